This is an optimization exercise on Yosys and OpenROAD, whose aim is small area, a short achievable clock period and few clock cycles per item, not a production implementation. RTL that was checked went through simulation tests only; none was proved equivalent to the original. Runs are listed by start time; runs that overlapped did not see each other's results, and the first one shown may already differ from the original design. Some runs may be left out. An edit can pass the tests and still lose a function that they never use. No functional check of the RTL was part of runs 9 to 12 and 21.

$ cat run.sh
#!/bin/bash
# synth_recipe.tcl (not shown) runs the flow's synth.tcl, then flattens the netlist and writes it again
# the make line also repeats each setting of config.mk as NAME=value (left out here)
make -C /OpenROAD-flow-scripts/flow DESIGN_CONFIG=/design/flow/config.mk WORK_HOME=/design/flow/orfs CLKGATE_MAP_FILE= SYNTH_SCRIPT=/design/flow/synth_recipe.tcl finish
$ cat config.mk
export PLATFORM = sky130hd
export DESIGN_NAME = aes128_iter_encrypt
export DESIGN_NICKNAME = aes128_iter_encrypt
export VERILOG_FILES = /design/flow/design.v
export SDC_FILE = /design/flow/constraint.sdc
export NUM_CORES = 4
export LEC_CHECK = 0
export CAP_MARGIN = 20
export CORE_MARGIN = 2
export CORE_UTILIZATION = 18
export PLACE_DENSITY = 0.35
export SLEW_MARGIN = 20
$ cat constraint.sdc
create_clock -name core_clock -period 9.0 [get_ports {clk}]
set_input_delay 1.8000 -clock core_clock [delete_from_list [all_inputs] [get_ports {clk}]]
set_output_delay 1.8000 -clock core_clock [all_outputs]
set_load 0.01 [all_outputs]
$ cat design.v
module aes128_iter_encrypt #(
  parameter int Nb = 128,
  parameter int UNROLL = 1
) (
  input  logic          clk,
  input  logic          reset,
  input  logic          in_valid,
  output logic          in_ready,
  input  logic [Nb-1:0] plain_text,
  input  logic [Nb-1:0] round_key,
  output logic          out_valid,
  input  logic          out_ready,
  output logic [Nb-1:0] cipher_text,
  output logic          busy
);
  localparam int NR = 10;
  localparam logic [1:0] IDLE = 2'd0, RUN = 2'd1, DONE = 2'd2;
  localparam logic [2047:0] SBOX = {
    128'h637c777bf26b6fc53001672bfed7ab76, 128'hca82c97dfa5947f0add4a2af9ca472c0,
    128'hb7fd9326363ff7cc34a5e5f171d83115, 128'h04c723c31896059a071280e2eb27b275,
    128'h09832c1a1b6e5aa0523bd6b329e32f84, 128'h53d100ed20fcb15b6acbbe394a4c58cf,
    128'hd0efaafb434d338545f9027f503c9fa8, 128'h51a3408f929d38f5bcb6da2110fff3d2,
    128'hcd0c13ec5f974417c4a77e3d645d1973, 128'h60814fdc222a908846eeb814de5e0bdb,
    128'he0323a0a4906245cc2d3ac629195e479, 128'he7c8376d8dd54ea96c56f4ea657aae08,
    128'hba78252e1ca6b4c6e8dd741f4bbd8b8a, 128'h703eb5664803f60e613557b986c11d9e,
    128'he1f8981169d98e949b1e87e9ce5528df, 128'h8ca1890dbfe6426841992d0fb054bb16};
  if (Nb != 128 || !(UNROLL == 1 || UNROLL == 2 || UNROLL == 5 || UNROLL == 10)) begin : g_bad_param
    $error("aes128_iter_encrypt: Nb must be 128 and UNROLL one of 1, 2, 5, 10");
  end
  function automatic logic [7:0] sb(input logic [7:0] x);
    sb = SBOX[2047-8*{24'd0, x} -: 8];
  endfunction
  function automatic logic [7:0] xt(input logic [7:0] b);
    xt = {b[6:0], 1'b0} ^ (b[7] ? 8'h1b : 8'h00);
  endfunction
  function automatic logic [7:0] rcon(input logic [3:0] r);
    rcon = r == 4'd9 ? 8'h1b : r == 4'd10 ? 8'h36 : 8'h01 << (r - 4'd1);
  endfunction
  function automatic logic [31:0] mix_col(input logic [31:0] c);
    logic [7:0] a0, a1, a2, a3;
    {a0, a1, a2, a3} = c;
    mix_col = {xt(a0) ^ xt(a1) ^ a1 ^ a2 ^ a3, a0 ^ xt(a1) ^ xt(a2) ^ a2 ^ a3,
            a0 ^ a1 ^ xt(a2) ^ xt(a3) ^ a3, xt(a0) ^ a0 ^ a1 ^ a2 ^ xt(a3)};
  endfunction
  function automatic logic [127:0] enc_round(input logic [127:0] s, input logic [127:0] k, input logic last);
    logic [127:0] t;
    for (int i = 0; i < 16; i++) t[127-8*i -: 8] = sb(s[127-8*((i+4*(i%4))%16) -: 8]);
    for (int c = 0; c < 4; c++) if (!last) t[127-32*c -: 32] = mix_col(t[127-32*c -: 32]);
    enc_round = t ^ k;
  endfunction
  function automatic logic [127:0] next_key(input logic [127:0] k, input logic [3:0] r);
    logic [31:0] w0, w1, w2, w3, t;
    {w0, w1, w2, w3} = k;
    t = {sb(w3[23:16]), sb(w3[15:8]), sb(w3[7:0]), sb(w3[31:24])} ^ {rcon(r), 24'h0};
    w0 = w0 ^ t;
    w1 = w1 ^ w0;
    w2 = w2 ^ w1;
    w3 = w3 ^ w2;
    next_key = {w0, w1, w2, w3};
  endfunction
  logic [1:0] fsm_q, fsm_d;
  logic [127:0] st_q, st_d, key_q, key_d, ct_q, ct_d, s_run, k_run;
  logic [3:0] rnd_q, rnd_d;
  logic ov_q, ov_d, fin, accept;
  assign in_ready = fsm_q == IDLE || (fsm_q == DONE && out_ready);
  assign accept = in_valid && in_ready;
  assign fin = rnd_q + 4'(UNROLL - 1) == 4'(NR);
  assign out_valid = ov_q;
  assign cipher_text = ct_q;
  assign busy = fsm_q == RUN;
  always_comb begin
    s_run = st_q;
    k_run = key_q;
    for (int i = 0; i < UNROLL; i++) begin
      k_run = next_key(k_run, rnd_q + 4'(i));
      s_run = enc_round(s_run, k_run, rnd_q + 4'(i) == 4'(NR));
    end
  end
  always_comb begin
    fsm_d = fsm_q;
    st_d = st_q;
    key_d = key_q;
    rnd_d = rnd_q;
    ct_d = ct_q;
    ov_d = ov_q;
    if (fsm_q == RUN) begin
      st_d = s_run;
      key_d = k_run;
      rnd_d = rnd_q + 4'(UNROLL);
      if (fin) begin
        ct_d = s_run;
        ov_d = 1'b1;
        fsm_d = DONE;
      end
    end else if (fsm_q == DONE && out_ready) begin
      ov_d = 1'b0;
      fsm_d = IDLE;
    end
    if (accept) begin
      st_d = plain_text ^ round_key;
      key_d = round_key;
      rnd_d = 4'd1;
      fsm_d = RUN;
    end
  end
  always_ff @(posedge clk or negedge reset) begin
    if (!reset) begin
      fsm_q <= IDLE;
      st_q <= '0;
      key_q <= '0;
      ct_q <= '0;
      rnd_q <= '0;
      ov_q <= 1'b0;
    end else begin
      fsm_q <= fsm_d;
      st_q <= st_d;
      key_q <= key_d;
      ct_q <= ct_d;
      rnd_q <= rnd_d;
      ov_q <= ov_d;
    end
  end
endmodule
==> run summary, run 1 <==
number of CTS-inserted buffers 72; Critical R2R Capture st_q[96]; Synthesized Nets roughly 18000; number of vias per cell 6.12; Fill cells 73000; Final Slew Violations 0; area occupied by multi-input gates 96800 um^2; Cell Area, Synth roughly 110000 um^2; pin count of the biggest net entering global routing about 100; RD Place Congestion between 1 and 1.5; Synth area leaders dfrtp_1, o21ai_0, a21oi_1; synthesized instance count ~18000; clock sink count slightly below 400; Synth area leader dfrtp_1; worst-path maximum fanout 45; IO Pins around 400; crit path DAT between 8000 and 9000 ps; outcome complete, no violations; Via Count between 150k and 200k; cts hold-fix bufs 0; Synth async-reset ratio 100%; Final Skew 68.4 ps; Max Cap Violations 0; layout cell share with drive strength beyond 1 9.76%; Worst setup EP type flip-flop; Post-synth EDFFs 0; later-pin clock latency in the skew report slightly above 900 ps; synthesized area per cell approximately 6.5 um^2; Initial Utilization between 10% and 20%; area grow syn2layout 14.5%; Hold Fails Final Rpt 0; HPWL after detailed placement 671 mm; register area share after synthesis 8.54%; DR DRC count 0; final setup TNS 0 ps; RSZ-0062 raised after global routing false; CTS resizes 0; ys flop type dfrtp_1; Yosys top cell area share 8.54%; Core Region about 640000 um^2; TritonCTS clock tree built; first-pass GRT wire length approximately 1200 mm; number of port buffers 390; H-tree Lvls 3; Netlist cell types 134; FP Rows just under 300; postcts setup bufs 0; f_max 129 MHz; hold_sp ct_q[113]; DR pass1 iterations 10; worst hold stages 2; hold crit path type reg -> reg; total grt overflow 0; final wirelength between 900 and 1000 mm; synth warn 1; DR iter-0 viols roughly 25000; final setup fails 0; RR Startpoint st_q[40]; post-layout net count roughly 18000; Hold Path Sink ct_q[113]; r2r setup slk roughly 1300 ps; Die ar. between 600000 and 700000 um^2; initial antenna violation count 56; wire length per cell about 35 um; FF+latch area just under 10000 um^2; crit path time final about 7700 ps; clk buf depth 4; total track usage about a quarter; CP Launch Type flip-flop; FF+latch count, synth 391; critical setup path kind reg -> reg; Die Span X roughly 800 um; worst-case reg-to-reg path depth 17; Clock Tree Root clkbuf_16; worst-margin pin slew about 1300 ps; Clock transition at path regs around 60 ps; CP required about 9700 ps; Die Ht between 800 and 900 um; period utilisation layout ~86%; number of global-route vias before repair 143000; Post-DRT Antenna Nets 0; Worst slew margin between 10% and 20%
[routing by layer]
layer	global-route usage, %	vias to the layer above	wire (um)
met5	0	-	157
met4	14.2	22	61000
met3	5.54	1834	88600
met2	39.4	10500	379000
met1	35.1	77600	372000
li1	-	66000	-
[how the worst max path moves through the flow]
stage,slack (ps),end,start,depth (start not counted)
6_report,1270,st_q[96],st_q[40],17
3_3_place_gp,1380,st_q[96],st_q[40],17
2_1_floorplan,2900,st_q[44],st_q[65],26
3_5_place_dp,1540,st_q[96],st_q[40],17
4_1_cts,1480,st_q[96],st_q[40],17
5_1_grt,1140,st_q[96],st_q[40],17
[state kept, by name, summed over array words and instances, names as in the netlist]
signal  cells
ct_q      128
key_q     128
fsm_q       2
rnd_q       4
st_q      128
ov_q        1
[stage by stage]
step	worst slack (ps)	cells	area (um^2)	util (%)	hold slack (ps)
final	1270	25500	131000	20.6	477
after global routing	1140	25500	131000	20.6	507
after CTS	1480	25400	131000	20.6	484
after detailed placement	1540	25300	129000	20.3	471
after global placement	1380	25300	129000	20.2	459
after floorplan	2900	17700	115000	-	472
[placed cells by master (no fill, tap or decap), types with 163 or more instances in the layout]
cell	instances
a311oi_1	178
nand2b_1	270
nor2_1	1364
o311ai_0	208
nand3_1	495
nor2b_1	242
clkdlybuf4s50_1	388
o22ai_1	208
a21oi_1	1507
a31oi_1	427
a221oi_1	185
o21ai_0	1838
nor3_1	620
xor2_1	313
dfrtp_1	349
buf_4	864
o211ai_1	455
o221ai_1	169
xnor2_1	600
nand2_1	1765
ha_1	301
o31ai_1	170
a211oi_1	416
a221o_1	163
inv_1	211
[logic make-up after synthesis]
group | Yosys count | share of synthesized area (%)
mux | 193 | 2.07
compound gates | 7533 | 44.3
fa+ha+maj | 322 | 3.52
buf+inv | 2350 | 8.26
simple gates | 5898 | 24.8
flops | 391 | 8.54
xor+xnor | 1044 | 8.50
[area by class of cell]
type / count / area share (%)
multi-input combinational: 15000 / 73.7
timing repair buffer: 1270 / 8.14
tap: 8407 / 8.01
sequential: 391 / 7.49
clock buffer: 94 / 1.54
inverter: 261 / 0.752
clock inverter: 32 / 0.286
antenna: 27 / 0.0515
[synthesized netlist by cell type (122+ instances only)]
master        n
a311oi_1    179
dfrtp_1     391
a221o_1     163
a31oi_1     427
inv_1       211
o311ai_0    208
o31ai_1     178
a211oi_1    418
nor2b_1     243
nand4_1     122
ha_1        321
nand2_1    1776
a21oi_1    1508
o221ai_1    169
o211ai_1    455
o2111ai_1   147
mux2i_1     126
o21ai_0    1840
a22oi_1     156
buf_1       214
or3_1       148
nand3_1     495
xor2_1      331
nand2b_1    271
xnor2_1     653
a221oi_1    185
buf_2       411
nor3b_1     122
o22ai_1     208
nor3_1      624
clkbuf_1   1434
nor2_1     1398
a2111oi_0   147
[worst max-delay path, stage by stage, from the launching register on]
cell	delay [ps]
dfrtp_2	610
inv_1	670
ha_1	490
buf_4	310
nor3b_1	700
xnor2_2	450
buf_4	450
nor2_1	740
a22oi_1	160
a21oi_1	320
o32ai_1	170
a211oi_2	570
xor2_1	600
xnor2_1	210
xnor2_1	150
mux2i_1	120
xnor2_1	610
o21ai_0	150
Testbench counts, summed over its fixed seeds: cycles 8,808, items 800.
Power of run 1 is not shown: default switching activity piles up to over one toggle a cycle in this logic, so the estimate is an artifact.
==> run 2, diff against run 1 <==
==> design.v (replaced) <==
module aes128_iter_encrypt #(
  parameter int Nb = 128,
  parameter int UNROLL = 1
) (
  input  logic          clk,
  input  logic          reset,
  input  logic          in_valid,
  output logic          in_ready,
  input  logic [Nb-1:0] plain_text,
  input  logic [Nb-1:0] round_key,
  output logic          out_valid,
  input  logic          out_ready,
  output logic [Nb-1:0] cipher_text,
  output logic          busy
);
  localparam int NR = 10;
  function automatic logic [3:0] gm4(input logic [3:0] a, input logic [3:0] b);
    logic [3:0] p, aa;
    p = 4'd0;
    aa = a;
    for (int i = 0; i < 4; i++) begin
      if (b[i]) p = p ^ aa;
      aa = {aa[2:0], 1'b0} ^ (aa[3] ? 4'h3 : 4'h0);
    end
    gm4 = p;
  endfunction
  function automatic logic [3:0] gi4(input logic [3:0] a);
    case (a)
      4'd0: gi4 = 4'd0;
      4'd1: gi4 = 4'd1;
      4'd2: gi4 = 4'd9;
      4'd3: gi4 = 4'd14;
      4'd4: gi4 = 4'd13;
      4'd5: gi4 = 4'd11;
      4'd6: gi4 = 4'd7;
      4'd7: gi4 = 4'd6;
      4'd8: gi4 = 4'd15;
      4'd9: gi4 = 4'd2;
      4'd10: gi4 = 4'd12;
      4'd11: gi4 = 4'd5;
      4'd12: gi4 = 4'd10;
      4'd13: gi4 = 4'd4;
      4'd14: gi4 = 4'd3;
      4'd15: gi4 = 4'd8;
      default: gi4 = 4'd0;
    endcase
  endfunction
  function automatic logic [11:0] sba(input logic [7:0] x);
    logic [7:0] t;
    logic [3:0] ah, al, d, di, sl, sq;
    t[0] = x[0]^x[2]^x[5]^x[7];
    t[1] = x[2]^x[5]^x[6]^x[7];
    t[2] = x[2];
    t[3] = x[3]^x[4];
    t[4] = x[1]^x[5]^x[7];
    t[5] = x[2]^x[3];
    t[6] = x[1]^x[4]^x[6]^x[7];
    t[7] = x[5]^x[7];
    ah = t[7:4];
    al = t[3:0];
    sl[0] = ah[2]^ah[3];
    sl[1] = ah[0]^ah[1];
    sl[2] = ah[1]^ah[2];
    sl[3] = ah[0]^ah[1]^ah[2];
    sq[0] = al[0]^al[2];
    sq[1] = al[2];
    sq[2] = al[1]^al[3];
    sq[3] = al[3];
    d = sl ^ sq ^ gm4(ah, al);
    di = gi4(d);
    sba = {ah, al, di};
  endfunction
  function automatic logic [7:0] sbb(input logic [11:0] m);
    logic [7:0] u;
    u = {gm4(m[11:8], m[3:0]), gm4(m[7:4] ^ m[11:8], m[3:0])};
    sbb[0] = u[0]^u[1]^u[2]^u[3]^u[5]^u[7] ^ 1'b1;
    sbb[1] = u[0]^u[1]^u[4] ^ 1'b1;
    sbb[2] = u[0]^u[2]^u[3]^u[5]^u[6]^u[7];
    sbb[3] = u[0]^u[1]^u[2]^u[3]^u[6];
    sbb[4] = u[0]^u[3]^u[4];
    sbb[5] = u[1]^u[2]^u[5]^u[6] ^ 1'b1;
    sbb[6] = u[4]^u[5]^u[6] ^ 1'b1;
    sbb[7] = u[1]^u[2]^u[3];
  endfunction
  function automatic logic [7:0] xt(input logic [7:0] b);
    xt = {b[6:0], 1'b0} ^ (b[7] ? 8'h1b : 8'h00);
  endfunction
  function automatic logic [7:0] rcon(input logic [3:0] r);
    rcon = r == 4'd9 ? 8'h1b : r == 4'd10 ? 8'h36 : 8'h01 << (r - 4'd1);
  endfunction
  function automatic logic [31:0] mix_col(input logic [31:0] c);
    logic [7:0] a0, a1, a2, a3;
    {a0, a1, a2, a3} = c;
    mix_col = {xt(a0) ^ xt(a1) ^ a1 ^ a2 ^ a3, a0 ^ xt(a1) ^ xt(a2) ^ a2 ^ a3,
            a0 ^ a1 ^ xt(a2) ^ xt(a3) ^ a3, xt(a0) ^ a0 ^ a1 ^ a2 ^ xt(a3)};
  endfunction
  logic [127:0] s2_st, s2_key, s1_key;
  logic [191:0] s1_u;
  logic [47:0] s1_uk;
  logic [3:0] s2_rnd, s1_rnd;
  logic s2_v, s1_v;
  logic s2_fin, stall, accept;
  assign s2_fin = s2_v && s2_rnd == 4'(NR);
  assign out_valid = s2_fin;
  assign cipher_text = s2_st;
  assign stall = s2_fin && !out_ready;
  assign in_ready = !s1_v && !stall;
  assign accept = in_valid && in_ready;
  assign busy = s1_v || (s2_v && !s2_fin);
  logic [191:0] a_u;
  logic [47:0] a_uk;
  always_comb begin
    for (int i = 0; i < 16; i++) a_u[191-12*i -: 12] = sba(s2_st[127-8*((i+4*(i%4))%16) -: 8]);
    a_uk = {sba(s2_key[23:16]), sba(s2_key[15:8]), sba(s2_key[7:0]), sba(s2_key[31:24])};
  end
  logic [127:0] b_st, b_key, t;
  logic [31:0] w0, w1, w2, w3, tk;
  logic last;
  always_comb begin
    last = s1_rnd == 4'(NR - 1);
    tk = {sbb(s1_uk[47:36]), sbb(s1_uk[35:24]), sbb(s1_uk[23:12]), sbb(s1_uk[11:0])} ^ {rcon(s1_rnd + 4'd1), 24'h0};
    {w0, w1, w2, w3} = s1_key;
    w0 = w0 ^ tk;
    w1 = w1 ^ w0;
    w2 = w2 ^ w1;
    w3 = w3 ^ w2;
    b_key = {w0, w1, w2, w3};
    for (int i = 0; i < 16; i++) t[127-8*i -: 8] = sbb(s1_u[191-12*i -: 12]);
    for (int c = 0; c < 4; c++) if (!last) t[127-32*c -: 32] = mix_col(t[127-32*c -: 32]);
    b_st = t ^ b_key;
  end
  always_ff @(posedge clk) begin
    if (!stall) begin
      s1_u <= a_u;
      s1_uk <= a_uk;
      s1_key <= s2_key;
      if (s1_v) begin
        s2_st <= b_st;
        s2_key <= b_key;
      end else if (accept) begin
        s2_st <= plain_text ^ round_key;
        s2_key <= round_key;
      end
    end
  end
  always_ff @(posedge clk or negedge reset) begin
    if (!reset) begin
      s1_v <= 1'b0;
      s2_v <= 1'b0;
      s1_rnd <= '0;
      s2_rnd <= '0;
    end else if (!stall) begin
      s1_v <= s2_v && !s2_fin;
      s1_rnd <= s2_rnd;
      s2_v <= s1_v || accept;
      s2_rnd <= s1_v ? s1_rnd + 4'd1 : 4'd0;
    end
  end
endmodule
==> run 2 against run 1 <==
  * Still clean on timing, DRC and antenna
  * Wire length decreased by 73%
  * Flip-flop and latch count increased by 239
  * Utilization up 0.78 points
  * Global-route usage fell by 13 points
  * Die area is 46% lower
  * Fmax up 42%
  * Critical path depth down 13
  * Clock-buffer cell count increased by 10
  * Worst hold slack got worse by 68 ps
  * First-iteration DRC count decreased by 87%
  * Critical path type is now in -> out
==> run summary, run 2 <==
outcome complete, no violations; DR pass1 iterations 5 (-5); total grt overflow 0 (unchanged); Crit path largest cell delay 800 ps (+60 ps); CP Launch Type input port; final setup fails 0 (unchanged); CP startpoint out_ready; most frequent cells after synthesis xnor2_1, nand2_1, xor2_1; number of port buffers 390 (unchanged); most common cell after layout, fill and taps aside xnor2_1; critical setup path kind in -> out; later-pin clock latency in the skew report 730 ps (-180 ps); Final Slew Violations 0 (unchanged); dpl cell area 70200 um^2 (-45%); wire length per cell 21.6 um (-39%); RR Startpoint s1_rnd[0]; most frequent cell after synthesis xnor2_1; FF+latch count, synth 630 (+61%); number of vias per cell 4.11 (-33%); hold crit path type reg -> reg; number of CTS-inserted buffers 91 (+26%); post-layout net count 7000 (-60%); synthesized area per cell 9.57 um^2 (+48%); max reg flops 192; clock sink count 630 (+61%); total track usage 13.5% (-13 points); RD Place Congestion 0.833 (-18%); Synthesized Nets 6868 (-62%); pin count of the biggest net entering global routing 163 (+57%); area grow syn2layout 18.7%; FP Rows 215 (-27%); Final Skew 53.4 ps (-15.0 ps); DR DRC count 0 (unchanged); TritonCTS clock tree built; layout cell share with drive strength beyond 1 7.01% (-2.8 points); crit path DAT 3630 ps (-4790 ps); Fill cells 37100 (-49%); initial antenna violation count 22 (-61%); Finished Cell Area 73400 um^2 (-44%); Worst slew margin 22.9% (+13 points); Via Count 46200 (-70%); most frequent cells in the layout xnor2_1, nand2_1, xor2_1, edfxtp_1, a21oi_1; period utilisation layout 60.3% (-26 points); dpl ws 3530 ps (+2000 ps); Synth async-reset ratio 1.59% (-98 points); synthesized instance count 6461 (-64%); register area share after synthesis 30.5% (+22 points); ys flop type edfxtp_1; Initial Utilization 18.1% (+0.023 points); Die Span X 590 um (-26%); min setup slack post-route 3570 ps (+2300 ps); Clock Tree Root clkbuf_16; first-pass GRT wire length 340 mm (-72%); Critical Path, Cell by Cell clkdlybuf4s50_1, nor2_1, nor2_1, clkdlybuf4s50_1; final setup TNS 0 ps (unchanged); Die ar. 348000 um^2 (-46%); final wirelength 243 mm (-73%); f_max 184 MHz (+42%); number of global-route vias before repair 44500 (-69%); Hold Fails Final Rpt 0 (unchanged); Post-synth EDFFs 620 (+620); crit path time final 5430 ps (-2300 ps); Synth area leader edfxtp_1; Worst setup EP type output pin; IO Pins 391 (unchanged); clk buf depth 3 (-1); Yosys top cell area share 30.1% (+22 points); Reg with most FFs s1_u; Synth area leaders edfxtp_1, xnor2_1, xor2_1; RSZ-0062 raised after global routing false; slowest CP cell nor2_1; postcts setup bufs 0 (unchanged); Netlist cell types 92 (-31%); Post-DRT Antenna Nets 0 (unchanged); Clock transition at path regs 60 ps (about the same); synth warn 1 (unchanged); HPWL after detailed placement 193 mm (-71%); cts hold-fix bufs 0 (unchanged); CP required 7200 ps (-2500 ps); worst-margin pin slew 1150 ps (-168 ps); DR iter-0 viols 3219 (-87%); Core Region 342000 um^2 (-46%); worst-path maximum fanout 5 (-89%); hold_sp s2_key[80]; Die Ht 590 um (-26%); Max Cap Violations 0 (unchanged); CTS resizes 0 (unchanged); H-tree Lvls 3 (unchanged); Cell Area, Synth 61800 um^2 (-46%)
==> run 2: layout make-up <==
cell class | count | area (um^2) | area share, %
Timing Repair Buffer | 446 | 4350 | 5.93
Tap cell | 4557 | 5700 | 7.77
Sequential cell | 630 | 18900 | 25.7
Clock inverter | 61 | 737 | 1.00
Multi-Input combinational cell | 5240 | 40600 | 55.4
Inverter | 184 | 707 | 0.963
Clock buffer | 104 | 2390 | 3.26
Antenna cell | 2 | 5.00 | 0.00682
==> run 2: cell families (layout without fill, tap and decap cells) <==
family	after synthesis	after routing	share of synthesized area, %
fa+ha+maj	149	149	3.01
flops	630	630	30.5
simple gates	1648	1648	11.9
mux	258	258	4.75
compound gates	1191	1191	11.2
other cells	0	2	0
xor+xnor	1994	1994	34.8
buf+inv	591	795	3.82
==> run 2: path summary, 6_finish.rpt <==
check | to | slack (ps) | cells past startpoint
worst max register to register | s2_st[30] | 3770 | 13
min in group asynchronous | s1_rnd[0] | 1420 | 1
worst min register to register | s1_key[80] | 410 | 0
max in group asynchronous | s1_v | 7190 | 1
worst min-delay path | s1_key[80] | 410 | 0
worst max-delay path | in_ready | 3570 | 4
==> run 2: routing by layer <==
metal | global-route usage, % | routed length [um]
met3 | 1.64 | 9800
met1 | 18.4 | 112000
met5 | 0 | 0
met4 | 3.74 | 6520
met2 | 22.5 | 114000
==> run 2: stage by stage <==
step	cells	utilization (%)	hold WS [ps]
detailed placement	11100	20.5	405
floorplan	6461	-	400
global route	11200	21.4	418
finish	11200	21.4	409
global placement	11100	20.5	401
CTS	11200	21.4	412
==> run 2: worst max-delay path, delay by kind of cell <==
| family | cells | cell delay, ps |
|---|---|---|
| buffers and inverters | 2 | 940 |
| and+or+nand+nor | 2 | 890 |
Testbench counts for the RTL of run 2, summed over its fixed seeds: cycles 8,808, items 800.
Power of run 2 is left out for the same reason.
==> run 3, diff against run 2 <==
==> design.v (replaced) <==
module aes128_iter_encrypt #(
  parameter int Nb = 128,
  parameter int UNROLL = 1
) (
  input  logic          clk,
  input  logic          reset,
  input  logic          in_valid,
  output logic          in_ready,
  input  logic [Nb-1:0] plain_text,
  input  logic [Nb-1:0] round_key,
  output logic          out_valid,
  input  logic          out_ready,
  output logic [Nb-1:0] cipher_text,
  output logic          busy
);
  localparam int NR = 10;
  function automatic logic [7:0] rcon(input logic [3:0] r);
    rcon = r == 4'd9 ? 8'h1b : r == 4'd10 ? 8'h36 : 8'h01 << (r - 4'd1);
  endfunction
  logic [127:0] st_q, key_q, r_mc, r_last, r_key;
  logic [3:0] rnd_q;
  logic run_q, ov_q, last, accept;
  assign in_ready = !run_q && (!ov_q || out_ready);
  assign accept = in_valid && in_ready;
  assign last = rnd_q == 4'(NR);
  assign out_valid = ov_q;
  assign cipher_text = st_q;
  assign busy = run_q;
  aes_round u_round (
    .st(st_q), .key(key_q), .rc(rcon(rnd_q)),
    .nst_mc(r_mc), .nst_last(r_last), .nkey(r_key));
  always_ff @(posedge clk) begin
    if (accept) begin
      st_q <= plain_text ^ round_key;
      key_q <= round_key;
    end else begin
      if (run_q) st_q <= last ? r_last : r_mc;
      key_q <= r_key;
    end
  end
  always_ff @(posedge clk or negedge reset) begin
    if (!reset) begin
      run_q <= 1'b0;
      ov_q <= 1'b0;
      rnd_q <= '0;
    end else begin
      if (run_q) rnd_q <= rnd_q + 4'd1;
      if (run_q && last) begin
        run_q <= 1'b0;
        ov_q <= 1'b1;
      end else if (ov_q && out_ready) begin
        ov_q <= 1'b0;
      end
      if (accept) begin
        run_q <= 1'b1;
        rnd_q <= 4'd1;
      end
    end
  end
endmodule
module aes_round (
  input  logic [127:0] st,
  input  logic [127:0] key,
  input  logic [7:0]   rc,
  output logic [127:0] nst_mc,
  output logic [127:0] nst_last,
  output logic [127:0] nkey
);
  logic [127:0] a;
  logic [31:0] sk, p0, p1, p2, p3;
  for (genvar i = 0; i < 16; i++) begin : g_sb
    aes_sbox u_sb (.x(st[127-8*((i+4*(i%4))%16) -: 8]), .y(a[127-8*i -: 8]));
  end
  aes_sbox u_sk0 (.x(key[23:16]), .y(sk[31:24]));
  aes_sbox u_sk1 (.x(key[15:8]), .y(sk[23:16]));
  aes_sbox u_sk2 (.x(key[7:0]), .y(sk[15:8]));
  aes_sbox u_sk3 (.x(key[31:24]), .y(sk[7:0]));
  xv #(8) u_p0 (.a(key[127:120]), .b(rc), .y(p0[31:24]));
  assign p0[23:0] = key[119:96];
  xv #(32) u_p1 (.a(p0), .b(key[95:64]), .y(p1));
  xv #(32) u_p2 (.a(p1), .b(key[63:32]), .y(p2));
  xv #(32) u_p3 (.a(p2), .b(key[31:0]), .y(p3));
  xv #(128) u_nk (.a({p0, p1, p2, p3}), .b({sk, sk, sk, sk}), .y(nkey));
  xv #(128) u_ak (.a(a), .b(nkey), .y(nst_last));
  for (genvar c = 0; c < 4; c++) begin : g_mc
    logic [7:0] d [4];
    logic [7:0] e [4];
    logic [7:0] f [4];
    logic [7:0] t;
    for (genvar i = 0; i < 4; i++) begin : g_d
      xv #(8) u_d (.a(a[127-32*c-8*i -: 8]), .b(a[127-32*c-8*((i+1)%4) -: 8]), .y(d[i]));
    end
    xv #(8) u_t (.a(d[0]), .b(d[2]), .y(t));
    for (genvar i = 0; i < 4; i++) begin : g_o
      assign e[i][0] = d[i][7];
      assign e[i][2] = d[i][1];
      assign e[i][7:5] = d[i][6:4];
      xr u_e1 (.a(d[i][0]), .b(d[i][7]), .y(e[i][1]));
      xr u_e3 (.a(d[i][2]), .b(d[i][7]), .y(e[i][3]));
      xr u_e4 (.a(d[i][3]), .b(d[i][7]), .y(e[i][4]));
      xv #(8) u_f (.a(e[i]), .b(t), .y(f[i]));
      xv #(8) u_b (.a(f[i]), .b(nst_last[127-32*c-8*i -: 8]), .y(nst_mc[127-32*c-8*i -: 8]));
    end
  end
endmodule
module xv #(
  parameter int W = 8
) (
  input  logic [W-1:0] a,
  input  logic [W-1:0] b,
  output logic [W-1:0] y
);
  for (genvar i = 0; i < W; i++) begin : g
    xr u (.a(a[i]), .b(b[i]), .y(y[i]));
  end
endmodule
module aes_sbox (
  input  logic [7:0] x,
  output logic [7:0] y
);
  logic U0, U1, U2, U3, U4, U5, U6, U7;
  logic T1, T2, T3, T4, T5, T6, T7, T8, T9, T10, T11, T12, T13, T14, T15, T16, T17, T18, T19, T20, T21, T22, T23, T24, T25, T26, T27, M1, M2, M3, M4, M5, M6, M7, M8, M9, M10, M11, M12, M13, M14, M15, M16, M17, M18, M19, M20, M21, M22, M23, M24, M25, M26, M27, M28, M29, M30, M31, M32, M33, M34, M35, M36, M37, M38, M39, M40, M41, M42, M43, M44, M45, M46, M47, M48, M49, M50, M51, M52, M53, M54, M55, M56, M57, M58, M59, M60, M61, M62, M63, L0, L1, L2, L3, L4, L5, L6, L7, L8, L9, L10, L11, L12, L13, L14, L15, L16, L17, L18, L19, L20, L21, L22, L23, L24, L25, L26, L27, L28, L29;
  assign {U0, U1, U2, U3, U4, U5, U6, U7} = x;
  xr g_t1 (.a(U0), .b(U3), .y(T1));
  xr g_t2 (.a(U0), .b(U5), .y(T2));
  xr g_t3 (.a(U0), .b(U6), .y(T3));
  xr g_t4 (.a(U3), .b(U5), .y(T4));
  xr g_t5 (.a(U4), .b(U6), .y(T5));
  xr g_t6 (.a(T1), .b(T5), .y(T6));
  xr g_t7 (.a(U1), .b(U2), .y(T7));
  xr g_t8 (.a(U7), .b(T6), .y(T8));
  xr g_t9 (.a(U7), .b(T7), .y(T9));
  xr g_t10 (.a(T6), .b(T7), .y(T10));
  xr g_t11 (.a(U1), .b(U5), .y(T11));
  xr g_t12 (.a(U2), .b(U5), .y(T12));
  xr g_t13 (.a(T3), .b(T4), .y(T13));
  xr g_t14 (.a(T6), .b(T11), .y(T14));
  xr g_t15 (.a(T5), .b(T11), .y(T15));
  xr g_t16 (.a(T5), .b(T12), .y(T16));
  xr g_t17 (.a(T9), .b(T16), .y(T17));
  xr g_t18 (.a(U3), .b(U7), .y(T18));
  xr g_t19 (.a(T7), .b(T18), .y(T19));
  xr g_t20 (.a(T1), .b(T19), .y(T20));
  xr g_t21 (.a(U6), .b(U7), .y(T21));
  xr g_t22 (.a(T7), .b(T21), .y(T22));
  xr g_t23 (.a(T2), .b(T22), .y(T23));
  xr g_t24 (.a(T2), .b(T10), .y(T24));
  xr g_t25 (.a(T20), .b(T17), .y(T25));
  xr g_t26 (.a(T3), .b(T16), .y(T26));
  xr g_t27 (.a(T1), .b(T12), .y(T27));
  nd g_m1 (.a(T13), .b(T6), .y(M1));
  nd g_m2 (.a(T23), .b(T8), .y(M2));
  xn g_m3 (.a(T14), .b(M1), .y(M3));
  nd g_m4 (.a(T19), .b(U7), .y(M4));
  xr g_m5 (.a(M4), .b(M1), .y(M5));
  nd g_m6 (.a(T3), .b(T16), .y(M6));
  nd g_m7 (.a(T22), .b(T9), .y(M7));
  xn g_m8 (.a(T26), .b(M6), .y(M8));
  nd g_m9 (.a(T20), .b(T17), .y(M9));
  xr g_m10 (.a(M9), .b(M6), .y(M10));
  nd g_m11 (.a(T1), .b(T15), .y(M11));
  nd g_m12 (.a(T4), .b(T27), .y(M12));
  xr g_m13 (.a(M12), .b(M11), .y(M13));
  nd g_m14 (.a(T2), .b(T10), .y(M14));
  xr g_m15 (.a(M14), .b(M11), .y(M15));
  xn g_m16 (.a(M3), .b(M2), .y(M16));
  xr g_m17 (.a(M5), .b(T24), .y(M17));
  xn g_m18 (.a(M8), .b(M7), .y(M18));
  xr g_m19 (.a(M10), .b(M15), .y(M19));
  xr g_m20 (.a(M16), .b(M13), .y(M20));
  xr g_m21 (.a(M17), .b(M15), .y(M21));
  xr g_m22 (.a(M18), .b(M13), .y(M22));
  xr g_m23 (.a(M19), .b(T25), .y(M23));
  xn g_m24 (.a(M22), .b(M23), .y(M24));
  nd g_m25 (.a(M22), .b(M20), .y(M25));
  xr g_m26 (.a(M21), .b(M25), .y(M26));
  xn g_m27 (.a(M20), .b(M21), .y(M27));
  xr g_m28 (.a(M23), .b(M25), .y(M28));
  nr g_m29 (.a(M28), .b(M27), .y(M29));
  nr g_m30 (.a(M26), .b(M24), .y(M30));
  nd g_m31 (.a(M20), .b(M23), .y(M31));
  nr g_m32 (.a(M27), .b(M31), .y(M32));
  xr g_m33 (.a(M27), .b(M25), .y(M33));
  nd g_m34 (.a(M21), .b(M22), .y(M34));
  nr g_m35 (.a(M24), .b(M34), .y(M35));
  xr g_m36 (.a(M24), .b(M25), .y(M36));
  xr g_m37 (.a(M21), .b(M29), .y(M37));
  xr g_m38 (.a(M32), .b(M33), .y(M38));
  xr g_m39 (.a(M23), .b(M30), .y(M39));
  xr g_m40 (.a(M35), .b(M36), .y(M40));
  xr g_m41 (.a(M38), .b(M40), .y(M41));
  xr g_m42 (.a(M37), .b(M39), .y(M42));
  xr g_m43 (.a(M37), .b(M38), .y(M43));
  xr g_m44 (.a(M39), .b(M40), .y(M44));
  xr g_m45 (.a(M42), .b(M41), .y(M45));
  nd g_m46 (.a(M44), .b(T6), .y(M46));
  nd g_m47 (.a(M40), .b(T8), .y(M47));
  nd g_m48 (.a(M39), .b(U7), .y(M48));
  nd g_m49 (.a(M43), .b(T16), .y(M49));
  nd g_m50 (.a(M38), .b(T9), .y(M50));
  nd g_m51 (.a(M37), .b(T17), .y(M51));
  nd g_m52 (.a(M42), .b(T15), .y(M52));
  nd g_m53 (.a(M45), .b(T27), .y(M53));
  nd g_m54 (.a(M41), .b(T10), .y(M54));
  nd g_m55 (.a(M44), .b(T13), .y(M55));
  nd g_m56 (.a(M40), .b(T23), .y(M56));
  nd g_m57 (.a(M39), .b(T19), .y(M57));
  nd g_m58 (.a(M43), .b(T3), .y(M58));
  nd g_m59 (.a(M38), .b(T22), .y(M59));
  nd g_m60 (.a(M37), .b(T20), .y(M60));
  nd g_m61 (.a(M42), .b(T1), .y(M61));
  nd g_m62 (.a(M45), .b(T4), .y(M62));
  nd g_m63 (.a(M41), .b(T2), .y(M63));
  xr g_l0 (.a(M61), .b(M62), .y(L0));
  xr g_l1 (.a(M50), .b(M56), .y(L1));
  xr g_l2 (.a(M46), .b(M48), .y(L2));
  xr g_l3 (.a(M47), .b(M55), .y(L3));
  xr g_l4 (.a(M54), .b(M58), .y(L4));
  xr g_l5 (.a(M49), .b(M61), .y(L5));
  xn g_l6 (.a(M62), .b(L5), .y(L6));
  xn g_l7 (.a(M46), .b(L3), .y(L7));
  xr g_l8 (.a(M51), .b(M59), .y(L8));
  xr g_l9 (.a(M52), .b(M53), .y(L9));
  xn g_l10 (.a(M53), .b(L4), .y(L10));
  xn g_l11 (.a(M60), .b(L2), .y(L11));
  xr g_l12 (.a(M48), .b(M51), .y(L12));
  xn g_l13 (.a(M50), .b(L0), .y(L13));
  xr g_l14 (.a(M52), .b(M61), .y(L14));
  xn g_l15 (.a(M55), .b(L1), .y(L15));
  xn g_l16 (.a(M56), .b(L0), .y(L16));
  xn g_l17 (.a(M57), .b(L1), .y(L17));
  xn g_l18 (.a(M58), .b(L8), .y(L18));
  xn g_l19 (.a(M63), .b(L4), .y(L19));
  xr g_l20 (.a(L0), .b(L1), .y(L20));
  xr g_l21 (.a(L1), .b(L7), .y(L21));
  xr g_l22 (.a(L3), .b(L12), .y(L22));
  xr g_l23 (.a(L18), .b(L2), .y(L23));
  xr g_l24 (.a(L15), .b(L9), .y(L24));
  xr g_l25 (.a(L6), .b(L10), .y(L25));
  xr g_l26 (.a(L7), .b(L9), .y(L26));
  xr g_l27 (.a(L8), .b(L10), .y(L27));
  xr g_l28 (.a(L11), .b(L14), .y(L28));
  xr g_l29 (.a(L11), .b(L17), .y(L29));
  xr g_s0 (.a(L6), .b(L24), .y(y[7]));
  xn g_s1 (.a(L16), .b(L26), .y(y[6]));
  xn g_s2 (.a(L19), .b(L28), .y(y[5]));
  xr g_s3 (.a(L6), .b(L21), .y(y[4]));
  xr g_s4 (.a(L20), .b(L22), .y(y[3]));
  xr g_s5 (.a(L25), .b(L29), .y(y[2]));
  xn g_s6 (.a(L13), .b(L27), .y(y[1]));
  xn g_s7 (.a(L6), .b(L23), .y(y[0]));
endmodule
module xr (input logic a, input logic b, output logic y);
  assign y = a ^ b;
endmodule
module xn (input logic a, input logic b, output logic y);
  assign y = ~(a ^ b);
endmodule
module nd (input logic a, input logic b, output logic y);
  assign y = ~(a & b);
endmodule
module nr (input logic a, input logic b, output logic y);
  assign y = ~(a | b);
endmodule
--- a/config.mk
+++ b/config.mk
@@ -9,4 +9,6 @@
 export CORE_MARGIN = 2
-export CORE_UTILIZATION = 18
-export PLACE_DENSITY = 0.35
+export CORE_UTILIZATION = 45
+export PLACE_DENSITY = 0.6
 export SLEW_MARGIN = 20
+export SYNTH_HIERARCHICAL = 1
+export SYNTH_MINIMUM_KEEP_SIZE = 0
==> run 3 against run 2 <==
  * Synthesized cell count shrank 34%
  * Non-clock buffer count is 31 lower
  * Utilization is 31 points higher
==> run summary, run 3 <==
Worst slew margin 24.4% (+1.5 points); Clock Tree Root clkbuf_16; total track usage 29.2% (+16 points); first-pass GRT wire length 195 mm (-43%); number of global-route vias before repair 29100 (-35%); worst-path maximum fanout 5 (unchanged); Worst setup EP type flip-flop; Synth area leaders xor2_1, xnor2_1, edfxtp_1; Die ar. 89200 um^2 (-74%); r2r setup slk 1010 ps (-2760 ps); number of port buffers 390 (unchanged); post-layout net count 4951 (-29%); period utilisation layout 88.8% (+29 points); DR pass1 iterations 5 (unchanged); Fill cells 8274 (-78%); Post-DRT Antenna Nets 0 (unchanged); synth warn 24 (+23); number of vias per cell 4.98 (+21%); biggest regs key_q (128), st_q (128), rnd_q (4); hold crit path type reg -> reg; register area share after synthesis 16.8% (-14 points); cts hold-fix bufs 0 (unchanged); Finished Cell Area 45600 um^2 (-38%); H-tree Lvls 2 (-1); Die Span X 299 um (-49%); RSZ-0062 raised after global routing false; CTS resizes 0 (unchanged); TritonCTS clock tree built; clock sink count 262 (-58%); met1 usage 41.3% (+23 points); RR Startpoint st_q[103]; f_max 125 MHz (-32%); layout cell share with drive strength beyond 1 4.71% (-2.3 points); pin count of the biggest net entering global routing 120 (-26%); RD Place Congestion 0.996 (+20%); area grow syn2layout 16.6%; Die Ht 299 um (-49%); met3 Use GR 2.95% (+1.3 points); most frequent cell after synthesis xor2_1; final setup TNS 0 ps (unchanged); crit path DAT 8270 ps (+4640 ps); FF+latch area 6560 um^2 (-65%); Hold Path Sink ov_q; Yosys top cell area share 51.6% (+22 points); met2 Use GR 47.4% (+25 points); Synth area leader xor2_1; number of CTS-inserted buffers 38 (-58%); HPWL after detailed placement 112 mm (-42%); Final Skew 38.5 ps (-14.9 ps); Via Count 29200 (-37%); crit path time final 7990 ps (+2570 ps); critical setup path kind reg -> reg; CP Launch Type flip-flop; Final Slew Violations 0 (unchanged); Critical R2R Capture st_q[71]; Synthesized Nets 4546 (-34%); area occupied by multi-input gates 32200 um^2 (-21%); synthesized area per cell 9.14 um^2 (-4.5%); most frequent cells after synthesis xor2_1, nand2_1, xnor2_1; FP Rows 108 (-50%); ys flop type edfxtp_1; wire length per cell 22.9 um (+5.8%); Synth async-reset ratio 2.29% (+0.70 points); Post-synth EDFFs 128 (-79%); worst-margin pin slew 1130 ps (-22.3 ps); initial antenna violation count 0 (-100%); Netlist cell types 37 (-60%); IO Pins 391 (unchanged); worst hold stages 2 (+2); most common cell after layout, fill and taps aside xor2_1; Clock transition at path regs 60 ps (about the same); outcome complete, no violations; Top Usage Layer GRT met2; dpl cell area 44400 um^2 (-37%); DR DRC count 0 (unchanged); FF+latch count, synth 262 (-58%); hold_sp ov_q; Initial Utilization 45.2% (+27 points); DR iter-0 viols 1967 (-39%); final setup fails 0 (unchanged); total grt overflow 0 (unchanged); Core Region 86500 um^2 (-75%); later-pin clock latency in the skew report 580 ps (-150 ps); CP required 9270 ps (+2070 ps); final wirelength 134 mm (-45%); Hold Fails Final Rpt 0 (unchanged); postcts setup bufs 0 (unchanged); synthesized instance count 4279 (-34%); most frequent cells in the layout xor2_1, nand2_1, xnor2_1, clkdlybuf4s50_1, mux2i_1; Cell Area, Synth 39100 um^2 (-37%); Max Cap Violations 0 (unchanged); worst-case reg-to-reg path depth 22 (+9); clk buf depth 3 (unchanged)
-- run 3: worst max-delay path by stage --
stage / from / end / slack, ps / depth (start not counted)
2_1_floorplan: out_ready / st_q[0] / 2890 / 6
3_3_place_gp: st_q[7] / st_q[111] / 1170 / 22
3_5_place_dp: st_q[7] / st_q[111] / 1200 / 22
4_1_cts: st_q[7] / st_q[111] / 1100 / 22
5_1_grt: st_q[103] / st_q[71] / 600 / 22
6_report: st_q[103] / st_q[71] / 1010 / 22
-- run 3: modules after synthesis (local to each module, per instance), a selection --
module / area (um^2) / cells inside / flops+latches / copies in the design
xn: 8.76 / 1 / 0 / 400
nd: 3.75 / 1 / 0 / 600
nr: 3.75 / 1 / 0 / 80
aes128_iter_encrypt: 12900 / 895 / 262 / 1
xr: 8.76 / 1 / 0 / 2304
-- run 3: layout make-up --
cell class,instances,share of cell area [%]
inverters,4,0.0329
flip-flops and latches,262,14.4
well taps,1155,3.17
clock buffers,53,2.39
diodes,2,0.0110
multi-input cells,3963,70.7
clock inverters,16,0.305
repair buffers,415,9.00
-- run 3: cell families (layout without fill, tap and decap cells) --
| family | after synthesis | after routing | share of synthesized area (%) |
|---|---|---|---|
| compound gates | 23 | 23 | 0.384 |
| other cells | 0 | 2 | 0 |
| simple gates | 714 | 714 | 7.04 |
| buf+inv | 54 | 488 | 0.858 |
| flops | 262 | 262 | 16.8 |
| fa+ha+maj | 7 | 7 | 0.224 |
| xor+xnor | 2835 | 2835 | 63.5 |
| mux | 384 | 384 | 11.2 |
-- run 3: routing by layer --
metal  vias to the layer above  part of all wire, %  wire, um
met2                       815                   45     60900
met3                       139                  4.9      6520
met5                         -                    0         0
met1                     14000                   47     63100
met4                         0                  2.8      3700
li1                      14300                    -         -
-- run 3: critical path: stages, from the launching register on --
cell,delay [ps]
edfxtp_1,540
xor2_1,500
xor2_1,450
xor2_1,320
nand2_1,100
xor2_1,310
xor2_1,210
xor2_1,370
xnor2_1,230
xor2_1,220
xor2_1,420
xor2_1,310
xor2_1,210
nand2_1,140
xor2_1,310
xor2_1,220
xor2_1,620
xor2_1,630
xor2_1,470
xor2_1,330
xor2_1,130
mux2i_1,470
mux2i_1,160
-- run 3: per-stage QoR --
step	worst slack, ps	util [%]	cells	hold WS (ps)
CTS	1100	52.7	5868	657
detailed placement	1200	51.3	5799	642
global route	597	52.7	5868	705
global placement	1170	51.3	5799	640
finish	1010	52.7	5870	653
floorplan	2890	-	4279	623
Testbench counts for the RTL of run 3, summed over its fixed seeds: cycles 8,808, items 800.
Power of run 3 is left out for the same reason.
==> run 4, diff against run 3 <==
--- a/design.v
+++ b/design.v
@@ -19,22 +19,39 @@
   endfunction
-  logic [127:0] st_q, key_q, r_mc, r_last, r_key;
-  logic [3:0] rnd_q;
-  logic run_q, ov_q, last, accept;
-  assign in_ready = !run_q && (!ov_q || out_ready);
+  logic [127:0] s2_y, s2_k, s1_x, s1_k, ct_q;
+  logic [79:0] s1_m;
+  logic [19:0] s1_km;
+  logic [3:0] s2_rnd, s1_rnd;
+  logic s2_v, s1_v, ct_v;
+  logic s1_fin, leave, stall, accept;
+  assign s1_fin = s1_v && s1_rnd == 4'(NR - 1);
+  assign leave = s1_fin && (!ct_v || out_ready);
+  assign stall = s1_fin && ct_v && !out_ready;
+  assign in_ready = !s1_v || (s1_fin && !ct_v);
   assign accept = in_valid && in_ready;
-  assign last = rnd_q == 4'(NR);
-  assign out_valid = ov_q;
-  assign cipher_text = st_q;
-  assign busy = run_q;
-  aes_round u_round (
-    .st(st_q), .key(key_q), .rc(rcon(rnd_q)),
-    .nst_mc(r_mc), .nst_last(r_last), .nkey(r_key));
+  assign out_valid = ct_v;
+  assign cipher_text = ct_q;
+  assign busy = s1_v || s2_v;
+  logic [127:0] a_x;
+  logic [79:0] a_m;
+  logic [19:0] a_km;
+  stage_a u_a (
+    .y(s2_y), .k(s2_k), .mix(s2_rnd != 4'd0),
+    .x(a_x), .m(a_m), .km(a_km));
+  logic [127:0] b_y, b_k, b_ct, n_y, n_k;
+  logic ins;
+  stage_b u_b (
+    .x(s1_x), .m(s1_m), .k(s1_k), .km(s1_km), .rc(rcon(s1_rnd + 4'd1)),
+    .y(b_y), .nk(b_k), .ct(b_ct));
+  assign ins = !(s1_v && !s1_fin);
+  mxiv #(256) u_ins (.a({b_y, b_k}), .b({plain_text, round_key}), .s(ins), .y({n_y, n_k}));
   always_ff @(posedge clk) begin
-    if (accept) begin
-      st_q <= plain_text ^ round_key;
-      key_q <= round_key;
-    end else begin
-      if (run_q) st_q <= last ? r_last : r_mc;
-      key_q <= r_key;
+    if (!stall) begin
+      s1_x <= a_x;
+      s1_m <= a_m;
+      s1_k <= s2_k;
+      s1_km <= a_km;
+      s2_y <= n_y;
+      s2_k <= n_k;
     end
+    if (leave) ct_q <= b_ct;
   end
@@ -42,17 +59,16 @@
     if (!reset) begin
-      run_q <= 1'b0;
-      ov_q <= 1'b0;
-      rnd_q <= '0;
+      s1_v <= 1'b0;
+      s2_v <= 1'b0;
+      ct_v <= 1'b0;
+      s1_rnd <= '0;
+      s2_rnd <= '0;
     end else begin
-      if (run_q) rnd_q <= rnd_q + 4'd1;
-      if (run_q && last) begin
-        run_q <= 1'b0;
-        ov_q <= 1'b1;
-      end else if (ov_q && out_ready) begin
-        ov_q <= 1'b0;
-      end
-      if (accept) begin
-        run_q <= 1'b1;
-        rnd_q <= 4'd1;
+      if (!stall) begin
+        s1_v <= s2_v;
+        s1_rnd <= s2_rnd;
+        s2_v <= (s1_v && !s1_fin) || accept;
+        s2_rnd <= s1_v && !s1_fin ? s1_rnd + 4'd1 : 4'd0;
       end
+      if (leave) ct_v <= 1'b1;
+      else if (out_ready) ct_v <= 1'b0;
     end
@@ -60,26 +76,13 @@
 endmodule
-module aes_round (
-  input  logic [127:0] st,
-  input  logic [127:0] key,
-  input  logic [7:0]   rc,
-  output logic [127:0] nst_mc,
-  output logic [127:0] nst_last,
-  output logic [127:0] nkey
+module stage_a (
+  input  logic [127:0] y,
+  input  logic [127:0] k,
+  input  logic         mix,
+  output logic [127:0] x,
+  output logic [79:0]  m,
+  output logic [19:0]  km
 );
-  logic [127:0] a;
-  logic [31:0] sk, p0, p1, p2, p3;
-  for (genvar i = 0; i < 16; i++) begin : g_sb
-    aes_sbox u_sb (.x(st[127-8*((i+4*(i%4))%16) -: 8]), .y(a[127-8*i -: 8]));
-  end
-  aes_sbox u_sk0 (.x(key[23:16]), .y(sk[31:24]));
-  aes_sbox u_sk1 (.x(key[15:8]), .y(sk[23:16]));
-  aes_sbox u_sk2 (.x(key[7:0]), .y(sk[15:8]));
-  aes_sbox u_sk3 (.x(key[31:24]), .y(sk[7:0]));
-  xv #(8) u_p0 (.a(key[127:120]), .b(rc), .y(p0[31:24]));
-  assign p0[23:0] = key[119:96];
-  xv #(32) u_p1 (.a(p0), .b(key[95:64]), .y(p1));
-  xv #(32) u_p2 (.a(p1), .b(key[63:32]), .y(p2));
-  xv #(32) u_p3 (.a(p2), .b(key[31:0]), .y(p3));
-  xv #(128) u_nk (.a({p0, p1, p2, p3}), .b({sk, sk, sk, sk}), .y(nkey));
-  xv #(128) u_ak (.a(a), .b(nkey), .y(nst_last));
+  logic [127:0] g, s;
+  logic [31:0] kx;
+  xv #(128) u_g (.a(y), .b(k), .y(g));
   for (genvar c = 0; c < 4; c++) begin : g_mc
@@ -88,5 +91,6 @@
     logic [7:0] f [4];
+    logic [7:0] fn [4];
     logic [7:0] t;
     for (genvar i = 0; i < 4; i++) begin : g_d
-      xv #(8) u_d (.a(a[127-32*c-8*i -: 8]), .b(a[127-32*c-8*((i+1)%4) -: 8]), .y(d[i]));
+      xv #(8) u_d (.a(y[127-32*c-8*i -: 8]), .b(y[127-32*c-8*((i+1)%4) -: 8]), .y(d[i]));
     end
@@ -101,5 +105,45 @@
       xv #(8) u_f (.a(e[i]), .b(t), .y(f[i]));
-      xv #(8) u_b (.a(f[i]), .b(nst_last[127-32*c-8*i -: 8]), .y(nst_mc[127-32*c-8*i -: 8]));
+      for (genvar j = 0; j < 8; j++) begin : g_b
+        nd u_n (.a(f[i][j]), .b(mix), .y(fn[i][j]));
+        xn u_s (.a(g[127-32*c-8*i-7+j]), .b(fn[i][j]), .y(s[127-32*c-8*i-7+j]));
+      end
     end
   end
+  for (genvar i = 0; i < 16; i++) begin : g_sb
+    assign x[127-8*i -: 8] = s[127-8*((i+4*(i%4))%16) -: 8];
+    aes_sbox_a u_sa (.x(x[127-8*i -: 8]), .m(m[79-5*i -: 5]));
+  end
+  assign kx = {k[23:0], k[31:24]};
+  for (genvar i = 0; i < 4; i++) begin : g_kb
+    aes_sbox_an u_ka (.x(kx[31-8*i -: 8]), .m(km[19-5*i -: 5]));
+  end
+endmodule
+module stage_b (
+  input  logic [127:0] x,
+  input  logic [79:0]  m,
+  input  logic [127:0] k,
+  input  logic [19:0]  km,
+  input  logic [7:0]   rc,
+  output logic [127:0] y,
+  output logic [127:0] nk,
+  output logic [127:0] ct
+);
+  logic [31:0] sk, kx, p0, p1, p2, p3;
+  for (genvar i = 0; i < 16; i++) begin : g_sb
+    aes_sbox_b u_sb (.x(x[127-8*i -: 8]), .m(m[79-5*i -: 5]), .y(y[127-8*i -: 8]));
+  end
+  assign kx = {k[23:0], k[31:24]};
+  for (genvar i = 0; i < 4; i++) begin : g_kb
+    aes_sbox_bn u_kb (.x(kx[31-8*i -: 8]), .m(km[19-5*i -: 5]), .y(sk[31-8*i -: 8]));
+  end
+  xv #(8) u_p0 (.a(k[127:120]), .b(rc), .y(p0[31:24]));
+  assign p0[23:0] = k[119:96];
+  xv #(32) u_p1 (.a(p0), .b(k[95:64]), .y(p1));
+  xv #(32) u_p2 (.a(p1), .b(k[63:32]), .y(p2));
+  xv #(32) u_p3 (.a(p2), .b(k[31:0]), .y(p3));
+  xnv #(32) u_nk0 (.a(p0), .b(sk), .y(nk[127:96]));
+  xv #(32) u_nk1 (.a(p1), .b(sk), .y(nk[95:64]));
+  xnv #(32) u_nk2 (.a(p2), .b(sk), .y(nk[63:32]));
+  xv #(32) u_nk3 (.a(p3), .b(sk), .y(nk[31:0]));
+  xv #(128) u_ct (.a(y), .b(nk), .y(ct));
 endmodule
@@ -116,8 +160,31 @@
 endmodule
-module aes_sbox (
+module xnv #(
+  parameter int W = 8
+) (
+  input  logic [W-1:0] a,
+  input  logic [W-1:0] b,
+  output logic [W-1:0] y
+);
+  for (genvar i = 0; i < W; i++) begin : g
+    xn u (.a(a[i]), .b(b[i]), .y(y[i]));
+  end
+endmodule
+module mxiv #(
+  parameter int W = 8
+) (
+  input  logic [W-1:0] a,
+  input  logic [W-1:0] b,
+  input  logic         s,
+  output logic [W-1:0] y
+);
+  for (genvar i = 0; i < W; i++) begin : g
+    mxi u (.a(a[i]), .b(b[i]), .s(s), .y(y[i]));
+  end
+endmodule
+module aes_sbox_a (
   input  logic [7:0] x,
-  output logic [7:0] y
+  output logic [4:0] m
 );
   logic U0, U1, U2, U3, U4, U5, U6, U7;
-  logic T1, T2, T3, T4, T5, T6, T7, T8, T9, T10, T11, T12, T13, T14, T15, T16, T17, T18, T19, T20, T21, T22, T23, T24, T25, T26, T27, M1, M2, M3, M4, M5, M6, M7, M8, M9, M10, M11, M12, M13, M14, M15, M16, M17, M18, M19, M20, M21, M22, M23, M24, M25, M26, M27, M28, M29, M30, M31, M32, M33, M34, M35, M36, M37, M38, M39, M40, M41, M42, M43, M44, M45, M46, M47, M48, M49, M50, M51, M52, M53, M54, M55, M56, M57, M58, M59, M60, M61, M62, M63, L0, L1, L2, L3, L4, L5, L6, L7, L8, L9, L10, L11, L12, L13, L14, L15, L16, L17, L18, L19, L20, L21, L22, L23, L24, L25, L26, L27, L28, L29;
+  logic T1, T2, T3, T4, T5, T6, T7, T8, T9, T10, T11, T12, T13, T14, T15, T16, T17, T18, T19, T20, T21, T22, T23, T24, T26, T27, M1, M2, M3, M4, M5, M6, M7, M8, M9, M10, M11, M12, M13, M14, M15, M16, M17, M18;
   assign {U0, U1, U2, U3, U4, U5, U6, U7} = x;
@@ -147,3 +214,3 @@
   xr g_t24 (.a(T2), .b(T10), .y(T24));
-  xr g_t25 (.a(T20), .b(T17), .y(T25));
+  xr g_t25 (.a(T20), .b(T17), .y(m[0]));
   xr g_t26 (.a(T3), .b(T16), .y(T26));
@@ -168,6 +235,40 @@
   xn g_m18 (.a(M8), .b(M7), .y(M18));
-  xr g_m19 (.a(M10), .b(M15), .y(M19));
-  xr g_m20 (.a(M16), .b(M13), .y(M20));
-  xr g_m21 (.a(M17), .b(M15), .y(M21));
-  xr g_m22 (.a(M18), .b(M13), .y(M22));
+  xr g_m19 (.a(M10), .b(M15), .y(m[4]));
+  xr g_m20 (.a(M16), .b(M13), .y(m[3]));
+  xr g_m21 (.a(M17), .b(M15), .y(m[2]));
+  xr g_m22 (.a(M18), .b(M13), .y(m[1]));
+endmodule
+module aes_sbox_b (
+  input  logic [7:0] x,
+  input  logic [4:0] m,
+  output logic [7:0] y
+);
+  logic U0, U1, U2, U3, U4, U5, U6, U7;
+  logic M19, M20, M21, M22, T25;
+  logic T1, T2, T3, T4, T5, T6, T7, T8, T9, T10, T11, T12, T13, T15, T16, T17, T18, T19, T20, T21, T22, T23, T27, M23, M24, M25, M26, M27, M28, M29, M30, M31, M32, M33, M34, M35, M36, M37, M38, M39, M40, M41, M42, M43, M44, M45, M46, M47, M48, M49, M50, M51, M52, M53, M54, M55, M56, M57, M58, M59, M60, M61, M62, M63, L0, L1, L2, L3, L4, L5, L6, L7, L8, L9, L10, L11, L12, L13, L14, L15, L16, L17, L18, L19, L20, L21, L22, L23, L24, L25, L26, L27, L28, L29;
+  assign {U0, U1, U2, U3, U4, U5, U6, U7} = x;
+  assign {M19, M20, M21, M22, T25} = m;
+  xr g_t1 (.a(U0), .b(U3), .y(T1));
+  xr g_t2 (.a(U0), .b(U5), .y(T2));
+  xr g_t3 (.a(U0), .b(U6), .y(T3));
+  xr g_t4 (.a(U3), .b(U5), .y(T4));
+  xr g_t5 (.a(U4), .b(U6), .y(T5));
+  xr g_t6 (.a(T1), .b(T5), .y(T6));
+  xr g_t7 (.a(U1), .b(U2), .y(T7));
+  xr g_t8 (.a(U7), .b(T6), .y(T8));
+  xr g_t9 (.a(U7), .b(T7), .y(T9));
+  xr g_t10 (.a(T6), .b(T7), .y(T10));
+  xr g_t11 (.a(U1), .b(U5), .y(T11));
+  xr g_t12 (.a(U2), .b(U5), .y(T12));
+  xr g_t13 (.a(T3), .b(T4), .y(T13));
+  xr g_t15 (.a(T5), .b(T11), .y(T15));
+  xr g_t16 (.a(T5), .b(T12), .y(T16));
+  xr g_t17 (.a(T9), .b(T16), .y(T17));
+  xr g_t18 (.a(U3), .b(U7), .y(T18));
+  xr g_t19 (.a(T7), .b(T18), .y(T19));
+  xr g_t20 (.a(T1), .b(T19), .y(T20));
+  xr g_t21 (.a(U6), .b(U7), .y(T21));
+  xr g_t22 (.a(T7), .b(T21), .y(T22));
+  xr g_t23 (.a(T2), .b(T22), .y(T23));
+  xr g_t27 (.a(T1), .b(T12), .y(T27));
   xr g_m23 (.a(M19), .b(T25), .y(M23));
@@ -252,2 +353,172 @@
 endmodule
+module aes_sbox_an (
+  input  logic [7:0] x,
+  output logic [4:0] m
+);
+  logic U0, U1, U2, U3, U4, U5, U6, U7;
+  logic T1, T2, T3, T4, T5, T6, T7, T8, T9, T10, T11, T12, T13, T14, T15, T16, T17, T18, T19, T20, T21, T22, T23, T24, T26, T27, M1, M2, M3, M4, M5, M6, M7, M8, M9, M10, M11, M12, M13, M14, M15, M16, M17, M18;
+  assign {U0, U1, U2, U3, U4, U5, U6, U7} = x;
+  xr g_t1 (.a(U0), .b(U3), .y(T1));
+  xr g_t2 (.a(U0), .b(U5), .y(T2));
+  xr g_t3 (.a(U0), .b(U6), .y(T3));
+  xr g_t4 (.a(U3), .b(U5), .y(T4));
+  xr g_t5 (.a(U4), .b(U6), .y(T5));
+  xr g_t6 (.a(T1), .b(T5), .y(T6));
+  xr g_t7 (.a(U1), .b(U2), .y(T7));
+  xn g_t8 (.a(U7), .b(T6), .y(T8));
+  xn g_t9 (.a(U7), .b(T7), .y(T9));
+  xr g_t10 (.a(T6), .b(T7), .y(T10));
+  xr g_t11 (.a(U1), .b(U5), .y(T11));
+  xr g_t12 (.a(U2), .b(U5), .y(T12));
+  xr g_t13 (.a(T3), .b(T4), .y(T13));
+  xr g_t14 (.a(T6), .b(T11), .y(T14));
+  xr g_t15 (.a(T5), .b(T11), .y(T15));
+  xr g_t16 (.a(T5), .b(T12), .y(T16));
+  xr g_t17 (.a(T9), .b(T16), .y(T17));
+  xr g_t18 (.a(U3), .b(U7), .y(T18));
+  xn g_t19 (.a(T7), .b(T18), .y(T19));
+  xn g_t20 (.a(T1), .b(T19), .y(T20));
+  xr g_t21 (.a(U6), .b(U7), .y(T21));
+  xr g_t22 (.a(T7), .b(T21), .y(T22));
+  xr g_t23 (.a(T2), .b(T22), .y(T23));
+  xr g_t24 (.a(T2), .b(T10), .y(T24));
+  xr g_t25 (.a(T20), .b(T17), .y(m[0]));
+  xr g_t26 (.a(T3), .b(T16), .y(T26));
+  xr g_t27 (.a(T1), .b(T12), .y(T27));
+  nd g_m1 (.a(T13), .b(T6), .y(M1));
+  nd g_m2 (.a(T23), .b(T8), .y(M2));
+  xn g_m3 (.a(T14), .b(M1), .y(M3));
+  nr g_m4 (.a(T19), .b(U7), .y(M4));
+  xn g_m5 (.a(M4), .b(M1), .y(M5));
+  nd g_m6 (.a(T3), .b(T16), .y(M6));
+  nd g_m7 (.a(T22), .b(T9), .y(M7));
+  xn g_m8 (.a(T26), .b(M6), .y(M8));
+  nd g_m9 (.a(T20), .b(T17), .y(M9));
+  xr g_m10 (.a(M9), .b(M6), .y(M10));
+  nd g_m11 (.a(T1), .b(T15), .y(M11));
+  nd g_m12 (.a(T4), .b(T27), .y(M12));
+  xr g_m13 (.a(M12), .b(M11), .y(M13));
+  nd g_m14 (.a(T2), .b(T10), .y(M14));
+  xr g_m15 (.a(M14), .b(M11), .y(M15));
+  xn g_m16 (.a(M3), .b(M2), .y(M16));
+  xr g_m17 (.a(M5), .b(T24), .y(M17));
+  xn g_m18 (.a(M8), .b(M7), .y(M18));
+  xr g_m19 (.a(M10), .b(M15), .y(m[4]));
+  xr g_m20 (.a(M16), .b(M13), .y(m[3]));
+  xr g_m21 (.a(M17), .b(M15), .y(m[2]));
+  xr g_m22 (.a(M18), .b(M13), .y(m[1]));
+endmodule
+module aes_sbox_bn (
+  input  logic [7:0] x,
+  input  logic [4:0] m,
+  output logic [7:0] y
+);
+  logic U0, U1, U2, U3, U4, U5, U6, U7;
+  logic M19, M20, M21, M22, T25;
+  logic T1, T2, T3, T4, T5, T6, T7, T8, T9, T10, T11, T12, T13, T15, T16, T17, T18, T19, T20, T21, T22, T23, T27, M23, M24, M25, M26, M27, M28, M29, M30, M31, M32, M33, M34, M35, M36, M37, M38, M39, M40, M41, M42, M43, M44, M45, M46, M47, M48, M49, M50, M51, M52, M53, M54, M55, M56, M57, M58, M59, M60, M61, M62, M63, L0, L1, L2, L3, L4, L5, L6, L7, L8, L9, L10, L11, L12, L13, L14, L15, L16, L17, L18, L19, L20, L21, L22, L23, L24, L25, L26, L27, L28, L29;
+  assign {U0, U1, U2, U3, U4, U5, U6, U7} = x;
+  assign {M19, M20, M21, M22, T25} = m;
+  xr g_t1 (.a(U0), .b(U3), .y(T1));
+  xr g_t2 (.a(U0), .b(U5), .y(T2));
+  xr g_t3 (.a(U0), .b(U6), .y(T3));
+  xr g_t4 (.a(U3), .b(U5), .y(T4));
+  xr g_t5 (.a(U4), .b(U6), .y(T5));
+  xr g_t6 (.a(T1), .b(T5), .y(T6));
+  xr g_t7 (.a(U1), .b(U2), .y(T7));
+  xn g_t8 (.a(U7), .b(T6), .y(T8));
+  xn g_t9 (.a(U7), .b(T7), .y(T9));
+  xr g_t10 (.a(T6), .b(T7), .y(T10));
+  xr g_t11 (.a(U1), .b(U5), .y(T11));
+  xr g_t12 (.a(U2), .b(U5), .y(T12));
+  xr g_t13 (.a(T3), .b(T4), .y(T13));
+  xr g_t15 (.a(T5), .b(T11), .y(T15));
+  xr g_t16 (.a(T5), .b(T12), .y(T16));
+  xr g_t17 (.a(T9), .b(T16), .y(T17));
+  xr g_t18 (.a(U3), .b(U7), .y(T18));
+  xn g_t19 (.a(T7), .b(T18), .y(T19));
+  xn g_t20 (.a(T1), .b(T19), .y(T20));
+  xr g_t21 (.a(U6), .b(U7), .y(T21));
+  xr g_t22 (.a(T7), .b(T21), .y(T22));
+  xr g_t23 (.a(T2), .b(T22), .y(T23));
+  xr g_t27 (.a(T1), .b(T12), .y(T27));
+  xr g_m23 (.a(M19), .b(T25), .y(M23));
+  xn g_m24 (.a(M22), .b(M23), .y(M24));
+  nd g_m25 (.a(M22), .b(M20), .y(M25));
+  xr g_m26 (.a(M21), .b(M25), .y(M26));
+  xn g_m27 (.a(M20), .b(M21), .y(M27));
+  xr g_m28 (.a(M23), .b(M25), .y(M28));
+  nr g_m29 (.a(M28), .b(M27), .y(M29));
+  nr g_m30 (.a(M26), .b(M24), .y(M30));
+  nd g_m31 (.a(M20), .b(M23), .y(M31));
+  nr g_m32 (.a(M27), .b(M31), .y(M32));
+  xr g_m33 (.a(M27), .b(M25), .y(M33));
+  nd g_m34 (.a(M21), .b(M22), .y(M34));
+  nr g_m35 (.a(M24), .b(M34), .y(M35));
+  xr g_m36 (.a(M24), .b(M25), .y(M36));
+  xr g_m37 (.a(M21), .b(M29), .y(M37));
+  xr g_m38 (.a(M32), .b(M33), .y(M38));
+  xn g_m39 (.a(M23), .b(M30), .y(M39));
+  xr g_m40 (.a(M35), .b(M36), .y(M40));
+  xr g_m41 (.a(M38), .b(M40), .y(M41));
+  xn g_m42 (.a(M37), .b(M39), .y(M42));
+  xr g_m43 (.a(M37), .b(M38), .y(M43));
+  xn g_m44 (.a(M39), .b(M40), .y(M44));
+  xr g_m45 (.a(M42), .b(M41), .y(M45));
+  nd g_m46 (.a(M44), .b(T6), .y(M46));
+  nd g_m47 (.a(M40), .b(T8), .y(M47));
+  nr g_m48 (.a(M39), .b(U7), .y(M48));
+  nd g_m49 (.a(M43), .b(T16), .y(M49));
+  nd g_m50 (.a(M38), .b(T9), .y(M50));
+  nd g_m51 (.a(M37), .b(T17), .y(M51));
+  nd g_m52 (.a(M42), .b(T15), .y(M52));
+  nd g_m53 (.a(M45), .b(T27), .y(M53));
+  nd g_m54 (.a(M41), .b(T10), .y(M54));
+  nd g_m55 (.a(M44), .b(T13), .y(M55));
+  nd g_m56 (.a(M40), .b(T23), .y(M56));
+  nr g_m57 (.a(M39), .b(T19), .y(M57));
+  nd g_m58 (.a(M43), .b(T3), .y(M58));
+  nd g_m59 (.a(M38), .b(T22), .y(M59));
+  nd g_m60 (.a(M37), .b(T20), .y(M60));
+  nd g_m61 (.a(M42), .b(T1), .y(M61));
+  nd g_m62 (.a(M45), .b(T4), .y(M62));
+  nd g_m63 (.a(M41), .b(T2), .y(M63));
+  xr g_l0 (.a(M61), .b(M62), .y(L0));
+  xr g_l1 (.a(M50), .b(M56), .y(L1));
+  xn g_l2 (.a(M46), .b(M48), .y(L2));
+  xr g_l3 (.a(M47), .b(M55), .y(L3));
+  xr g_l4 (.a(M54), .b(M58), .y(L4));
+  xr g_l5 (.a(M49), .b(M61), .y(L5));
+  xn g_l6 (.a(M62), .b(L5), .y(L6));
+  xn g_l7 (.a(M46), .b(L3), .y(L7));
+  xr g_l8 (.a(M51), .b(M59), .y(L8));
+  xr g_l9 (.a(M52), .b(M53), .y(L9));
+  xn g_l10 (.a(M53), .b(L4), .y(L10));
+  xn g_l11 (.a(M60), .b(L2), .y(L11));
+  xn g_l12 (.a(M48), .b(M51), .y(L12));
+  xn g_l13 (.a(M50), .b(L0), .y(L13));
+  xr g_l14 (.a(M52), .b(M61), .y(L14));
+  xn g_l15 (.a(M55), .b(L1), .y(L15));
+  xn g_l16 (.a(M56), .b(L0), .y(L16));
+  xr g_l17 (.a(M57), .b(L1), .y(L17));
+  xn g_l18 (.a(M58), .b(L8), .y(L18));
+  xn g_l19 (.a(M63), .b(L4), .y(L19));
+  xr g_l20 (.a(L0), .b(L1), .y(L20));
+  xr g_l21 (.a(L1), .b(L7), .y(L21));
+  xr g_l22 (.a(L3), .b(L12), .y(L22));
+  xr g_l23 (.a(L18), .b(L2), .y(L23));
+  xr g_l24 (.a(L15), .b(L9), .y(L24));
+  xr g_l25 (.a(L6), .b(L10), .y(L25));
+  xr g_l26 (.a(L7), .b(L9), .y(L26));
+  xr g_l27 (.a(L8), .b(L10), .y(L27));
+  xr g_l28 (.a(L11), .b(L14), .y(L28));
+  xr g_l29 (.a(L11), .b(L17), .y(L29));
+  xr g_s0 (.a(L6), .b(L24), .y(y[7]));
+  xn g_s1 (.a(L16), .b(L26), .y(y[6]));
+  xn g_s2 (.a(L19), .b(L28), .y(y[5]));
+  xr g_s3 (.a(L6), .b(L21), .y(y[4]));
+  xr g_s4 (.a(L20), .b(L22), .y(y[3]));
+  xr g_s5 (.a(L25), .b(L29), .y(y[2]));
+  xn g_s6 (.a(L13), .b(L27), .y(y[1]));
+  xn g_s7 (.a(L6), .b(L23), .y(y[0]));
+endmodule
 module xr (input logic a, input logic b, output logic y);
@@ -264 +535,4 @@
 endmodule
+module mxi (input logic a, input logic b, input logic s, output logic y);
+  assign y = ~(s ? b : a);
+endmodule
==> run 4 against run 3 <==
  * Clock-buffer cell count increased by 50
  * Fmax grew 72%
  * Register-to-register slack better by 3400 ps
  * Worst hold slack got worse by 180 ps
  * Sequential share of layout area grew 19 points
  * Non-clock buffer count shrank 2
  * Global-route usage is 3.0 points lower
  * First-iteration DRC count grew 47%
  * Synthesized cell count up 21%
==> run summary, run 4 <==
RD Place Congestion 0.914 (-8.2%); Die ar. 131000 um^2 (+47%); most frequent cells in the layout xor2_1, edfxtp_1, nand2_1, xnor2_1, clkdlybuf4s50_1; pin count of the biggest net entering global routing 149 (+24%); synth warn 28 (+17%); Yosys top cell area share 40.3% (-11 points); final wirelength 175 mm (+30%); area occupied by multi-input gates 35100 um^2 (+8.8%); Worst slew margin 20.8% (-3.6 points); layout cell share with drive strength beyond 1 3.20% (-1.5 points); Synthesized Nets 5451 (+20%); RSZ-0062 raised after global routing false; initial antenna violation count 5 (+5); DR pass1 iterations 8 (+3); Compound-Gate Fraction of Synth Area 0.300% (-0.084 points); TritonCTS clock tree built; register area share after synthesis 39.1% (+22 points); ys flop type edfxtp_1; outcome complete, no violations; total track usage 26.2% (-3.0 points); CP required 9400 ps (+130 ps); Synth area leaders xor2_1, edfxtp_1, xnor2_1; Crit path largest cell delay 800 ps (+170 ps); crit path DAT 5040 ps (-3230 ps); slowest CP cell xor2_2; f_max 216 MHz (+72%); Via Count 37100 (+27%); most frequent cells after synthesis xor2_1, edfxtp_1, nand2_1; FF+latch area 22500 um^2 (+240%); Post-synth EDFFs 740 (+480%); critical setup path kind reg -> reg; FP Rows 131 (+21%); Hold Fails Final Rpt 0 (unchanged); Adder-Cell Fraction of Synth Area 0.152% (-0.072 points); postcts setup bufs 0 (unchanged); DR iter-0 viols 2897 (+47%); Final Skew 30.0 ps (-8.57 ps); Netlist cell types 41 (+11%); final setup TNS 0 ps (unchanged); share of synthesized area spent on multiplexers 4.56% (-6.6 points); Die Ht 362 um (+21%); number of port buffers 390 (unchanged); worst-margin pin slew 1180 ps (+53.5 ps); later-pin clock latency in the skew report 690 ps (+110 ps); number of global-route vias before repair 37100 (+28%); CP Launch Type flip-flop; main combinational cell family by area after synthesis XOR/XNOR gates; IO Pins 391 (unchanged); Most common cell on crit path xor2_1; Synth async-reset ratio 1.46% (-0.83 points); Synth area leader xor2_1; clk buf depth 3 (unchanged); Cell Area, Synth 57500 um^2 (+47%); synthesized instance count 5184 (+21%); post-layout net count 5952 (+20%); most frequent cell after synthesis xor2_1; first-pass GRT wire length 249 mm (+28%); HPWL after detailed placement 140 mm (+25%); Fill cells 11200 (+35%); Initial Utilization 45.2% (about the same); number of CTS-inserted buffers 91 (+140%); Worst setup EP type flip-flop; period utilisation layout 51.5% (-37 points); crit path time final 4640 ps (-3360 ps); clock sink count 751 (+190%); Core Region 127000 um^2 (+47%); total grt overflow 0 (unchanged); FF+latch count, synth 751 (+190%); Final Slew Violations 0 (unchanged); synthesized area per cell 11.1 um^2 (+22%); cts hold-fix bufs 0 (unchanged); simple-gate area share of the yosys netlist 5.62% (-1.4 points); most common cell after layout, fill and taps aside xor2_1; Post-DRT Antenna Nets 0 (unchanged); hold crit path type reg -> reg; CP delay by family, top XOR/XNOR gates; Die Span X 362 um (+21%); Clock Tree Root clkbuf_16; area grow syn2layout 16.1%; Max Cap Violations 0 (unchanged); number of vias per cell 5.00 (+0.33%); wire length per cell 23.6 um (+3.2%); Buf+Inv Stages, Crit Path 0 (unchanged); CTS resizes 0 (unchanged); final setup fails 0 (unchanged); DR DRC count 0 (unchanged); Clock transition at path regs 60 ps (about the same); H-tree Lvls 3 (+1); Critical Path, Cell by Cell xor2_1, xnor2_1, xor2_1, xor2_1, xor2_1, xor2_1, nand2_1, xnor2_1, xor2_1, xor2_2, xnor2_1, xor2_1; XOR/XNOR share of the synthesized area 50.2% (-13 points); Inserted Diodes 0 (-2); worst-path maximum fanout 4 (-1)
-- run 4: area by class of cell --
| type | count | area share, % |
|---|---|---|
| clock inverters | 60 | 0.914 |
| inverters | 7 | 0.0693 |
| repair buffers | 413 | 6.20 |
| flip-flops and latches | 751 | 33.7 |
| well taps | 1662 | 3.11 |
| multi-input cells | 4421 | 52.5 |
| clock buffers | 103 | 3.54 |
-- run 4: cell families (layout without fill, tap and decap cells) --
kind of cell	Yosys count	count (layout)
compound gates	18	18
xor+xnor	3295	3295
fa+ha+maj	7	7
buf+inv	12	583
flops	751	751
mux	261	261
simple gates	840	840
-- run 4: through the flow --
stage / util [%] / setup slack, ps / cell area [um^2] / hold WS [ps] / cells
after global placement: 50.2 / 4480 / 63800 / 451 / 7254
after global routing: 52.5 / 4110 / 66800 / 476 / 7417
after CTS: 52.5 / 4380 / 66800 / 470 / 7417
final: 52.5 / 4360 / 66800 / 469 / 7417
after detailed placement: 50.2 / 4380 / 63800 / 455 / 7254
after floorplan: - / 795 / 57500 / 448 / 5184
-- run 4: worst paths after layout --
kind / slack, ps / end / start / depth (start not counted)
max: 4360 / ct_q[58] / s1_km[15] / 12
min: 470 / s1_k[116] / s2_k[116] / 0
max reg2reg: 4360 / ct_q[58] / s1_km[15] / 12
min reg2reg: 470 / s1_k[116] / s2_k[116] / 0
max in group asynchronous: 7230 / s1_rnd[0] / reset / 1
min in group asynchronous: 1440 / ct_v / reset / 1
-- run 4: per-module statistics from Yosys, one instance, submodules excluded, a selection --
module               copies in the design  flops+latches  cells
mxi                                   256              0      1
nd                                    716              0      1
xr                                   2648              0      1
nr                                     92              0      1
aes128_iter_encrypt                     1            751    828
xn                                    644              0      1
-- run 4: per-layer routing --
layer	vias up	global-route usage, %	share of wire (%)
met4	2	8.53	3.5
met2	1024	42.5	46
li1	17800	-	-
met3	225	3.71	5.4
met5	-	0	0.0074
met1	18000	35.9	45
-- run 4: worst reg2reg max path, delay by kind of cell, from the launching register on --
kind             cells  cell delay (ps)
AND/OR/NAND/NOR      1              120
XOR/XNOR            11             3890
flip-flops           1              370
Testbench counts for the RTL of run 4, summed over its fixed seeds: cycles 8,040, items 800.
Power of run 4 is left out for the same reason.
==> run 5, diff against run 4 <==
==> flow/run.sh (new file) <==
#!/bin/bash
set -euo pipefail
sed -e 's/SETUP_SLACK_MARGIN=[0-9.]*/SETUP_SLACK_MARGIN=5.5/' standard.sh > standard_own.sh
grep -q 'SETUP_SLACK_MARGIN=5.5' standard_own.sh
bash standard_own.sh > make.log 2>&1
==> standard.sh (new file) <==
#!/bin/bash
# synth_recipe.tcl (not shown) runs the flow's synth.tcl, then flattens the netlist and writes it again
# the make line also repeats each setting of config.mk as NAME=value (left out here)
make -C /OpenROAD-flow-scripts/flow DESIGN_CONFIG=/design/flow/config.mk WORK_HOME=/design/flow/orfs CLKGATE_MAP_FILE= SYNTH_SCRIPT=/design/flow/synth_recipe.tcl "${@:-finish}"
--- a/config.mk
+++ b/config.mk
@@ -11,2 +11,3 @@
 export PLACE_DENSITY = 0.6
+export SETUP_SLACK_MARGIN = 5
 export SLEW_MARGIN = 20
removed: run.sh
==> run 5 against run 4 <==
  * Synthesized cell count unchanged
  * Setup slack better by 850 ps
  * Design area rose by 27%
  * Non-clock buffer count is 507 higher
==> run summary, run 5 <==
Critical R2R Capture ct_q[76]; RSZ-0062 raised after global routing true; DR DRC count 0 (unchanged); worst-case reg-to-reg path depth 16 (+4); clock sink count 751 (unchanged); Hold Fails Final Rpt 0 (unchanged); f_max 264 MHz (+22%); worst hold stages 0 (unchanged); slowest CP cell xnor2_1; CP required 9440 ps (+40 ps); Post-DRT Antenna Nets 0 (unchanged); Netlist cell types 41 (unchanged); Synth area leader xor2_1; HPWL after detailed placement 137 mm (-2.4%); Max Cap Violations 0 (unchanged); post-layout net count 6461 (+8.6%); Worst slew margin 15.0% (-5.8 points); Critical Path, Cell by Cell xor2_2, buf_6, xnor2_4, nor2_1, xnor2_2, xnor2_1, nand2_2, xor2_2, xnor2_4, buf_6, buf_6, xor2_2, buf_4, buf_12, xor2_4, xor2_1; DR iter-0 viols 2792 (-3.6%); Worst setup EP type flip-flop; first-pass GRT wire length 260 mm (+4.6%); Final Skew 31.9 ps (+1.89 ps); most frequent cell after synthesis xor2_1; Inserted Diodes 0 (unchanged); Die ar. 131000 um^2 (unchanged); register area share after synthesis 39.1% (unchanged); FP Rows 131 (unchanged); FF+latch count, synth 751 (unchanged); layout cell share with drive strength beyond 1 28.9% (+26 points); hold crit path type reg -> reg; synthesized instance count 5184 (unchanged); RD Place Congestion 0.915 (about the same); final setup fails 0 (unchanged); hold_sp s2_k[49]; Hold Path Sink s1_k[49]; DR pass1 iterations 5 (-3); crit path DAT 4230 ps (-810 ps); clk buf depth 3 (unchanged); most frequent cells after synthesis xor2_1, edfxtp_1, nand2_1; ys flop type edfxtp_1; critical setup path kind reg -> reg; worst-margin pin slew 1270 ps (+91.4 ps); Clock transition at path regs 60 ps (about the same); CP Launch Type flip-flop; final setup TNS 0 ps (unchanged); Die Span X 362 um (unchanged); Yosys top cell area share 40.3% (unchanged); Cell Area, Synth 57500 um^2 (unchanged); IO Pins 391 (unchanged); Clock Tree Root clkbuf_16; number of vias per cell 5.04 (+0.79%); pin count of the biggest net entering global routing 158 (+6.0%); total grt overflow 0 (unchanged); Synth area leaders xor2_1, edfxtp_1, xnor2_1; Core Region 127000 um^2 (unchanged); most frequent cells in the layout xor2_1, edfxtp_1, nand2_1, xor2_2, buf_4; synth warn 28 (unchanged); Die Ht 362 um (unchanged); initial antenna violation count 5 (unchanged); Via Count 40000 (+7.8%); synthesized area per cell 11.1 um^2 (unchanged); final wirelength 192 mm (+9.9%); Synthesized Nets 5451 (unchanged); wire length per cell 24.3 um (+2.8%); area grow syn2layout 46.9%; number of global-route vias before repair 39200 (+5.5%); TritonCTS clock tree built; RR Startpoint s1_km[9]; outcome complete, no violations; most common cell after layout, fill and taps aside xor2_1; r2r setup slk 5210 ps (+850 ps); Final Slew Violations 0 (unchanged); later-pin clock latency in the skew report 720 ps (+30 ps); crit path time final 3790 ps (-850 ps); worst-path maximum fanout 4 (unchanged); Post-synth EDFFs 740 (unchanged); Synth async-reset ratio 1.46% (unchanged); total track usage 27.4% (+1.2 points); Initial Utilization 45.2% (unchanged); H-tree Lvls 3 (unchanged); number of port buffers 390 (unchanged); period utilisation layout 42.1% (-9.4 points); Crit path largest cell delay 430 ps (-370 ps); number of CTS-inserted buffers 90 (-1.1%)
## run 5: cell counts after synthesis
Identical to the previous run, type by type.
## run 5: worst max-delay path by stage
stage / start / to / slack [ps]
global placement: out_ready / s1_k[33] / 4230
CTS: s1_km[9] / s2_k[75] / 5410
finish: s1_km[9] / ct_q[76] / 5210
detailed placement: out_ready / s1_k[17] / 4190
global route: s1_km[15] / s2_k[26] / 5120
floorplan: s1_rnd[1] / s2_k[0] / 2660
## run 5: kinds of logic after synthesis
group,after synthesis,share of synthesized area [%]
multiplexers,261,4.56
AND/OR/NAND/NOR,840,5.62
adder cells (fa/ha/maj),7,0.152
AO/OA/AOI/OAI,18,0.300
XOR/XNOR,3295,50.2
buffers and inverters,12,0.107
flip-flops,751,39.1
## run 5: modules after synthesis, one instance, submodules excluded, a selection
module / flip-flops and latches / times used
aes128_iter_encrypt: 751 / 1
mxi: 0 / 256
nd: 0 / 716
nr: 0 / 92
xn: 0 / 644
xr: 0 / 2648
## run 5: per-stage QoR
| step | std cells | util (%) | area, um^2 | worst slack, ps | hold slack [ps] |
|---|---|---|---|---|---|
| after floorplan | 5184 | - | 57700 | 2660 | 448 |
| after global placement | 7260 | 50.3 | 64000 | 4230 | 451 |
| after global routing | 7930 | 66.5 | 84500 | 5120 | 493 |
| after detailed placement | 7261 | 50.3 | 64000 | 4190 | 454 |
| final | 7930 | 66.5 | 84500 | 5210 | 473 |
| after CTS | 7622 | 59.0 | 75000 | 5410 | 474 |
## run 5: metal layers
layer | routed length [um] | GRT usage (%) | vias to the layer above
met4 | 9680 | 10.8 | 4
met3 | 10200 | 3.80 | 305
met5 | 26 | 0 | -
met1 | 79100 | 36.3 | 20200
met2 | 93400 | 45.4 | 1166
li1 | - | - | 18300
## run 5: layout make-up
type,instances,area (um^2)
fill,9105,42700
inverter,7,58.8
tap,1662,2080
sequential,751,22500
clock inverter,62,721
clock buffer,104,2320
timing repair buffer,920,8990
multi-input combinational,4423,47800
timing repair inverter,1,16.3
## run 5: what timing repair did
item,4_1_cts,5_1_grt
setup buffers,191,306
cloned,4,2
endpoints found under the setup margin,687,440
pin swaps,181,435
resized for setup,816,851
hold buffers,0,0
## run 5: worst max-delay path, delay by kind of cell, from the launching register on
kind	cells	cell delay [ps]
xor gates and xnor gates	9	1990
buffers and inverters	5	690
DFF	1	410
and+or+nand+nor	2	440
Power of run 5 is left out for the same reason.
==> run 6, diff against run 5 <==
==> run.sh (new file) <==
#!/bin/bash
# synth_recipe.tcl (not shown) runs the flow's synth.tcl, then flattens the netlist and writes it again
# the make line also repeats each setting of config.mk as NAME=value (left out here)
make -C /OpenROAD-flow-scripts/flow DESIGN_CONFIG=/design/flow/config.mk WORK_HOME=/design/flow/orfs CLKGATE_MAP_FILE= SYNTH_SCRIPT=/design/flow/synth_recipe.tcl finish
removed: flow/run.sh
removed: standard.sh
==> run 6 against run 5 <==
  * Largest cell class unchanged
  * Critical path depth is 6 lower
  * Non-clock buffer count fell by 451
  * Critical endpoint is now ct_q[32]
  * Utilization down 12 points
  * Sequential share of layout area grew 5.6 points
  * Die area stayed put
  * Critical path type unchanged
==> run summary, run 6 <==
most frequent cell after synthesis xor2_1; number of port buffers 390 (unchanged); Fill cells 11000 (+21%); dpl cell area 63800 um^2 (-0.34%); Worst slew margin 23.4% (+8.4 points); Netlist cell types 41 (unchanged); CP required 9430 ps (about the same); Synth area leader xor2_1; number of global-route vias before repair 37600 (-4.0%); initial antenna violation count 2 (-3); Synthesized Nets 5451 (unchanged); first-pass GRT wire length 253 mm (-2.6%); HPWL after detailed placement 142 mm (+3.6%); H-tree Lvls 3 (unchanged); final wirelength 179 mm (-6.7%); RSZ-0062 raised after global routing true; Final Instance Count excl. Fillers 7476 (-5.7%); register area share after synthesis 39.1% (unchanged); period utilisation layout 44.8% (+2.8 points); Clock Tree Root clkbuf_16; most frequent cells after synthesis xor2_1, edfxtp_1, nand2_1; DR DRC count 0 (unchanged); Die Span X 362 um (unchanged); Post-synth EDFFs 740 (unchanged); cts hold-fix bufs 0 (unchanged); total grt overflow 0 (unchanged); Top Metal Used met4; Synth async-reset ratio 1.46% (unchanged); later-pin clock latency in the skew report 730 ps (about the same); most common cell after layout, fill and taps aside xor2_1; critical setup path kind reg -> reg; Worst setup EP type flip-flop; Post-DRT Antenna Nets 0 (unchanged); Core Region 127000 um^2 (unchanged); Final Skew 45.9 ps (+14.1 ps); number of vias per cell 5.01 (-0.59%); ys flop type edfxtp_1; DR pass1 iterations 5 (unchanged); Clock transition at path regs 60 ps (about the same); number of CTS-inserted buffers 91 (+1.1%); cell count after placement 7248 (-0.18%); min setup slack post-route 4970 ps (-249 ps); crit path time final 4030 ps (+249 ps); FP Rows 131 (unchanged); area grow syn2layout 21.5%; final setup fails 0 (unchanged); layout cell share with drive strength beyond 1 9.27% (-20 points); Final Slew Violations 0 (unchanged); post-layout net count 6010 (-7.0%); Yosys top cell area share 40.3% (unchanged); most frequent cells in the layout xor2_1, edfxtp_1, nand2_1, xnor2_1, clkdlybuf4s50_1; area occupied by multi-input gates 37700 um^2 (-21%); wire length per cell 24.0 um (-1.1%); Cell Area, Synth 57500 um^2 (unchanged); Finished Cell Area 69900 um^2 (-17%); TritonCTS clock tree built; crit path DAT 4470 ps (+240 ps); Met1 Wirelength 79.5 mm (+0.57%); FF+latch area 22500 um^2 (about the same); Via Count 37400 (-6.3%); worst-path maximum fanout 4 (unchanged); RD Place Congestion 0.940 (+2.8%); met3 wire len 8.83 mm (-13%); FF+latch count, synth 751 (unchanged); clock sink count 751 (unchanged); clk buf depth 3 (unchanged); Die Ht 362 um (unchanged); f_max 248 MHz (-6.2%); synth warn 28 (unchanged); Max Cap Violations 0 (unchanged); CP Launch Type flip-flop; outcome complete, no violations; DR iter-0 viols 2903 (+4.0%); total track usage 26.7% (-0.67 points); IO Pins 391 (unchanged); pin count of the biggest net entering global routing 171 (+8.2%); hold crit path type reg -> reg; worst-margin pin slew 1140 ps (-125 ps); Synth area leaders xor2_1, edfxtp_1, xnor2_1; Hold Fails Final Rpt 0 (unchanged); Initial Utilization 45.2% (unchanged); final setup TNS 0 ps (unchanged); dpl ws 4440 ps (+246 ps); Die ar. 131000 um^2 (unchanged); met2 WL post-DR 83.7 mm (-10%); synthesized area per cell 11.1 um^2 (unchanged); synthesized instance count 5184 (unchanged)
[run 6: final timing paths]
check,startpoint,to,slack [ps],cells past startpoint
worst max-delay path,s1_m[20],ct_q[32],4970,10
max in group asynchronous,reset,s1_rnd[2],7170,1
worst max register to register,s1_m[20],ct_q[32],4970,10
worst min-delay path,s2_k[53],s1_k[53],470,0
min in group asynchronous,reset,ct_v,1440,1
worst min register to register,s2_k[53],s1_k[53],470,0
[run 6: cells by family (layout without fill, tap and decap cells)]
| kind of cell | count (synthesis) | in the layout | synth area share [%] |
|---|---|---|---|
| other | 0 | 2 | 0 |
| and+or+nand+nor | 840 | 842 | 5.62 |
| muxes | 261 | 261 | 4.56 |
| buffers and inverters | 12 | 638 | 0.107 |
| adders and majority gates | 7 | 7 | 0.152 |
| DFF | 751 | 751 | 39.1 |
| xor gates and xnor gates | 3295 | 3295 | 50.2 |
| AOI/OAI and AO/OA | 18 | 18 | 0.300 |
[run 6: area by class of cell]
type,count,share of cell area (%)
inverters,7,0.0806
clock inverters,50,0.816
clock buffers,112,3.40
repair buffers,469,6.65
diodes,2,0.00716
well taps,1662,2.98
multi-input cells,4423,53.9
flip-flops and latches,751,32.2
[run 6: per-module statistics from Yosys, one instance, submodules excluded, excerpt]
module	copies in the design	cell area [um^2]	cells	flip-flops and latches
nd	716	3.75	1	0
aes128_iter_encrypt	1	23100	828	751
nr	92	3.75	1	0
mxi	256	10.0	1	0
xr	2648	8.76	1	0
xn	644	8.76	1	0
[run 6: per-stage QoR]
step	util [%]	hold WS [ps]
final	54.9	465
after global routing	54.9	485
after CTS	53.3	458
after detailed placement	50.1	460
after global placement	50.1	453
after floorplan	-	448
[run 6: layer usage]
layer  vias to the layer above  track usage (%)
li1                      17800                -
met1                     18500             36.5
met2                       945             43.9
met3                       191             2.85
met4                         0             9.61
met5                         -                0
[run 6: critical path: stages, from the launching register on]
cell and delay (ps):
edfxtp_1 410, xor2_2 400, xnor2_1 210, nor2_1 230
xor2_2 320, xor2_1 290, nand2_1 210, xor2_1 430
xnor2_4 180, xnor2_1 550, xor2_1 500
[run 6: repair_timing]
action / in CTS / in global routing
pin swaps: 7 / 35
setup buffers: 14 / 48
resized for setup: 134 / 206
gates cloned: 2 / 0
setup endpoints to repair: 289 / 340
Power of run 6 is left out for the same reason.
==> run 7, diff against run 6 <==
--- a/config.mk
+++ b/config.mk
@@ -10,2 +10,3 @@
 export CORE_UTILIZATION = 45
+export CTS_BUF_LIST = sky130_fd_sc_hd__clkbuf_8
 export PLACE_DENSITY = 0.6
==> run 7 against run 6 <==
  * First-iteration DRC count decreased by 1.5%
  * Area after synthesis unchanged
  * Fmax up 2.8%
  * Non-clock buffer count rose by 8
  * Die area unchanged
  * Worst hold slack worse by 0.70 ps
  * Sequential share of layout area is 0.098 points higher
  * Flip-flop and latch count is the same
  * Synthesized cell count is the same
  * Clock skew up 7.7 ps
  * Final cell count increased by 1.2%
  * Highest routed layer unchanged
==> run summary, run 7 <==
DR iter-0 viols 2859 (-1.5%); HPWL after detailed placement 142 mm (unchanged); most frequent cell after synthesis xor2_1; Synth async-reset ratio 1.46% (unchanged); worst-path maximum fanout 4 (unchanged); Die Ht 362 um (unchanged); layout cell share with drive strength beyond 1 10.4% (+1.1 points); final setup TNS 0 ps (unchanged); share of synthesized area spent on multiplexers 4.56% (unchanged); Compound-Gate Fraction of Synth Area 0.300% (unchanged); FF+latch count, synth 751 (unchanged); most common cell after layout, fill and taps aside xor2_1; critical setup path kind reg -> reg; synth warn 28 (unchanged); synthesized instance count 5184 (unchanged); synthesized area per cell 11.1 um^2 (unchanged); Yosys top cell area share 40.3% (unchanged); TritonCTS clock tree built; simple-gate area share of the yosys netlist 5.62% (unchanged); XOR/XNOR share of the synthesized area 50.2% (unchanged); main combinational cell family by area after synthesis XOR/XNOR gates; Synth area leaders xor2_1, edfxtp_1, xnor2_1; number of vias per cell 5.00 (-0.18%); hold crit path type reg -> reg; pin count of the biggest net entering global routing 171 (unchanged); H-tree Lvls 4 (+1); CP required 9650 ps (+220 ps); Initial Utilization 45.2% (unchanged); Hold Fails Final Rpt 0 (unchanged); Via Count 37800 (+1.0%); total grt overflow 0 (unchanged); register area share after synthesis 39.1% (unchanged); most frequent cells in the layout xor2_1, edfxtp_1, nand2_1, xnor2_1, clkdlybuf4s50_1; final setup fails 0 (unchanged); f_max 255 MHz (+2.8%); worst-margin pin slew 1120 ps (-27.1 ps); number of port buffers 390 (unchanged); total track usage 26.9% (+0.23 points); number of CTS-inserted buffers 141 (+55%); final wirelength 180 mm (+0.50%); RD Place Congestion 0.940 (unchanged); crit path DAT 4570 ps (+100 ps); ys flop type edfxtp_1; IO Pins 391 (unchanged); Clock Tree Root clkbuf_8; post-layout net count 6068 (+0.97%); RSZ-0062 raised after global routing true; Post-DRT Antenna Nets 0 (unchanged); Post-synth EDFFs 740 (unchanged); Die Span X 362 um (unchanged); Fill cells 11100 (+0.87%); FP Rows 131 (unchanged); Synth area leader xor2_1; Adder-Cell Fraction of Synth Area 0.152% (unchanged); Max Cap Violations 0 (unchanged); number of global-route vias before repair 38100 (+1.2%); DR pass1 iterations 5 (unchanged); Hold Worst Slack 464 ps (-0.697 ps); area grow syn2layout 21.1%; later-pin clock latency in the skew report 900 ps (+170 ps); crit path time final 3920 ps (-110 ps); Die ar. 131000 um^2 (unchanged); period utilisation layout 43.6% (-1.2 points); Clock transition at path regs 60 ps (about the same); most frequent cells after synthesis xor2_1, edfxtp_1, nand2_1; clk buf depth 3 (unchanged); Core Region 127000 um^2 (unchanged); Netlist cell types 41 (unchanged); initial antenna violation count 2 (unchanged); CP Launch Type flip-flop; Worst setup EP type flip-flop; DR DRC count 0 (unchanged); Cell Area, Synth 57500 um^2 (unchanged); Final Skew 53.6 ps (+7.71 ps); wire length per cell 23.8 um (-0.70%); outcome complete, no violations; first-pass GRT wire length 255 mm (+0.51%); Synthesized Nets 5451 (unchanged); clock sink count 751 (unchanged); Final Slew Violations 0 (unchanged); Worst slew margin 25.2% (+1.8 points)
-- run 7: cell types whose count changed in the layout (fill, tap and decap cells not counted), moves of 6 or more --
cell       change
clkbuf_8     +143
clkbuf_16     -92
inv_1         +35
clkbuf_1      -20
clkinv_1      +19
clkinv_2      +10
xor2_1        -10
buf_4          +8
bufinv_16      -8
xnor2_1        -6
xnor2_2        +6
xor2_4         +6
-- run 7: final timing paths --
| check | depth (start not counted) | endpoint | slack [ps] | from |
|---|---|---|---|---|
| worst min-delay path | 0 | s1_k[53] | 460 | s2_k[53] |
| min in group asynchronous | 1 | s1_v | 1260 | reset |
| worst max register to register | 13 | ct_q[45] | 5080 | s1_km[9] |
| max in group asynchronous | 1 | s1_rnd[1] | 7370 | reset |
| worst max-delay path | 13 | ct_q[45] | 5080 | s1_km[9] |
| worst min register to register | 0 | s1_k[53] | 460 | s2_k[53] |
-- run 7: logic make-up (layout without fill, tap and decap cells) --
| logic type | count (synthesis) | after routing |
|---|---|---|
| other | 0 | 2 |
| adders and majority gates | 7 | 7 |
| and+or+nand+nor | 840 | 842 |
| AOI/OAI and AO/OA | 18 | 18 |
| muxes | 261 | 261 |
| DFF | 751 | 751 |
| buffers and inverters | 12 | 728 |
| xor gates and xnor gates | 3295 | 3295 |
-- run 7: modules after synthesis (local to each module, per instance), a selection --
module,flops+latches,copies in the design
xn,0,644
nr,0,92
xr,0,2648
nd,0,716
mxi,0,256
aes128_iter_encrypt,751,1
-- run 7: layout make-up --
class	count	area (um^2)	share of cell area, %
Clock inverter	101	522	0.749
Multi-Input combinational cell	4423	37800	54.3
Tap cell	1662	2080	2.98
Timing Repair Buffer	477	4700	6.75
Sequential cell	751	22500	32.3
Inverter	7	56.3	0.0808
Clock buffer	143	1970	2.82
Antenna cell	2	5.00	0.00718
-- run 7: worst max-delay path, cell delays in order (launching register included) --
cell,delay [ps]
edfxtp_1,410
xor2_2,320
xnor2_2,180
xor2_1,240
xor2_2,310
xnor2_1,180
nand2_1,210
xnor2_2,210
xnor2_1,290
xor2_1,170
xnor2_2,370
buf_4,220
xnor2_1,170
xor2_1,400
-- run 7: metrics by stage --
stage          worst slack [ps]  utilization [%]  cell area, um^2  std cells
2_1_floorplan              2660                -            57600       5184
3_3_place_gp               4390             50.1            63700       7248
3_5_place_dp               4440             50.1            63800       7248
4_1_cts                    4810             52.9            67300       7508
5_1_grt                    4880             54.8            69700       7566
6_report                   5080             54.8            69700       7566
-- run 7: timing repair --
action / in CTS / in global routing
setup buffers: 14 / 56
resized for setup: 133 / 233
setup endpoints to repair: 293 / 344
gates cloned: 2 / 0
pin swaps: 9 / 36
hold buffers: 0 / 0
-- run 7: metal layers --
metal  track usage (%)  vias to the layer above  routed length (um)  part of all wire, %
li1                  -                    17900                   -                    -
met4              11.2                        0                7550                  4.2
met3              3.54                      220                8970                  5.0
met2              43.5                     1063               84000                   47
met1              36.5                    18700               79700                   44
met5                 0                        -                   0                    0
Power of run 7 is left out for the same reason.
==> run 8, diff against run 7 <==
==> flow/run.sh (new file) <==
#!/bin/bash
# The standard layout (standard.sh, which passes its arguments to ORFS's make), with
# these ORFS settings added or overridden on make's command line:
#   BUFFER_PORTS_ARGS=-buffer_cell sky130_fd_sc_hd__buf_2
# make's output goes to make.log; each ORFS step writes its own log under orfs/logs.
set -euo pipefail
bash standard.sh BUFFER_PORTS_ARGS=-buffer_cell\ sky130_fd_sc_hd__buf_2 finish > make.log 2>&1
==> standard.sh (new file) <==
#!/bin/bash
# synth_recipe.tcl (not shown) runs the flow's synth.tcl, then flattens the netlist and writes it again
# the make line also repeats each setting of config.mk as NAME=value (left out here)
make -C /OpenROAD-flow-scripts/flow DESIGN_CONFIG=/design/flow/config.mk WORK_HOME=/design/flow/orfs CLKGATE_MAP_FILE= SYNTH_SCRIPT=/design/flow/synth_recipe.tcl "${@:-finish}"
--- a/config.mk
+++ b/config.mk
@@ -10,3 +10,2 @@
 export CORE_UTILIZATION = 45
-export CTS_BUF_LIST = sky130_fd_sc_hd__clkbuf_8
 export PLACE_DENSITY = 0.6
removed: run.sh
==> run 8 against run 7 <==
  * Synthesized cell count is the same
  * First-iteration DRC count fell by 1.2%
  * Final cell count fell by 1.2%
  * Critical path type unchanged
  * Still clean
==> run summary, run 8 <==
number of vias per cell 5.05 (+0.98%); Post-synth EDFFs 740 (unchanged); Synth async-reset ratio 1.46% (unchanged); share of synthesized area spent on multiplexers 4.56% (unchanged); FF+latch count, synth 751 (unchanged); Synth area leader xor2_1; Core Region 127000 um^2 (unchanged); RD Place Congestion 0.969 (+3.1%); Cell Area, Synth 57500 um^2 (unchanged); register area share after synthesis 39.1% (unchanged); CP startpoint s1_rnd[1]; crit path time final 3960 ps (+32.8 ps); RR Startpoint s1_rnd[1]; cell count after placement 7245 (-0.041%); Netlist cell types 41 (unchanged); Final Instance Count excl. Fillers 7477 (-1.2%); first-pass GRT wire length 249 mm (-2.3%); layout cell share with drive strength beyond 1 16.2% (+5.8 points); wire length per cell 23.7 um (-0.38%); final setup fails 0 (unchanged); Critical R2R Capture s2_y[87]; worst-path maximum fanout 110 (+106); main combinational cell family by area after synthesis XOR/XNOR gates; DR DRC count 0 (unchanged); XOR/XNOR share of the synthesized area 50.2% (unchanged); Hold Path Sink s1_k[54]; Worst setup EP type flip-flop; crit path DAT 4360 ps (-210 ps); number of port buffers 390 (unchanged); clock sink count 751 (unchanged); synthesized instance count 5184 (unchanged); slowest CP cell clkinvlp_4; simple-gate area share of the yosys netlist 5.62% (unchanged); RSZ-0062 raised after global routing true; Compound-Gate Fraction of Synth Area 0.300% (unchanged); Hold Fails Final Rpt 0 (unchanged); Yosys top cell area share 40.3% (unchanged); H-tree Lvls 3 (-1); number of CTS-inserted buffers 92 (-35%); DR pass1 iterations 6 (+1); critical setup path kind reg -> reg; hold crit path type reg -> reg; Via Count 37700 (-0.21%); worst-margin pin slew 1140 ps (+22.8 ps); most frequent cells in the layout xor2_1, edfxtp_1, nand2_1, xnor2_1, buf_2; DR iter-0 viols 2825 (-1.2%); HPWL after detailed placement 140 mm (-1.1%); synth warn 28 (unchanged); post-layout net count 6001 (-1.1%); most frequent cell after synthesis xor2_1; Die Span X 362 um (unchanged); period utilisation layout 44.0% (+0.36 points); cts hold-fix bufs 0 (unchanged); total track usage 26.2% (-0.73 points); final wirelength 177 mm (-1.6%); Crit path largest cell delay 560 ps (+150 ps); IO Pins 391 (unchanged); synthesized area per cell 11.1 um^2 (unchanged); Adder-Cell Fraction of Synth Area 0.152% (unchanged); number of global-route vias before repair 37600 (-1.2%); Critical Path, Cell by Cell inv_2, ha_4, nand2_1, and2_1, clkinvlp_4, buf_16, clkbuf_8, mux2i_1; Post-DRT Antenna Nets 0 (unchanged); most common cell after layout, fill and taps aside xor2_1; worst-case reg-to-reg path depth 8 (-5); most frequent cells after synthesis xor2_1, edfxtp_1, nand2_1; total grt overflow 0 (unchanged); pin count of the biggest net entering global routing 239 (+40%); ys flop type edfxtp_1; Die Ht 362 um (unchanged); later-pin clock latency in the skew report 700 ps (-200 ps); r2r setup slk 5040 ps (-30 ps); CP Launch Type flip-flop; Final Skew 33.6 ps (-20.0 ps); Clock transition at path regs 60 ps (about the same); Max Cap Violations 0 (unchanged); Final Slew Violations 0 (unchanged); hold_sp s2_k[54]; Synthesized Nets 5451 (unchanged); Die ar. 131000 um^2 (unchanged); FP Rows 131 (unchanged); clk buf depth 3 (unchanged); Final Util 53.6% (-1.2 points); outcome complete, no violations; area grow syn2layout 18.4%; TritonCTS clock tree built; Synth area leaders xor2_1, edfxtp_1, xnor2_1; CP required 9410 ps (-240 ps); initial antenna violation count 6 (+4); Initial Utilization 45.2% (unchanged); final setup TNS 0 ps (unchanged); worst hold stages 0 (unchanged); f_max 253 MHz (-0.83%); Worst slew margin 23.8% (-1.4 points); Clock Tree Root clkbuf_16
==> run 8: cell counts after synthesis <==
No cell type changed its count.
==> run 8: worst max-delay path by stage <==
stage | end | cells after the start
6_report | s2_y[87] | 8
2_1_floorplan | s2_k[0] | 7
3_5_place_dp | ct_q[18] | 12
3_3_place_gp | ct_q[6] | 12
5_1_grt | ct_q[7] | 13
4_1_cts | s1_m[32] | 11
==> run 8: kinds of logic after synthesis <==
family	count (synthesis)
buffers and inverters	12
AND/OR/NAND/NOR	840
adder cells (fa/ha/maj)	7
XOR/XNOR	3295
AO/OA/AOI/OAI	18
multiplexers	261
flip-flops	751
==> run 8: modules after synthesis, one instance, submodules excluded, a selection <==
| module | cells inside | cell area [um^2] | flip-flops and latches |
|---|---|---|---|
| nr | 1 | 3.75 | 0 |
| xn | 1 | 8.76 | 0 |
| nd | 1 | 3.75 | 0 |
| xr | 1 | 8.76 | 0 |
| aes128_iter_encrypt | 828 | 23100 | 751 |
| mxi | 1 | 10.0 | 0 |
==> run 8: metrics by stage <==
stage / setup slack [ps] / hold slack (ps) / cell area, um^2
after detailed placement: 4530 / 457 / 61800
after CTS: 4920 / 471 / 65900
after global routing: 4900 / 488 / 68100
after global placement: 4480 / 453 / 61800
final: 5040 / 470 / 68100
after floorplan: 2660 / 448 / 57600
==> run 8: cell type report <==
| type | instances | area [um^2] |
|---|---|---|
| Timing Repair inverter | 1 | 5.00 |
| Clock buffer | 112 | 2420 |
| Clock inverter | 62 | 642 |
| Timing Repair Buffer | 460 | 2640 |
| Inverter | 7 | 56.3 |
| Sequential cell | 751 | 22500 |
| Fill cell | 11300 | 59100 |
| Multi-Input combinational cell | 4421 | 37800 |
| Tap cell | 1662 | 2080 |
| Antenna cell | 1 | 2.50 |
==> run 8: critical path: cells and delay by family, from the launching register on <==
| kind | cells | cell delay, ps |
|---|---|---|
| DFF | 1 | 490 |
| buffers and inverters | 4 | 1630 |
| muxes | 1 | 530 |
| adders and majority gates | 1 | 190 |
| and+or+nand+nor | 2 | 500 |
==> run 8: timing repair <==
action	4_1_cts	5_1_grt
endpoints found under the setup margin	296	317
gates resized for setup	121	232
pin swaps	8	30
gates cloned	0	1
setup buffers	15	41
hold endpoints to repair	0	0
==> run 8: layer usage <==
layer  track usage [%]  up-vias  share of wire (%)
met4              10.7        0                4.3
met5                 0        -                  0
met3              3.33      200                5.6
met1              35.6    18700                 44
li1                  -    17700                  -
met2              42.3     1093                 46
Power of run 8 is left out for the same reason.
==> run 9, diff against run 8 <==
--- a/design.v
+++ b/design.v
@@ -21,6 +21,8 @@
   logic [79:0] s1_m;
-  logic [19:0] s1_km;
+  logic [15:0] s1_km;
   logic [3:0] s2_rnd, s1_rnd;
-  logic s2_v, s1_v, ct_v;
+  logic s2_v, s1_v, ct_v, ir_q, busy_q;
   logic s1_fin, leave, stall, accept;
+  logic s1_v_d, s2_v_d, ct_v_d;
+  logic [3:0] s1_rnd_d, s2_rnd_d;
   assign s1_fin = s1_v && s1_rnd == 4'(NR - 1);
@@ -28,3 +30,3 @@
   assign stall = s1_fin && ct_v && !out_ready;
-  assign in_ready = !s1_v || (s1_fin && !ct_v);
+  assign in_ready = ir_q;
   assign accept = in_valid && in_ready;
@@ -32,6 +34,6 @@
   assign cipher_text = ct_q;
-  assign busy = s1_v || s2_v;
+  assign busy = busy_q;
   logic [127:0] a_x;
   logic [79:0] a_m;
-  logic [19:0] a_km;
+  logic [15:0] a_km;
   stage_a u_a (
@@ -57,2 +59,15 @@
   end
+  always_comb begin
+    s1_v_d = s1_v;
+    s1_rnd_d = s1_rnd;
+    s2_v_d = s2_v;
+    s2_rnd_d = s2_rnd;
+    if (!stall) begin
+      s1_v_d = s2_v;
+      s1_rnd_d = s2_rnd;
+      s2_v_d = (s1_v && !s1_fin) || accept;
+      s2_rnd_d = s1_v && !s1_fin ? s1_rnd + 4'd1 : 4'd0;
+    end
+    ct_v_d = leave || (ct_v && !out_ready);
+  end
   always_ff @(posedge clk or negedge reset) begin
@@ -64,11 +79,12 @@
       s2_rnd <= '0;
+      ir_q <= 1'b1;
+      busy_q <= 1'b0;
     end else begin
-      if (!stall) begin
-        s1_v <= s2_v;
-        s1_rnd <= s2_rnd;
-        s2_v <= (s1_v && !s1_fin) || accept;
-        s2_rnd <= s1_v && !s1_fin ? s1_rnd + 4'd1 : 4'd0;
-      end
-      if (leave) ct_v <= 1'b1;
-      else if (out_ready) ct_v <= 1'b0;
+      s1_v <= s1_v_d;
+      s1_rnd <= s1_rnd_d;
+      s2_v <= s2_v_d;
+      s2_rnd <= s2_rnd_d;
+      ct_v <= ct_v_d;
+      ir_q <= !s1_v_d || (s1_rnd_d == 4'(NR - 1) && !ct_v_d);
+      busy_q <= s1_v_d || s2_v_d;
     end
@@ -82,3 +98,3 @@
   output logic [79:0]  m,
-  output logic [19:0]  km
+  output logic [15:0]  km
 );
@@ -117,3 +133,3 @@
   for (genvar i = 0; i < 4; i++) begin : g_kb
-    aes_sbox_an u_ka (.x(kx[31-8*i -: 8]), .m(km[19-5*i -: 5]));
+    aes_sbox_akn u_ka (.x(kx[31-8*i -: 8]), .m(km[15-4*i -: 4]));
   end
@@ -124,3 +140,3 @@
   input  logic [127:0] k,
-  input  logic [19:0]  km,
+  input  logic [15:0]  km,
   input  logic [7:0]   rc,
@@ -136,3 +152,3 @@
   for (genvar i = 0; i < 4; i++) begin : g_kb
-    aes_sbox_bn u_kb (.x(kx[31-8*i -: 8]), .m(km[19-5*i -: 5]), .y(sk[31-8*i -: 8]));
+    aes_sbox_bkn u_kb (.x(kx[31-8*i -: 8]), .m(km[15-4*i -: 4]), .y(sk[31-8*i -: 8]));
   end
@@ -353,8 +369,8 @@
 endmodule
-module aes_sbox_an (
+module aes_sbox_akn (
   input  logic [7:0] x,
-  output logic [4:0] m
+  output logic [3:0] m
 );
   logic U0, U1, U2, U3, U4, U5, U6, U7;
-  logic T1, T2, T3, T4, T5, T6, T7, T8, T9, T10, T11, T12, T13, T14, T15, T16, T17, T18, T19, T20, T21, T22, T23, T24, T26, T27, M1, M2, M3, M4, M5, M6, M7, M8, M9, M10, M11, M12, M13, M14, M15, M16, M17, M18;
+  logic T1, T2, T3, T4, T5, T6, T7, T8, T9, T10, T11, T12, T13, T14, T15, T16, T17, T18, T19, T20, T21, T22, T23, T24, T25, T26, T27, M1, M2, M3, M4, M5, M6, M7, M8, M9, M10, M11, M12, M13, M14, M15, M16, M17, M18, M19;
   assign {U0, U1, U2, U3, U4, U5, U6, U7} = x;
@@ -384,3 +400,3 @@
   xr g_t24 (.a(T2), .b(T10), .y(T24));
-  xr g_t25 (.a(T20), .b(T17), .y(m[0]));
+  xr g_t25 (.a(T20), .b(T17), .y(T25));
   xr g_t26 (.a(T3), .b(T16), .y(T26));
@@ -405,3 +421,3 @@
   xn g_m18 (.a(M8), .b(M7), .y(M18));
-  xr g_m19 (.a(M10), .b(M15), .y(m[4]));
+  xr g_m19 (.a(M10), .b(M15), .y(M19));
   xr g_m20 (.a(M16), .b(M13), .y(m[3]));
@@ -409,6 +425,7 @@
   xr g_m22 (.a(M18), .b(M13), .y(m[1]));
+  xr g_m23 (.a(M19), .b(T25), .y(m[0]));
 endmodule
-module aes_sbox_bn (
+module aes_sbox_bkn (
   input  logic [7:0] x,
-  input  logic [4:0] m,
+  input  logic [3:0] m,
   output logic [7:0] y
@@ -416,6 +433,6 @@
   logic U0, U1, U2, U3, U4, U5, U6, U7;
-  logic M19, M20, M21, M22, T25;
-  logic T1, T2, T3, T4, T5, T6, T7, T8, T9, T10, T11, T12, T13, T15, T16, T17, T18, T19, T20, T21, T22, T23, T27, M23, M24, M25, M26, M27, M28, M29, M30, M31, M32, M33, M34, M35, M36, M37, M38, M39, M40, M41, M42, M43, M44, M45, M46, M47, M48, M49, M50, M51, M52, M53, M54, M55, M56, M57, M58, M59, M60, M61, M62, M63, L0, L1, L2, L3, L4, L5, L6, L7, L8, L9, L10, L11, L12, L13, L14, L15, L16, L17, L18, L19, L20, L21, L22, L23, L24, L25, L26, L27, L28, L29;
+  logic M20, M21, M22, M23;
+  logic T1, T2, T3, T4, T5, T6, T7, T8, T9, T10, T11, T12, T13, T15, T16, T17, T18, T19, T20, T21, T22, T23, T27, M24, M25, M26, M27, M28, M29, M30, M31, M32, M33, M34, M35, M36, M37, M38, M39, M40, M41, M42, M43, M44, M45, M46, M47, M48, M49, M50, M51, M52, M53, M54, M55, M56, M57, M58, M59, M60, M61, M62, M63, L0, L1, L2, L3, L4, L5, L6, L7, L8, L9, L10, L11, L12, L13, L14, L15, L16, L17, L18, L19, L20, L21, L22, L23, L24, L25, L26, L27, L28, L29;
   assign {U0, U1, U2, U3, U4, U5, U6, U7} = x;
-  assign {M19, M20, M21, M22, T25} = m;
+  assign {M20, M21, M22, M23} = m;
   xr g_t1 (.a(U0), .b(U3), .y(T1));
@@ -443,3 +460,2 @@
   xr g_t27 (.a(T1), .b(T12), .y(T27));
-  xr g_m23 (.a(M19), .b(T25), .y(M23));
   xn g_m24 (.a(M22), .b(M23), .y(M24));
==> run.sh (new file) <==
#!/bin/bash
# synth_recipe.tcl (not shown) runs the flow's synth.tcl, then flattens the netlist and writes it again
# the make line also repeats each setting of config.mk as NAME=value (left out here)
make -C /OpenROAD-flow-scripts/flow DESIGN_CONFIG=/design/flow/config.mk WORK_HOME=/design/flow/orfs CLKGATE_MAP_FILE= SYNTH_SCRIPT=/design/flow/synth_recipe.tcl finish
removed: flow/run.sh
removed: standard.sh
==> run 9 against run 8 <==
  * Setup slack better by 30 ps
  * Flip-flop and latch count down 2
  * Area after synthesis down 0.22%
  * Final cell count down 0.29%
  * Worst hold slack worse by 13 ps
  * Sequential share of layout area down 0.81 points
  * Wire length down 2.0%
  * Critical path type unchanged
  * Highest routed layer unchanged
==> run summary, run 9 <==
TritonCTS clock tree built; Yosys top cell area share 40.4% (+0.091 points); DR DRC count 0 (unchanged); Final Slew Violations 0 (unchanged); DR pass1 iterations 5 (-1); Core Region 127000 um^2 (-0.13%); CP Launch Type flip-flop; Synth async-reset ratio 1.74% (+0.27 points); final setup TNS 0 ps (unchanged); worst-margin pin slew 1150 ps (+11.8 ps); total track usage 26.0% (-0.21 points); final wirelength 174 mm (-2.0%); ys flop type edfxtp_1; Initial Utilization 45.2% (about the same); hold crit path type reg -> reg; crit path DAT 4370 ps (about the same); Worst setup EP type flip-flop; initial antenna violation count 3 (-3); f_max 255 MHz (+0.75%); number of CTS-inserted buffers 90 (-2.2%); Finished Cell Area 69600 um^2 (+2.2%); H-tree Lvls 3 (unchanged); pin count of the biggest net entering global routing 162 (-32%); worst hold stages 1 (+1); Most common cell on crit path xor2_1; first-pass GRT wire length 246 mm (-1.0%); total grt overflow 0 (unchanged); CP required 9440 ps (+30 ps); area grow syn2layout 21.3%; post-layout net count 5984 (-0.28%); Cell Area, Synth 57400 um^2 (-0.22%); Netlist cell types 38 (-7.3%); synthesized area per cell 11.1 um^2 (-0.15%); IO Pins 391 (unchanged); outcome complete, no violations; Hold Fails Final Rpt 0 (unchanged); Worst slew margin 23.2% (-0.62 points); RSZ-0062 raised after global routing true; critical setup path kind reg -> reg; FF+latch count, synth 749 (-0.27%); Hold Path Sink ir_q; dpl cell area 63700 um^2 (+3.1%); crit path time final 3930 ps (-29.5 ps); clock sink count 749 (-0.27%); synthesized instance count 5180 (-0.077%); Synth area leader xor2_1; layout cell share with drive strength beyond 1 8.60% (-7.6 points); wire length per cell 23.3 um (-1.7%); Clock transition at path regs 60 ps (about the same); Final Skew 37.2 ps (+3.59 ps); slowest CP cell edfxtp_1; Max Cap Violations 0 (unchanged); Die Ht 361 um (-0.11%); number of port buffers 390 (unchanged); Critical Path, Cell by Cell xor2_1, xor2_2, xor2_1, nand2_1, xnor2_2, xor2_2, xor2_1, xor2_1, nand2_1, xor2_1, xor2_1; RR Startpoint s2_y[17]; Synth area leaders xor2_1, edfxtp_1, xnor2_1; Final Instance Count excl. Fillers 7455 (-0.29%); cts hold-fix bufs 0 (unchanged); most frequent cells after synthesis xor2_1, edfxtp_1, nand2_1; Post-synth EDFFs 736 (-0.54%); RD Place Congestion 0.921 (-4.9%); cell count after placement 7247 (+0.028%); clk buf depth 3 (unchanged); Die ar. 130000 um^2 (-0.22%); Synthesized Nets 5447 (-0.073%); register area share after synthesis 39.1% (about the same); HPWL after detailed placement 138 mm (-1.5%); number of global-route vias before repair 37400 (-0.60%); DR iter-0 viols 2604 (-7.8%); period utilisation layout 43.6% (-0.33 points); number of vias per cell 4.97 (-1.5%); hold_sp s2_v; most frequent cell after synthesis xor2_1; later-pin clock latency in the skew report 720 ps (+20 ps); worst-path maximum fanout 4 (-96%); Crit path largest cell delay 550 ps (about the same); Clock Tree Root clkbuf_16; r2r setup slk 5070 ps (+30 ps); final setup fails 0 (unchanged); synth warn 28 (unchanged); Via Count 37100 (-1.8%); most common cell after layout, fill and taps aside xor2_1; most frequent cells in the layout xor2_1, edfxtp_1, nand2_1, xnor2_1, clkdlybuf4s50_1; Post-DRT Antenna Nets 0 (unchanged); worst-case reg-to-reg path depth 11 (+3); Critical R2R Capture s1_m[34]; FP Rows 131 (unchanged); Die Span X 361 um (-0.11%)
-- run 9: cell count changes after synthesis, sizes merged, moves of 3 or more --
cell    before  now
a21oi        1    5
edfxtp     740  736
nand2b       3    0
o21ai        3    7
or2          5    0
nand2      723  727
a22o         7    4
buf          4    1
-- run 9: area by class of cell --
cell class	count	area [um^2]
Fill cell	11000	57400
Timing Repair Buffer	444	4530
Clock buffer	107	2340
Clock inverter	59	656
Sequential cell	749	22400
Inverter	6	36.3
Tap cell	1662	2080
Antenna cell	2	5.00
Multi-Input combinational cell	4426	37600
-- run 9: metal layers --
layer  up-vias  GRT usage [%]  part of all wire [%]
li1      17700              -                     -
met1     18300           34.9                    44
met2       894           43.7                    48
met3       191           2.67                   4.6
met4         0           9.01                   3.6
met5         -              0                     0
-- run 9: worst max-delay path, delay by kind of cell (launching register included) --
kind / cells / cell delay [ps]
DFF: 1 / 550
xor gates and xnor gates: 9 / 2840
and+or+nand+nor: 2 / 280
-- run 9: Yosys stat by module (local to each module, per instance), a selection --
module,times used,flip-flops and latches,cell area (um^2),cells
nd,716,0,3.75,1
xr,2648,0,8.76,1
nr,92,0,3.75,1
xn,644,0,8.76,1
aes128_iter_encrypt,1,749,23000,824
mxi,256,0,10.0,1
-- run 9: worst max path at each step --
| stage | start | end | slack, ps | depth (start not counted) |
|---|---|---|---|---|
| after floorplan | s1_rnd[1] | s2_k[0] | 2730 | 5 |
| after global placement | s2_rnd[2] | s1_m[32] | 4360 | 10 |
| after detailed placement | s2_rnd[1] | s1_m[34] | 4320 | 10 |
| after CTS | s1_km[14] | ct_q[58] | 4900 | 11 |
| after global routing | s1_km[13] | s2_k[26] | 4940 | 14 |
| final | s2_y[17] | s1_m[34] | 5070 | 11 |
-- run 9: cell families after synthesis --
group,share of synthesized area [%]
AOI/OAI and AO/OA,0.264
xor gates and xnor gates,50.3
adders and majority gates,0.153
buffers and inverters,0.0588
DFF,39.1
muxes,4.52
and+or+nand+nor,5.69
-- run 9: per-stage QoR --
stage / utilization, % / hold WS [ps] / setup slack [ps]
2_1_floorplan: - / 427 / 2730
3_3_place_gp: 50.1 / 442 / 4360
3_5_place_dp: 50.1 / 457 / 4320
4_1_cts: 53.3 / 455 / 4900
5_1_grt: 54.8 / 483 / 4940
6_report: 54.8 / 456 / 5070
-- run 9: timing repair --
item | 4_1_cts | 5_1_grt
gates cloned | 1 | 1
gates resized for setup | 126 | 192
endpoints found under the setup margin | 245 | 273
setup buffers | 6 | 32
pin swaps | 6 | 20
Power of run 9 is left out for the same reason.
==> run 10, diff against run 9 <==
==> flow/run.sh (new file) <==
#!/bin/bash
# The standard layout (standard.sh, which passes its arguments to ORFS's make), with
# these ORFS settings added or overridden on make's command line:
#   BUFFER_PORTS_ARGS=-buffer_cell sky130_fd_sc_hd__buf_1
# make's output goes to make.log; each ORFS step writes its own log under orfs/logs.
set -euo pipefail
bash standard.sh BUFFER_PORTS_ARGS=-buffer_cell\ sky130_fd_sc_hd__buf_1 finish > make.log 2>&1
==> standard.sh (new file) <==
#!/bin/bash
# synth_recipe.tcl (not shown) runs the flow's synth.tcl, then flattens the netlist and writes it again
# the make line also repeats each setting of config.mk as NAME=value (left out here)
make -C /OpenROAD-flow-scripts/flow DESIGN_CONFIG=/design/flow/config.mk WORK_HOME=/design/flow/orfs CLKGATE_MAP_FILE= SYNTH_SCRIPT=/design/flow/synth_recipe.tcl "${@:-finish}"
--- a/config.mk
+++ b/config.mk
@@ -10,2 +10,3 @@
 export CORE_UTILIZATION = 45
+export CTS_BUF_LIST = sky130_fd_sc_hd__clkbuf_8
 export PLACE_DENSITY = 0.6
removed: run.sh
==> run 10 against run 9 <==
  * Via count is 0.96% higher
  * Clock skew is 5.3 ps higher
  * Critical path depth stayed put
  * Design area is 3.8% lower
  * Non-clock buffer count is 6 higher
  * Utilization is 2.1 points lower
  * Synthesized cell count stayed put
==> run summary, run 10 <==
number of port buffers 390 (unchanged); TritonCTS clock tree built; Die Span X 361 um (unchanged); cts hold-fix bufs 0 (unchanged); r2r setup slk 5070 ps (about the same); post-layout net count 6039 (+0.92%); DR iter-0 viols 2749 (+5.6%); Final Skew 42.5 ps (+5.27 ps); Compound-Gate Fraction of Synth Area 0.264% (unchanged); Synth area leader xor2_1; Die ar. 130000 um^2 (unchanged); Via Count 37400 (+0.96%); pin count of the biggest net entering global routing 173 (+6.8%); synthesized area per cell 11.1 um^2 (unchanged); final setup fails 0 (unchanged); area grow syn2layout 16.7%; ys flop type edfxtp_1; H-tree Lvls 4 (+1); Crit path largest cell delay 510 ps (-40 ps); Post-DRT Antenna Nets 0 (unchanged); crit path time final 3930 ps (+3.62 ps); IO Pins 391 (unchanged); number of CTS-inserted buffers 141 (+57%); XOR/XNOR share of the synthesized area 50.3% (unchanged); Synth area leaders xor2_1, edfxtp_1, xnor2_1; Final Util 52.7% (-2.1 points); HPWL after detailed placement 138 mm (-0.23%); Final Slew Violations 0 (unchanged); FP Rows 131 (unchanged); Most common cell on crit path xor2_1; critical setup path kind reg -> reg; final wirelength 173 mm (-0.32%); Synth async-reset ratio 1.74% (unchanged); total grt overflow 0 (unchanged); final setup TNS 0 ps (unchanged); register area share after synthesis 39.1% (unchanged); slowest CP cell xnor2_2; number of vias per cell 4.96 (-0.23%); Clock Tree Root clkbuf_8; FF+latch count, synth 749 (unchanged); total track usage 25.9% (-0.12 points); Core Region 127000 um^2 (unchanged); period utilisation layout 43.7% (about the same); most frequent cell after synthesis xor2_1; Post-synth EDFFs 736 (unchanged); outcome complete, no violations; number of global-route vias before repair 37800 (+1.1%); synth warn 28 (unchanged); worst-margin pin slew 1100 ps (-53.5 ps); Cell Area, Synth 57400 um^2 (unchanged); most frequent cells in the layout xor2_1, edfxtp_1, nand2_1, xnor2_1, buf_1; Critical Path, Cell by Cell nand2_1, xor2_1, nor2_1, xnor2_1, xnor2_1, nand2_1, xor2_1, xnor2_4, xnor2_2, xor2_1, xor2_2; f_max 254 MHz (about the same); Adder-Cell Fraction of Synth Area 0.153% (unchanged); initial antenna violation count 4 (+1); Hold Fails Final Rpt 0 (unchanged); main combinational cell family by area after synthesis XOR/XNOR gates; clk buf depth 3 (unchanged); clock sink count 749 (unchanged); Worst slew margin 26.7% (+3.6 points); most common cell after layout, fill and taps aside xor2_1; most frequent cells after synthesis xor2_1, edfxtp_1, nand2_1; Fill cells 11300 (+2.0%); Max Cap Violations 0 (unchanged); CP Launch Type flip-flop; first-pass GRT wire length 245 mm (-0.40%); Worst setup EP type flip-flop; Initial Utilization 45.2% (unchanged); later-pin clock latency in the skew report 900 ps (+180 ps); simple-gate area share of the yosys netlist 5.69% (unchanged); hold crit path type reg -> reg; synthesized instance count 5180 (unchanged); DR DRC count 0 (unchanged); CP required 9660 ps (+220 ps); Clock transition at path regs 60 ps (about the same); share of synthesized area spent on multiplexers 4.52% (unchanged); Yosys top cell area share 40.4% (unchanged); RD Place Congestion 0.917 (-0.43%); worst-path maximum fanout 4 (unchanged); wire length per cell 23.0 um (-1.5%); RSZ-0062 raised after global routing true; DR pass1 iterations 5 (unchanged); layout cell share with drive strength beyond 1 9.48% (+0.88 points); Synthesized Nets 5447 (unchanged); Netlist cell types 38 (unchanged); Die Ht 361 um (unchanged); crit path DAT 4600 ps (+230 ps)
==> run 10: cell count changes in the layout (fill, tap and decap cells not counted), moves of 16 or more <==
cell / change
clkbuf_1: -16
clkbuf_16: -91
inv_1: +38
clkbuf_8: +145
buf_1: +390
clkdlybuf4s50_1: -390
==> run 10: metrics by stage <==
stage | hold slack (ps) | cell area (um^2) | setup WS, ps | instances
detailed placement | 454 | 61200 | 4300 | 7250
global placement | 449 | 61200 | 4320 | 7250
global route | 473 | 67000 | 4880 | 7542
floorplan | 427 | 57500 | 2730 | 5180
CTS | 469 | 64800 | 4810 | 7504
finish | 468 | 67000 | 5070 | 7544
==> run 10: area by class of cell <==
cell class                 instances  area (um^2)  area share, %
multi-input combinational       4424        37500           56.1
sequential                       749        22400           33.5
timing repair buffer             450         2110           3.15
tap                             1662         2080           3.10
clock buffer                     145         2000           2.98
clock inverter                   104          778           1.16
inverter                           6         36.3         0.0542
antenna                            4         10.0         0.0149
==> run 10: worst max-delay path: cells and delay by family (launching register included) <==
kind | cells | cell delay [ps]
simple gates | 3 | 530
xor+xnor | 8 | 2760
flops | 1 | 420
==> run 10: repair_timing <==
action / in CTS / in global routing
cloned: 0 / 0
hold endpoints to repair: 0 / 0
endpoints found under the setup margin: 190 / 292
resized for setup: 96 / 221
setup buffers: 5 / 36
pin swaps: 2 / 20
==> run 10: path summary, 6_finish.rpt <==
path / start / to / depth (start not counted)
max in group asynchronous: reset / s1_rnd[1] / 1
min in group asynchronous: reset / s1_rnd[0] / 1
worst min register to register: s2_v / ir_q / 1
worst max register to register: s1_km[5] / ct_q[72] / 11
worst min-delay path: s2_v / ir_q / 1
worst max-delay path: s1_km[5] / ct_q[72] / 11
==> run 10: per-module statistics from Yosys (local to each module, per instance), excerpt <==
module / cells / flops+latches / times used
xr: 1 / 0 / 2648
mxi: 1 / 0 / 256
nr: 1 / 0 / 92
nd: 1 / 0 / 716
xn: 1 / 0 / 644
aes128_iter_encrypt: 824 / 749 / 1
==> run 10: cells by family after synthesis <==
kind of cell	after synthesis
compound gates	22
fa+ha+maj	7
buf+inv	7
simple gates	842
mux	259
flops	749
xor+xnor	3294
==> run 10: per-layer routing <==
layer  track usage [%]  up-vias  wire (um)
met5                 0        -          0
met4              9.49        0       6080
met3              3.64      212       8620
met2              42.7      993      82900
met1              34.6    18400      75900
li1                  -    17900          -
Power of run 10 is left out for the same reason.
==> run 11, diff against run 10 <==
--- a/flow/run.sh
+++ b/flow/run.sh
@@ -4,4 +4,5 @@
 #   BUFFER_PORTS_ARGS=-buffer_cell sky130_fd_sc_hd__buf_1
+#   SETUP_SLACK_MARGIN=5.3
 # make's output goes to make.log; each ORFS step writes its own log under orfs/logs.
 set -euo pipefail
-bash standard.sh BUFFER_PORTS_ARGS=-buffer_cell\ sky130_fd_sc_hd__buf_1 finish > make.log 2>&1
+bash standard.sh BUFFER_PORTS_ARGS=-buffer_cell\ sky130_fd_sc_hd__buf_1 SETUP_SLACK_MARGIN=5.3 finish > make.log 2>&1
==> run 11 against run 10 <==
  * Final cell count is 1.4% higher
  * Global-route usage rose by 0.78 points
  * Utilization increased by 3.7 points
  * Worst hold slack is essentially flat
  * Critical endpoint is now s2_k[26]
  * Clock skew shrank 5.0 ps
  * Still clean
==> run summary, run 11 <==
outcome complete, no violations; worst-case reg-to-reg path depth 13 (+2); dpl ws 4470 ps (+170 ps); IO Pins 391 (unchanged); register area share after synthesis 39.1% (unchanged); Final Skew 37.5 ps (-5.03 ps); layout cell share with drive strength beyond 1 17.5% (+8.0 points); Synthesized Nets 5447 (unchanged); Clock Tree Root clkbuf_8; pin count of the biggest net entering global routing 132 (-24%); DR DRC count 0 (unchanged); CP Launch Type flip-flop; crit path DAT 4240 ps (-360 ps); synthesized area per cell 11.1 um^2 (unchanged); later-pin clock latency in the skew report 890 ps (about the same); CP required 9600 ps (-60 ps); total track usage 26.7% (+0.78 points); crit path time final 3640 ps (-293 ps); synth warn 28 (unchanged); Core Region 127000 um^2 (unchanged); min setup slack post-route 5360 ps (+293 ps); Via Count 38200 (+2.1%); final setup fails 0 (unchanged); most frequent cells after synthesis xor2_1, edfxtp_1, nand2_1; Die ar. 130000 um^2 (unchanged); DR pass1 iterations 7 (+2); RR Startpoint s1_rnd[0]; HPWL after detailed placement 138 mm (+0.39%); hold crit path type reg -> reg; most frequent cell after synthesis xor2_1; total grt overflow 0 (unchanged); RD Place Congestion 0.944 (+3.0%); number of vias per cell 4.99 (+0.67%); first-pass GRT wire length 253 mm (+3.0%); Post-DRT Antenna Nets 0 (unchanged); Initial Utilization 45.2% (unchanged); final wirelength 179 mm (+3.3%); Post-synth EDFFs 736 (unchanged); Netlist cell types 38 (unchanged); initial antenna violation count 8 (+4); worst-margin pin slew 1090 ps (-13.0 ps); Hold Fails Final Rpt 0 (unchanged); Synth area leader xor2_1; RSZ-0062 raised after global routing true; Max Cap Violations 0 (unchanged); Yosys top cell area share 40.4% (unchanged); r2r setup slk 5360 ps (+290 ps); Synth area leaders xor2_1, edfxtp_1, xnor2_1; Hold Path Sink s1_k[118]; FP Rows 131 (unchanged); critical setup path kind reg -> reg; area grow syn2layout 24.8%; Critical R2R Capture s2_k[26]; worst hold stages 0 (-1); DR iter-0 viols 2604 (-5.3%); Synth async-reset ratio 1.74% (unchanged); final setup TNS 0 ps (unchanged); Cell Area, Synth 57400 um^2 (unchanged); worst-path maximum fanout 6 (+2); Final Slew Violations 0 (unchanged); number of port buffers 390 (unchanged); f_max 275 MHz (+8.1%); synthesized instance count 5180 (unchanged); most common cell after layout, fill and taps aside xor2_1; clk buf depth 3 (unchanged); Worst setup EP type flip-flop; Fill cells 10800 (-3.9%); FF+latch count, synth 749 (unchanged); Die Ht 361 um (unchanged); hold_sp s2_k[118]; ys flop type edfxtp_1; Clock transition at path regs 60 ps (about the same); period utilisation layout 40.4% (-3.3 points); TritonCTS clock tree built; most frequent cells in the layout xor2_1, edfxtp_1, nand2_1, xnor2_1, buf_1; number of CTS-inserted buffers 139 (-1.4%); Die Span X 361 um (unchanged); H-tree Lvls 4 (unchanged); Worst slew margin 27.6% (+0.87 points); clock sink count 749 (unchanged); wire length per cell 23.4 um (+1.9%); post-layout net count 6153 (+1.9%); number of global-route vias before repair 38600 (+2.1%)
[run 11: cell counts after synthesis]
Identical to the previous run, type by type.
[run 11: through the flow]
step | std cells | utilization [%] | cell area (um^2) | hold slack, ps
final | 7653 | 56.4 | 71600 | 468
after global routing | 7653 | 56.4 | 71600 | 468
after CTS | 7555 | 53.2 | 67600 | 466
after detailed placement | 7252 | 48.2 | 61300 | 457
after global placement | 7252 | 48.2 | 61300 | 452
after floorplan | 5180 | - | 57500 | 446
[run 11: kinds of logic after synthesis]
logic type	Yosys count	share of synthesized area [%]
buffers and inverters	7	0.0588
AO/OA/AOI/OAI	22	0.264
multiplexers	259	4.52
AND/OR/NAND/NOR	842	5.69
adder cells (fa/ha/maj)	7	0.153
XOR/XNOR	3294	50.3
flip-flops	749	39.1
[run 11: worst max-delay path, cell delays in order (launching register included)]
cell and delay [ps]:
dfrtp_2 410, buf_4 160, ha_1 280, nor3b_1 260, mux2_2 410, nand2_1 100, a21oi_2 100, xor2_2 360
xor2_4 200, buf_12 150, xor2_1 360, xor2_1 210, xor2_1 260, mux2i_1 110
[run 11: how the worst max path moves through the flow]
stage / end / startpoint / cells past startpoint / slack (ps)
after floorplan: s2_k[0] / s1_rnd[1] / 5 / 2730
after CTS: ct_q[79] / s1_m[45] / 11 / 5220
after global placement: s1_m[35] / out_ready / 5 / 4520
after global routing: ct_q[90] / s1_km[12] / 12 / 5160
final: s2_k[26] / s1_rnd[0] / 13 / 5360
after detailed placement: s1_m[37] / out_ready / 5 / 4470
[run 11: area by class of cell]
| cell class | instances | area (um^2) | share of cell area, % |
|---|---|---|---|
| Inverter | 6 | 36.3 | 0.0506 |
| Tap cell | 1662 | 2080 | 2.90 |
| Clock buffer | 143 | 1970 | 2.75 |
| Multi-Input combinational cell | 4426 | 41300 | 57.7 |
| Clock inverter | 102 | 676 | 0.943 |
| Antenna cell | 1 | 2.50 | 0.00349 |
| Sequential cell | 749 | 22400 | 31.3 |
| Timing Repair Buffer | 564 | 3140 | 4.38 |
[run 11: per-module statistics from Yosys, one instance, submodules excluded, a selection]
module / cell area [um^2] / flops+latches / times used / cells
xr: 8.76 / 0 / 2648 / 1
nd: 3.75 / 0 / 716 / 1
nr: 3.75 / 0 / 92 / 1
mxi: 10.0 / 0 / 256 / 1
aes128_iter_encrypt: 23000 / 749 / 1 / 824
xn: 8.76 / 0 / 644 / 1
[run 11: timing repair]
| action | CTS | global route |
|---|---|---|
| setup buffers | 56 | 97 |
| resized for setup | 385 | 402 |
| hold buffers | 0 | 0 |
| endpoints found under the setup margin | 324 | 482 |
| pin swaps | 44 | 86 |
| gates cloned | 2 | 0 |
[run 11: layer usage]
metal  vias to the layer above  track usage, %  share of wire (%)
met1                     19100            35.3                 43
met3                       265            3.53                4.8
li1                      17800               -                  -
met2                      1037            45.2                 49
met4                         8            8.70                3.3
met5                         -               0              0.022
Power of run 11 is left out for the same reason.
==> run 12, diff against run 11 <==
==> flow/run.sh (replaced) <==
#!/bin/bash
# The standard layout (standard.sh, which passes its arguments to ORFS's make), with
# these ORFS settings added or overridden on make's command line:
#   BUFFER_PORTS_ARGS=-buffer_cell sky130_fd_sc_hd__buf_1
#   SETUP_SLACK_MARGIN=5.6
# make's output goes to make.log; each ORFS step writes its own log under orfs/logs.
set -euo pipefail
bash standard.sh BUFFER_PORTS_ARGS=-buffer_cell\ sky130_fd_sc_hd__buf_1 SETUP_SLACK_MARGIN=5.6 finish > make.log 2>&1
==> run 12 against run 11 <==
  * Still clean on timing, DRC and antenna
  * Critical path depth stayed put
  * Utilization is 10 points higher
  * Global-route usage is 1.5 points higher
  * Worst hold slack worse by 6.9 ps
  * Flip-flop and latch count stayed put
  * Wire length is 12% higher
  * Final cell count is 7.2% higher
  * Sequential share of layout area is 4.9 points lower
  * Fmax is 0.94% higher
  * Critical endpoint is now s2_k[95]
==> run summary, run 12 <==
outcome complete, no violations; final setup fails 0 (unchanged); DR iter-0 viols 3243 (+25%); synthesized area per cell 11.1 um^2 (unchanged); critical setup path kind reg -> reg; Synth area leaders xor2_1, edfxtp_1, xnor2_1; clock sink count 749 (unchanged); period utilisation layout 40.0% (-0.38 points); final setup TNS 0 ps (unchanged); Final Skew 61.5 ps (+24.0 ps); most frequent cell after synthesis xor2_1; slowest CP cell edfxtp_1; CP Launch Type flip-flop; Critical Path, Cell by Cell xnor2_2, xor2_2, xor2_2, buf_6, xor2_4, xor2_4, nand2_4, xor2_4, xor2_4, xor2_4, buf_12, xor2_4, mux2i_1; later-pin clock latency in the skew report 900 ps (about the same); f_max 277 MHz (+0.94%); DR DRC count 0 (unchanged); Netlist cell types 38 (unchanged); Clock Tree Root clkbuf_8; total grt overflow 0 (unchanged); Clock transition at path regs 70 ps (about the same); DR pass1 iterations 7 (unchanged); area grow syn2layout 47.9%; final wirelength 202 mm (+12%); Post-synth EDFFs 736 (unchanged); Synthesized Nets 5447 (unchanged); Synth area leader xor2_1; synthesized instance count 5180 (unchanged); H-tree Lvls 4 (unchanged); RD Place Congestion 0.959 (+1.5%); Die Ht 361 um (unchanged); Yosys top cell area share 40.4% (unchanged); Final Slew Violations 0 (unchanged); most frequent cells after synthesis xor2_1, edfxtp_1, nand2_1; post-layout net count 6701 (+8.9%); RSZ-0062 raised after global routing true; Crit path largest cell delay 490 ps (+80 ps); crit path DAT 4160 ps (-80 ps); Buf+Inv Stages, Crit Path 2 (unchanged); Core Region 127000 um^2 (unchanged); Max Cap Violations 0 (unchanged); number of CTS-inserted buffers 143 (+2.9%); CP required 9560 ps (-40 ps); Post-DRT Antenna Nets 0 (unchanged); Hold Fails Final Rpt 0 (unchanged); cts hold-fix bufs 0 (unchanged); initial antenna violation count 1 (-7); Cell Area, Synth 57400 um^2 (unchanged); r2r setup slk 5400 ps (+30 ps); first-pass GRT wire length 268 mm (+5.9%); most frequent cells in the layout xor2_1, edfxtp_1, nand2_1, buf_4, xor2_2; HPWL after detailed placement 139 mm (+0.40%); synth warn 28 (unchanged); crit path time final 3600 ps (-33.9 ps); Die Span X 361 um (unchanged); worst-margin pin slew 1230 ps (+147 ps); Synth async-reset ratio 1.74% (unchanged); most common cell after layout, fill and taps aside xor2_1; Most common cell on crit path xor2_4; Via Count 41700 (+9.1%); CP delay by family, top XOR/XNOR gates; ys flop type edfxtp_1; FF+latch count, synth 749 (unchanged); total track usage 28.2% (+1.5 points); Fill cells 8904 (-18%); IO Pins 391 (unchanged); wire length per cell 24.6 um (+5.0%); pin count of the biggest net entering global routing 163 (+23%); register area share after synthesis 39.1% (unchanged); Initial Utilization 45.2% (unchanged); clk buf depth 3 (unchanged); Worst slew margin 17.5% (-10 points); number of global-route vias before repair 40600 (+5.2%); hold crit path type reg -> reg; TritonCTS clock tree built; number of port buffers 390 (unchanged); worst-path maximum fanout 4 (-2); Worst setup EP type flip-flop; number of vias per cell 5.08 (+1.8%); layout cell share with drive strength beyond 1 34.8% (+17 points); Die ar. 130000 um^2 (unchanged); FP Rows 131 (unchanged)
run 12: path summary, 6_finish.rpt:
kind / startpoint / end / depth (start not counted)
hold reg to reg: s2_k[49] / s1_k[49] / 0
min in group asynchronous: reset / s1_rnd[2] / 1
hold / removal: s2_k[49] / s1_k[49] / 0
setup reg to reg: s1_km[12] / s2_k[95] / 13
max in group asynchronous: reset / s2_rnd[3] / 1
setup / recovery: s1_km[12] / s2_k[95] / 13
run 12: cell families after synthesis:
group	count (synthesis)	synth area share, %
simple gates	842	5.69
buf+inv	7	0.0588
fa+ha+maj	7	0.153
mux	259	4.52
flops	749	39.1
compound gates	22	0.264
xor+xnor	3294	50.3
run 12: Yosys stat by module (local to each module, per instance), excerpt:
module | cells | copies in the design
aes128_iter_encrypt | 824 | 1
mxi | 1 | 256
xn | 1 | 644
xr | 1 | 2648
nd | 1 | 716
nr | 1 | 92
run 12: final cells by class:
| type | count | area [um^2] | area share [%] |
|---|---|---|---|
| Tap cell | 1662 | 2080 | 2.45 |
| Timing Repair Buffer | 1107 | 8120 | 9.56 |
| Clock buffer | 150 | 2060 | 2.43 |
| Inverter | 6 | 43.8 | 0.0516 |
| Antenna cell | 2 | 5.00 | 0.00590 |
| Clock inverter | 99 | 438 | 0.516 |
| Multi-Input combinational cell | 4427 | 49700 | 58.6 |
| Sequential cell | 749 | 22400 | 26.4 |
run 12: timing repair:
item / in CTS / in global routing
cloned: 2 / 3
endpoints found under the setup margin: 695 / 676
hold endpoints to repair: 0 / 0
setup buffers: 309 / 382
resized for setup: 1022 / 893
pin swaps: 253 / 523
run 12: routing by layer:
layer  vias up  GRT usage, %  routed length (um)
met5         -             0                   0
met4         0          9.52                9740
met3       358          4.98               13300
met2      1561          46.7               97900
met1     21200          37.4               80600
li1      18600             -                   -
run 12: through the flow:
stage | cell area [um^2] | setup slack, ps | instances | util (%) | hold WS (ps)
5_1_grt | 84900 | 5280 | 8202 | 66.8 | 469
4_1_cts | 74900 | 5470 | 7815 | 59.0 | 458
6_report | 84900 | 5400 | 8202 | 66.8 | 461
3_3_place_gp | 61300 | 4340 | 7255 | 48.3 | 453
3_5_place_dp | 61400 | 4310 | 7255 | 48.3 | 455
2_1_floorplan | 57600 | 2730 | 5180 | - | 446
Power of run 12 is left out for the same reason.
==> run 13, diff against run 12 <==
--- a/design.v
+++ b/design.v
@@ -19,4 +19,4 @@
   endfunction
-  logic [127:0] s2_y, s2_k, s1_x, s1_k, ct_q;
-  logic [79:0] s1_m;
+  logic [127:0] s2_y, s2_k, s1_k, ct_q;
+  logic [207:0] s1_m;
   logic [15:0] s1_km;
@@ -35,4 +35,3 @@
   assign busy = busy_q;
-  logic [127:0] a_x;
-  logic [79:0] a_m;
+  logic [207:0] a_m;
   logic [15:0] a_km;
@@ -40,3 +39,3 @@
     .y(s2_y), .k(s2_k), .mix(s2_rnd != 4'd0),
-    .x(a_x), .m(a_m), .km(a_km));
+    .m(a_m), .km(a_km));
   logic [127:0] b_y, b_k, b_ct, n_y, n_k;
@@ -44,3 +43,3 @@
   stage_b u_b (
-    .x(s1_x), .m(s1_m), .k(s1_k), .km(s1_km), .rc(rcon(s1_rnd + 4'd1)),
+    .m(s1_m), .k(s1_k), .km(s1_km), .rc(rcon(s1_rnd + 4'd1)),
     .y(b_y), .nk(b_k), .ct(b_ct));
@@ -50,3 +49,2 @@
     if (!stall) begin
-      s1_x <= a_x;
       s1_m <= a_m;
@@ -96,7 +94,6 @@
   input  logic         mix,
-  output logic [127:0] x,
-  output logic [79:0]  m,
+  output logic [207:0] m,
   output logic [15:0]  km
 );
-  logic [127:0] g, s;
+  logic [127:0] g, s, x;
   logic [31:0] kx;
@@ -129,3 +126,3 @@
     assign x[127-8*i -: 8] = s[127-8*((i+4*(i%4))%16) -: 8];
-    aes_sbox_a u_sa (.x(x[127-8*i -: 8]), .m(m[79-5*i -: 5]));
+    aes_sbox_a u_sa (.x(x[127-8*i -: 8]), .m(m[207-13*i -: 13]));
   end
@@ -137,4 +134,3 @@
 module stage_b (
-  input  logic [127:0] x,
-  input  logic [79:0]  m,
+  input  logic [207:0] m,
   input  logic [127:0] k,
@@ -148,3 +144,3 @@
   for (genvar i = 0; i < 16; i++) begin : g_sb
-    aes_sbox_b u_sb (.x(x[127-8*i -: 8]), .m(m[79-5*i -: 5]), .y(y[127-8*i -: 8]));
+    aes_sbox_b u_sb (.m(m[207-13*i -: 13]), .y(y[127-8*i -: 8]));
   end
@@ -201,41 +197,41 @@
   input  logic [7:0] x,
-  output logic [4:0] m
+  output logic [12:0] m
 );
   logic U0, U1, U2, U3, U4, U5, U6, U7;
-  logic T1, T2, T3, T4, T5, T6, T7, T8, T9, T10, T11, T12, T13, T14, T15, T16, T17, T18, T19, T20, T21, T22, T23, T24, T26, T27, M1, M2, M3, M4, M5, M6, M7, M8, M9, M10, M11, M12, M13, M14, M15, M16, M17, M18;
+  logic T4, T5, T7, T10, T11, T12, T13, T14, T16, T17, T18, T20, T21, T22, T23, T24, T26, T27, M1, M2, M3, M4, M5, M6, M7, M8, M9, M10, M11, M12, M13, M14, M15, M16, M17, M18;
   assign {U0, U1, U2, U3, U4, U5, U6, U7} = x;
-  xr g_t1 (.a(U0), .b(U3), .y(T1));
-  xr g_t2 (.a(U0), .b(U5), .y(T2));
-  xr g_t3 (.a(U0), .b(U6), .y(T3));
+  xr g_t1 (.a(U0), .b(U3), .y(m[7]));
+  xr g_t2 (.a(U0), .b(U5), .y(m[6]));
+  xr g_t3 (.a(U0), .b(U6), .y(m[5]));
   xr g_t4 (.a(U3), .b(U5), .y(T4));
   xr g_t5 (.a(U4), .b(U6), .y(T5));
-  xr g_t6 (.a(T1), .b(T5), .y(T6));
+  xr g_t6 (.a(m[7]), .b(T5), .y(m[4]));
   xr g_t7 (.a(U1), .b(U2), .y(T7));
-  xr g_t8 (.a(U7), .b(T6), .y(T8));
-  xr g_t9 (.a(U7), .b(T7), .y(T9));
-  xr g_t10 (.a(T6), .b(T7), .y(T10));
+  xr g_t8 (.a(U7), .b(m[4]), .y(m[3]));
+  xr g_t9 (.a(U7), .b(T7), .y(m[2]));
+  xr g_t10 (.a(m[4]), .b(T7), .y(T10));
   xr g_t11 (.a(U1), .b(U5), .y(T11));
   xr g_t12 (.a(U2), .b(U5), .y(T12));
-  xr g_t13 (.a(T3), .b(T4), .y(T13));
-  xr g_t14 (.a(T6), .b(T11), .y(T14));
-  xr g_t15 (.a(T5), .b(T11), .y(T15));
+  xr g_t13 (.a(m[5]), .b(T4), .y(T13));
+  xr g_t14 (.a(m[4]), .b(T11), .y(T14));
+  xr g_t15 (.a(T5), .b(T11), .y(m[1]));
   xr g_t16 (.a(T5), .b(T12), .y(T16));
-  xr g_t17 (.a(T9), .b(T16), .y(T17));
+  xr g_t17 (.a(m[2]), .b(T16), .y(T17));
   xr g_t18 (.a(U3), .b(U7), .y(T18));
-  xr g_t19 (.a(T7), .b(T18), .y(T19));
-  xr g_t20 (.a(T1), .b(T19), .y(T20));
+  xr g_t19 (.a(T7), .b(T18), .y(m[0]));
+  xr g_t20 (.a(m[7]), .b(m[0]), .y(T20));
   xr g_t21 (.a(U6), .b(U7), .y(T21));
   xr g_t22 (.a(T7), .b(T21), .y(T22));
-  xr g_t23 (.a(T2), .b(T22), .y(T23));
-  xr g_t24 (.a(T2), .b(T10), .y(T24));
-  xr g_t25 (.a(T20), .b(T17), .y(m[0]));
-  xr g_t26 (.a(T3), .b(T16), .y(T26));
-  xr g_t27 (.a(T1), .b(T12), .y(T27));
-  nd g_m1 (.a(T13), .b(T6), .y(M1));
-  nd g_m2 (.a(T23), .b(T8), .y(M2));
+  xr g_t23 (.a(m[6]), .b(T22), .y(T23));
+  xr g_t24 (.a(m[6]), .b(T10), .y(T24));
+  xr g_t25 (.a(T20), .b(T17), .y(m[8]));
+  xr g_t26 (.a(m[5]), .b(T16), .y(T26));
+  xr g_t27 (.a(m[7]), .b(T12), .y(T27));
+  nd g_m1 (.a(T13), .b(m[4]), .y(M1));
+  nd g_m2 (.a(T23), .b(m[3]), .y(M2));
   xn g_m3 (.a(T14), .b(M1), .y(M3));
-  nd g_m4 (.a(T19), .b(U7), .y(M4));
+  nd g_m4 (.a(m[0]), .b(U7), .y(M4));
   xr g_m5 (.a(M4), .b(M1), .y(M5));
-  nd g_m6 (.a(T3), .b(T16), .y(M6));
-  nd g_m7 (.a(T22), .b(T9), .y(M7));
+  nd g_m6 (.a(m[5]), .b(T16), .y(M6));
+  nd g_m7 (.a(T22), .b(m[2]), .y(M7));
   xn g_m8 (.a(T26), .b(M6), .y(M8));
@@ -243,6 +239,6 @@
   xr g_m10 (.a(M9), .b(M6), .y(M10));
-  nd g_m11 (.a(T1), .b(T15), .y(M11));
+  nd g_m11 (.a(m[7]), .b(m[1]), .y(M11));
   nd g_m12 (.a(T4), .b(T27), .y(M12));
   xr g_m13 (.a(M12), .b(M11), .y(M13));
-  nd g_m14 (.a(T2), .b(T10), .y(M14));
+  nd g_m14 (.a(m[6]), .b(T10), .y(M14));
   xr g_m15 (.a(M14), .b(M11), .y(M15));
@@ -251,40 +247,24 @@
   xn g_m18 (.a(M8), .b(M7), .y(M18));
-  xr g_m19 (.a(M10), .b(M15), .y(m[4]));
-  xr g_m20 (.a(M16), .b(M13), .y(m[3]));
-  xr g_m21 (.a(M17), .b(M15), .y(m[2]));
-  xr g_m22 (.a(M18), .b(M13), .y(m[1]));
+  xr g_m19 (.a(M10), .b(M15), .y(m[12]));
+  xr g_m20 (.a(M16), .b(M13), .y(m[11]));
+  xr g_m21 (.a(M17), .b(M15), .y(m[10]));
+  xr g_m22 (.a(M18), .b(M13), .y(m[9]));
 endmodule
 module aes_sbox_b (
-  input  logic [7:0] x,
-  input  logic [4:0] m,
+  input  logic [12:0] m,
   output logic [7:0] y
 );
-  logic U0, U1, U2, U3, U4, U5, U6, U7;
-  logic M19, M20, M21, M22, T25;
-  logic T1, T2, T3, T4, T5, T6, T7, T8, T9, T10, T11, T12, T13, T15, T16, T17, T18, T19, T20, T21, T22, T23, T27, M23, M24, M25, M26, M27, M28, M29, M30, M31, M32, M33, M34, M35, M36, M37, M38, M39, M40, M41, M42, M43, M44, M45, M46, M47, M48, M49, M50, M51, M52, M53, M54, M55, M56, M57, M58, M59, M60, M61, M62, M63, L0, L1, L2, L3, L4, L5, L6, L7, L8, L9, L10, L11, L12, L13, L14, L15, L16, L17, L18, L19, L20, L21, L22, L23, L24, L25, L26, L27, L28, L29;
-  assign {U0, U1, U2, U3, U4, U5, U6, U7} = x;
-  assign {M19, M20, M21, M22, T25} = m;
-  xr g_t1 (.a(U0), .b(U3), .y(T1));
-  xr g_t2 (.a(U0), .b(U5), .y(T2));
-  xr g_t3 (.a(U0), .b(U6), .y(T3));
-  xr g_t4 (.a(U3), .b(U5), .y(T4));
-  xr g_t5 (.a(U4), .b(U6), .y(T5));
-  xr g_t6 (.a(T1), .b(T5), .y(T6));
-  xr g_t7 (.a(U1), .b(U2), .y(T7));
-  xr g_t8 (.a(U7), .b(T6), .y(T8));
-  xr g_t9 (.a(U7), .b(T7), .y(T9));
-  xr g_t10 (.a(T6), .b(T7), .y(T10));
-  xr g_t11 (.a(U1), .b(U5), .y(T11));
-  xr g_t12 (.a(U2), .b(U5), .y(T12));
-  xr g_t13 (.a(T3), .b(T4), .y(T13));
-  xr g_t15 (.a(T5), .b(T11), .y(T15));
-  xr g_t16 (.a(T5), .b(T12), .y(T16));
-  xr g_t17 (.a(T9), .b(T16), .y(T17));
-  xr g_t18 (.a(U3), .b(U7), .y(T18));
-  xr g_t19 (.a(T7), .b(T18), .y(T19));
+  logic M19, M20, M21, M22, T25, T1, T2, T3, T6, T8, T9, T15, T19;
+  logic T10, T20, T22, T23, T27, T4, U7, T13, T16, T17, M23, M24, M25, M26, M27, M28, M29, M30, M31, M32, M33, M34, M35, M36, M37, M38, M39, M40, M41, M42, M43, M44, M45, M46, M47, M48, M49, M50, M51, M52, M53, M54, M55, M56, M57, M58, M59, M60, M61, M62, M63, L0, L1, L2, L3, L4, L5, L6, L7, L8, L9, L10, L11, L12, L13, L14, L15, L16, L17, L18, L19, L20, L21, L22, L23, L24, L25, L26, L27, L28, L29;
+  assign {M19, M20, M21, M22, T25, T1, T2, T3, T6, T8, T9, T15, T19} = m;
+  xr g_t10 (.a(T8), .b(T9), .y(T10));
   xr g_t20 (.a(T1), .b(T19), .y(T20));
-  xr g_t21 (.a(U6), .b(U7), .y(T21));
-  xr g_t22 (.a(T7), .b(T21), .y(T22));
+  xr g_t22 (.a(T3), .b(T20), .y(T22));
   xr g_t23 (.a(T2), .b(T22), .y(T23));
-  xr g_t27 (.a(T1), .b(T12), .y(T27));
+  xr g_t27 (.a(T15), .b(T10), .y(T27));
+  xr g_t4 (.a(T1), .b(T2), .y(T4));
+  xr g_u7 (.a(T6), .b(T8), .y(U7));
+  xr g_t13 (.a(T3), .b(T4), .y(T13));
+  xr g_t16 (.a(T6), .b(T27), .y(T16));
+  xr g_t17 (.a(T9), .b(T16), .y(T17));
   xr g_m23 (.a(M19), .b(T25), .y(M23));
==> flow/run.sh (replaced) <==
#!/bin/bash
# The standard layout (standard.sh, which passes its arguments to ORFS's make), with
# these ORFS settings added or overridden on make's command line:
#   BUFFER_PORTS_ARGS=-buffer_cell sky130_fd_sc_hd__buf_1
#   SETUP_SLACK_MARGIN=5.3
# make's output goes to make.log; each ORFS step writes its own log under orfs/logs.
set -euo pipefail
bash standard.sh BUFFER_PORTS_ARGS=-buffer_cell\ sky130_fd_sc_hd__buf_1 SETUP_SLACK_MARGIN=5.3 finish > make.log 2>&1
==> run 13 against run 12 <==
  * Wire length decreased by 12%
  * Non-clock buffer count is 460 lower
  * Worst hold slack lost 6.7 ps
  * Still clean
==> run summary, run 13 <==
post-layout net count 6030 (-10%); Critical Path, Cell by Cell xor2_2, xor2_2, buf_4, xor2_2, nand2_1, xnor2_4, xor2_4, xor2_4, xor2_1, nand2_1, xor2_1, xor2_1; CP required 9610 ps (+50 ps); ys flop type edfxtp_1; most frequent cell after synthesis xor2_1; HPWL after detailed placement 134 mm (-3.8%); register area share after synthesis 40.3% (+1.3 points); Cell Area, Synth 55600 um^2 (-3.2%); clock sink count 749 (unchanged); Hold Fails Final Rpt 0 (unchanged); total track usage 27.1% (-1.1 points); number of vias per cell 4.98 (-2.0%); pin count of the biggest net entering global routing 158 (-3.1%); dpl cell area 59400 um^2 (-3.2%); Die Span X 355 um (-1.6%); first-pass GRT wire length 247 mm (-7.6%); Post-synth EDFFs 736 (unchanged); synthesized instance count 4972 (-4.0%); Synth async-reset ratio 1.74% (unchanged); synth warn 28 (unchanged); Max Cap Violations 0 (unchanged); IO Pins 391 (unchanged); final setup fails 0 (unchanged); Top Metal Used met4; number of global-route vias before repair 37500 (-7.7%); most frequent cells in the layout xor2_1, edfxtp_1, nand2_1, xnor2_1, buf_1; Die ar. 126000 um^2 (-3.1%); Yosys top cell area share 39.8% (-0.65 points); Clock Tree Root clkbuf_8; met3 wire len 10.8 mm (-19%); total grt overflow 0 (unchanged); RR Startpoint s2_y[121]; FP Rows 128 (-2.3%); FF+latch count, synth 749 (unchanged); Initial Utilization 45.5% (+0.30 points); met2 WL post-DR 83.5 mm (-15%); H-tree Lvls 4 (unchanged); Synth area leader edfxtp_1; crit path time final 3710 ps (+106 ps); period utilisation layout 41.2% (+1.2 points); TritonCTS clock tree built; number of CTS-inserted buffers 141 (-1.4%); initial antenna violation count 2 (+1); Met1 Wirelength 75.7 mm (-6.1%); later-pin clock latency in the skew report 890 ps (about the same); Crit path largest cell delay 540 ps (+50 ps); RSZ-0062 raised after global routing true; hold_sp s2_k[55]; Post-DRT Antenna Nets 0 (unchanged); Worst slew margin 34.0% (+16 points); DR DRC count 0 (unchanged); crit path DAT 4320 ps (+160 ps); Finished Cell Area 70600 um^2 (-17%); f_max 269 MHz (-2.9%); outcome complete, no violations; worst-path maximum fanout 5 (+1); Via Count 37300 (-10%); Reg with most FFs s1_m; slowest CP cell edfxtp_1; Synthesized Nets 5239 (-3.8%); number of port buffers 390 (unchanged); final setup TNS 0 ps (unchanged); layout cell share with drive strength beyond 1 19.4% (-15 points); Worst setup EP type flip-flop; final wirelength 177 mm (-12%); Fill cells 10200 (+15%); Die Ht 355 um (-1.6%); CP startpoint s2_y[121]; worst-margin pin slew 990 ps (-243 ps); most common cell after layout, fill and taps aside xor2_1; Core Region 122000 um^2 (-3.8%); Final Slew Violations 0 (unchanged); RD Place Congestion 0.948 (-1.1%); hold crit path type reg -> reg; DR pass1 iterations 5 (-2); cts hold-fix bufs 0 (unchanged); DR iter-0 viols 3049 (-6.0%); Clock transition at path regs 60 ps (about the same); most frequent cells after synthesis xor2_1, edfxtp_1, nand2_1; area grow syn2layout 27.0%; critical setup path kind reg -> reg; Final Skew 38.7 ps (-22.8 ps); wire length per cell 23.6 um (-3.9%); synthesized area per cell 11.2 um^2 (+0.88%); max reg flops roughly 210; Netlist cell types 38 (unchanged); Synth area leaders edfxtp_1, xor2_1, xnor2_1; CP Launch Type flip-flop; clk buf depth 3 (unchanged)
-- run 13: worst max-delay path: cells and delay by family, from the launching register on --
family / cells / cell delay (ps)
buf+inv: 1 / 190
simple gates: 2 / 300
xor+xnor: 9 / 2410
flops: 1 / 540
-- run 13: final cells by class --
type / count / area, um^2 / share of cell area (%)
Timing Repair Buffer: 647 / 3750 / 5.31
Antenna cell: 2 / 5.00 / 0.00709
Clock buffer: 146 / 2010 / 2.85
Inverter: 6 / 36.3 / 0.0514
Clock inverter: 105 / 619 / 0.877
Sequential cell: 749 / 22400 / 31.8
Tap cell: 1625 / 2030 / 2.88
Multi-Input combinational cell: 4218 / 39700 / 56.3
-- run 13: metal layers --
layer,up-vias,global-route usage [%]
met5,-,0
met4,0,10.9
met3,257,4.90
met2,1139,43.6
met1,18600,36.1
li1,17400,-
-- run 13: cell families after synthesis --
| logic type | synth area share [%] |
|---|---|
| xor gates and xnor gates | 48.6 |
| and+or+nand+nor | 5.88 |
| DFF | 40.3 |
| muxes | 4.67 |
| AOI/OAI and AO/OA | 0.272 |
| buffers and inverters | 0.0608 |
| adders and majority gates | 0.158 |
-- run 13: final timing paths --
kind | to | slack, ps | cells past startpoint
worst max-delay path | s1_m[77] | 5290 | 12
worst min-delay path | s1_k[55] | 450 | 0
worst max register to register | s1_m[77] | 5290 | 12
worst min register to register | s1_k[55] | 450 | 0
max in group asynchronous | s1_rnd[1] | 7590 | 1
min in group asynchronous | s2_rnd[0] | 930 | 1
-- run 13: per-stage QoR --
step / setup WS, ps / hold slack, ps / cells / utilization [%]
3_5_place_dp: 4450 / 454 / 7005 / 48.6
2_1_floorplan: 2730 / 446 / 4972 / -
6_report: 5290 / 455 / 7498 / 57.8
3_3_place_gp: 4450 / 451 / 7005 / 48.6
4_1_cts: 5250 / 456 / 7345 / 53.8
5_1_grt: 5200 / 461 / 7498 / 57.8
-- run 13: per-module statistics from Yosys (local to each module, per instance), excerpt --
module | area, um^2 | flip-flops and latches | cells | copies in the design
nr | 3.75 | 0 | 1 | 92
aes128_iter_encrypt | 23000 | 749 | 824 | 1
xn | 8.76 | 0 | 1 | 644
mxi | 10.0 | 0 | 1 | 256
xr | 8.76 | 0 | 1 | 2440
nd | 3.75 | 0 | 1 | 716
-- run 13: what timing repair did --
action	4_1_cts	5_1_grt
setup buffers	87	151
gates cloned	2	0
gates resized for setup	366	447
setup endpoints to repair	350	390
pin swaps	57	135
Testbench counts for the RTL of run 13, summed over its fixed seeds: cycles 8,040, items 800.
Power of run 13 is left out for the same reason.
==> run 14, diff against run 13 <==
==> flow/run.sh (replaced) <==
#!/bin/bash
# The standard layout (standard.sh, which passes its arguments to ORFS's make), with
# these ORFS settings added or overridden on make's command line:
#   BUFFER_PORTS_ARGS=-buffer_cell sky130_fd_sc_hd__buf_1
#   SETUP_SLACK_MARGIN=5
# make's output goes to make.log; each ORFS step writes its own log under orfs/logs.
set -euo pipefail
bash standard.sh BUFFER_PORTS_ARGS=-buffer_cell\ sky130_fd_sc_hd__buf_1 SETUP_SLACK_MARGIN=5 finish > make.log 2>&1
==> run 14 against run 13 <==
  * Still clean
  * Fmax down 6.2%
  * Via count down 2.3%
  * Final cell count down 2.6%
  * Clock-buffer cell count up 2
  * Utilization down 4.8 points
  * Die area unchanged
  * Critical path depth unchanged
  * Global-route usage down 0.40 points
  * Critical endpoint is now s2_k[31]
  * Largest cell class unchanged
==> run summary, run 14 <==
outcome complete, no violations; wire length per cell 23.6 um (-0.18%); Final Skew 59.6 ps (+20.9 ps); area grow syn2layout 16.5%; Post-DRT Antenna Nets 0 (unchanged); worst-case reg-to-reg path depth 12 (unchanged); number of global-route vias before repair 36900 (-1.5%); max reg flops 208 (unchanged); CP required 9560 ps (-50 ps); critical setup path kind reg -> reg; RSZ-0062 raised after global routing true; DR iter-0 viols 2858 (-6.3%); crit path time final 3960 ps (+247 ps); DR DRC count 0 (unchanged); HPWL after detailed placement 135 mm (+1.1%); met3 Use GR 4.51% (-0.38 points); Reg with most FFs s1_m; synthesized area per cell 11.2 um^2 (unchanged); Clock transition at path regs 60 ps (about the same); crit path DAT 4520 ps (+200 ps); period utilisation layout 44.0% (+2.7 points); total track usage 26.7% (-0.40 points); total grt overflow 0 (unchanged); Die ar. 126000 um^2 (unchanged); most frequent cells after synthesis xor2_1, edfxtp_1, nand2_1; clock sink count 749 (unchanged); r2r setup slk 5040 ps (-250 ps); f_max 253 MHz (-6.2%); Worst Setup EP s2_k[31]; Hold Fails Final Rpt 0 (unchanged); CP Launch Type flip-flop; most frequent cells in the layout xor2_1, edfxtp_1, nand2_1, xnor2_1, buf_1; Post-synth EDFFs 736 (unchanged); Top Usage Layer GRT met2; Critical R2R Capture s2_k[31]; CP startpoint s1_rnd[0]; Cell Area, Synth 55600 um^2 (unchanged); RD Place Congestion 0.944 (-0.42%); met2 Use GR 43.1% (-0.50 points); synth warn 28 (unchanged); TritonCTS clock tree built; Die Span X 355 um (unchanged); post-layout net count 5826 (-3.4%); Yosys top cell area share 39.8% (unchanged); IO Pins 391 (unchanged); H-tree Lvls 4 (unchanged); Worst slew margin 26.2% (-7.8 points); Die Ht 355 um (unchanged); number of vias per cell 5.00 (+0.38%); Core Region 122000 um^2 (unchanged); Synth area leaders edfxtp_1, xor2_1, xnor2_1; worst-margin pin slew 1110 ps (+117 ps); Synthesized Nets 5239 (unchanged); number of port buffers 390 (unchanged); final setup TNS 0 ps (unchanged); Via Count 36500 (-2.3%); initial antenna violation count 4 (+2); layout cell share with drive strength beyond 1 9.46% (-10 points); pin count of the biggest net entering global routing 136 (-14%); synthesized instance count 4972 (unchanged); FP Rows 128 (unchanged); later-pin clock latency in the skew report 880 ps (about the same); register area share after synthesis 40.3% (unchanged); most frequent cell after synthesis xor2_1; Clock Tree Root clkbuf_8; clk buf depth 3 (unchanged); first-pass GRT wire length 244 mm (-1.5%); worst-path maximum fanout 11 (+6); number of CTS-inserted buffers 143 (+1.4%); ys flop type edfxtp_1; RR Startpoint s1_rnd[0]; Max Cap Violations 0 (unchanged); Synth async-reset ratio 1.74% (unchanged); most common cell after layout, fill and taps aside xor2_1; final setup fails 0 (unchanged); hold crit path type reg -> reg; DR pass1 iterations 5 (unchanged); FF+latch count, synth 749 (unchanged); Final Slew Violations 0 (unchanged); final wirelength 172 mm (-2.8%); Fill cells 10900 (+7.0%); Initial Utilization 45.5% (unchanged); met1 usage 35.5% (-0.58 points); Netlist cell types 38 (unchanged); Worst setup EP type flip-flop; Synth area leader edfxtp_1
==> run 14: layout make-up <==
class | instances | area [um^2] | area share, %
antenna | 2 | 5.00 | 0.00773
clock buffer | 148 | 2040 | 3.14
tap | 1625 | 2030 | 3.14
clock inverter | 112 | 781 | 1.21
multi-input combinational | 4218 | 35400 | 54.7
sequential | 749 | 22400 | 34.6
timing repair buffer | 441 | 2010 | 3.11
inverter | 6 | 36.3 | 0.0560
==> run 14: worst min-delay path by stage <==
stage | from | endpoint | slack [ps] | depth (start not counted)
after floorplan | s2_v | ir_q | 430 | 1
after global placement | s2_k[43] | s1_k[43] | 450 | 0
after detailed placement | s2_v | ir_q | 460 | 1
after CTS | s2_k[41] | s1_k[41] | 460 | 0
after global routing | s2_k[43] | s1_k[43] | 480 | 0
final | s2_v | ir_q | 460 | 1
==> run 14: logic make-up (layout without fill, tap and decap cells) <==
logic type | count (synthesis) | in the layout | synth area share (%)
buf+inv | 7 | 707 | 0.0608
flops | 749 | 749 | 40.3
mux | 259 | 259 | 4.67
other cells | 0 | 2 | 0
xor+xnor | 3086 | 3086 | 48.6
compound gates | 22 | 22 | 0.272
fa+ha+maj | 7 | 7 | 0.158
simple gates | 842 | 844 | 5.88
==> run 14: modules after synthesis (local to each module, per instance), excerpt <==
module               flops+latches  times used  cell area, um^2
nd                               0         716             3.75
aes128_iter_encrypt            749           1            23000
mxi                              0         256             10.0
xn                               0         644             8.76
xr                               0        2440             8.76
nr                               0          92             3.75
==> run 14: through the flow <==
step | cells | util, % | hold WS, ps | setup slack [ps] | cell area (um^2)
final | 7301 | 53.0 | 458 | 5040 | 64800
after global routing | 7300 | 53.0 | 479 | 4770 | 64800
after CTS | 7270 | 51.6 | 464 | 4910 | 63000
after detailed placement | 7008 | 48.6 | 457 | 4520 | 59400
after global placement | 7008 | 48.6 | 451 | 4550 | 59400
after floorplan | 4972 | - | 427 | 2730 | 55700
==> run 14: critical path, stage by stage (launching register included) <==
cell	delay, ps
dfrtp_2	490
inv_1	150
ha_1	380
nor2b_1	60
o21ai_0	300
mux2i_1	290
and4bb_2	320
xor2_4	300
xor2_4	280
xor2_2	340
xor2_1	260
xor2_2	360
mux2i_1	120
==> run 14: layer usage <==
layer / routed length (um) / share of wire (%)
met3: 10700 / 6.2
met2: 80000 / 46
met5: 0 / 0
met4: 7410 / 4.3
met1: 73900 / 43
==> run 14: timing repair <==
| action | CTS | global route |
|---|---|---|
| setup endpoints to repair | 165 | 283 |
| pin swaps | 2 | 23 |
| cloned | 2 | 0 |
| gates resized for setup | 108 | 182 |
| hold buffers | 0 | 0 |
| setup buffers | 0 | 29 |
Power of run 14 is left out for the same reason.
==> run 15, diff against run 14 <==
--- a/design.v
+++ b/design.v
@@ -23,3 +23,3 @@
   logic [3:0] s2_rnd, s1_rnd;
-  logic s2_v, s1_v, ct_v, ir_q, busy_q;
+  logic s2_v, s1_v, ct_v, ir_q, busy_q, s2_mix;
   logic s1_fin, leave, stall, accept;
@@ -38,3 +38,3 @@
   stage_a u_a (
-    .y(s2_y), .k(s2_k), .mix(s2_rnd != 4'd0),
+    .y(s2_y), .k(s2_k), .mix(s2_mix),
     .m(a_m), .km(a_km));
@@ -74,2 +74,3 @@
       s2_v <= 1'b0;
+      s2_mix <= 1'b0;
       ct_v <= 1'b0;
@@ -84,2 +85,3 @@
       s2_rnd <= s2_rnd_d;
+      if (!stall) s2_mix <= s1_v && !s1_fin;
       ct_v <= ct_v_d;
==> flow/run.sh (replaced) <==
#!/bin/bash
# The standard layout (standard.sh, which passes its arguments to ORFS's make), with
# these ORFS settings added or overridden on make's command line:
#   BUFFER_PORTS_ARGS=-buffer_cell sky130_fd_sc_hd__buf_1
#   SETUP_SLACK_MARGIN=5.15
# make's output goes to make.log; each ORFS step writes its own log under orfs/logs.
set -euo pipefail
bash standard.sh BUFFER_PORTS_ARGS=-buffer_cell\ sky130_fd_sc_hd__buf_1 SETUP_SLACK_MARGIN=5.15 finish > make.log 2>&1
==> run 15 against run 14 <==
  * Non-clock buffer count rose by 59
  * Critical endpoint is now s1_m[207]
  * Fmax is 4.0% higher
  * Area after synthesis is essentially flat
  * Flip-flop and latch count increased by 1
  * Sequential share of layout area shrank 1.1 points
  * Critical path type unchanged
  * First-iteration DRC count fell by 2.1%
  * Clock skew down 21 ps
  * Via count up 0.22%
  * Wire length decreased by 0.37%
  * Global-route usage decreased by 0.37 points
==> run summary, run 15 <==
most frequent cells after synthesis xor2_1, edfxtp_1, nand2_1; post-layout net count 5887 (+1.0%); number of CTS-inserted buffers 143 (unchanged); cts hold-fix bufs 0 (unchanged); Worst setup EP type flip-flop; hold crit path type reg -> reg; most common cell after layout, fill and taps aside xor2_1; clk buf depth 3 (unchanged); Hold Fails Final Rpt 0 (unchanged); most frequent cells in the layout xor2_1, edfxtp_1, nand2_1, xnor2_1, buf_1; synth warn 28 (unchanged); Via Count 36600 (+0.22%); Synthesized Nets 5242 (+0.057%); Worst slew margin 29.3% (+3.1 points); Cell Area, Synth 55600 um^2 (about the same); RD Place Congestion 0.925 (-2.0%); synthesized area per cell 11.2 um^2 (about the same); outcome complete, no violations; later-pin clock latency in the skew report 880 ps (about the same); cell count after placement 7010 (+0.029%); initial antenna violation count 6 (+2); Max Cap Violations 0 (unchanged); IO Pins 391 (unchanged); min setup slack post-route 5190 ps (+150 ps); layout cell share with drive strength beyond 1 13.5% (+4.0 points); crit path DAT 4400 ps (-120 ps); Core Region 122000 um^2 (unchanged); Post-DRT Antenna Nets 0 (unchanged); final setup fails 0 (unchanged); worst-margin pin slew 1060 ps (-46.2 ps); Clock transition at path regs 60 ps (about the same); clock sink count 750 (+0.13%); CP Launch Type flip-flop; number of vias per cell 4.98 (-0.41%); r2r setup slk 5190 ps (+150 ps); CP required 9590 ps (+30 ps); worst-path maximum fanout 4 (-7); H-tree Lvls 4 (unchanged); Synth area leaders edfxtp_1, xor2_1, xnor2_1; f_max 263 MHz (+4.0%); final setup TNS 0 ps (unchanged); number of port buffers 390 (unchanged); register area share after synthesis 40.4% (about the same); Reg with most FFs s1_m; DR iter-0 viols 2798 (-2.1%); Clock Tree Root clkbuf_8; RSZ-0062 raised after global routing true; dpl ws 4000 ps (-527 ps); Die Span X 356 um (about the same); FP Rows 128 (unchanged); Synth async-reset ratio 1.87% (+0.13 points); area grow syn2layout 20.5%; Post-synth EDFFs 736 (unchanged); most frequent cell after synthesis xor2_1; Final Slew Violations 0 (unchanged); Final Skew 38.9 ps (-20.7 ps); DR pass1 iterations 5 (unchanged); DR DRC count 0 (unchanged); period utilisation layout 42.3% (-1.7 points); total grt overflow 0 (unchanged); Netlist cell types 40 (+5.3%); final wirelength 171 mm (-0.37%); TritonCTS clock tree built; crit path time final 3810 ps (-150 ps); first-pass GRT wire length 240 mm (-1.7%); Hold Worst Slack 452 ps (-6.79 ps); pin count of the biggest net entering global routing 119 (-13%); Initial Utilization 45.5% (about the same); number of global-route vias before repair 36800 (-0.34%); HPWL after detailed placement 133 mm (-1.7%); total track usage 26.3% (-0.37 points); Yosys top cell area share 39.7% (about the same); max reg flops 208 (unchanged); wire length per cell 23.3 um (-1.0%); critical setup path kind reg -> reg; Die Ht 356 um (about the same); ys flop type edfxtp_1; Final Instance Count excl. Fillers 7347 (+0.63%); Die ar. 126000 um^2 (about the same); synthesized instance count 4975 (+0.060%); Fill cells 10600 (-2.7%); FF+latch count, synth 750 (+0.13%); Synth area leader edfxtp_1
## run 15: cell types whose count changed after synthesis, moves of 2 or more
cell and delta:
nand2_1 +3, o21ai_0 -3, a31o_1 +2, or2b_1 -2, and4bb_2 -2, o21ai_1 +8, nor2_1 -2, a22o_1 -3
and4bb_1 +2, a31o_2 -2
## run 15: modules after synthesis, one instance, submodules excluded, a selection
module,flip-flops and latches,copies in the design,area [um^2],cells
aes128_iter_encrypt,750,1,23000,827
xn,0,644,8.76,1
nd,0,716,3.75,1
nr,0,92,3.75,1
mxi,0,256,10.0,1
xr,0,2440,8.76,1
## run 15: routing by layer
| layer | global-route usage, % | part of all wire (%) | wire length [um] | up-vias |
|---|---|---|---|---|
| met1 | 34.9 | 43 | 73000 | 18000 |
| met3 | 4.57 | 6.2 | 10700 | 244 |
| met4 | 10.7 | 3.9 | 6670 | 2 |
| li1 | - | - | - | 17200 |
| met5 | 0 | 0.0047 | 8 | - |
| met2 | 42.6 | 47 | 81100 | 1144 |
## run 15: logic make-up after synthesis
family / synth area share [%]
xor gates and xnor gates: 48.6
and+or+nand+nor: 5.85
DFF: 40.4
muxes: 4.67
AOI/OAI and AO/OA: 0.304
buffers and inverters: 0.0495
adders and majority gates: 0.157
## run 15: final cells by class
class	instances	area, um^2	share of cell area [%]
timing repair buffer	500	2520	3.77
sequential	750	22500	33.5
timing repair inverter	1	16.3	0.0243
clock inverter	100	618	0.922
multi-input combinational	4218	37300	55.7
tap	1625	2030	3.03
antenna	2	5.00	0.00747
clock buffer	145	2000	2.98
inverter	6	65.1	0.0971
## run 15: stage by stage
step                      cell area [um^2]  util [%]
after global routing                 67000      54.9
after global placement               59300      48.6
after detailed placement             59400      48.6
after floorplan                      55600         -
after CTS                            64000      52.4
final                                67000      54.9
## run 15: worst max-delay path, cell delays in order, from the launching register on
cell and delay [ps]:
edfxtp_1 580, xor2_2 330, xor2_2 350, xor2_1 360, nand2_1 250, xnor2_2 380
xor2_1 280, xor2_1 350, xor2_1 250, nand2_1 90, xor2_1 160, xor2_1 140
## run 15: path summary, 6_finish.rpt
path,from,depth (start not counted),endpoint
setup / recovery,s2_y[122],11,s1_m[207]
hold reg to reg,s2_k[48],0,s1_k[48]
setup reg to reg,s2_y[122],11,s1_m[207]
hold / removal,s2_k[48],0,s1_k[48]
min in group asynchronous,reset,1,s2_rnd[2]
max in group asynchronous,reset,1,s2_mix
## run 15: repair_timing
action,4_1_cts,5_1_grt
hold endpoints to repair,0,0
resized for setup,228,307
setup buffers,25,64
gates cloned,1,0
pin swaps,16,50
endpoints found under the setup margin,395,384
Testbench counts for the RTL of run 15, summed over its fixed seeds: cycles 8,040, items 800.
Power of run 15 is left out for the same reason.
==> run 16, diff against run 15 <==
==> flow/run.sh (replaced) <==
#!/bin/bash
# The standard layout (standard.sh, which passes its arguments to ORFS's make), with
# these ORFS settings added or overridden on make's command line:
#   BUFFER_PORTS_ARGS=-buffer_cell sky130_fd_sc_hd__buf_1
#   SETUP_SLACK_MARGIN=5.1
# make's output goes to make.log; each ORFS step writes its own log under orfs/logs.
set -euo pipefail
bash standard.sh BUFFER_PORTS_ARGS=-buffer_cell\ sky130_fd_sc_hd__buf_1 SETUP_SLACK_MARGIN=5.1 finish > make.log 2>&1
--- a/config.mk
+++ b/config.mk
@@ -9,5 +9,5 @@
 export CORE_MARGIN = 2
-export CORE_UTILIZATION = 45
+export CORE_UTILIZATION = 55
 export CTS_BUF_LIST = sky130_fd_sc_hd__clkbuf_8
-export PLACE_DENSITY = 0.6
+export PLACE_DENSITY = 0.75
 export SETUP_SLACK_MARGIN = 5
==> run 16 against run 15 <==
  * Clock-buffer cell count fell by 1
  * Clock skew rose by 3.3 ps
  * Worst hold slack got worse by 2.4 ps
  * First-iteration DRC count rose by 17%
  * Register-to-register slack got worse by 110 ps
  * Synthesized cell count did not move
  * Die area fell by 18%
  * Area after synthesis did not move
  * Flip-flop and latch count did not move
  * Critical path depth did not move
  * Critical path type unchanged
==> run summary, run 16 <==
outcome complete, no violations; Hold Fails Final Rpt 0 (unchanged); hold crit path type reg -> reg; final setup TNS 0 ps (unchanged); ys flop type edfxtp_1; RSZ-0062 raised after global routing true; Die Span X 322 um (-9.4%); Yosys top cell area share 39.7% (unchanged); Hold Worst Slack 449 ps (-2.42 ps); Post-DRT Antenna Nets 0 (unchanged); most frequent cells after synthesis xor2_1, edfxtp_1, nand2_1; Clock transition at path regs 60 ps (about the same); max reg flops 208 (unchanged); worst-margin pin slew 1040 ps (-25.0 ps); final wirelength 159 mm (-7.3%); HPWL after detailed placement 122 mm (-7.9%); IO Pins 391 (unchanged); pin count of the biggest net entering global routing 295 (+150%); FF+latch area 22500 um^2 (unchanged); Critical Path, Cell by Cell xor2_1, xor2_1, xor2_2, nand2_1, xnor2_2, xor2_2, xor2_2, xor2_1, nand2_1, xor2_1, xor2_1; number of vias per cell 5.33 (+7.1%); most common cell after layout, fill and taps aside xor2_1; Clock Tree Root clkbuf_8; Reg with most FFs s1_m; synthesized instance count 4975 (unchanged); Synth async-reset ratio 1.87% (unchanged); Worst setup EP type flip-flop; Via Count 37200 (+1.7%); Cell Area, Synth 55600 um^2 (unchanged); Die Ht 322 um (-9.4%); Fill cells 7822 (-26%); Die ar. 104000 um^2 (-18%); DR DRC count 0 (unchanged); most frequent cells in the layout xor2_1, edfxtp_1, nand2_1, xnor2_1, buf_1; wire length per cell 22.8 um (-2.3%); CP required 9560 ps (-30 ps); Final Slew Violations 0 (unchanged); area grow syn2layout 16.9%; Buf+Inv Stages, Crit Path 0 (unchanged); Synth area leader edfxtp_1; TritonCTS clock tree built; Max Cap Violations 0 (unchanged); period utilisation layout 43.6% (+1.3 points); total grt overflow 0 (unchanged); Core Region 100000 um^2 (-18%); initial antenna violation count 2 (-4); layout cell share with drive strength beyond 1 10.7% (-2.8 points); critical setup path kind reg -> reg; synth warn 28 (unchanged); synthesized area per cell 11.2 um^2 (unchanged); crit path DAT 4480 ps (+80 ps); later-pin clock latency in the skew report 840 ps (-40 ps); number of global-route vias before repair 36900 (+0.23%); FP Rows 116 (-9.4%); f_max 255 MHz (-2.9%); area occupied by multi-input gates 36000 um^2 (-3.5%); register area share after synthesis 40.4% (unchanged); Synthesized Nets 5242 (unchanged); DR iter-0 viols 3260 (+17%); number of port buffers 390 (unchanged); RD Place Congestion 0.996 (+7.7%); CP delay by family, top XOR/XNOR gates; FF+latch count, synth 750 (unchanged); Synth area leaders edfxtp_1, xor2_1, xnor2_1; Crit path largest cell delay 610 ps (+30 ps); Post-synth EDFFs 736 (unchanged); post-layout net count 5838 (-0.83%); DR pass1 iterations 5 (unchanged); Most common cell on crit path xor2_1; clk buf depth 3 (unchanged); number of CTS-inserted buffers 137 (-4.2%); most frequent cell after synthesis xor2_1; Netlist cell types 40 (unchanged); total track usage 29.7% (+3.4 points); clock sink count 750 (unchanged); worst-path maximum fanout 5 (+1); CP Launch Type flip-flop; Worst slew margin 31.0% (+1.7 points); final setup fails 0 (unchanged); H-tree Lvls 4 (unchanged); first-pass GRT wire length 226 mm (-5.7%); Final Skew 42.3 ps (+3.31 ps); crit path time final 3920 ps (+113 ps); Initial Utilization 55.5% (+10 points); slowest CP cell edfxtp_1
## run 16: logic make-up after synthesis
kind of cell / after synthesis / share of synthesized area (%)
muxes: 259 / 4.67
buffers and inverters: 7 / 0.0495
adders and majority gates: 7 / 0.157
xor gates and xnor gates: 3086 / 48.6
and+or+nand+nor: 842 / 5.85
DFF: 750 / 40.4
AOI/OAI and AO/OA: 24 / 0.304
## run 16: cell type report
type                    count  share of cell area (%)
multi-input cells        4218                    55.4
clock inverters           101                    1.07
diodes                      2                 0.00770
repair buffers            457                    3.26
well taps                1298                    2.50
clock buffers             144                    3.05
repair inverters            1                  0.0173
inverters                   6                   0.116
flip-flops and latches    750                    34.6
## run 16: stage by stage
| stage | utilization (%) | instance area, um^2 | worst slack [ps] | std cells |
|---|---|---|---|---|
| 6_report | 64.9 | 65000 | 5080 | 6977 |
| 5_1_grt | 64.9 | 65000 | 4960 | 6977 |
| 4_1_cts | 62.7 | 62800 | 4990 | 6932 |
| 3_5_place_dp | 58.8 | 58900 | 4310 | 6681 |
| 3_3_place_gp | 58.8 | 58900 | 4380 | 6681 |
| 2_1_floorplan | - | 55600 | 4680 | 4975 |
## run 16: worst register-to-register path: cells and delay by family (launching register included)
family	cells	cell delay, ps
xor gates and xnor gates	9	2770
DFF	1	610
and+or+nand+nor	2	290
## run 16: path summary, 6_finish.rpt
| path | cells after the start | end | slack (ps) | startpoint |
|---|---|---|---|---|
| hold / removal | 1 | ir_q | 450 | s2_rnd[2] |
| setup reg to reg | 11 | s1_m[75] | 5080 | s2_y[104] |
| min in group asynchronous | 1 | s2_v | 1010 | reset |
| max in group asynchronous | 1 | s2_mix | 7430 | reset |
| hold reg to reg | 1 | ir_q | 450 | s2_rnd[2] |
| setup / recovery | 11 | s1_m[75] | 5080 | s2_y[104] |
## run 16: repair_timing
item                       4_1_cts  5_1_grt
pin swaps                        3       31
gates resized for setup        146      228
setup endpoints to repair      239      617
setup buffers                    6       42
hold buffers                     0        0
gates cloned                     0        1
## run 16: modules after synthesis, one instance, submodules excluded, excerpt
module,flip-flops and latches,times used,cells,area (um^2)
xr,0,2440,1,8.76
xn,0,644,1,8.76
aes128_iter_encrypt,750,1,827,23000
nr,0,92,1,3.75
mxi,0,256,1,10.0
nd,0,716,1,3.75
## run 16: layer usage
metal / GRT usage (%) / vias up / share of wire, % / wire length, um
met5: 0 / - / 0 / 0
li1: - / 17200 / - / -
met2: 48.4 / 1464 / 47 / 74600
met3: 4.12 / 287 / 6.8 / 10900
met4: 13.9 / 0 / 5.0 / 7950
met1: 39.3 / 18300 / 41 / 65600
Power of run 16 is left out for the same reason.
==> run 17, diff against run 16 <==
--- a/config.mk
+++ b/config.mk
@@ -9,5 +9,5 @@
 export CORE_MARGIN = 2
-export CORE_UTILIZATION = 55
+export CORE_UTILIZATION = 45
 export CTS_BUF_LIST = sky130_fd_sc_hd__clkbuf_8
-export PLACE_DENSITY = 0.75
+export PLACE_DENSITY = 0.6
 export SETUP_SLACK_MARGIN = 5
==> run 17 against run 16 <==
  * Design area is 1.7% higher
  * Setup slack better by 81 ps
  * Critical path type unchanged
  * Clock-buffer cell count is 1 higher
  * First-iteration DRC count is 19% lower
  * Die area is 22% higher
  * Critical endpoint is now ct_q[27]
  * Utilization is 11 points lower
  * Critical path depth is 1 higher
  * Global-route usage is 3.5 points lower
==> run summary, run 17 <==
Critical Path, Cell by Cell inv_1, ha_1, nor3b_1, mux2_2, a31o_1, xor2_2, xor2_2, xor2_2, xor2_1, xor2_2, buf_4, xor2_1; Synth area leaders edfxtp_1, xor2_1, xnor2_1; H-tree Lvls 4 (unchanged); period utilisation layout 42.7% (-0.90 points); final wirelength 170 mm (+7.1%); FF+latch count, synth 750 (unchanged); HPWL after detailed placement 133 mm (+8.6%); max reg flops 208 (unchanged); most frequent cells in the layout xor2_1, edfxtp_1, nand2_1, xnor2_1, buf_1; initial antenna violation count 5 (+3); number of vias per cell 4.97 (-6.7%); clk buf depth 3 (unchanged); worst-path maximum fanout 12 (+7); number of port buffers 390 (unchanged); most frequent cells after synthesis xor2_1, edfxtp_1, nand2_1; Most common cell on crit path xor2_2; most common cell after layout, fill and taps aside xor2_1; FP Rows 128 (+10%); area grow syn2layout 18.8%; most frequent cell after synthesis xor2_1; TritonCTS clock tree built; Synthesized Nets 5242 (unchanged); layout cell share with drive strength beyond 1 12.1% (+1.4 points); Crit path largest cell delay 470 ps (-140 ps); Die Ht 356 um (+10%); Final Slew Violations 0 (unchanged); RSZ-0062 raised after global routing true; DR DRC count 0 (unchanged); total grt overflow 0 (unchanged); Synth async-reset ratio 1.87% (unchanged); Final Skew 40.7 ps (-1.58 ps); Post-synth EDFFs 736 (unchanged); Initial Utilization 45.5% (-10 points); pin count of the biggest net entering global routing 119 (-60%); Clock transition at path regs 60 ps (about the same); critical setup path kind reg -> reg; Post-DRT Antenna Nets 0 (unchanged); crit path time final 3840 ps (-81.1 ps); Die Span X 356 um (+10%); Worst setup EP type flip-flop; synthesized instance count 4975 (unchanged); final setup TNS 0 ps (unchanged); first-pass GRT wire length 239 mm (+5.8%); number of global-route vias before repair 36600 (-0.61%); DR pass1 iterations 5 (unchanged); synth warn 28 (unchanged); ys flop type edfxtp_1; DR iter-0 viols 2651 (-19%); Yosys top cell area share 39.7% (unchanged); crit path DAT 4460 ps (-20 ps); outcome complete, no violations; RD Place Congestion 0.925 (-7.2%); clock sink count 750 (unchanged); Die ar. 126000 um^2 (+22%); wire length per cell 23.2 um (+2.0%); Core Region 122000 um^2 (+22%); f_max 260 MHz (+2.1%); final setup fails 0 (unchanged); number of CTS-inserted buffers 143 (+4.4%); Clock Tree Root clkbuf_8; Reg with most FFs s1_m; CP required 9620 ps (+60 ps); IO Pins 391 (unchanged); worst-margin pin slew 1070 ps (+31.5 ps); CP Launch Type flip-flop; synthesized area per cell 11.2 um^2 (unchanged); Synth area leader edfxtp_1; Via Count 36400 (-2.0%); Hold Fails Final Rpt 0 (unchanged); Netlist cell types 40 (unchanged); cts hold-fix bufs 0 (unchanged); slowest CP cell dfrtp_2; worst hold stages 0 (-1); post-layout net count 5871 (+0.57%); hold crit path type reg -> reg; register area share after synthesis 40.4% (unchanged); Worst slew margin 28.9% (-2.1 points); Cell Area, Synth 55600 um^2 (unchanged); total track usage 26.2% (-3.5 points); later-pin clock latency in the skew report 890 ps (+50 ps); Max Cap Violations 0 (unchanged); worst-case reg-to-reg path depth 12 (+1)
[run 17: cell count changes in the layout (fill, tap and decap cells not counted), sizes merged]
cell,previous run,this run
inv,37,44
clkinvlp,6,10
clkbuf,144,145
diode,2,1
buf,457,484
clkinv,57,47
bufinv,8,6
[run 17: what timing repair did]
action | 4_1_cts | 5_1_grt
setup buffers | 18 | 55
cloned | 1 | 0
pin swaps | 10 | 38
setup endpoints to repair | 369 | 371
gates resized for setup | 185 | 259
hold endpoints to repair | 0 | 0
[run 17: critical path, delay by kind of cell (launching register included)]
kind | cells | cell delay [ps]
xor+xnor | 6 | 1530
mux | 1 | 390
compound gates | 1 | 290
buf+inv | 2 | 290
simple gates | 1 | 210
fa+ha+maj | 1 | 370
flops | 1 | 470
[run 17: routing by layer]
metal  vias to the layer above  track usage (%)  share of wire, %
met4                         0             10.2               3.7
met2                      1091             42.6                47
met5                         -                0                 0
met1                     17900             34.8                43
met3                       236             4.59               6.1
li1                      17200                -                 -
[run 17: per-module statistics from Yosys, one instance, submodules excluded, excerpt]
module	flops+latches	cells
aes128_iter_encrypt	750	827
nd	0	1
nr	0	1
xr	0	1
mxi	0	1
xn	0	1
[run 17: stage by stage]
stage | worst slack [ps] | util (%) | instance area (um^2) | hold slack, ps | std cells
floorplan | 4680 | - | 55600 | 412 | 4975
global route | 4980 | 54.1 | 66100 | 456 | 7330
detailed placement | 4000 | 48.6 | 59400 | 448 | 7010
global placement | 4060 | 48.6 | 59300 | 452 | 7009
CTS | 4860 | 52.0 | 63600 | 451 | 7274
finish | 5160 | 54.1 | 66100 | 453 | 7330
[run 17: kinds of logic (layout without fill, tap and decap cells)]
kind of cell / after synthesis / after routing / synth area share [%]
xor gates and xnor gates: 3086 / 3086 / 48.6
and+or+nand+nor: 842 / 842 / 5.85
DFF: 750 / 750 / 40.4
muxes: 259 / 259 / 4.67
AOI/OAI and AO/OA: 24 / 24 / 0.304
adders and majority gates: 7 / 7 / 0.157
buffers and inverters: 7 / 736 / 0.0495
other: 0 / 1 / 0
[run 17: layout make-up]
cell class              instances  area (um^2)
diodes                          1         2.50
clock buffers                 145         2000
clock inverters               100          618
fillers                     10800        56100
inverters                       6         65.1
multi-input cells            4218        36600
flip-flops and latches        750        22500
well taps                    1625         2030
repair buffers                484         2330
repair inverters                1         16.3
[run 17: worst paths after layout]
| check | start | endpoint | slack (ps) |
|---|---|---|---|
| worst max register to register | s1_rnd[0] | ct_q[27] | 5160 |
| worst min register to register | s2_k[48] | s1_k[48] | 450 |
| worst max-delay path | s1_rnd[0] | ct_q[27] | 5160 |
| min in group asynchronous | reset | s2_rnd[2] | 970 |
| worst min-delay path | s2_k[48] | s1_k[48] | 450 |
| max in group asynchronous | reset | s2_mix | 7470 |
Power of run 17 is left out for the same reason.
==> run 18, diff against run 17 <==
--- a/config.mk
+++ b/config.mk
@@ -9,5 +9,5 @@
 export CORE_MARGIN = 2
-export CORE_UTILIZATION = 45
+export CORE_UTILIZATION = 40
 export CTS_BUF_LIST = sky130_fd_sc_hd__clkbuf_8
-export PLACE_DENSITY = 0.6
+export PLACE_DENSITY = 0.5
 export SETUP_SLACK_MARGIN = 5
==> run 18 against run 17 <==
  * Final cell count up 2.5%
  * Synthesized cell count is the same
  * Design area increased by 0.79%
  * Utilization fell by 5.7 points
  * Critical endpoint is now s1_m[75]
  * Via count fell by 0.27%
  * Still clean on timing, DRC and antenna
  * Fmax grew 0.43%
  * Sequential share of layout area fell by 0.27 points
  * Critical path type unchanged
  * Setup slack better by 17 ps
  * First-iteration DRC count down 9.4%
==> run summary, run 18 <==
FF+latch count, synth 750 (unchanged); most frequent cell after synthesis xor2_1; TritonCTS clock tree built; first-pass GRT wire length 252 mm (+5.7%); layout cell share with drive strength beyond 1 11.8% (-0.23 points); outcome complete, no violations; Die ar. 142000 um^2 (+12%); HPWL after detailed placement 141 mm (+5.9%); FP Rows 136 (+6.3%); initial antenna violation count 6 (+1); cts hold-fix bufs 0 (unchanged); Final Skew 60.2 ps (+19.5 ps); Synth area leaders edfxtp_1, xor2_1, xnor2_1; most frequent cells after synthesis xor2_1, edfxtp_1, nand2_1; Post-DRT Antenna Nets 0 (unchanged); crit path DAT 4450 ps (about the same); total grt overflow 0 (unchanged); Synth async-reset ratio 1.87% (unchanged); worst-path maximum fanout 5 (-7); Post-synth EDFFs 736 (unchanged); critical setup path kind reg -> reg; RSZ-0062 raised after global routing true; met1 usage 33.2% (-1.7 points); f_max 262 MHz (+0.43%); Initial Utilization 40.4% (-5.1 points); synthesized area per cell 11.2 um^2 (unchanged); RD Place Congestion 0.888 (-4.0%); met2 Use GR 41.2% (-1.4 points); Synth area leader edfxtp_1; clk buf depth 3 (unchanged); final setup TNS 0 ps (unchanged); later-pin clock latency in the skew report 910 ps (+20 ps); synth warn 28 (unchanged); period utilisation layout 42.5% (-0.18 points); CP Launch Type flip-flop; Cell Area, Synth 55600 um^2 (unchanged); Worst slew margin 17.6% (-11 points); crit path time final 3820 ps (-16.5 ps); H-tree Lvls 4 (unchanged); Die Ht 377 um (+6.0%); hold crit path type reg -> reg; wire length per cell 24.0 um (+3.2%); Via Count 36300 (-0.27%); ys flop type edfxtp_1; CP required 9630 ps (about the same); Hold Fails Final Rpt 0 (unchanged); DR DRC count 0 (unchanged); Core Region 138000 um^2 (+13%); Yosys top cell area share 39.7% (unchanged); register area share after synthesis 40.4% (unchanged); Netlist cell types 40 (unchanged); number of CTS-inserted buffers 147 (+2.8%); Worst setup EP type flip-flop; Max Cap Violations 0 (unchanged); total track usage 24.8% (-1.4 points); final setup fails 0 (unchanged); Final Slew Violations 0 (unchanged); clock sink count 750 (unchanged); worst-margin pin slew 1240 ps (+169 ps); post-layout net count 5866 (-0.085%); DR iter-0 viols 2403 (-9.4%); most common cell after layout, fill and taps aside xor2_1; max reg flops 208 (unchanged); number of port buffers 390 (unchanged); met3 Use GR 3.66% (-0.94 points); Reg with most FFs s1_m; synthesized instance count 4975 (unchanged); Clock Tree Root clkbuf_8; area grow syn2layout 19.8%; pin count of the biggest net entering global routing 223 (+87%); Synthesized Nets 5242 (unchanged); Die Span X 377 um (+6.0%); most frequent cells in the layout xor2_1, edfxtp_1, nand2_1, xnor2_1, buf_1; Clock transition at path regs 60 ps (about the same); IO Pins 391 (unchanged); final wirelength 180 mm (+5.7%); DR pass1 iterations 5 (unchanged); Top Usage Layer GRT met2; number of global-route vias before repair 36900 (+0.77%); number of vias per cell 4.84 (-2.7%)
## run 18: cell counts after synthesis
No cell type changed its count.
## run 18: cell families after synthesis
| group | Yosys count | synth area share (%) |
|---|---|---|
| xor gates and xnor gates | 3086 | 48.6 |
| and+or+nand+nor | 842 | 5.85 |
| DFF | 750 | 40.4 |
| muxes | 259 | 4.67 |
| AOI/OAI and AO/OA | 24 | 0.304 |
| buffers and inverters | 7 | 0.0495 |
| adders and majority gates | 7 | 0.157 |
## run 18: worst paths after layout
check                          start   endpoint  slack, ps  depth (start not counted)
min in group asynchronous      reset       s1_v        980                          1
min                        s2_k[118]  s1_k[118]        450                          0
max                        s2_y[103]   s1_m[75]       5180                         11
max in group asynchronous      reset     s2_mix       7420                          1
min reg2reg                s2_k[118]  s1_k[118]        450                          0
max reg2reg                s2_y[103]   s1_m[75]       5180                         11
## run 18: per-module statistics from Yosys, one instance, submodules excluded, a selection
module,flip-flops and latches,cell area (um^2)
aes128_iter_encrypt,750,23000
mxi,0,10.0
nd,0,3.75
nr,0,3.75
xn,0,8.76
xr,0,8.76
## run 18: worst max-delay path, stage by stage (launching register included)
cell	delay, ps
edfxtp_1	540
xor2_4	390
xor2_1	290
xor2_2	400
nand2_1	180
xnor2_2	340
xor2_2	320
xor2_2	340
xor2_1	250
xor2_1	190
xor2_1	190
xor2_1	90
## run 18: timing repair
action,in CTS,in global routing
setup endpoints to repair,246,610
setup buffers,17,46
pin swaps,10,35
resized for setup,202,248
cloned,0,1
## run 18: stage by stage
step                setup WS [ps]  hold WS [ps]  util [%]  std cells  cell area (um^2)
global route                 5050           461      48.4       7510             66600
finish                       5180           454      48.4       7510             66600
CTS                          5020           445      46.6       7461             64100
global placement             4410           455      43.3       7180             59600
detailed placement           4410           458      43.3       7180             59600
floorplan                    4680           412         -       4975             55600
## run 18: cell type report
type / count / area (um^2)
diodes: 2 / 5.00
clock buffers: 149 / 2050
clock inverters: 115 / 684
fillers: 12700 / 71000
inverters: 6 / 65.1
multi-input cells: 4218 / 36800
flip-flops and latches: 750 / 22500
well taps: 1794 / 2240
repair buffers: 475 / 2320
repair inverters: 1 / 11.3
## run 18: routing by layer
metal  share of wire [%]  vias to the layer above
li1                    -                    17200
met1                  44                    18000
met2                  48                      862
met3                 4.5                      230
met4                 3.3                        0
met5                   0                        -
Power of run 18 is left out for the same reason.
==> run 19, diff against run 18 <==
--- a/config.mk
+++ b/config.mk
@@ -7,2 +7,3 @@
 export LEC_CHECK = 0
+export ABC_AREA = 1
 export CAP_MARGIN = 20
==> run 19 against run 18 <==
  * Still clean on timing, DRC and antenna
  * Via count increased by 150%
  * Design area increased by 48%
  * Final cell count rose to 3.0 times the previous value
  * Utilization fell by 4.1 points
  * Fmax rose by 6.2%
  * Register-to-register slack gained 220 ps
  * Non-clock buffer count shrank 34
  * Critical endpoint is now ct_q[56]
  * Largest cell class unchanged
  * Highest routed layer is now met5
==> run summary, run 19 <==
Clock Tree Root clkbuf_8; worst hold stages 2 (+2); RD Place Congestion 0.885 (-0.24%); synthesized area per cell 4.82 um^2 (-57%); most frequent cell after synthesis nand2_1; most frequent cells after synthesis nand2_1, inv_1, edfxtp_1; H-tree Lvls 4 (unchanged); most frequent cells in the layout nand2_1, inv_1, edfxtp_1, buf_1, clkbuf_8; number of port buffers 390 (unchanged); final setup fails 0 (unchanged); layout cell share with drive strength beyond 1 1.79% (-10 points); Fill cells 25200 (+99%); CP Launch Type flip-flop; initial antenna violation count 15 (+9); Synth async-reset ratio 1.87% (unchanged); slowest CP cell edfxtp_1; CP delay by family, top simple AND/OR/NAND/NOR gates; Core Region 223000 um^2 (+62%); clk buf depth 3 (unchanged); max reg flops 208 (unchanged); worst-case reg-to-reg path depth 26 (+15); Post-synth EDFFs 736 (unchanged); DR iter-0 viols 6402 (+170%); wire length per cell 13.0 um (-46%); ys flop type edfxtp_1; Final Util 44.3% (-4.1 points); TritonCTS clock tree built; CP Depth 26 (+15); Final Instance Count excl. Fillers 22300 (+200%); Crit path largest cell delay 440 ps (-100 ps); Netlist cell types 19 (-53%); Max Cap Violations 0 (unchanged); total grt overflow 0 (unchanged); Die ar. 228000 um^2 (+60%); number of vias per cell 4.00 (-17%); min setup slack post-route 5400 ps (+225 ps); Synth area leader nand2_1; Final Slew Violations 0 (unchanged); dpl ws 4560 ps (+154 ps); hold_sp s2_rnd[0]; Yosys top cell area share 45.1% (+5.4 points); critical setup path kind reg -> reg; register area share after synthesis 25.0% (-15 points); FP Rows 173 (+27%); Hold Fails Final Rpt 0 (unchanged); cell count after placement 22000 (+210%); IO Pins 391 (unchanged); total track usage 25.1% (+0.21 points); Most common cell on crit path nand2_1; worst-margin pin slew 1080 ps (-160 ps); synth warn 28 (unchanged); Reg with most FFs s1_m; Clock transition at path regs 60 ps (about the same); crit path time final 3600 ps (-225 ps); Synth area leaders nand2_1, inv_1, edfxtp_1; Buf+Inv Stages, Crit Path 7 (+7); first-pass GRT wire length 436 mm (+73%); r2r setup slk 5400 ps (+220 ps); cts hold-fix bufs 0 (unchanged); Die Ht 477 um (+27%); Hold Path Sink s1_rnd[0]; Critical R2R Capture ct_q[56]; f_max 278 MHz (+6.2%); later-pin clock latency in the skew report 970 ps (+60 ps); Final Skew 79.7 ps (+19.5 ps); CP required 9670 ps (+40 ps); Die Span X 477 um (+27%); number of global-route vias before repair 74500 (+100%); outcome complete, no violations; Post-DRT Antenna Nets 0 (unchanged); final wirelength 290 mm (+61%); number of CTS-inserted buffers 159 (+8.2%); synthesized instance count 18600 (+270%); area grow syn2layout 10.0%; clock sink count 750 (unchanged); RR Startpoint s1_km[13]; Initial Utilization 40.3% (-0.10 points); Worst slew margin 28.3% (+11 points); HPWL after detailed placement 234 mm (+66%); pin count of the biggest net entering global routing 160 (-28%); crit path DAT 4270 ps (-180 ps); Worst setup EP type flip-flop; Cell Area, Synth 89700 um^2 (+61%); most common cell after layout, fill and taps aside nand2_1; DR DRC count 0 (unchanged); worst-path maximum fanout 8 (+3); period utilisation layout 40.0% (-2.5 points); post-layout net count 19500 (+230%); DR pass1 iterations 6 (+1); FF+latch count, synth 750 (unchanged); Via Count 89300 (+150%); RSZ-0062 raised after global routing true; hold crit path type reg -> reg; Synthesized Nets 18900 (+260%); final setup TNS 0 ps (unchanged)
[run 19: cell types whose count changed in the layout (fill, tap and decap cells not counted), sizes merged, moves of 4 or more]
cell    previous run  this run
xnor2            645         0
nor2              94       102
nor2b              4         0
mux2i            257         0
o21ai             11         5
nand3              2        14
nand2            730     10777
inv               60      6999
buf              475       441
clkbuf           149       160
xor2            2441         0
clkinv            57        71
[run 19: worst max-delay path by stage]
stage | slack, ps | to | from
after floorplan | 4870 | ct_q[0] | out_ready
after global routing | 5080 | s1_m[167] | s2_y[19]
after detailed placement | 4560 | s1_m[62] | out_ready
final | 5400 | ct_q[56] | s1_km[13]
after global placement | 4550 | s1_m[62] | out_ready
after CTS | 5150 | s1_m[36] | s2_y[111]
[run 19: Yosys stat by module (local to each module, per instance), a selection]
module               cell area, um^2  times used  cells  flops+latches
nd                              3.75         716      1              0
xn                              18.8         644      5              0
xr                              18.8        2440      5              0
nr                              3.75          92      1              0
aes128_iter_encrypt            23000           1    856            750
mxi                             22.5         256      6              0
[run 19: stage by stage]
stage	cell area [um^2]	hold WS, ps
3_3_place_gp	95100	463
5_1_grt	98600	477
6_report	98600	458
3_5_place_dp	95100	464
4_1_cts	98100	451
2_1_floorplan	89700	446
[run 19: area by class of cell]
class | count | area (um^2) | share of cell area [%]
Tap cell | 2975 | 3720 | 3.77
Inverter | 6955 | 26100 | 26.5
Timing Repair Buffer | 441 | 1990 | 2.02
Antenna cell | 2 | 5.00 | 0.00507
Clock inverter | 125 | 800 | 0.811
Multi-Input combinational cell | 10900 | 41300 | 41.9
Clock buffer | 160 | 2200 | 2.23
Sequential cell | 750 | 22500 | 22.8
[run 19: worst min-delay path: stages (launching register included)]
cell and delay (ps):
dfrtp_1 340, nand2_1 50, nand2_1 70
[run 19: logic make-up (layout without fill, tap and decap cells)]
family / Yosys count / in the layout / synth area share [%]
compound gates: 8 / 8 / 0.0461
fa+ha+maj: 7 / 7 / 0.0977
buf+inv: 6957 / 7681 / 29.1
flops: 750 / 750 / 25.0
other cells: 0 / 2 / 0
simple gates: 10900 / 10900 / 45.7
[run 19: repair_timing]
action / in CTS / in global routing
resized for setup: 2 / 82
gates cloned: 0 / 0
endpoints found under the setup margin: 4 / 252
setup buffers: 2 / 32
[run 19: metal layers]
| metal | up-vias | wire length, um | global-route usage [%] |
|---|---|---|---|
| li1 | 51100 | - | - |
| met1 | 36700 | 144000 | 35.1 |
| met2 | 1238 | 126000 | 40.8 |
| met3 | 256 | 12400 | 2.85 |
| met4 | 4 | 7530 | 6.31 |
| met5 | - | 23 | 0 |
Power of run 19 is left out for the same reason.
==> run 20, diff against run 19 <==
--- a/config.mk
+++ b/config.mk
@@ -7,8 +7,7 @@
 export LEC_CHECK = 0
-export ABC_AREA = 1
 export CAP_MARGIN = 20
 export CORE_MARGIN = 2
-export CORE_UTILIZATION = 40
+export CORE_UTILIZATION = 35
 export CTS_BUF_LIST = sky130_fd_sc_hd__clkbuf_8
-export PLACE_DENSITY = 0.5
+export PLACE_DENSITY = 0.45
 export SETUP_SLACK_MARGIN = 5
==> run 20 against run 19 <==
  * Register-to-register slack worse by 330 ps
  * Design area is 32% lower
  * Final cell count is 65% lower
  * Global-route usage is 2.6 points lower
  * Worst hold slack worse by 9.3 ps
  * First-iteration DRC count is 63% lower
  * Clock skew is 24 ps lower
  * Area after synthesis is 38% lower
  * Sequential share of layout area is 10 points higher
  * Wire length is 36% lower
  * Critical path depth is 15 lower
==> run summary, run 20 <==
DR iter-0 viols 2378 (-63%); final setup TNS 0 ps (unchanged); synth warn 28 (unchanged); post-layout net count 5901 (-70%); Synth area leader edfxtp_1; total track usage 22.5% (-2.6 points); DR DRC count 0 (unchanged); worst-margin pin slew 1040 ps (-34.9 ps); layout cell share with drive strength beyond 1 13.3% (+11 points); HPWL after detailed placement 148 mm (-37%); number of global-route vias before repair 37000 (-50%); later-pin clock latency in the skew report 920 ps (-50 ps); Worst setup EP type flip-flop; Synth async-reset ratio 1.87% (unchanged); Critical R2R Capture s1_m[77]; Clock transition at path regs 60 ps (about the same); most common cell after layout, fill and taps aside xor2_1; hold crit path type reg -> reg; Die Ht 403 um (-16%); CP required 9620 ps (-50 ps); outcome complete, no violations; max reg flops 208 (unchanged); Final Skew 56.2 ps (-23.5 ps); Critical Path, Cell by Cell xor2_2, xor2_2, xor2_2, nand2_1, xnor2_1, xor2_2, xor2_1, xor2_1, nand2_1, xor2_1, xor2_1; final wirelength 186 mm (-36%); FF+latch area 22500 um^2 (about the same); Netlist cell types 40 (+21); Die ar. 162000 um^2 (-29%); IO Pins 391 (unchanged); number of CTS-inserted buffers 151 (-5.0%); total grt overflow 0 (unchanged); pin count of the biggest net entering global routing 188 (+18%); RD Place Congestion 0.898 (+1.4%); Crit path largest cell delay 610 ps (+170 ps); final setup fails 0 (unchanged); Die Span X 403 um (-16%); Hold Path Sink s1_k[85]; synthesized area per cell 11.2 um^2 (+130%); FF+latch count, synth 750 (unchanged); dpl ws 4500 ps (-63.7 ps); Synthesized Nets 5242 (-72%); FP Rows 146 (-16%); worst hold stages 0 (-2); cell count after placement 7467 (-66%); crit path DAT 4540 ps (+270 ps); Synth area leaders edfxtp_1, xor2_1, xnor2_1; TritonCTS clock tree built; DR pass1 iterations 5 (-1); Cell Area, Synth 55600 um^2 (-38%); Clock Tree Root clkbuf_8; clk buf depth 3 (unchanged); Post-DRT Antenna Nets 0 (unchanged); Worst slew margin 30.4% (+2.1 points); RR Startpoint s2_y[102]; crit path time final 3920 ps (+325 ps); ys flop type edfxtp_1; Fill cells 15100 (-40%); slowest CP cell edfxtp_1; Max Cap Violations 0 (unchanged); worst-path maximum fanout 4 (-4); Post-synth EDFFs 736 (unchanged); Initial Utilization 35.2% (-5.1 points); Final Util 42.8% (-1.6 points); min setup slack post-route 5080 ps (-325 ps); Final Instance Count excl. Fillers 7828 (-65%); most frequent cells in the layout xor2_1, edfxtp_1, nand2_1, xnor2_1, buf_1; CP Launch Type flip-flop; period utilisation layout 43.6% (+3.6 points); initial antenna violation count 9 (-6); number of vias per cell 4.61 (+15%); wire length per cell 23.7 um (+83%); number of port buffers 390 (unchanged); area occupied by multi-input gates 37000 um^2 (-10%); worst-case reg-to-reg path depth 11 (-58%); Reg with most FFs s1_m; most frequent cell after synthesis xor2_1; H-tree Lvls 4 (unchanged); clock sink count 750 (unchanged); Final Slew Violations 0 (unchanged); r2r setup slk 5080 ps (-330 ps); cts hold-fix bufs 0 (unchanged); first-pass GRT wire length 260 mm (-40%); critical setup path kind reg -> reg; RSZ-0062 raised after global routing true; Yosys top cell area share 39.7% (-5.4 points); area grow syn2layout 21.5%; synthesized instance count 4975 (-73%); register area share after synthesis 40.4% (+15 points); most frequent cells after synthesis xor2_1, edfxtp_1, nand2_1; Core Region 158000 um^2 (-29%); hold_sp s2_k[85]; Via Count 36100 (-60%); f_max 255 MHz (-8.3%); Hold Fails Final Rpt 0 (unchanged)
==> run 20: cell types whose count changed after synthesis, moves of 12 or more <==
| cell | previous run | this run |
|---|---|---|
| xor2_1 | 0 | 2441 |
| nand3_1 | 14 | 2 |
| inv_1 | 6953 | 4 |
| mux2i_1 | 0 | 257 |
| nand2_1 | 10774 | 730 |
| xnor2_1 | 0 | 645 |
==> run 20: repair_timing <==
item                       CTS  global route
gates resized for setup    216           268
setup buffers               21            64
cloned                       0             1
pin swaps                   12            46
setup endpoints to repair  219           510
==> run 20: final cells by class <==
class                   instances  area share, %
inverters                       6         0.0963
clock buffers                 151           3.08
repair inverters                1         0.0167
clock inverters               122           1.21
repair buffers                506           3.72
flip-flops and latches        750           33.2
well taps                    2072           3.84
diodes                          2        0.00741
multi-input cells            4218           54.8
==> run 20: worst max path at each step <==
stage,from,to,slack [ps],cells after the start
final,s2_y[102],s1_m[77],5080,11
after global routing,s2_y[102],s1_m[77],4940,11
after CTS,s1_km[4],ct_q[108],4940,10
after detailed placement,s2_y[23],s1_m[88],4500,11
after global placement,out_ready,s1_k[113],4520,5
after floorplan,out_ready,ct_q[0],4680,2
==> run 20: worst max-delay path: cells and delay by family (launching register included) <==
family | cells | cell delay (ps)
and+or+nand+nor | 2 | 230
xor gates and xnor gates | 9 | 2810
DFF | 1 | 610
==> run 20: per-layer routing <==
layer / GRT usage (%) / share of wire (%)
met1: 29.8 / 44
met2: 37.8 / 48
met3: 3.05 / 4.2
met4: 7.05 / 3.4
met5: 0 / 0.0059
==> run 20: cells by family (layout without fill, tap and decap cells) <==
family / Yosys count / in the layout / share of synthesized area (%)
AOI/OAI and AO/OA: 24 / 24 / 0.304
adders and majority gates: 7 / 7 / 0.157
xor gates and xnor gates: 3086 / 3086 / 48.6
and+or+nand+nor: 842 / 842 / 5.85
DFF: 750 / 750 / 40.4
muxes: 259 / 259 / 4.67
other: 0 / 2 / 0
buffers and inverters: 7 / 786 / 0.0495
==> run 20: per-module statistics from Yosys, one instance, submodules excluded, excerpt <==
module,times used,area [um^2],cells inside,flops+latches
nr,92,3.75,1,0
aes128_iter_encrypt,1,23000,827,750
xn,644,8.76,1,0
nd,716,3.75,1,0
xr,2440,8.76,1,0
mxi,256,10.0,1,0
==> run 20: metrics by stage <==
step / cell area (um^2) / hold slack, ps
final: 67600 / 448
after global routing: 67600 / 468
after CTS: 64800 / 453
after detailed placement: 60000 / 459
after global placement: 60000 / 455
after floorplan: 55600 / 412
Power of run 20 is left out for the same reason.
==> run 21, diff against run 20 <==
--- a/design.v
+++ b/design.v
@@ -20,3 +20,3 @@
   logic [127:0] s2_y, s2_k, s1_k, ct_q;
-  logic [207:0] s1_m;
+  logic [191:0] s1_m;
   logic [15:0] s1_km;
@@ -35,3 +35,3 @@
   assign busy = busy_q;
-  logic [207:0] a_m;
+  logic [191:0] a_m;
   logic [15:0] a_km;
@@ -96,3 +96,3 @@
   input  logic         mix,
-  output logic [207:0] m,
+  output logic [191:0] m,
   output logic [15:0]  km
@@ -128,3 +128,3 @@
     assign x[127-8*i -: 8] = s[127-8*((i+4*(i%4))%16) -: 8];
-    aes_sbox_a u_sa (.x(x[127-8*i -: 8]), .m(m[207-13*i -: 13]));
+    aes_sbox_a u_sa (.x(x[127-8*i -: 8]), .m(m[191-12*i -: 12]));
   end
@@ -136,3 +136,3 @@
 module stage_b (
-  input  logic [207:0] m,
+  input  logic [191:0] m,
   input  logic [127:0] k,
@@ -146,3 +146,3 @@
   for (genvar i = 0; i < 16; i++) begin : g_sb
-    aes_sbox_b u_sb (.m(m[207-13*i -: 13]), .y(y[127-8*i -: 8]));
+    aes_sbox_b u_sb (.m(m[191-12*i -: 12]), .y(y[127-8*i -: 8]));
   end
@@ -199,6 +199,6 @@
   input  logic [7:0] x,
-  output logic [12:0] m
+  output logic [11:0] m
 );
   logic U0, U1, U2, U3, U4, U5, U6, U7;
-  logic T4, T5, T7, T10, T11, T12, T13, T14, T16, T17, T18, T20, T21, T22, T23, T24, T26, T27, M1, M2, M3, M4, M5, M6, M7, M8, M9, M10, M11, M12, M13, M14, M15, M16, M17, M18;
+  logic T4, T5, T7, T10, T11, T12, T13, T14, T16, T17, T18, T19, T20, T21, T22, T23, T24, T26, T27, M1, M2, M3, M4, M5, M6, M7, M8, M9, M10, M11, M12, M13, M14, M15, M16, M17, M18;
   assign {U0, U1, U2, U3, U4, U5, U6, U7} = x;
@@ -222,4 +222,4 @@
   xr g_t18 (.a(U3), .b(U7), .y(T18));
-  xr g_t19 (.a(T7), .b(T18), .y(m[0]));
-  xr g_t20 (.a(m[7]), .b(m[0]), .y(T20));
+  xr g_t19 (.a(T7), .b(T18), .y(T19));
+  xr g_t20 (.a(m[7]), .b(T19), .y(T20));
   xr g_t21 (.a(U6), .b(U7), .y(T21));
@@ -228,3 +228,3 @@
   xr g_t24 (.a(m[6]), .b(T10), .y(T24));
-  xr g_t25 (.a(T20), .b(T17), .y(m[8]));
+  xr g_t25 (.a(T20), .b(T17), .y(m[0]));
   xr g_t26 (.a(m[5]), .b(T16), .y(T26));
@@ -234,3 +234,3 @@
   xn g_m3 (.a(T14), .b(M1), .y(M3));
-  nd g_m4 (.a(m[0]), .b(U7), .y(M4));
+  nd g_m4 (.a(T19), .b(U7), .y(M4));
   xr g_m5 (.a(M4), .b(M1), .y(M5));
@@ -249,18 +249,15 @@
   xn g_m18 (.a(M8), .b(M7), .y(M18));
-  xr g_m19 (.a(M10), .b(M15), .y(m[12]));
-  xr g_m20 (.a(M16), .b(M13), .y(m[11]));
-  xr g_m21 (.a(M17), .b(M15), .y(m[10]));
-  xr g_m22 (.a(M18), .b(M13), .y(m[9]));
+  xr g_m19 (.a(M10), .b(M15), .y(m[11]));
+  xr g_m20 (.a(M16), .b(M13), .y(m[10]));
+  xr g_m21 (.a(M17), .b(M15), .y(m[9]));
+  xr g_m22 (.a(M18), .b(M13), .y(m[8]));
 endmodule
 module aes_sbox_b (
-  input  logic [12:0] m,
+  input  logic [11:0] m,
   output logic [7:0] y
 );
-  logic M19, M20, M21, M22, T25, T1, T2, T3, T6, T8, T9, T15, T19;
-  logic T10, T20, T22, T23, T27, T4, U7, T13, T16, T17, M23, M24, M25, M26, M27, M28, M29, M30, M31, M32, M33, M34, M35, M36, M37, M38, M39, M40, M41, M42, M43, M44, M45, M46, M47, M48, M49, M50, M51, M52, M53, M54, M55, M56, M57, M58, M59, M60, M61, M62, M63, L0, L1, L2, L3, L4, L5, L6, L7, L8, L9, L10, L11, L12, L13, L14, L15, L16, L17, L18, L19, L20, L21, L22, L23, L24, L25, L26, L27, L28, L29;
-  assign {M19, M20, M21, M22, T25, T1, T2, T3, T6, T8, T9, T15, T19} = m;
+  logic M19, M20, M21, M22, T1, T2, T3, T6, T8, T9, T15, T25;
+  logic T10, T27, T4, U7, T13, T16, T17, T20, T22, T23, T19, M23, M24, M25, M26, M27, M28, M29, M30, M31, M32, M33, M34, M35, M36, M37, M38, M39, M40, M41, M42, M43, M44, M45, M46, M47, M48, M49, M50, M51, M52, M53, M54, M55, M56, M57, M58, M59, M60, M61, M62, M63, L0, L1, L2, L3, L4, L5, L6, L7, L8, L9, L10, L11, L12, L13, L14, L15, L16, L17, L18, L19, L20, L21, L22, L23, L24, L25, L26, L27, L28, L29;
+  assign {M19, M20, M21, M22, T1, T2, T3, T6, T8, T9, T15, T25} = m;
   xr g_t10 (.a(T8), .b(T9), .y(T10));
-  xr g_t20 (.a(T1), .b(T19), .y(T20));
-  xr g_t22 (.a(T3), .b(T20), .y(T22));
-  xr g_t23 (.a(T2), .b(T22), .y(T23));
   xr g_t27 (.a(T15), .b(T10), .y(T27));
@@ -271,2 +268,6 @@
   xr g_t17 (.a(T9), .b(T16), .y(T17));
+  xr g_t20 (.a(T25), .b(T17), .y(T20));
+  xr g_t22 (.a(T3), .b(T20), .y(T22));
+  xr g_t23 (.a(T2), .b(T22), .y(T23));
+  xr g_t19 (.a(T1), .b(T20), .y(T19));
   xr g_m23 (.a(M19), .b(T25), .y(M23));
--- a/config.mk
+++ b/config.mk
@@ -9,5 +9,5 @@
 export CORE_MARGIN = 2
-export CORE_UTILIZATION = 35
+export CORE_UTILIZATION = 40
 export CTS_BUF_LIST = sky130_fd_sc_hd__clkbuf_8
-export PLACE_DENSITY = 0.45
+export PLACE_DENSITY = 0.5
 export SETUP_SLACK_MARGIN = 5
==> run 21 against run 20 <==
  * Design area up 0.15%
  * Critical endpoint is now s1_m[68]
  * Final cell count down 3.2%
  * Critical path depth up 2
  * Synthesized cell count unchanged
  * Worst hold slack worse by 2.1 ps
  * Via count up 0.55%
  * Register-to-register slack better by 60 ps
  * Die area down 13%
  * Sequential share of layout area down 0.76 points
==> run summary, run 21 <==
Hold Fails Final Rpt 0 (unchanged); crit path time final 3870 ps (-57.4 ps); Die ar. 141000 um^2 (-13%); number of global-route vias before repair 36400 (-1.6%); final wirelength 178 mm (-4.2%); Synthesized Nets 5242 (unchanged); outcome complete, no violations; worst-margin pin slew 1060 ps (+22.9 ps); critical setup path kind reg -> reg; RSZ-0062 raised after global routing true; crit path DAT 4450 ps (-90 ps); most frequent cells after synthesis xor2_1, nand2_1, edfxtp_1; ys flop type edfxtp_1; Clock Tree Root clkbuf_8; RD Place Congestion 0.903 (+0.52%); RR Startpoint s2_y[111]; Reg with most FFs s1_m; DR iter-0 viols 2502 (+5.2%); met2 WL post-DR 84.2 mm (-6.3%); Top Metal Used met4; CP startpoint s2_y[111]; Worst slew margin 28.8% (-1.5 points); Final Skew 78.1 ps (+22.0 ps); most common cell after layout, fill and taps aside xor2_1; post-layout net count 5932 (+0.53%); Final Slew Violations 0 (unchanged); Met1 Wirelength 78.8 mm (-3.8%); Via Count 36300 (+0.55%); IO Pins 391 (unchanged); total grt overflow 0 (unchanged); DR pass1 iterations 5 (unchanged); pin count of the biggest net entering global routing 205 (+9.0%); worst-case reg-to-reg path depth 13 (+2); hold crit path type reg -> reg; Synth area leaders edfxtp_1, xor2_1, xnor2_1; Die Ht 376 um (-6.7%); FP Rows 136 (-6.8%); later-pin clock latency in the skew report 910 ps (about the same); Post-DRT Antenna Nets 0 (unchanged); final setup TNS 0 ps (unchanged); Synth async-reset ratio 1.91% (+0.041 points); hold_sp s2_rnd[2]; layout cell share with drive strength beyond 1 14.4% (+1.1 points); Initial Utilization 40.2% (+5.1 points); period utilisation layout 43.0% (-0.64 points); most frequent cells in the layout xor2_1, nand2_1, edfxtp_1, xnor2_1, buf_1; Core Region 137000 um^2 (-13%); most frequent cell after synthesis xor2_1; Worst setup EP type flip-flop; Post-synth EDFFs 720 (-2.2%); Clock transition at path regs 60 ps (about the same); Yosys top cell area share 39.1% (-0.62 points); number of vias per cell 4.79 (+3.9%); synthesized instance count 4975 (unchanged); worst-path maximum fanout 3 (-1); Final Util 49.3% (+6.5 points); register area share after synthesis 39.8% (-0.62 points); Netlist cell types 40 (unchanged); area grow syn2layout 22.4%; worst hold stages 1 (+1); HPWL after detailed placement 139 mm (-5.9%); Cell Area, Synth 55300 um^2 (-0.61%); TritonCTS clock tree built; synth warn 28 (unchanged); CP required 9580 ps (-40 ps); Die Span X 376 um (-6.7%); Synth area leader edfxtp_1; synthesized area per cell 11.1 um^2 (-0.61%); number of CTS-inserted buffers 142 (-6.0%); CP Launch Type flip-flop; clock sink count 734 (-2.1%); total track usage 24.5% (+2.0 points); Final Instance Count excl. Fillers 7574 (-3.2%); FF+latch count, synth 734 (-2.1%); dpl cell area 59300 um^2 (-1.3%); initial antenna violation count 6 (-3); clk buf depth 3 (unchanged); met3 wire len 8.95 mm (+14%); final setup fails 0 (unchanged); max reg flops 192 (-7.7%); H-tree Lvls 4 (unchanged); Max Cap Violations 0 (unchanged); f_max 259 MHz (+1.5%); number of port buffers 390 (unchanged); first-pass GRT wire length 248 mm (-4.6%); Finished Cell Area 67700 um^2 (+0.15%); DR DRC count 0 (unchanged); wire length per cell 23.5 um (-0.99%); cell count after placement 7180 (-3.8%)
run 21: layout make-up:
type | count | area, um^2
Multi-Input combinational cell | 4234 | 37700
Timing Repair Buffer | 546 | 2810
Antenna cell | 3 | 7.51
Sequential cell | 734 | 22000
Tap cell | 1794 | 2240
Clock inverter | 108 | 772
Clock buffer | 148 | 2040
Inverter | 6 | 65.1
Timing Repair inverter | 1 | 11.3
Fill cell | 12700 | 69700
run 21: cell families (layout without fill, tap and decap cells):
kind of cell | count (synthesis) | in the layout | share of synthesized area, %
adder cells (fa/ha/maj) | 7 | 7 | 0.158
flip-flops | 734 | 734 | 39.8
AND/OR/NAND/NOR | 842 | 842 | 5.88
multiplexers | 259 | 259 | 4.69
AO/OA/AOI/OAI | 24 | 24 | 0.306
XOR/XNOR | 3102 | 3102 | 49.2
other | 0 | 3 | 0
buffers and inverters | 7 | 809 | 0.0498
run 21: routing by layer:
layer  vias to the layer above  global-route usage, %
met2                       875                   40.2
li1                      17300                      -
met3                       219                   3.64
met4                         0                   7.97
met1                     17900                   33.1
met5                         -                      0
run 21: through the flow:
stage | setup slack (ps) | hold WS [ps]
2_1_floorplan | 4680 | 412
3_3_place_gp | 4450 | 448
3_5_place_dp | 4430 | 441
4_1_cts | 5060 | 449
5_1_grt | 5040 | 472
6_report | 5130 | 446
run 21: critical path, stage by stage (launching register included):
cell	delay, ps
edfxtp_1	540
buf_4	220
xor2_4	220
buf_4	160
xor2_1	220
xor2_2	360
nand2_1	210
xnor2_4	310
xor2_4	280
xor2_1	370
nand2_1	170
xnor2_1	210
xnor2_1	160
xor2_1	90
run 21: path summary, 6_finish.rpt:
check	slack (ps)	endpoint
worst max-delay path	5130	s1_m[68]
worst min-delay path	450	ir_q
worst max register to register	5130	s1_m[68]
worst min register to register	450	ir_q
max in group asynchronous	7410	s2_mix
min in group asynchronous	1000	s2_rnd[0]
run 21: per-module statistics from Yosys (local to each module, per instance), excerpt:
module,times used,cell area (um^2),cells inside,flip-flops and latches
aes128_iter_encrypt,1,22500,811,734
mxi,256,10.0,1,0
nd,716,3.75,1,0
nr,92,3.75,1,0
xn,644,8.76,1,0
xr,2456,8.76,1,0
run 21: repair_timing:
item | 4_1_cts | 5_1_grt
setup buffers | 20 | 114
hold buffers | 0 | 0
setup endpoints to repair | 242 | 444
gates resized for setup | 230 | 329
cloned | 0 | 1
pin swaps | 15 | 124
Power of run 21 is left out for the same reason.
==> run 22, diff against run 21 <==
==> design.v: back to that of run 15 <==
--- a/config.mk
+++ b/config.mk
@@ -10,3 +10,3 @@
 export CORE_UTILIZATION = 40
-export CTS_BUF_LIST = sky130_fd_sc_hd__clkbuf_8
+export CTS_BUF_LIST = sky130_fd_sc_hd__clkbuf_4
 export PLACE_DENSITY = 0.5
==> run 22 against run 21 <==
  * Still clean on timing, DRC and antenna
  * Non-clock buffer count is 67 lower
  * First-iteration DRC count is 9.9% lower
  * Clock skew is 30 ps higher
  * Flip-flop and latch count is 16 higher
  * Die area is 0.61% higher
  * Via count is 1.6% higher
  * Final cell count is 0.88% higher
  * Worst hold slack worse by 1.7 ps
  * Register-to-register slack hardly changed
  * Global-route usage is 0.41 points higher
  * Critical endpoint is now s1_m[25]
==> run summary, run 22 <==
CP Launch Type flip-flop; Die Ht 377 um (+0.30%); Clock transition at path regs 70 ps (about the same); total grt overflow 0 (unchanged); clk buf depth 3 (unchanged); DR iter-0 viols 2254 (-9.9%); register area share after synthesis 40.4% (+0.62 points); final setup fails 0 (unchanged); f_max 259 MHz (about the same); Max Cap Violations 0 (unchanged); Post-synth EDFFs 736 (+2.2%); Compound-Gate Fraction of Synth Area 0.304% (-0.0019 points); later-pin clock latency in the skew report 1260 ps (+350 ps); Cell Area, Synth 55600 um^2 (+0.62%); Final Skew 108 ps (+29.7 ps); critical setup path kind reg -> reg; most common cell after layout, fill and taps aside xor2_1; Fill cells 12800 (+0.80%); Initial Utilization 40.4% (+0.15 points); crit path time final 3870 ps (+1.95 ps); synthesized area per cell 11.2 um^2 (+0.62%); DR pass1 iterations 5 (unchanged); Synthesized Nets 5242 (unchanged); synthesized instance count 4975 (unchanged); post-layout net count 5938 (+0.10%); CP required 9930 ps (+350 ps); Synth area leaders edfxtp_1, xor2_1, xnor2_1; Yosys top cell area share 39.7% (+0.62 points); Final Slew Violations 0 (unchanged); H-tree Lvls 4 (unchanged); RD Place Congestion 0.888 (-1.7%); layout cell share with drive strength beyond 1 14.1% (-0.31 points); Post-DRT Antenna Nets 0 (unchanged); Adder-Cell Fraction of Synth Area 0.157% (-0.00097 points); Synth async-reset ratio 1.87% (-0.041 points); initial antenna violation count 8 (+2); Reg with most FFs s1_m; Core Region 138000 um^2 (+0.25%); clock sink count 750 (+2.2%); area grow syn2layout 20.0%; wire length per cell 23.6 um (+0.49%); Hold Fails Final Rpt 0 (unchanged); TritonCTS clock tree built; most frequent cells after synthesis xor2_1, edfxtp_1, nand2_1; Final Util 48.5% (-0.81 points); number of CTS-inserted buffers 215 (+51%); synth warn 28 (unchanged); IO Pins 391 (unchanged); RSZ-0062 raised after global routing true; number of global-route vias before repair 37500 (+3.1%); final setup TNS 0 ps (unchanged); cts hold-fix bufs 0 (unchanged); number of port buffers 390 (unchanged); FF+latch count, synth 750 (+2.2%); HPWL after detailed placement 141 mm (+1.1%); FP Rows 136 (unchanged); outcome complete, no violations; period utilisation layout 43.0% (about the same); Die ar. 142000 um^2 (+0.61%); worst-path maximum fanout 4 (+1); Worst slew margin 18.4% (-10 points); number of vias per cell 4.83 (+0.74%); DR DRC count 0 (unchanged); crit path DAT 4800 ps (+350 ps); main combinational cell family by area after synthesis XOR/XNOR gates; simple-gate area share of the yosys netlist 5.85% (-0.036 points); Via Count 36900 (+1.6%); worst-margin pin slew 1220 ps (+160 ps); Worst setup EP type flip-flop; max reg flops 208 (+8.3%); total track usage 24.9% (+0.41 points); area occupied by multi-input gates 36800 um^2 (-2.4%); Die Span X 377 um (+0.30%); hold crit path type reg -> reg; most frequent cell after synthesis xor2_1; ys flop type edfxtp_1; Clock Tree Root clkbuf_4; final wirelength 180 mm (+1.4%); FF+latch area 22500 um^2 (+2.2%); pin count of the biggest net entering global routing 223 (+8.8%); share of synthesized area spent on multiplexers 4.67% (-0.029 points); Synth area leader edfxtp_1; Netlist cell types 40 (unchanged); first-pass GRT wire length 254 mm (+2.3%); most frequent cells in the layout xor2_1, edfxtp_1, nand2_1, xnor2_1, buf_1; XOR/XNOR share of the synthesized area 48.6% (-0.55 points)
## run 22: cell families (layout without fill, tap and decap cells)
group | after synthesis | in the layout
compound gates | 24 | 24
xor+xnor | 3086 | 3086
fa+ha+maj | 7 | 7
buf+inv | 7 | 873
flops | 750 | 750
mux | 259 | 259
other cells | 0 | 6
simple gates | 842 | 842
## run 22: metal layers
metal,vias to the layer above,GRT usage (%),routed length (um)
li1,17500,-,-
met1,18200,33.1,79500
met2,990,41.4,87300
met3,229,3.94,8640
met4,2,7.98,5080
met5,-,0,13
## run 22: what timing repair did
| action | CTS | global route |
|---|---|---|
| setup buffers | 18 | 49 |
| pin swaps | 7 | 35 |
| endpoints found under the setup margin | 246 | 593 |
| gates resized for setup | 205 | 249 |
| hold endpoints to repair | 0 | 0 |
| gates cloned | 0 | 1 |
## run 22: path summary, 6_finish.rpt
| path | from | end | slack, ps | cells after the start |
|---|---|---|---|---|
| setup / recovery | s2_y[70] | s1_m[25] | 5130 | 11 |
| hold / removal | s2_k[101] | s1_k[101] | 440 | 0 |
| setup reg to reg | s2_y[70] | s1_m[25] | 5130 | 11 |
| hold reg to reg | s2_k[101] | s1_k[101] | 440 | 0 |
| max in group asynchronous | reset | s2_mix | 7770 | 1 |
| min in group asynchronous | reset | ct_v | 640 | 1 |
## run 22: worst max-delay path, cell delays in order (launching register included)
cell and delay [ps]:
edfxtp_1 520, xor2_1 380, xor2_2 350, xor2_2 400, nand2_1 120, xnor2_1 370, xor2_2 300, xor2_1 420
xor2_1 260, nand2_1 100, xor2_1 160, xor2_1 140
## run 22: layout make-up
class,count,area share (%)
diodes,6,0.0225
clock buffers,298,3.35
clock inverters,89,0.733
inverters,6,0.0975
multi-input cells,4218,55.2
flip-flops and latches,750,33.7
well taps,1794,3.36
repair buffers,479,3.57
repair inverters,1,0.0169
## run 22: Yosys stat by module (local to each module, per instance), a selection
module,cells,flops+latches,times used
xn,1,0,644
mxi,1,0,256
nd,1,0,716
xr,1,0,2440
aes128_iter_encrypt,827,750,1
nr,1,0,92
## run 22: metrics by stage
stage | instances | instance area (um^2) | setup slack (ps) | hold WS, ps
after global placement | 7180 | 59600 | 4410 | 455
after CTS | 7585 | 64200 | 5020 | 459
final | 7641 | 66700 | 5130 | 444
after detailed placement | 7180 | 59600 | 4410 | 458
after floorplan | 4975 | 55600 | 4680 | 412
after global routing | 7641 | 66700 | 4990 | 476
Testbench counts for the RTL of run 22, summed over its fixed seeds: cycles 8,040, items 800.
Power of run 22 is left out for the same reason.
==> run 23, diff against run 22 <==
--- a/config.mk
+++ b/config.mk
@@ -10,3 +10,5 @@
 export CORE_UTILIZATION = 40
-export CTS_BUF_LIST = sky130_fd_sc_hd__clkbuf_4
+export CTS_BUF_LIST = sky130_fd_sc_hd__clkbuf_8
+export CTS_CLUSTER_DIAMETER = 60
+export CTS_CLUSTER_SIZE = 14
 export PLACE_DENSITY = 0.5
==> run 23 against run 22 <==
  * Still clean
  * Setup slack improved by 83 ps
  * Critical path depth unchanged
  * Clock-buffer cell count decreased by 201
  * Synthesized cell count unchanged
  * Final cell count decreased by 2.8%
  * Via count decreased by 2.3%
  * Register-to-register slack improved by 80 ps
  * Global-route usage decreased by 0.35 points
  * Non-clock buffer count increased by 1
  * Design area decreased by 0.88%
  * Worst hold slack improved by 11 ps
  * Die area unchanged
  * Largest cell class unchanged
  * Highest routed layer unchanged
==> run summary, run 23 <==
number of port buffers 390 (unchanged); most frequent cell after synthesis xor2_1; layout cell share with drive strength beyond 1 11.9% (-2.2 points); synthesized instance count 4975 (unchanged); number of vias per cell 4.85 (+0.48%); clk buf depth 3 (unchanged); hold crit path type reg -> reg; Most common cell on crit path xor2_1; Clock transition at path regs 100 ps (+30 ps); Clock Tree Root clkbuf_8; RR Startpoint s2_y[36]; final setup TNS 0 ps (unchanged); CP required 9570 ps (-360 ps); cell count after placement 7180 (unchanged); Die ar. 142000 um^2 (unchanged); max reg flops 208 (unchanged); crit path DAT 4360 ps (-440 ps); number of CTS-inserted buffers 96 (-55%); total track usage 24.5% (-0.35 points); total grt overflow 0 (unchanged); period utilisation layout 42.1% (-0.92 points); Initial Utilization 40.4% (unchanged); TritonCTS clock tree built; Die Span X 377 um (unchanged); CP startpoint s2_y[36]; Synthesized Nets 5242 (unchanged); worst-path maximum fanout 5 (+1); Synth area leaders edfxtp_1, xor2_1, xnor2_1; later-pin clock latency in the skew report 830 ps (-430 ps); Max Cap Violations 0 (unchanged); ys flop type edfxtp_1; crit path time final 3780 ps (-83.0 ps); Final Slew Violations 0 (unchanged); Die Ht 377 um (unchanged); Final Instance Count excl. Fillers 7426 (-2.8%); Final Util 48.0% (-0.43 points); final wirelength 179 mm (-0.98%); number of global-route vias before repair 36400 (-3.0%); first-pass GRT wire length 250 mm (-1.2%); DR pass1 iterations 5 (unchanged); wire length per cell 24.1 um (+1.9%); Netlist cell types 40 (unchanged); worst-margin pin slew 1260 ps (+39.4 ps); final setup fails 0 (unchanged); H-tree Lvls 3 (-1); synthesized area per cell 11.2 um^2 (unchanged); critical setup path kind reg -> reg; Synth area leader edfxtp_1; Final Skew 72.2 ps (-35.6 ps); initial antenna violation count 6 (-2); pin count of the biggest net entering global routing 223 (unchanged); most frequent cells after synthesis xor2_1, edfxtp_1, nand2_1; FP Rows 136 (unchanged); clock sink count 750 (unchanged); Hold Fails Final Rpt 0 (unchanged); Post-synth EDFFs 736 (unchanged); hold_sp s2_k[95]; Post-DRT Antenna Nets 0 (unchanged); Worst setup EP type flip-flop; Critical Path, Cell by Cell xor2_1, xor2_2, xor2_1, nand2_1, xnor2_1, xor2_2, xor2_2, xor2_1, nand2_1, xor2_1, xor2_1; Crit path largest cell delay 530 ps (about the same); most common cell after layout, fill and taps aside xor2_1; Hold Worst Slack 455 ps (+10.9 ps); Yosys top cell area share 39.7% (unchanged); DR iter-0 viols 2461 (+9.2%); Reg with most FFs s1_m; Core Region 138000 um^2 (unchanged); f_max 264 MHz (+2.2%); Worst slew margin 15.8% (-2.6 points); synth warn 28 (unchanged); RSZ-0062 raised after global routing true; cts hold-fix bufs 0 (unchanged); most frequent cells in the layout xor2_1, edfxtp_1, nand2_1, xnor2_1, buf_1; FF+latch count, synth 750 (unchanged); slowest CP cell edfxtp_1; Synth async-reset ratio 1.87% (unchanged); RD Place Congestion 0.888 (unchanged); CP Launch Type flip-flop; Cell Area, Synth 55600 um^2 (unchanged); outcome complete, no violations; Via Count 36000 (-2.3%); post-layout net count 5820 (-2.0%); r2r setup slk 5220 ps (+80 ps); DR DRC count 0 (unchanged); IO Pins 391 (unchanged); HPWL after detailed placement 141 mm (unchanged); register area share after synthesis 40.4% (unchanged); area grow syn2layout 18.9%
run 23: critical path: cells and delay by family, from the launching register on:
kind,cells,cell delay [ps]
xor+xnor,9,2770
flops,1,530
simple gates,2,210
run 23: area by class of cell:
class	instances	area, um^2
antenna	1	2.50
clock buffer	97	1340
clock inverter	79	812
fill	12700	71500
inverter	6	65.1
multi-input combinational	4218	36800
sequential	750	22500
tap	1794	2240
timing repair buffer	480	2370
timing repair inverter	1	11.3
run 23: repair_timing:
action,in CTS,in global routing
setup endpoints to repair,246,554
setup buffers,14,54
gates cloned,0,1
gates resized for setup,212,247
endpoints found under the hold margin,0,0
pin swaps,10,35
run 23: per-module statistics from Yosys (local to each module, per instance), a selection:
module | cells inside | times used | flip-flops and latches
mxi | 1 | 256 | 0
xr | 1 | 2440 | 0
aes128_iter_encrypt | 827 | 1 | 750
xn | 1 | 644 | 0
nr | 1 | 92 | 0
nd | 1 | 716 | 0
run 23: per-stage QoR:
step,area [um^2],setup slack [ps]
6_report,66100,5220
5_1_grt,66100,5060
4_1_cts,63600,5060
3_5_place_dp,59600,4410
3_3_place_gp,59600,4410
2_1_floorplan,55600,4680
run 23: metal layers:
metal  GRT usage (%)  part of all wire (%)
met5               0                0.0073
met4            7.02                   3.1
met3            2.90                   4.0
met2            41.3                    48
met1            33.2                    45
run 23: kinds of logic (layout without fill, tap and decap cells):
| family | Yosys count | after routing | synth area share (%) |
|---|---|---|---|
| XOR/XNOR | 3086 | 3086 | 48.6 |
| AND/OR/NAND/NOR | 842 | 842 | 5.85 |
| flip-flops | 750 | 750 | 40.4 |
| multiplexers | 259 | 259 | 4.67 |
| AO/OA/AOI/OAI | 24 | 24 | 0.304 |
| adder cells (fa/ha/maj) | 7 | 7 | 0.157 |
| buffers and inverters | 7 | 663 | 0.0495 |
| other | 0 | 1 | 0 |
run 23: worst paths after layout:
| path | endpoint | cells past startpoint |
|---|---|---|
| worst min-delay path | s1_k[95] | 0 |
| worst max-delay path | s1_m[103] | 11 |
| worst max register to register | s1_m[103] | 11 |
| worst min register to register | s1_k[95] | 0 |
| min in group asynchronous | s2_rnd[3] | 1 |
| max in group asynchronous | s2_mix | 1 |
Power of run 23 is left out for the same reason.

==> separate check: timing with driven ports <==
The results above use ideal ports. As a check the final layouts listed here were re-extracted and re-timed, cells and wires unchanged. Step 1, drivers: a clkbuf_16 drives clk and a buf_2 each remaining input, both assumed. Step 2 times the ports against the registers' clock, not the clock port: input delays grow and output delays shrink by t, the midpoint of the rising clock arrivals with the driver on. Slacks: no drivers / after step 1 / after step 2; pairs: no drivers / after step 1.
run	shift t [ns]	slack for setup (ns)	worst setup path at the end
run 1	0.971	1.275 / 1.275 / 1.275	register to register
run 2	0.804	3.573 / 3.549 / 3.549	input to output
run 3	0.622	1.007 / 1.007 / 1.007	register to register
run 4	0.748	4.364 / 4.364 / 4.364	register to register
run 5	0.786	5.214 / 5.214 / 4.878	input to register
run 6	0.778	4.965 / 4.965 / 4.491	input to register
run 7	0.946	5.075 / 5.039 / 4.501	input to register
run 8	0.756	5.043 / 5.043 / 4.657	input to register
run 9	0.782	5.072 / 5.072 / 4.565	input to register
run 10	0.960	5.069 / 5.069 / 4.300	input to register
run 11	0.950	5.362 / 5.362 / 4.678	input to register
run 12	0.948	5.396 / 5.396 / 4.716	input to register
run 13	0.942	5.289 / 5.289 / 4.930	input to register
run 14	0.925	5.042 / 5.042 / 4.527	input to register
run 15	0.936	5.193 / 5.193 / 4.531	input to register
run 16	0.897	5.080 / 5.080 / 4.752	input to register
run 17	0.945	5.161 / 5.161 / 4.325	input to register
run 18	0.961	5.177 / 5.177 / 4.566	input to register
run 19	1.026	5.402 / 5.402 / 4.547	input to register
run 20	0.968	5.077 / 5.077 / 4.758	input to register
run 21	0.945	5.134 / 5.134 / 4.500	input to register
run 22	1.290	5.133 / 5.099 / 4.435	input to register
run 23	0.874	5.215 / 5.215 / 4.601	input to register
After both steps setup and hold are still met in every run listed. For run 19, which loses most, drivers alone change the setup slack by 0.000 ns; drivers and shift together by -0.855 ns.
